From an optimization exercise on the open Yosys and OpenROAD flow, aimed at small area; shortcuts taken in it are not production practice.
At most, simulation tests tie the RTL to the original design; equivalence was not proved.
Order is by start time. A run may have started before the one above it ended, and the first run may already hold edits.
Not every run is shown, and edits may drop behaviour that the tests do not exercise.
For runs 3, 6 and 7, only the layout was checked, not whether the RTL still works.
No driver is modelled on the clock port, so clocking that relies on it looks cheaper here than on a real chip.
Power figures rest on the tool's default switching activity, not on a simulated workload.

**flow/constraint.sdc**
```tcl
create_clock -name core_clock -period 10.0 [get_ports {clk}]
set_input_delay 2.0000 -clock core_clock [delete_from_list [all_inputs] [get_ports {clk}]]
set_output_delay 2.0000 -clock core_clock [all_outputs]
set_load 0.01 [all_outputs]
```
**flow/config.mk**
```make
export PLATFORM = sky130hd
export DESIGN_NAME = imu_pose_gesture_recognizer_top
export DESIGN_NICKNAME = imu_pose_gesture_recognizer_top
export VERILOG_FILES = /design/flow/design.v
export SDC_FILE = /design/flow/constraint.sdc
export NUM_CORES = 4
export LEC_CHECK = 0
export CAP_MARGIN = 20
export CORE_MARGIN = 2
export CORE_UTILIZATION = 40
export SLEW_MARGIN = 20
```
**flow/run.sh**
```bash
#!/bin/bash
# synth_recipe.tcl (not shown) runs the flow's synth.tcl, then flattens the netlist and writes it again
# the make line also repeats each setting of config.mk as NAME=value (left out here)
make -C /OpenROAD-flow-scripts/flow DESIGN_CONFIG=/design/flow/config.mk WORK_HOME=/design/flow/orfs CLKGATE_MAP_FILE= SYNTH_SCRIPT=/design/flow/synth_recipe.tcl finish
```
**flow/design.v**
```verilog
package imupg_pkg;
    localparam logic [1:0] PH_WAIT_POSE    = 2'd0;
    localparam logic [1:0] PH_ARMED        = 2'd1;
    localparam logic [1:0] PH_WAIT_RELEASE = 2'd2;
    localparam logic [1:0] PH_WAIT_NEUTRAL = 2'd3;
    localparam logic [2:0] POSE_UNKNOWN = 3'd0;
    localparam logic [2:0] POSE_FLAT    = 3'd1;
    localparam logic [2:0] POSE_CCW90   = 3'd2;
    localparam logic [2:0] POSE_CW90    = 3'd3;
    localparam logic [2:0] POSE_CW180   = 3'd4;
    localparam logic [1:0] GEST_NONE  = 2'd0;
    localparam logic [1:0] GEST_LEFT  = 2'd1;
    localparam logic [1:0] GEST_RIGHT = 2'd2;
    localparam logic [1:0] GEST_UP    = 2'd3;
    localparam logic [2:0] REG_TRIGGER_MOTION  = 3'd0;
    localparam logic [2:0] REG_RELEASE_MOTION  = 3'd1;
    localparam logic [2:0] REG_RELEASE_TIMEOUT = 3'd2;
    localparam logic [2:0] REG_POSE_HOLD       = 3'd3;
    localparam logic [2:0] REG_ARM_MOTION      = 3'd4;
    localparam logic [2:0] REG_NEUTRAL_HOLD    = 3'd5;
    localparam logic [16:0] RST_TRIGGER_MOTION  = 17'd10000;
    localparam logic [16:0] RST_RELEASE_MOTION  = 17'd4000;
    localparam logic [15:0] RST_RELEASE_TIMEOUT = 16'd700;
    localparam logic [15:0] RST_POSE_HOLD       = 16'd180;
    localparam logic [16:0] RST_ARM_MOTION      = 17'd5000;
    localparam logic [15:0] RST_NEUTRAL_HOLD    = 16'd200;
endpackage
module imupg_cfg_regs (
    input  logic        clk,
    input  logic        rst_n,
    input  logic        psel,
    input  logic        penable,
    input  logic        pwrite,
    input  logic [4:0]  paddr,
    input  logic [31:0] pwdata,
    output logic [31:0] prdata,
    output logic        pready,
    output logic [16:0] trigger_motion_level,
    output logic [16:0] release_motion_level,
    output logic [15:0] release_timeout_ms,
    output logic [15:0] pose_hold_ms,
    output logic [16:0] arm_motion_limit,
    output logic [15:0] neutral_hold_ms
);
    logic       wr_en;
    logic [2:0] reg_idx;
    assign wr_en   = psel && penable && pwrite;
    assign reg_idx = paddr[4:2];
    assign pready  = 1'b1;
    always_comb
    begin
        case (reg_idx)
            imupg_pkg::REG_TRIGGER_MOTION:  prdata = {15'd0, trigger_motion_level};
            imupg_pkg::REG_RELEASE_MOTION:  prdata = {15'd0, release_motion_level};
            imupg_pkg::REG_RELEASE_TIMEOUT: prdata = {16'd0, release_timeout_ms};
            imupg_pkg::REG_POSE_HOLD:       prdata = {16'd0, pose_hold_ms};
            imupg_pkg::REG_ARM_MOTION:      prdata = {15'd0, arm_motion_limit};
            imupg_pkg::REG_NEUTRAL_HOLD:    prdata = {16'd0, neutral_hold_ms};
            default:                        prdata = 32'd0;
        endcase
    end
    always_ff @(posedge clk or negedge rst_n)
    begin
        if (!rst_n)
        begin
            trigger_motion_level <= imupg_pkg::RST_TRIGGER_MOTION;
            release_motion_level <= imupg_pkg::RST_RELEASE_MOTION;
            release_timeout_ms   <= imupg_pkg::RST_RELEASE_TIMEOUT;
            pose_hold_ms         <= imupg_pkg::RST_POSE_HOLD;
            arm_motion_limit     <= imupg_pkg::RST_ARM_MOTION;
            neutral_hold_ms      <= imupg_pkg::RST_NEUTRAL_HOLD;
        end
        else if (wr_en)
        begin
            case (reg_idx)
                imupg_pkg::REG_TRIGGER_MOTION:  trigger_motion_level <= pwdata[16:0];
                imupg_pkg::REG_RELEASE_MOTION:  release_motion_level <= pwdata[16:0];
                imupg_pkg::REG_RELEASE_TIMEOUT: release_timeout_ms   <= pwdata[15:0];
                imupg_pkg::REG_POSE_HOLD:       pose_hold_ms         <= pwdata[15:0];
                imupg_pkg::REG_ARM_MOTION:      arm_motion_limit     <= pwdata[16:0];
                imupg_pkg::REG_NEUTRAL_HOLD:    neutral_hold_ms      <= pwdata[15:0];
                default: ;
            endcase
        end
    end
endmodule
module imupg_feature (
    input  logic signed [15:0] accel_x,
    input  logic signed [15:0] accel_y,
    input  logic signed [15:0] accel_z,
    input  logic signed [15:0] gyro_x,
    input  logic signed [15:0] gyro_y,
    input  logic signed [15:0] gyro_z,
    output logic [2:0]         pose,
    output logic [16:0]        motion
);
    logic [16:0] mag_x;
    logic [16:0] mag_y;
    logic [16:0] mag_z;
    logic [16:0] gmag_x;
    logic [16:0] gmag_y;
    logic [16:0] gmag_z;
    assign mag_x  = accel_x[15] ? (17'd0 - {accel_x[15], accel_x}) : {1'b0, accel_x};
    assign mag_y  = accel_y[15] ? (17'd0 - {accel_y[15], accel_y}) : {1'b0, accel_y};
    assign mag_z  = accel_z[15] ? (17'd0 - {accel_z[15], accel_z}) : {1'b0, accel_z};
    assign gmag_x = gyro_x[15]  ? (17'd0 - {gyro_x[15], gyro_x})   : {1'b0, gyro_x};
    assign gmag_y = gyro_y[15]  ? (17'd0 - {gyro_y[15], gyro_y})   : {1'b0, gyro_y};
    assign gmag_z = gyro_z[15]  ? (17'd0 - {gyro_z[15], gyro_z})   : {1'b0, gyro_z};
    assign motion = gmag_x + gmag_y + gmag_z;
    always_comb
    begin
        if (mag_z >= mag_x && mag_z >= mag_y)
            pose = accel_z[15] ? imupg_pkg::POSE_CW180 : imupg_pkg::POSE_FLAT;
        else if (mag_x >= mag_y)
            pose = accel_x[15] ? imupg_pkg::POSE_CW90 : imupg_pkg::POSE_CCW90;
        else
            pose = accel_y[15] ? imupg_pkg::POSE_CW90 : imupg_pkg::POSE_CCW90;
    end
endmodule
module imupg_fsm #(
    parameter int TIME_BITS = 32
) (
    input  logic                  clk,
    input  logic                  rst_n,
    input  logic                  step,
    input  logic [2:0]            pose,
    input  logic [16:0]           motion,
    input  logic [TIME_BITS-1:0]  now,
    input  logic [16:0]           trigger_motion_level,
    input  logic [16:0]           release_motion_level,
    input  logic [15:0]           release_timeout_ms,
    input  logic [15:0]           pose_hold_ms,
    input  logic [16:0]           arm_motion_limit,
    input  logic [15:0]           neutral_hold_ms,
    output logic [1:0]            gesture_code,
    output logic [1:0]            phase_after
);
    logic [1:0]           phase_reg, phase_next;
    logic [2:0]           locked_pose_reg, locked_pose_next;
    logic [2:0]           prev_pose_reg, prev_pose_next;
    logic [TIME_BITS-1:0] gesture_time_reg, gesture_time_next;
    logic [TIME_BITS-1:0] pose_since_reg, pose_since_next;
    logic [TIME_BITS-1:0] neutral_since_reg, neutral_since_next;
    logic [1:0]           code_reg, code_next;
    logic [1:0]           res_phase_reg;
    logic [TIME_BITS-1:0] since_gesture;
    logic [TIME_BITS-1:0] since_pose;
    logic [TIME_BITS-1:0] neutral_start;
    logic [TIME_BITS-1:0] since_neutral;
    logic [1:0]           fire_code;
    assign since_gesture = now - gesture_time_reg;
    assign since_pose    = now - pose_since_reg;
    assign neutral_start = (neutral_since_reg == '0) ? now : neutral_since_reg;
    assign since_neutral = now - neutral_start;
    always_comb
    begin
        case (locked_pose_reg)
            imupg_pkg::POSE_CCW90: fire_code = imupg_pkg::GEST_LEFT;
            imupg_pkg::POSE_CW90:  fire_code = imupg_pkg::GEST_RIGHT;
            imupg_pkg::POSE_CW180: fire_code = imupg_pkg::GEST_UP;
            default:               fire_code = imupg_pkg::GEST_NONE;
        endcase
    end
    always_comb
    begin
        phase_next         = phase_reg;
        locked_pose_next   = locked_pose_reg;
        prev_pose_next     = prev_pose_reg;
        gesture_time_next  = gesture_time_reg;
        pose_since_next    = pose_since_reg;
        neutral_since_next = neutral_since_reg;
        code_next          = imupg_pkg::GEST_NONE;
        case (phase_reg)
            imupg_pkg::PH_WAIT_RELEASE:
            begin
                if (since_gesture > {{(TIME_BITS-16){1'b0}}, release_timeout_ms} ||
                    motion < release_motion_level)
                begin
                    phase_next         = imupg_pkg::PH_WAIT_NEUTRAL;
                    locked_pose_next   = imupg_pkg::POSE_UNKNOWN;
                    prev_pose_next     = imupg_pkg::POSE_UNKNOWN;
                    pose_since_next    = now;
                    neutral_since_next = now;
                end
            end
            imupg_pkg::PH_WAIT_NEUTRAL:
            begin
                if (pose == imupg_pkg::POSE_FLAT)
                begin
                    neutral_since_next = neutral_start;
                    if (since_neutral >= {{(TIME_BITS-16){1'b0}}, neutral_hold_ms})
                    begin
                        phase_next         = imupg_pkg::PH_WAIT_POSE;
                        locked_pose_next   = imupg_pkg::POSE_UNKNOWN;
                        prev_pose_next     = pose;
                        pose_since_next    = now;
                        neutral_since_next = '0;
                    end
                end
                else
                begin
                    neutral_since_next = '0;
                end
            end
            imupg_pkg::PH_WAIT_POSE:
            begin
                if (pose != prev_pose_reg)
                begin
                    locked_pose_next = imupg_pkg::POSE_UNKNOWN;
                    prev_pose_next   = pose;
                    pose_since_next  = now;
                end
                else if (pose == imupg_pkg::POSE_UNKNOWN || pose == imupg_pkg::POSE_FLAT ||
                         motion >= arm_motion_limit)
                begin
                    pose_since_next = now;
                end
                else if (since_pose >= {{(TIME_BITS-16){1'b0}}, pose_hold_ms})
                begin
                    locked_pose_next = pose;
                    phase_next       = imupg_pkg::PH_ARMED;
                end
            end
            default:  
            begin
                if (motion > trigger_motion_level)
                begin
                    code_next = fire_code;
                    if (fire_code != imupg_pkg::GEST_NONE)
                    begin
                        gesture_time_next  = now;
                        neutral_since_next = '0;
                        phase_next         = imupg_pkg::PH_WAIT_RELEASE;
                    end
                end
            end
        endcase
    end
    always_ff @(posedge clk or negedge rst_n)
    begin
        if (!rst_n)
        begin
            phase_reg         <= imupg_pkg::PH_WAIT_POSE;
            locked_pose_reg   <= imupg_pkg::POSE_UNKNOWN;
            prev_pose_reg     <= imupg_pkg::POSE_UNKNOWN;
            gesture_time_reg  <= '0;
            pose_since_reg    <= '0;
            neutral_since_reg <= '0;
        end
        else if (step)
        begin
            phase_reg         <= phase_next;
            locked_pose_reg   <= locked_pose_next;
            prev_pose_reg     <= prev_pose_next;
            gesture_time_reg  <= gesture_time_next;
            pose_since_reg    <= pose_since_next;
            neutral_since_reg <= neutral_since_next;
        end
    end
    always_ff @(posedge clk)
    begin
        if (step)
        begin
            code_reg      <= code_next;
            res_phase_reg <= phase_next;
        end
    end
    assign gesture_code = code_reg;
    assign phase_after  = res_phase_reg;
endmodule
module imu_pose_gesture_recognizer_top (
    input  logic                             clk,
    input  logic                             rst_n,
    input  logic                             in_valid,
    output logic                             in_ready,
    input  logic signed [15:0]               accel_x,
    input  logic signed [15:0]               accel_y,
    input  logic signed [15:0]               accel_z,
    input  logic signed [15:0]               gyro_x,
    input  logic signed [15:0]               gyro_y,
    input  logic signed [15:0]               gyro_z,
    input  logic [31:0]                      now_ms,
    output logic                             out_valid,
    input  logic                             out_ready,
    output logic [1:0]                       gesture_code,
    output logic [1:0]                       phase_after,
    input  logic                             psel,
    input  logic                             penable,
    input  logic                             pwrite,
    input  logic [4:0]                       paddr,
    input  logic [31:0]                      pwdata,
    output logic [31:0]                      prdata,
    output logic                             pready
);
    localparam int TIME_BITS = 32;
    logic signed [15:0] smp_accel_x, smp_accel_y, smp_accel_z;
    logic signed [15:0] smp_gyro_x, smp_gyro_y, smp_gyro_z;
    logic [31:0]        smp_now_ms;
    logic    in_valid_reg, in_valid_next;
    logic    out_valid_reg, out_valid_next;
    logic    advance;
    logic    in_take;
    logic [16:0] trigger_motion_level;
    logic [16:0] release_motion_level;
    logic [15:0] release_timeout_ms;
    logic [15:0] pose_hold_ms;
    logic [16:0] arm_motion_limit;
    logic [15:0] neutral_hold_ms;
    logic [2:0]  pose;
    logic [16:0] motion;
    assign advance  = in_valid_reg && (!out_valid_reg || out_ready);
    assign in_ready = !in_valid_reg || advance;
    assign in_take  = in_valid && in_ready;
    always_comb
    begin
        in_valid_next  = in_take ? 1'b1 : (advance ? 1'b0 : in_valid_reg);
        out_valid_next = advance ? 1'b1 : (out_ready ? 1'b0 : out_valid_reg);
    end
    always_ff @(posedge clk or negedge rst_n)
    begin
        if (!rst_n)
        begin
            in_valid_reg  <= 1'b0;
            out_valid_reg <= 1'b0;
        end
        else
        begin
            in_valid_reg  <= in_valid_next;
            out_valid_reg <= out_valid_next;
        end
    end
    always_ff @(posedge clk)
    begin
        if (in_take)
        begin
            smp_accel_x <= accel_x;
            smp_accel_y <= accel_y;
            smp_accel_z <= accel_z;
            smp_gyro_x  <= gyro_x;
            smp_gyro_y  <= gyro_y;
            smp_gyro_z  <= gyro_z;
            smp_now_ms  <= now_ms;
        end
    end
    assign out_valid = out_valid_reg;
    imupg_cfg_regs u_cfg (
        .clk     (clk),
        .rst_n   (rst_n),
        .psel    (psel),
        .penable (penable),
        .pwrite  (pwrite),
        .paddr   (paddr),
        .pwdata  (pwdata),
        .prdata  (prdata),
        .pready  (pready),
        .trigger_motion_level (trigger_motion_level),
        .release_motion_level (release_motion_level),
        .release_timeout_ms   (release_timeout_ms),
        .pose_hold_ms         (pose_hold_ms),
        .arm_motion_limit     (arm_motion_limit),
        .neutral_hold_ms      (neutral_hold_ms)
    );
    imupg_feature u_feat (
        .accel_x (smp_accel_x),
        .accel_y (smp_accel_y),
        .accel_z (smp_accel_z),
        .gyro_x  (smp_gyro_x),
        .gyro_y  (smp_gyro_y),
        .gyro_z  (smp_gyro_z),
        .pose    (pose),
        .motion  (motion)
    );
    imupg_fsm #(
        .TIME_BITS (TIME_BITS)
    ) u_fsm (
        .clk          (clk),
        .rst_n        (rst_n),
        .step         (advance),
        .pose         (pose),
        .motion       (motion),
        .now          (smp_now_ms[TIME_BITS-1:0]),
        .trigger_motion_level (trigger_motion_level),
        .release_motion_level (release_motion_level),
        .release_timeout_ms   (release_timeout_ms),
        .pose_hold_ms         (pose_hold_ms),
        .arm_motion_limit     (arm_motion_limit),
        .neutral_hold_ms      (neutral_hold_ms),
        .gesture_code (gesture_code),
        .phase_after  (phase_after)
    );
endmodule
```
==> flow_metrics.py, run 1 <==
metrics = {
    "placement": {
        "hpwl_um": 60900,
        "dp.cells": 3856,
        "place_congestion": 0.909,
        "io_buffers": 177,
    },
    "power_and_ir_drop": {
        "peakVddDrop_mv": 0.125,
        "power_density_mw_per_mm2": 162,
        "p_leak_uw": 0.0128,
    },
    "clock_network": {
        "clock_latency_ps": 580,
        "ctsResizeCount": 0,
        "cts_htree_levels": 2,
        "hold_buffers": 0,
        "cts_buffers": 41,
        "clk_pin_slew_ps": 60,
        "cts_tree": "done",
        "cts_setup_buffers": 0,
        "clock_path_buffers": 3,
        "cts_sinks": 337,
        "cts_root_buf": "clkbuf_16",
    },
    "floorplan": {
        "die_h_um": 261,
        "rows": 94,
        "coreArea_sq_mm": 0.0655,
        "die_w_um": 261,
        "ios": 211,
        "die-area_sq_mm": 0.0679,
        "floorplan.initialDensity_pct": 40.2,
    },
    "detailed_routing": {
        "routed_via_density": 5.68,
        "first_pass_iters": 5,
        "drc": 0,
        "drtAntennaViolNets": 0,
        "wl_per_cell_um": 19.8,
        "dr.first_iter.drc_count": 1568,
        "postRouteWirelength_um": 77900,
        "vias": 22300,
    },
    "logic_synthesis": {
        "avgSynthCellArea_sq_um": 9.09,
        "synthFlopType": "dfrtp_1",
        "synth_async_sr_flop_share_pct": 60.8,
        "synth.top_cell.area_share_pct": 16.7,
        "synth-seq-area-share_pct": 34.7,
        "synth_top_area_cell": "dfrtp_1",
        "synth-edff-count": 132,
        "ys_ff_latch": 337,
        "syn-cell-area_sq_mm": 0.0263,
        "synth_cells": 2896,
        "yosys.cell_types.count": 103,
        "yosysWarnings": 4,
        "synthTopCellsByArea": "dfrtp_1, edfxtp_1, ha_1",
    },
    "setup_path": {
        "worst_path_max_delay_cell": "or4_1",
        "reg2reg_slack_ps": 2320,
        "cp_common_cell": "o21ai_0",
        "cp_slowest_stage_delay_ps": 610,
        "cp_max_fo": 34,
        "r2r-end": "u_fsm.neutral_since_reg[9]",
        "critPathCaptureType": "register",
        "worstPathRequired_ps": 10500,
        "r2r_start": "smp_gyro_z[0]",
        "cp.arrival_ps": 8180,
        "cpLargestDelayFamily": "compound AO/OA/AOI/OAI gates",
        "cp_num_cells": 31,
        "critPathBufInv": 5,
        "criticalPathCategory": "reg2reg",
        "reg2reg_depth": 31,
        "critPathLaunchType": "register",
    },
    "sta": {
        "post-route-min-period_ps": 7680,
        "fin_hold_ws_ps": 497,
        "slew_viol_final": 0,
        "fin_skew_ps": 21.9,
        "fmax_mhz": 130,
        "setup_viol": 0,
        "worst_slew_pin_slew_ps": 1010,
        "hold_violations": 0,
        "rsz0062_at_grt": "no",
        "max-slew-margin-rel_pct": 31.3,
        "fin_crit_sh_pct": 76.8,
        "finalSetupTns_ps": 0,
    },
    "finish": {
        "final_common_cell": "nand2_1",
        "multiInputGateArea_sq_mm": 0.0157,
        "fin_util_pct": 46.2,
        "n_fill_cell": 6181,
        "area_growth_pct": 15.0,
        "final_cell_mix": "nand2_1, inv_1, ha_1",
        "antennaDiodeCount": 0,
        "final_cells": 3932,
        "final-seq-area_sq_mm": 0.00913,
        "drive_above_1_share_pct": 8.57,
        "nets": 3495,
    },
    "flow_run": {
        "cap_violations": 0,
    },
    "hold_path": {
        "min-delay-start": "in_valid_reg",
        "whs_path_depth": 1,
        "hold_end": "out_valid_reg",
        "worst_hold_path_type": "reg2reg",
    },
    "global_route": {
        "grt-ovfl-total": 0,
        "grt_pass1_vias": 22300,
        "grt_max_degree": 108,
        "antenna_found_initial": 1,
        "gr-usage-all-layers_pct": 22.9,
        "grt_pass1_wl_um": 123000,
    },
    "run_status": {
        "status": "timing/DRC/antenna clean",
    },
}
## per-stage QoR
stage | area, sq um | worst slack, ps | power, uW
6_report | 30300 | 2320 | 4900
5_1_grt | 30300 | 1560 | 5230
4_1_cts | 30300 | 2240 | 4950
3_5_place_dp | 28900 | 2300 | 3310
3_3_place_gp | 28900 | 2410 | 3250
2_1_floorplan | 26400 | 3680 | 2780
## cell type report
cell class                 count  area share (%)
clock buffer                  53            3.69
clock inverter                22            1.02
inverter                     270            3.35
multi-input combinational   2185            51.8
sequential                   337            30.1
tap                          864            3.57
timing repair buffer         201            6.47
## worst reg2reg max path: cells and delay by family (launching register included)
kind / cells / cell delay, ps
AOI/OAI and AO/OA: 12 / 2240
muxes: 2 / 390
adders and majority gates: 5 / 1580
DFF: 1 / 410
and+or+nand+nor: 7 / 2040
buffers and inverters: 5 / 950
## Yosys cell counts, types with 17 or more instances
library cell and n:
nand2_1 304, inv_1 270, ha_1 267, o21ai_0 242, dfrtp_1 176, a21oi_1 173, edfxtp_1 132, nor2_1 119
clkbuf_1 79, xor2_1 74, xnor2_1 70, nand3_1 68, a21o_1 64, a22oi_1 50, nor3_1 48, nand4_1 44
o211ai_1 35, nand2b_1 32, nor4_1 31, dfstp_2 29, mux2_4 29, a211oi_1 27, a22o_2 27, nor2b_1 27
o21a_1 25, or3_1 25, o31ai_1 23, mux2_2 21, o21ai_2 21, fa_1 20, or4_1 20, and3_1 18
buf_4 17
## routing by layer
| metal | vias up | global-route usage [%] | wire length [um] |
|---|---|---|---|
| li1 | 10800 | - | - |
| met1 | 10800 | 29.7 | 34400 |
| met2 | 619 | 39.7 | 37700 |
| met3 | 119 | 2.80 | 3700 |
| met4 | 2 | 6.87 | 2090 |
| met5 | - | 0 | 13 |
## worst max path at each step
stage	startpoint	endpoint
detailed placement	smp_gyro_z[0]	u_fsm.neutral_since_reg[3]
finish	smp_gyro_z[0]	u_fsm.neutral_since_reg[9]
CTS	smp_gyro_z[0]	u_fsm.neutral_since_reg[9]
global placement	smp_gyro_z[0]	u_fsm.neutral_since_reg[25]
floorplan	smp_gyro_y[15]	u_fsm.pose_since_reg[10]
global route	smp_gyro_z[0]	u_fsm.neutral_since_reg[27]
## power breakdown
part	switching [uW]	internal [uW]
combinational	921	657
sequential	120	1600
clock	631	975
## logic make-up (layout without fill, tap and decap cells)
family	after synthesis	count (layout)	share of synthesized area, %
flops	337	337	34.7
buf+inv	394	546	6.27
mux	66	66	3.16
fa+ha+maj	287	287	14.2
other cells	2	22	0.0285
simple gates	823	823	15.8
compound gates	843	843	21.1
xor+xnor	144	144	4.79
==> run 2, diff against run 1 <==
==> flow/design.v (replaced) <==
package imupg_pkg;
    localparam logic [1:0] PH_WAIT_POSE    = 2'd0;
    localparam logic [1:0] PH_ARMED        = 2'd1;
    localparam logic [1:0] PH_WAIT_RELEASE = 2'd2;
    localparam logic [1:0] PH_WAIT_NEUTRAL = 2'd3;
    localparam logic [1:0] POSE_FLAT    = 2'd0;
    localparam logic [1:0] POSE_CCW90   = 2'd1;
    localparam logic [1:0] POSE_CW90    = 2'd2;
    localparam logic [1:0] POSE_CW180   = 2'd3;
    localparam logic [2:0] REG_TRIGGER_MOTION  = 3'd0;
    localparam logic [2:0] REG_RELEASE_MOTION  = 3'd1;
    localparam logic [2:0] REG_RELEASE_TIMEOUT = 3'd2;
    localparam logic [2:0] REG_POSE_HOLD       = 3'd3;
    localparam logic [2:0] REG_ARM_MOTION      = 3'd4;
    localparam logic [2:0] REG_NEUTRAL_HOLD    = 3'd5;
    localparam logic [16:0] RST_TRIGGER_MOTION  = 17'd10000;
    localparam logic [16:0] RST_RELEASE_MOTION  = 17'd4000;
    localparam logic [15:0] RST_RELEASE_TIMEOUT = 16'd700;
    localparam logic [15:0] RST_POSE_HOLD       = 16'd180;
    localparam logic [16:0] RST_ARM_MOTION      = 17'd5000;
    localparam logic [15:0] RST_NEUTRAL_HOLD    = 16'd200;
endpackage
module imupg_cfg_regs (
    input  logic        clk,
    input  logic        rst_n,
    input  logic        psel,
    input  logic        penable,
    input  logic        pwrite,
    input  logic [4:0]  paddr,
    input  logic [31:0] pwdata,
    output logic [31:0] prdata,
    output logic        pready,
    output logic [16:0] trigger_motion_level,
    output logic [16:0] release_motion_level,
    output logic [15:0] release_timeout_ms,
    output logic [15:0] pose_hold_ms,
    output logic [16:0] arm_motion_limit,
    output logic [15:0] neutral_hold_ms
);
    logic       wr_en;
    logic [2:0] reg_idx;
    assign wr_en   = psel && penable && pwrite;
    assign reg_idx = paddr[4:2];
    assign pready  = 1'b1;
    always_comb
    begin
        case (reg_idx)
            imupg_pkg::REG_TRIGGER_MOTION:  prdata = {15'd0, trigger_motion_level};
            imupg_pkg::REG_RELEASE_MOTION:  prdata = {15'd0, release_motion_level};
            imupg_pkg::REG_RELEASE_TIMEOUT: prdata = {16'd0, release_timeout_ms};
            imupg_pkg::REG_POSE_HOLD:       prdata = {16'd0, pose_hold_ms};
            imupg_pkg::REG_ARM_MOTION:      prdata = {15'd0, arm_motion_limit};
            imupg_pkg::REG_NEUTRAL_HOLD:    prdata = {16'd0, neutral_hold_ms};
            default:                        prdata = 32'd0;
        endcase
    end
    always_ff @(posedge clk or negedge rst_n)
    begin
        if (!rst_n)
        begin
            trigger_motion_level <= imupg_pkg::RST_TRIGGER_MOTION;
            release_motion_level <= imupg_pkg::RST_RELEASE_MOTION;
            release_timeout_ms   <= imupg_pkg::RST_RELEASE_TIMEOUT;
            pose_hold_ms         <= imupg_pkg::RST_POSE_HOLD;
            arm_motion_limit     <= imupg_pkg::RST_ARM_MOTION;
            neutral_hold_ms      <= imupg_pkg::RST_NEUTRAL_HOLD;
        end
        else if (wr_en)
        begin
            case (reg_idx)
                imupg_pkg::REG_TRIGGER_MOTION:  trigger_motion_level <= pwdata[16:0];
                imupg_pkg::REG_RELEASE_MOTION:  release_motion_level <= pwdata[16:0];
                imupg_pkg::REG_RELEASE_TIMEOUT: release_timeout_ms   <= pwdata[15:0];
                imupg_pkg::REG_POSE_HOLD:       pose_hold_ms         <= pwdata[15:0];
                imupg_pkg::REG_ARM_MOTION:      arm_motion_limit     <= pwdata[16:0];
                imupg_pkg::REG_NEUTRAL_HOLD:    neutral_hold_ms      <= pwdata[15:0];
                default: ;
            endcase
        end
    end
endmodule
module imupg_feature (
    input  logic signed [15:0] accel_x,
    input  logic signed [15:0] accel_y,
    input  logic signed [15:0] accel_z,
    input  logic signed [15:0] gyro_x,
    input  logic signed [15:0] gyro_y,
    input  logic signed [15:0] gyro_z,
    output logic [1:0]         pose,
    output logic [16:0]        motion
);
    logic [16:0] mag_x, mag_y, mag_z;
    assign mag_x = accel_x[15] ? (17'd0 - {accel_x[15], accel_x}) : {1'b0, accel_x};
    assign mag_y = accel_y[15] ? (17'd0 - {accel_y[15], accel_y}) : {1'b0, accel_y};
    assign mag_z = accel_z[15] ? (17'd0 - {accel_z[15], accel_z}) : {1'b0, accel_z};
    assign motion = {1'b0, gyro_x ^ {16{gyro_x[15]}}} + {1'b0, gyro_y ^ {16{gyro_y[15]}}} +
                    {1'b0, gyro_z ^ {16{gyro_z[15]}}} +
                    {16'd0, gyro_x[15]} + {16'd0, gyro_y[15]} + {16'd0, gyro_z[15]};
    always_comb
    begin
        if (mag_z >= mag_x && mag_z >= mag_y)
            pose = accel_z[15] ? imupg_pkg::POSE_CW180 : imupg_pkg::POSE_FLAT;
        else if (mag_x >= mag_y)
            pose = accel_x[15] ? imupg_pkg::POSE_CW90 : imupg_pkg::POSE_CCW90;
        else
            pose = accel_y[15] ? imupg_pkg::POSE_CW90 : imupg_pkg::POSE_CCW90;
    end
endmodule
module imupg_fsm (
    input  logic                  clk,
    input  logic                  rst_n,
    input  logic                  step,
    input  logic [1:0]            pose,
    input  logic [16:0]           motion,
    input  logic [31:0]           now,
    input  logic [16:0]           trigger_motion_level,
    input  logic [16:0]           release_motion_level,
    input  logic [15:0]           release_timeout_ms,
    input  logic [15:0]           pose_hold_ms,
    input  logic [16:0]           arm_motion_limit,
    input  logic [15:0]           neutral_hold_ms,
    output logic [1:0]            gesture_code,
    output logic [1:0]            phase_after
);
    logic [1:0]  phase_reg, phase_next;
    logic [1:0]  prev_pose_reg, prev_pose_next;    
    logic [31:0] stamp_reg;
    logic        stamp_load;
    logic        idle_reg, idle_next;              
    logic        fired_reg, fired_next;
    logic [31:0] since;
    logic [15:0] time_limit;
    logic        time_ok;
    logic [16:0] motion_limit;
    logic        motion_ge;
    assign since = now - stamp_reg;
    always_comb
    begin
        case (phase_reg)
            imupg_pkg::PH_WAIT_RELEASE: time_limit = release_timeout_ms;
            imupg_pkg::PH_WAIT_NEUTRAL: time_limit = neutral_hold_ms;
            default:                    time_limit = pose_hold_ms;
        endcase
    end
    assign time_ok = (since[31:16] != 16'd0) ||
                     ({1'b0, since[15:0]} + {1'b0, ~time_limit} + {16'd0, phase_reg != imupg_pkg::PH_WAIT_RELEASE}) >> 16 != 17'd0;
    always_comb
    begin
        case (phase_reg)
            imupg_pkg::PH_WAIT_RELEASE: motion_limit = release_motion_level;
            imupg_pkg::PH_ARMED:        motion_limit = trigger_motion_level;
            default:                    motion_limit = arm_motion_limit;
        endcase
    end
    assign motion_ge = ({1'b0, motion} + {1'b0, ~motion_limit} + {17'd0, phase_reg != imupg_pkg::PH_ARMED}) >> 17 != 18'd0;
    always_comb
    begin
        phase_next     = phase_reg;
        prev_pose_next = prev_pose_reg;
        idle_next      = idle_reg;
        fired_next     = 1'b0;
        stamp_load     = 1'b0;
        case (phase_reg)
            imupg_pkg::PH_WAIT_RELEASE:
            begin
                if (time_ok || !motion_ge)
                begin
                    phase_next = imupg_pkg::PH_WAIT_NEUTRAL;
                    stamp_load = 1'b1;
                    idle_next  = (now == 32'd0);
                end
            end
            imupg_pkg::PH_WAIT_NEUTRAL:
            begin
                if (pose == imupg_pkg::POSE_FLAT)
                begin
                    if (idle_reg ? (neutral_hold_ms == 16'd0) : time_ok)
                    begin
                        phase_next     = imupg_pkg::PH_WAIT_POSE;
                        prev_pose_next = imupg_pkg::POSE_FLAT;
                        stamp_load     = 1'b1;
                    end
                    else if (idle_reg)
                    begin
                        stamp_load = 1'b1;
                        idle_next  = (now == 32'd0);
                    end
                end
                else
                begin
                    idle_next = 1'b1;
                end
            end
            imupg_pkg::PH_WAIT_POSE:
            begin
                if (pose != prev_pose_reg)
                begin
                    prev_pose_next = pose;
                    stamp_load     = 1'b1;
                end
                else if (pose == imupg_pkg::POSE_FLAT || motion_ge)
                begin
                    stamp_load = 1'b1;
                end
                else if (time_ok)
                begin
                    phase_next = imupg_pkg::PH_ARMED;
                end
            end
            default:  
            begin
                if (motion_ge)
                begin
                    fired_next = 1'b1;
                    stamp_load = 1'b1;
                    phase_next = imupg_pkg::PH_WAIT_RELEASE;
                end
            end
        endcase
    end
    always_ff @(posedge clk or negedge rst_n)
    begin
        if (!rst_n)
        begin
            phase_reg     <= imupg_pkg::PH_WAIT_POSE;
            prev_pose_reg <= imupg_pkg::POSE_FLAT;
        end
        else if (step)
        begin
            phase_reg     <= phase_next;
            prev_pose_reg <= prev_pose_next;
        end
    end
    always_ff @(posedge clk)
    begin
        if (step)
        begin
            idle_reg  <= idle_next;
            fired_reg <= fired_next;
        end
        if (step && stamp_load)
            stamp_reg <= now;
    end
    assign gesture_code = fired_reg ? prev_pose_reg : 2'd0;
    assign phase_after  = phase_reg;
endmodule
module imu_pose_gesture_recognizer_top (
    input  logic                             clk,
    input  logic                             rst_n,
    input  logic                             in_valid,
    output logic                             in_ready,
    input  logic signed [15:0]               accel_x,
    input  logic signed [15:0]               accel_y,
    input  logic signed [15:0]               accel_z,
    input  logic signed [15:0]               gyro_x,
    input  logic signed [15:0]               gyro_y,
    input  logic signed [15:0]               gyro_z,
    input  logic [31:0]                      now_ms,
    output logic                             out_valid,
    input  logic                             out_ready,
    output logic [1:0]                       gesture_code,
    output logic [1:0]                       phase_after,
    input  logic                             psel,
    input  logic                             penable,
    input  logic                             pwrite,
    input  logic [4:0]                       paddr,
    input  logic [31:0]                      pwdata,
    output logic [31:0]                      prdata,
    output logic                             pready
);
    logic [1:0]  smp_pose;
    logic [16:0] smp_motion;
    logic [31:0] smp_now_ms;
    logic    in_valid_reg, in_valid_next;
    logic    out_valid_reg, out_valid_next;
    logic    advance;
    logic    in_take;
    logic [16:0] trigger_motion_level;
    logic [16:0] release_motion_level;
    logic [15:0] release_timeout_ms;
    logic [15:0] pose_hold_ms;
    logic [16:0] arm_motion_limit;
    logic [15:0] neutral_hold_ms;
    logic [1:0]  pose;
    logic [16:0] motion;
    assign advance  = in_valid_reg && (!out_valid_reg || out_ready);
    assign in_ready = !in_valid_reg || advance;
    assign in_take  = in_valid && in_ready;
    always_comb
    begin
        in_valid_next  = in_take ? 1'b1 : (advance ? 1'b0 : in_valid_reg);
        out_valid_next = advance ? 1'b1 : (out_ready ? 1'b0 : out_valid_reg);
    end
    always_ff @(posedge clk or negedge rst_n)
    begin
        if (!rst_n)
        begin
            in_valid_reg  <= 1'b0;
            out_valid_reg <= 1'b0;
        end
        else
        begin
            in_valid_reg  <= in_valid_next;
            out_valid_reg <= out_valid_next;
        end
    end
    imupg_feature u_feat (
        .accel_x (accel_x),
        .accel_y (accel_y),
        .accel_z (accel_z),
        .gyro_x  (gyro_x),
        .gyro_y  (gyro_y),
        .gyro_z  (gyro_z),
        .pose    (pose),
        .motion  (motion)
    );
    always_ff @(posedge clk)
    begin
        if (in_take)
        begin
            smp_pose   <= pose;
            smp_motion <= motion;
            smp_now_ms <= now_ms;
        end
    end
    assign out_valid = out_valid_reg;
    imupg_cfg_regs u_cfg (
        .clk     (clk),
        .rst_n   (rst_n),
        .psel    (psel),
        .penable (penable),
        .pwrite  (pwrite),
        .paddr   (paddr),
        .pwdata  (pwdata),
        .prdata  (prdata),
        .pready  (pready),
        .trigger_motion_level (trigger_motion_level),
        .release_motion_level (release_motion_level),
        .release_timeout_ms   (release_timeout_ms),
        .pose_hold_ms         (pose_hold_ms),
        .arm_motion_limit     (arm_motion_limit),
        .neutral_hold_ms      (neutral_hold_ms)
    );
    imupg_fsm u_fsm (
        .clk          (clk),
        .rst_n        (rst_n),
        .step         (advance),
        .pose         (smp_pose),
        .motion       (smp_motion),
        .now          (smp_now_ms),
        .trigger_motion_level (trigger_motion_level),
        .release_motion_level (release_motion_level),
        .release_timeout_ms   (release_timeout_ms),
        .pose_hold_ms         (pose_hold_ms),
        .arm_motion_limit     (arm_motion_limit),
        .neutral_hold_ms      (neutral_hold_ms),
        .gesture_code (gesture_code),
        .phase_after  (phase_after)
    );
endmodule
==> flow_metrics.py, run 2 <==
metrics = {
    "setup_path": {
        "cp_slowest_stage_delay_ps": 900,
        "crit_chain": "clkdlybuf4s50_1, nor3b_4, a22oi_1, nand3_1, clkdlybuf4s50_1",
        "cp_max_fo": 17,
        "cpLargestDelayFamily": "buffers and inverters",
        "worstPathRequired_ps": 8000,
        "criticalPathCategory": "in2out",
        "reg2reg_depth": 22,
        "critPathBufInv": 2,
        "reg2reg_slack_ps": 4020,
        "cp_common_cell": "clkdlybuf4s50_1",
        "cp_num_cells": 5,
        "critPathCaptureType": "output port",
        "critPathLaunchType": "primary input",
        "worst_path_max_delay_cell": "nor3b_4",
        "cp.arrival_ps": 4660,
    },
    "clock_network": {
        "cts_buffers": 17,
        "clk_pin_slew_ps": 80,
        "cts_setup_buffers": 0,
        "hold_buffers": 0,
        "cts_htree_levels": 4,
        "clock_latency_ps": 450,
        "cts_tree": "done",
        "cts_root_buf": "clkbuf_16",
        "cts_sinks": 190,
        "ctsResizeCount": 0,
        "clock_path_buffers": 2,
    },
    "sta": {
        "slew_viol_final": 0,
        "fmax_mhz": 150,
        "rsz0062_at_grt": "no",
        "finalSetupTns_ps": 0,
        "setup_viol": 0,
        "post-route-min-period_ps": 6660,
        "layout_setup_ws_ps": 3340,
        "hold_violations": 0,
        "fin_crit_sh_pct": 66.6,
        "fin_skew_ps": 17.2,
        "max-slew-margin-rel_pct": 20.4,
        "worst_slew_pin_slew_ps": 1190,
    },
    "finish": {
        "area_growth_pct": 19.5,
        "drive_above_1_share_pct": 12.9,
        "final_cell_mix": "clkdlybuf4s50_1, ha_1, mux2_2",
        "final_common_cell": "clkdlybuf4s50_1",
        "nets": 1937,
    },
    "floorplan": {
        "ios": 211,
        "rows": 69,
        "coreArea_sq_mm": 0.0357,
        "die_w_um": 195,
        "die_h_um": 195,
        "floorplan.initialDensity_pct": 40.8,
        "die-area_sq_mm": 0.0380,
    },
    "logic_synthesis": {
        "synth_xor_xnor_area_share_pct": 6.96,
        "synthMuxAreaShare_pct": 8.14,
        "synth-edff-count": 85,
        "post-synth-top-count-cell": "ha_1",
        "synth.top_cell.area_share_pct": 17.5,
        "synth_async_sr_flop_share_pct": 55.3,
        "synth-seq-area-share_pct": 35.7,
        "yosys.area_share.simple_pct": 11.1,
        "synthAdderAreaFrac_pct": 15.4,
        "yosys.cell_types.count": 84,
        "yosysWarnings": 4,
        "syn-cell-area_sq_mm": 0.0146,
        "synthTopCellsByArea": "edfxtp_1, ha_1, dfrtp_1",
        "ys_ff_latch": 190,
        "synthFlopType": "edfxtp_1",
        "synth_top_area_cell": "edfxtp_1",
        "synth-compound-area-share_pct": 17.6,
        "netlist_top_cells_count": "ha_1, mux2_2, inv_1",
        "synth_comb_area_leader": "compound AO/OA/AOI/OAI gates",
        "avgSynthCellArea_sq_um": 10.2,
        "synth_cells": 1434,
    },
    "global_route": {
        "grt_pass1_vias": 11600,
        "grt_pass1_wl_um": 62000,
        "gr-usage-all-layers_pct": 20.6,
        "antenna_found_initial": 3,
        "grt_max_degree": 57,
        "grt-ovfl-total": 0,
    },
    "hold_path": {
        "worst_hold_path_type": "reg2reg",
        "whs_path_depth": 1,
    },
    "placement": {
        "place_congestion": 0.876,
        "pre_cts_slack_ps": 3320,
        "hpwl_um": 30200,
        "io_buffers": 177,
    },
    "power_and_ir_drop": {
        "power_density_mw_per_mm2": 223,
        "peakVddDrop_mv": 0.146,
        "p_leak_uw": 0.00728,
    },
    "detailed_routing": {
        "routed_via_density": 5.59,
        "drc": 0,
        "postRouteWirelength_um": 39400,
        "wl_per_cell_um": 19.0,
        "first_pass_iters": 5,
        "vias": 11600,
        "dr.first_iter.drc_count": 707,
        "drtAntennaViolNets": 0,
    },
    "run_status": {
        "status": "timing/DRC/antenna clean",
    },
    "flow_run": {
        "cap_violations": 0,
    },
}
## run 2: final timing paths
kind                                     from                endpoint
max in group asynchronous               rst_n  u_cfg.pose_hold_ms[12]
worst min register to register   in_valid_reg           out_valid_reg
worst max-delay path                 paddr[2]               prdata[6]
min in group asynchronous               rst_n      u_fsm.phase_reg[0]
worst max register to register  smp_now_ms[0]      u_fsm.stamp_reg[9]
worst min-delay path             in_valid_reg           out_valid_reg
## run 2: logic make-up (layout without fill, tap and decap cells)
group / Yosys count / after routing
mux: 106 / 106
simple gates: 315 / 315
buf+inv: 160 / 314
other cells: 2 / 24
fa+ha+maj: 170 / 170
flops: 190 / 190
compound gates: 375 / 375
xor+xnor: 116 / 116
## run 2: per-layer routing
metal  part of all wire [%]  track usage (%)  up-vias  routed length (um)
li1                       -                -     5611                   -
met1                     45             27.1     5582               17800
met2                     48             34.9      320               18800
met3                    5.0             3.44       53                1960
met4                    2.1             6.39        2                 819
met5                  0.041                0        -                  16
## run 2: final cells by class
class	instances	area (sq um)
inverter	94	353
sequential	190	5220
multi-input combinational	1104	8790
clock inverter	15	215
clock buffer	17	425
tap	461	577
antenna	2	5.00
fill	3356	18300
timing repair buffer	188	1850
## run 2: where the power goes
| part | internal (uW) | switching, uW |
|---|---|---|
| sequential | 1050 | 110 |
| clock | 368 | 362 |
| combinational | 825 | 1160 |
| total | 2250 | 1630 |
## run 2: metrics by stage
step	power, uW	std cells	utilization [%]	hold slack [ps]	area (sq um)
CTS	3910	2069	48.8	497	17400
floorplan	2550	1454	-	450	14700
global route	4200	2069	48.8	511	17400
global placement	3110	2037	47.0	470	16800
finish	3880	2071	48.8	495	17400
detailed placement	3160	2037	47.0	478	16800
==> run 3, diff against run 2 <==
--- a/flow/design.v
+++ b/flow/design.v
@@ -30,53 +30,69 @@
     input  logic [31:0] pwdata,
     output logic [31:0] prdata,
     output logic        pready,
-    output logic [16:0] trigger_motion_level,
-    output logic [16:0] release_motion_level,
-    output logic [15:0] release_timeout_ms,
-    output logic [15:0] pose_hold_ms,
-    output logic [16:0] arm_motion_limit,
-    output logic [15:0] neutral_hold_ms
+    output logic [5:0]  written,
+    output logic [16:0] trigger_q,
+    output logic [16:0] release_q,
+    output logic [15:0] timeout_q,
+    output logic [15:0] pose_hold_q,
+    output logic [16:0] arm_q,
+    output logic [15:0] neutral_q
 );
     logic       wr_en;
     logic [2:0] reg_idx;
+    logic [5:0] wr_sel;
+    logic [5:0] rd_sel;
     assign wr_en   = psel && penable && pwrite;
     assign reg_idx = paddr[4:2];
     assign pready  = 1'b1;
     always_comb
     begin
+        rd_sel = 6'd0;
         case (reg_idx)
-            imupg_pkg::REG_TRIGGER_MOTION:  prdata = {15'd0, trigger_motion_level};
-            imupg_pkg::REG_RELEASE_MOTION:  prdata = {15'd0, release_motion_level};
-            imupg_pkg::REG_RELEASE_TIMEOUT: prdata = {16'd0, release_timeout_ms};
-            imupg_pkg::REG_POSE_HOLD:       prdata = {16'd0, pose_hold_ms};
-            imupg_pkg::REG_ARM_MOTION:      prdata = {15'd0, arm_motion_limit};
-            imupg_pkg::REG_NEUTRAL_HOLD:    prdata = {16'd0, neutral_hold_ms};
-            default:                        prdata = 32'd0;
+            imupg_pkg::REG_TRIGGER_MOTION:  rd_sel[0] = 1'b1;
+            imupg_pkg::REG_RELEASE_MOTION:  rd_sel[1] = 1'b1;
+            imupg_pkg::REG_RELEASE_TIMEOUT: rd_sel[2] = 1'b1;
+            imupg_pkg::REG_POSE_HOLD:       rd_sel[3] = 1'b1;
+            imupg_pkg::REG_ARM_MOTION:      rd_sel[4] = 1'b1;
+            imupg_pkg::REG_NEUTRAL_HOLD:    rd_sel[5] = 1'b1;
+            default: ;
         endcase
     end
+    assign wr_sel = wr_en ? rd_sel : 6'd0;
     always_ff @(posedge clk or negedge rst_n)
     begin
         if (!rst_n)
-        begin
-            trigger_motion_level <= imupg_pkg::RST_TRIGGER_MOTION;
-            release_motion_level <= imupg_pkg::RST_RELEASE_MOTION;
-            release_timeout_ms   <= imupg_pkg::RST_RELEASE_TIMEOUT;
-            pose_hold_ms         <= imupg_pkg::RST_POSE_HOLD;
-            arm_motion_limit     <= imupg_pkg::RST_ARM_MOTION;
-            neutral_hold_ms      <= imupg_pkg::RST_NEUTRAL_HOLD;
-        end
-        else if (wr_en)
-        begin
-            case (reg_idx)
-                imupg_pkg::REG_TRIGGER_MOTION:  trigger_motion_level <= pwdata[16:0];
-                imupg_pkg::REG_RELEASE_MOTION:  release_motion_level <= pwdata[16:0];
-                imupg_pkg::REG_RELEASE_TIMEOUT: release_timeout_ms   <= pwdata[15:0];
-                imupg_pkg::REG_POSE_HOLD:       pose_hold_ms         <= pwdata[15:0];
-                imupg_pkg::REG_ARM_MOTION:      arm_motion_limit     <= pwdata[16:0];
-                imupg_pkg::REG_NEUTRAL_HOLD:    neutral_hold_ms      <= pwdata[15:0];
-                default: ;
-            endcase
-        end
+            written <= 6'd0;
+        else
+            written <= written | wr_sel;
+    end
+    always_ff @(posedge clk)
+    begin
+        if (wr_sel[0]) trigger_q   <= pwdata[16:0];
+        if (wr_sel[1]) release_q   <= pwdata[16:0];
+        if (wr_sel[2]) timeout_q   <= pwdata[15:0];
+        if (wr_sel[3]) pose_hold_q <= pwdata[15:0];
+        if (wr_sel[4]) arm_q       <= pwdata[16:0];
+        if (wr_sel[5]) neutral_q   <= pwdata[15:0];
+    end
+    always_comb
+    begin
+        logic [5:0] take_q, take_rst;
+        take_q   = rd_sel & written;
+        take_rst = rd_sel & ~written;
+        prdata = 32'd0;
+        prdata[16:0] = ({17{take_q[0]}} & trigger_q)
+                     | ({17{take_q[1]}} & release_q)
+                     | ({17{take_q[2]}} & {1'b0, timeout_q})
+                     | ({17{take_q[3]}} & {1'b0, pose_hold_q})
+                     | ({17{take_q[4]}} & arm_q)
+                     | ({17{take_q[5]}} & {1'b0, neutral_q})
+                     | ({17{take_rst[0]}} & imupg_pkg::RST_TRIGGER_MOTION)
+                     | ({17{take_rst[1]}} & imupg_pkg::RST_RELEASE_MOTION)
+                     | ({17{take_rst[2]}} & {1'b0, imupg_pkg::RST_RELEASE_TIMEOUT})
+                     | ({17{take_rst[3]}} & {1'b0, imupg_pkg::RST_POSE_HOLD})
+                     | ({17{take_rst[4]}} & imupg_pkg::RST_ARM_MOTION)
+                     | ({17{take_rst[5]}} & {1'b0, imupg_pkg::RST_NEUTRAL_HOLD});
     end
 endmodule
 module imupg_feature (
@@ -89,18 +105,56 @@
     output logic [1:0]         pose,
     output logic [16:0]        motion
 );
-    logic [16:0] mag_x, mag_y, mag_z;
-    assign mag_x = accel_x[15] ? (17'd0 - {accel_x[15], accel_x}) : {1'b0, accel_x};
-    assign mag_y = accel_y[15] ? (17'd0 - {accel_y[15], accel_y}) : {1'b0, accel_y};
-    assign mag_z = accel_z[15] ? (17'd0 - {accel_z[15], accel_z}) : {1'b0, accel_z};
-    assign motion = {1'b0, gyro_x ^ {16{gyro_x[15]}}} + {1'b0, gyro_y ^ {16{gyro_y[15]}}} +
-                    {1'b0, gyro_z ^ {16{gyro_z[15]}}} +
-                    {16'd0, gyro_x[15]} + {16'd0, gyro_y[15]} + {16'd0, gyro_z[15]};
+    function automatic logic [15:0] mag16(input logic [15:0] v);
+        logic [15:0] m;
+        logic        seen;
+        seen = 1'b0;
+        for (int i = 0; i < 16; i++)
+        begin
+            m[i] = v[i] ^ (v[15] & seen);
+            seen = seen | v[i];
+        end
+        mag16 = m;
+    endfunction
+    function automatic logic ge16(input logic [15:0] a, input logic [15:0] b);
+        logic c;
+        c = 1'b1;
+        for (int i = 0; i < 16; i++)
+            c = (a[i] & ~b[i]) | (a[i] & c) | (~b[i] & c);
+        ge16 = c;
+    endfunction
+    logic [15:0] mag_x, mag_y, mag_z;
+    logic [15:0] gmag_x, gmag_y, gmag_z;
+    logic        z_ge_x, z_ge_y, x_ge_y;
+    assign mag_x  = mag16(accel_x);
+    assign mag_y  = mag16(accel_y);
+    assign mag_z  = mag16(accel_z);
+    assign gmag_x = mag16(gyro_x);
+    assign gmag_y = mag16(gyro_y);
+    assign gmag_z = mag16(gyro_z);
     always_comb
     begin
-        if (mag_z >= mag_x && mag_z >= mag_y)
+        logic [15:0] s, c;
+        logic        k;
+        s = gmag_x ^ gmag_y ^ gmag_z;
+        c = (gmag_x & gmag_y) | (gmag_x & gmag_z) | (gmag_y & gmag_z);
+        motion[0] = s[0];
+        k = 1'b0;
+        for (int i = 1; i < 16; i++)
+        begin
+            motion[i] = s[i] ^ c[i-1] ^ k;
+            k = (s[i] & c[i-1]) | (s[i] & k) | (c[i-1] & k);
+        end
+        motion[16] = c[15] ^ k;
+    end
+    assign z_ge_x = ge16(mag_z, mag_x);
+    assign z_ge_y = ge16(mag_z, mag_y);
+    assign x_ge_y = ge16(mag_x, mag_y);
+    always_comb
+    begin
+        if (z_ge_x && z_ge_y)
             pose = accel_z[15] ? imupg_pkg::POSE_CW180 : imupg_pkg::POSE_FLAT;
-        else if (mag_x >= mag_y)
+        else if (x_ge_y)
             pose = accel_x[15] ? imupg_pkg::POSE_CW90 : imupg_pkg::POSE_CCW90;
         else
             pose = accel_y[15] ? imupg_pkg::POSE_CW90 : imupg_pkg::POSE_CCW90;
@@ -113,12 +167,13 @@
     input  logic [1:0]            pose,
     input  logic [16:0]           motion,
     input  logic [31:0]           now,
-    input  logic [16:0]           trigger_motion_level,
-    input  logic [16:0]           release_motion_level,
-    input  logic [15:0]           release_timeout_ms,
-    input  logic [15:0]           pose_hold_ms,
-    input  logic [16:0]           arm_motion_limit,
-    input  logic [15:0]           neutral_hold_ms,
+    input  logic [5:0]            written,
+    input  logic [16:0]           trigger_q,
+    input  logic [16:0]           release_q,
+    input  logic [15:0]           timeout_q,
+    input  logic [15:0]           pose_hold_q,
+    input  logic [16:0]           arm_q,
+    input  logic [15:0]           neutral_q,
     output logic [1:0]            gesture_code,
     output logic [1:0]            phase_after
 );
@@ -133,26 +188,47 @@
     logic        time_ok;
     logic [16:0] motion_limit;
     logic        motion_ge;
-    assign since = now - stamp_reg;
+    logic sel_release, sel_neutral, sel_armed;
+    logic neutral_hold_zero;
+    assign sel_release = (phase_reg == imupg_pkg::PH_WAIT_RELEASE);
+    assign sel_neutral = (phase_reg == imupg_pkg::PH_WAIT_NEUTRAL);
+    assign sel_armed   = (phase_reg == imupg_pkg::PH_ARMED);
+    assign time_limit = ({16{sel_release & written[2]}} & timeout_q)
+                      | ({16{sel_release & ~written[2]}} & imupg_pkg::RST_RELEASE_TIMEOUT)
+                      | ({16{sel_neutral & written[5]}} & neutral_q)
+                      | ({16{sel_neutral & ~written[5]}} & imupg_pkg::RST_NEUTRAL_HOLD)
+                      | ({16{~sel_release & ~sel_neutral & written[3]}} & pose_hold_q)
+                      | ({16{~sel_release & ~sel_neutral & ~written[3]}} & imupg_pkg::RST_POSE_HOLD);
+    assign neutral_hold_zero = written[5] && (neutral_q == 16'd0);
     always_comb
     begin
-        case (phase_reg)
-            imupg_pkg::PH_WAIT_RELEASE: time_limit = release_timeout_ms;
-            imupg_pkg::PH_WAIT_NEUTRAL: time_limit = neutral_hold_ms;
-            default:                    time_limit = pose_hold_ms;
-        endcase
-    end
-    assign time_ok = (since[31:16] != 16'd0) ||
-                     ({1'b0, since[15:0]} + {1'b0, ~time_limit} + {16'd0, phase_reg != imupg_pkg::PH_WAIT_RELEASE}) >> 16 != 17'd0;
+        logic b, c, hi;
+        b = 1'b1;
+        for (int i = 0; i < 32; i++)
+        begin
+            since[i] = now[i] ^ ~stamp_reg[i] ^ b;
+            b = (now[i] & ~stamp_reg[i]) | (now[i] & b) | (~stamp_reg[i] & b);
+        end
+        hi = |since[31:16];
+        c = (phase_reg != imupg_pkg::PH_WAIT_RELEASE);
+        for (int i = 0; i < 16; i++)
+            c = (since[i] & ~time_limit[i]) | (since[i] & c) | (~time_limit[i] & c);
+        time_ok = hi | c;
+    end
+    assign motion_limit = ({17{sel_release & written[1]}} & release_q)
+                        | ({17{sel_release & ~written[1]}} & imupg_pkg::RST_RELEASE_MOTION)
+                        | ({17{sel_armed & written[0]}} & trigger_q)
+                        | ({17{sel_armed & ~written[0]}} & imupg_pkg::RST_TRIGGER_MOTION)
+                        | ({17{~sel_release & ~sel_armed & written[4]}} & arm_q)
+                        | ({17{~sel_release & ~sel_armed & ~written[4]}} & imupg_pkg::RST_ARM_MOTION);
     always_comb
     begin
-        case (phase_reg)
-            imupg_pkg::PH_WAIT_RELEASE: motion_limit = release_motion_level;
-            imupg_pkg::PH_ARMED:        motion_limit = trigger_motion_level;
-            default:                    motion_limit = arm_motion_limit;
-        endcase
+        logic c;
+        c = (phase_reg != imupg_pkg::PH_ARMED);
+        for (int i = 0; i < 17; i++)
+            c = (motion[i] & ~motion_limit[i]) | (motion[i] & c) | (~motion_limit[i] & c);
+        motion_ge = c;
     end
-    assign motion_ge = ({1'b0, motion} + {1'b0, ~motion_limit} + {17'd0, phase_reg != imupg_pkg::PH_ARMED}) >> 17 != 18'd0;
     always_comb
     begin
         phase_next     = phase_reg;
@@ -174,7 +250,7 @@
             begin
                 if (pose == imupg_pkg::POSE_FLAT)
                 begin
-                    if (idle_reg ? (neutral_hold_ms == 16'd0) : time_ok)
+                    if (idle_reg ? neutral_hold_zero : time_ok)
                     begin
                         phase_next     = imupg_pkg::PH_WAIT_POSE;
                         prev_pose_next = imupg_pkg::POSE_FLAT;
@@ -275,12 +351,13 @@
     logic    out_valid_reg, out_valid_next;
     logic    advance;
     logic    in_take;
-    logic [16:0] trigger_motion_level;
-    logic [16:0] release_motion_level;
-    logic [15:0] release_timeout_ms;
-    logic [15:0] pose_hold_ms;
-    logic [16:0] arm_motion_limit;
-    logic [15:0] neutral_hold_ms;
+    logic [5:0]  cfg_written;
+    logic [16:0] trigger_q;
+    logic [16:0] release_q;
+    logic [15:0] timeout_q;
+    logic [15:0] pose_hold_q;
+    logic [16:0] arm_q;
+    logic [15:0] neutral_q;
     logic [1:0]  pose;
     logic [16:0] motion;
     assign advance  = in_valid_reg && (!out_valid_reg || out_ready);
@@ -334,12 +411,13 @@
         .pwdata  (pwdata),
         .prdata  (prdata),
         .pready  (pready),
-        .trigger_motion_level (trigger_motion_level),
-        .release_motion_level (release_motion_level),
-        .release_timeout_ms   (release_timeout_ms),
-        .pose_hold_ms         (pose_hold_ms),
-        .arm_motion_limit     (arm_motion_limit),
-        .neutral_hold_ms      (neutral_hold_ms)
+        .written     (cfg_written),
+        .trigger_q   (trigger_q),
+        .release_q   (release_q),
+        .timeout_q   (timeout_q),
+        .pose_hold_q (pose_hold_q),
+        .arm_q       (arm_q),
+        .neutral_q   (neutral_q)
     );
     imupg_fsm u_fsm (
         .clk          (clk),
@@ -348,12 +426,13 @@
         .pose         (smp_pose),
         .motion       (smp_motion),
         .now          (smp_now_ms),
-        .trigger_motion_level (trigger_motion_level),
-        .release_motion_level (release_motion_level),
-        .release_timeout_ms   (release_timeout_ms),
-        .pose_hold_ms         (pose_hold_ms),
-        .arm_motion_limit     (arm_motion_limit),
-        .neutral_hold_ms      (neutral_hold_ms),
+        .written     (cfg_written),
+        .trigger_q   (trigger_q),
+        .release_q   (release_q),
+        .timeout_q   (timeout_q),
+        .pose_hold_q (pose_hold_q),
+        .arm_q       (arm_q),
+        .neutral_q   (neutral_q),
         .gesture_code (gesture_code),
         .phase_after  (phase_after)
     );
==> flow/flow/run.sh (new file) <==
#!/bin/bash
# Layout: the standard flow (standard.sh), with two changes that only
# shrink overhead cells: the port buffers are the smallest buffer, and CTS
# adds no dummy loads. Synthesis, floorplan, power grid, tap cells, placement
# and routing are the standard ones.
set -euo pipefail
cd "$(dirname "$0")/.."
bash standard.sh \
    "BUFFER_PORTS_ARGS=-buffer_cell sky130_fd_sc_hd__buf_1" \
    "CTS_ARGS=-sink_clustering_enable -repair_clock_nets -dont_use_dummy_load" \
    finish > make_finish.log 2>&1
==> flow/standard.sh (new file) <==
#!/bin/bash
# synth_recipe.tcl (not shown) runs the flow's synth.tcl, then flattens the netlist and writes it again
# the make line also repeats each setting of config.mk as NAME=value (left out here)
make -C /OpenROAD-flow-scripts/flow DESIGN_CONFIG=/design/flow/config.mk WORK_HOME=/design/flow/orfs CLKGATE_MAP_FILE= SYNTH_SCRIPT=/design/flow/synth_recipe.tcl "${@:-finish}"
removed: flow/run.sh
==> flow_metrics.py, run 3 <==
metrics = {
    "finish": {
        "final_common_cell": "edfxtp_1",
        "area_growth_pct": 13.6,
        "fin_util_pct": 45.9,
        "final_cell_mix": "edfxtp_1, buf_1, inv_1",
        "drive_above_1_share_pct": 9.23,
        "nets": 1540,
    },
    "global_route": {
        "grt_pass1_wl_um": 53300,
        "grt-ovfl-total": 0,
        "gr-usage-all-layers_pct": 20.9,
        "antenna_found_initial": 1,
        "grt_pass1_vias": 9510,
        "grt_max_degree": 52,
    },
    "hold_path": {
        "worst_hold_path_type": "reg2reg",
        "min-delay-start": "smp_now_ms[20]",
    },
    "floorplan": {
        "coreArea_sq_mm": 0.0314,
        "floorplan.initialDensity_pct": 40.4,
        "rows": 65,
        "die_h_um": 182,
        "die_w_um": 182,
        "die-area_sq_mm": 0.0331,
        "ios": 211,
    },
    "sta": {
        "setup_viol": 37,
        "fin_skew_ps": 28.0,
        "post-route-min-period_ps": 11080,
        "max-slew-margin-rel_pct": 18.8,
        "hold_violations": 0,
        "fmax_mhz": 90.2,
        "worst_slew_pin_slew_ps": 1210,
        "fin_crit_sh_pct": 111,
        "finalSetupTns_ps": -39520,
        "rsz0062_at_grt": "yes",
        "fin_hold_ws_ps": 481,
        "layout_setup_ws_ps": -1080,
        "slew_viol_final": 0,
    },
    "clock_network": {
        "cts_buffers": 17,
        "cts_sinks": 196,
        "cts_htree_levels": 4,
        "cts_root_buf": "clkbuf_16",
        "cts_tree": "done",
        "clock_latency_ps": 450,
        "clock_path_buffers": 2,
        "clk_pin_slew_ps": 60,
    },
    "detailed_routing": {
        "drc": 0,
        "postRouteWirelength_um": 34400,
        "first_pass_iters": 9,
        "dr.first_iter.drc_count": 952,
        "routed_via_density": 5.74,
        "drtAntennaViolNets": 0,
        "wl_per_cell_um": 20.2,
        "vias": 9779,
    },
    "flow_run": {
        "cap_violations": 0,
    },
    "setup_path": {
        "r2r_start": "smp_now_ms[0]",
        "critPathCaptureType": "register",
        "worst_path_max_delay_cell": "fa_2",
        "timing.critical_path.from": "smp_now_ms[0]",
        "cp.arrival_ps": 11260,
        "cp_max_fo": 32,
        "cp_slowest_stage_delay_ps": 520,
        "cpLargestDelayFamily": "adder cells",
        "worstPathRequired_ps": 10170,
        "critPathBufInv": 4,
        "critPathLaunchType": "register",
        "cp_common_cell": "fa_2",
        "criticalPathCategory": "reg2reg",
    },
    "placement": {
        "pre_cts_slack_ps": -1060,
        "place_congestion": 0.865,
        "hpwl_um": 26000,
        "io_buffers": 177,
    },
    "logic_synthesis": {
        "synthFlopType": "edfxtp_1",
        "post-synth-top-count-cell": "edfxtp_1",
        "synth-edff-count": 184,
        "synthTopCellsByArea": "edfxtp_1, fa_1, xor2_1",
        "yosysWarnings": 4,
        "synth_top_area_cell": "edfxtp_1",
        "syn-cell-area_sq_mm": 0.0127,
        "yosys.cell_types.count": 88,
        "avgSynthCellArea_sq_um": 11.2,
        "netlist_top_cells_count": "edfxtp_1, inv_1, nand2_1",
        "synth.top_cell.area_share_pct": 43.6,
        "synth_async_sr_flop_share_pct": 6.12,
        "synth_cells": 1132,
        "ys_ff_latch": 196,
        "synth-seq-area-share_pct": 45.9,
    },
    "power_and_ir_drop": {
        "power_density_mw_per_mm2": 194,
        "p_leak_uw": 0.00507,
        "peakVddDrop_mv": 0.108,
    },
    "run_status": {
        "status": "finished with violations",
        "so.violations": "negative setup slack",
    },
}
==> run 3: changes by cell type after synthesis, sizes merged, moves of 18 or more <==
cell and change:
a22oi -54, fa +43, xnor2 -26, a222oi +31
nand2 -18, edfxtp +99, dfrtp -64, dfstp -29
ha -147, mux2 -100, nand2b +18, a21oi -43
==> run 3: path summary, 6_finish.rpt <==
path,depth (start not counted),to,slack (ps)
worst max-delay path,44,u_fsm.stamp_reg[5],-1080
worst min-delay path,0,u_fsm.stamp_reg[20],480
worst max register to register,44,u_fsm.stamp_reg[5],-1080
worst min register to register,0,u_fsm.stamp_reg[20],480
max in group asynchronous,1,u_fsm.prev_pose_reg[0],7820
min in group asynchronous,1,u_cfg.written[5],1630
==> run 3: metrics by stage <==
step / std cells / area, sq um / total power, uW
2_1_floorplan: 1146 / 12800 / 1860
3_3_place_gp: 1681 / 13900 / 2240
3_5_place_dp: 1681 / 13900 / 2250
4_1_cts: 1700 / 14400 / 2820
5_1_grt: 1703 / 14400 / 2990
6_report: 1703 / 14400 / 2800
==> run 3: cell families (layout without fill, tap and decap cells) <==
family,count (synthesis),in the layout,share of synthesized area (%)
compound gates,291,291,17.3
other cells,2,17,0.0592
simple gates,307,307,13.1
flops,196,196,45.9
xor+xnor,89,89,6.27
fa+ha+maj,81,81,11.3
buf+inv,156,310,5.26
mux,10,10,0.829
==> run 3: layout make-up <==
type / count / area [sq um]
Fill cell: 2946 / 17000
Multi-Input combinational cell: 794 / 6430
Sequential cell: 196 / 5830
Timing Repair Buffer: 204 / 891
Tap cell: 402 / 503
Clock buffer: 17 / 425
Inverter: 89 / 334
Antenna cell: 1 / 2.50
==> run 3: power by group <==
group | leakage [uW] | switching (uW) | internal [uW] | total, uW
clock network | 0.000209 | 265 | 296 | 561
registers | 0.00184 | 71.8 | 1020 | 1090
logic | 0.00302 | 708 | 440 | 1150
total | 0.00507 | 1040 | 1760 | 2800
==> run 3: per-layer routing <==
metal	vias to the layer above	GRT usage (%)	part of all wire, %
met5	-	0	0
met4	0	8.13	3.3
met3	52	4.15	7.8
met2	421	34.2	47
met1	4715	27.5	42
li1	4591	-	-
==> run 3: what timing repair did <==
| item | 4_1_cts | 5_1_grt |
|---|---|---|
| hold endpoints to repair | 0 | 0 |
| pin swaps | 2 | 3 |
| setup buffers | 2 | 1 |
| endpoints found under the setup margin | 37 | 37 |
| resized for setup | 2 | 3 |
| hold buffers | 0 | 0 |
==> run 4, diff against run 3 <==
--- a/flow/design.v
+++ b/flow/design.v
@@ -103,53 +103,53 @@
     input  logic signed [15:0] gyro_y,
     input  logic signed [15:0] gyro_z,
     output logic [1:0]         pose,
-    output logic [16:0]        motion
+    output logic [16:0]        motion_n
 );
-    function automatic logic [15:0] mag16(input logic [15:0] v);
+    function automatic logic [15:0] mag16(input logic [15:0] v, input logic inv);
         logic [15:0] m;
         logic        seen;
         seen = 1'b0;
         for (int i = 0; i < 16; i++)
         begin
-            m[i] = v[i] ^ (v[15] & seen);
+            m[i] = v[i] ^ (v[15] & seen) ^ inv;
             seen = seen | v[i];
         end
         mag16 = m;
     endfunction
-    function automatic logic ge16(input logic [15:0] a, input logic [15:0] b);
+    function automatic logic ge16(input logic [15:0] a, input logic [15:0] nb, input logic cin);
         logic c;
-        c = 1'b1;
+        c = cin;
         for (int i = 0; i < 16; i++)
-            c = (a[i] & ~b[i]) | (a[i] & c) | (~b[i] & c);
+            c = (a[i] & nb[i]) | (a[i] & c) | (nb[i] & c);
         ge16 = c;
     endfunction
-    logic [15:0] mag_x, mag_y, mag_z;
-    logic [15:0] gmag_x, gmag_y, gmag_z;
+    logic [15:0] mag_z, mag_x, mag_x_n, mag_y_n;
     logic        z_ge_x, z_ge_y, x_ge_y;
-    assign mag_x  = mag16(accel_x);
-    assign mag_y  = mag16(accel_y);
-    assign mag_z  = mag16(accel_z);
-    assign gmag_x = mag16(gyro_x);
-    assign gmag_y = mag16(gyro_y);
-    assign gmag_z = mag16(gyro_z);
+    assign mag_z   = mag16(accel_z, 1'b0);
+    assign mag_x   = mag16(accel_x, 1'b0);
+    assign mag_x_n = mag16(accel_x, 1'b1);
+    assign mag_y_n = mag16(accel_y, 1'b1);
+    assign z_ge_x = ge16(mag_z, mag_x_n, 1'b1);
+    assign z_ge_y = ge16(mag_z, mag_y_n, 1'b1);
+    assign x_ge_y = ge16(mag_x, mag_y_n, 1'b1);
     always_comb
     begin
-        logic [15:0] s, c;
+        logic [15:0] a, b, z, s, c;
         logic        k;
-        s = gmag_x ^ gmag_y ^ gmag_z;
-        c = (gmag_x & gmag_y) | (gmag_x & gmag_z) | (gmag_y & gmag_z);
-        motion[0] = s[0];
-        k = 1'b0;
+        a = {1'b1, gyro_x[14:0] ^ ~{15{gyro_x[15]}}};
+        b = {1'b1, gyro_y[14:0] ^ ~{15{gyro_y[15]}}};
+        z = mag16(gyro_z, 1'b1);
+        s = a ^ b ^ z;
+        c = (a & b) | (a & z) | (b & z);
+        motion_n[0] = s[0] ^ ~gyro_x[15] ^ ~gyro_y[15];
+        k = (s[0] & ~gyro_x[15]) | (s[0] & ~gyro_y[15]) | (~gyro_x[15] & ~gyro_y[15]);
         for (int i = 1; i < 16; i++)
         begin
-            motion[i] = s[i] ^ c[i-1] ^ k;
+            motion_n[i] = s[i] ^ c[i-1] ^ k;
             k = (s[i] & c[i-1]) | (s[i] & k) | (c[i-1] & k);
         end
-        motion[16] = c[15] ^ k;
+        motion_n[16] = c[15] ^ k ^ 1'b1;
     end
-    assign z_ge_x = ge16(mag_z, mag_x);
-    assign z_ge_y = ge16(mag_z, mag_y);
-    assign x_ge_y = ge16(mag_x, mag_y);
     always_comb
     begin
         if (z_ge_x && z_ge_y)
@@ -165,7 +165,7 @@
     input  logic                  rst_n,
     input  logic                  step,
     input  logic [1:0]            pose,
-    input  logic [16:0]           motion,
+    input  logic [16:0]           motion_n,      
     input  logic [31:0]           now,
     input  logic [5:0]            written,
     input  logic [16:0]           trigger_q,
@@ -183,7 +183,7 @@
     logic        stamp_load;
     logic        idle_reg, idle_next;              
     logic        fired_reg, fired_next;
-    logic [31:0] since;
+    logic [15:0] since_n;
     logic [15:0] time_limit;
     logic        time_ok;
     logic [16:0] motion_limit;
@@ -202,18 +202,26 @@
     assign neutral_hold_zero = written[5] && (neutral_q == 16'd0);
     always_comb
     begin
-        logic b, c, hi;
-        b = 1'b1;
-        for (int i = 0; i < 32; i++)
+        logic [15:0] now_n, same, succ;
+        logic        d, e, hi_zero0, hi_zero1, hi;
+        now_n = ~now[15:0];
+        d = 1'b0;
+        for (int i = 0; i < 16; i++)
         begin
-            since[i] = now[i] ^ ~stamp_reg[i] ^ b;
-            b = (now[i] & ~stamp_reg[i]) | (now[i] & b) | (~stamp_reg[i] & b);
+            since_n[i] = now_n[i] ^ stamp_reg[i] ^ d;
+            d = (now_n[i] & stamp_reg[i]) | (now_n[i] & d) | (stamp_reg[i] & d);
         end
-        hi = |since[31:16];
-        c = (phase_reg != imupg_pkg::PH_WAIT_RELEASE);
+        same = ~(now[31:16] ^ stamp_reg[31:16]);
+        succ[0] = ~same[0];
+        for (int i = 1; i < 16; i++)
+            succ[i] = ~(same[i] ^ (now[15+i] | ~stamp_reg[15+i]));
+        hi_zero0 = &same;
+        hi_zero1 = &succ;
+        hi = d ? ~hi_zero1 : ~hi_zero0;
+        e = (phase_reg == imupg_pkg::PH_WAIT_RELEASE);
         for (int i = 0; i < 16; i++)
-            c = (since[i] & ~time_limit[i]) | (since[i] & c) | (~time_limit[i] & c);
-        time_ok = hi | c;
+            e = (since_n[i] & time_limit[i]) | (since_n[i] & e) | (time_limit[i] & e);
+        time_ok = hi | ~e;
     end
     assign motion_limit = ({17{sel_release & written[1]}} & release_q)
                         | ({17{sel_release & ~written[1]}} & imupg_pkg::RST_RELEASE_MOTION)
@@ -223,11 +231,11 @@
                         | ({17{~sel_release & ~sel_armed & ~written[4]}} & imupg_pkg::RST_ARM_MOTION);
     always_comb
     begin
-        logic c;
-        c = (phase_reg != imupg_pkg::PH_ARMED);
+        logic e;
+        e = (phase_reg == imupg_pkg::PH_ARMED);
         for (int i = 0; i < 17; i++)
-            c = (motion[i] & ~motion_limit[i]) | (motion[i] & c) | (~motion_limit[i] & c);
-        motion_ge = c;
+            e = (motion_n[i] & motion_limit[i]) | (motion_n[i] & e) | (motion_limit[i] & e);
+        motion_ge = ~e;
     end
     always_comb
     begin
@@ -345,7 +353,7 @@
     output logic                             pready
 );
     logic [1:0]  smp_pose;
-    logic [16:0] smp_motion;
+    logic [16:0] smp_motion_n;
     logic [31:0] smp_now_ms;
     logic    in_valid_reg, in_valid_next;
     logic    out_valid_reg, out_valid_next;
@@ -359,7 +367,7 @@
     logic [16:0] arm_q;
     logic [15:0] neutral_q;
     logic [1:0]  pose;
-    logic [16:0] motion;
+    logic [16:0] motion_n;
     assign advance  = in_valid_reg && (!out_valid_reg || out_ready);
     assign in_ready = !in_valid_reg || advance;
     assign in_take  = in_valid && in_ready;
@@ -389,14 +397,14 @@
         .gyro_y  (gyro_y),
         .gyro_z  (gyro_z),
         .pose    (pose),
-        .motion  (motion)
+        .motion_n (motion_n)
     );
     always_ff @(posedge clk)
     begin
         if (in_take)
         begin
             smp_pose   <= pose;
-            smp_motion <= motion;
+            smp_motion_n <= motion_n;
             smp_now_ms <= now_ms;
         end
     end
@@ -424,7 +432,7 @@
         .rst_n        (rst_n),
         .step         (advance),
         .pose         (smp_pose),
-        .motion       (smp_motion),
+        .motion_n     (smp_motion_n),
         .now          (smp_now_ms),
         .written     (cfg_written),
         .trigger_q   (trigger_q),
==> flow_metrics.py, run 4 <==
metrics = {
    "detailed_routing": {
        "wl_per_cell_um": 20.0,
        "wl_met1_um": 14200,
        "highest_layer": "met5",
        "drc": 0,
        "postRouteWirelength_um": 33200,
        "routed_via_density": 5.83,
        "dr_wl_met3_um": 3030,
        "vias": 9710,
        "wl_met2_um": 15300,
        "first_pass_iters": 6,
        "drtAntennaViolNets": 0,
        "dr.first_iter.drc_count": 910,
    },
    "placement": {
        "io_buffers": 177,
        "place_congestion": 0.911,
        "hpwl_um": 25200,
        "pre_cts_slack_ps": 611,
        "dp.cells": 1646,
        "dpl-instance-area_sq_mm": 0.0135,
    },
    "logic_synthesis": {
        "synthTopCellsByArea": "edfxtp_1, fa_1, xnor2_1",
        "netlist_top_cells_count": "edfxtp_1, nand2_1, xnor2_1",
        "synth-seq-area-share_pct": 46.8,
        "synth_cells": 1107,
        "yosysWarnings": 4,
        "syn-cell-area_sq_mm": 0.0124,
        "synth_async_sr_flop_share_pct": 6.12,
        "yosys.cell_types.count": 77,
        "synthFlopType": "edfxtp_1",
        "synth-edff-count": 184,
        "post-synth-top-count-cell": "edfxtp_1",
        "synth.top_cell.area_share_pct": 44.4,
        "ys_ff_latch": 196,
        "synth_top_area_cell": "edfxtp_1",
        "avgSynthCellArea_sq_um": 11.2,
    },
    "setup_path": {
        "worst_path_max_delay_cell": "a2111oi_0",
        "criticalPathCategory": "reg2reg",
        "cp_common_cell": "fa_1",
        "worstPathRequired_ps": 10060,
        "cp.arrival_ps": 9120,
        "critPathBufInv": 4,
        "cpLargestDelayFamily": "adder cells",
        "cp_max_fo": 32,
        "cp_slowest_stage_delay_ps": 590,
        "critPathCaptureType": "register",
        "crit_chain": "inv_1, ha_1, inv_1, fa_1, inv_1, fa_1, fa_1, fa_1, fa_1, fa_1, fa_1, fa_1, fa_1, fa_1, fa_1, fa_1, fa_1, fa_1, fa_1, o221ai_1, a22oi_1, a2111oi_0, o221a_2, buf_4",
        "critPathLaunchType": "register",
    },
    "finish": {
        "nets": 1509,
        "design_area_sq_mm": 0.0139,
        "fin_util_pct": 45.5,
        "drive_above_1_share_pct": 5.13,
        "final_common_cell": "edfxtp_1",
        "final_cells": 1665,
        "final_cell_mix": "edfxtp_1, buf_1, nand2_1",
        "n_fill_cell": 2872,
        "area_growth_pct": 11.8,
    },
    "power_and_ir_drop": {
        "power_density_mw_per_mm2": 195,
        "peakVddDrop_mv": 0.125,
        "p_leak_uw": 0.00483,
    },
    "clock_network": {
        "cts_buffers": 17,
        "cts_sinks": 196,
        "cts_tree": "done",
        "clock_path_buffers": 2,
        "ctsResizeCount": 0,
        "cts_setup_buffers": 0,
        "clk_pin_slew_ps": 70,
        "clock_latency_ps": 420,
        "hold_buffers": 0,
        "cts_root_buf": "clkbuf_16",
        "cts_htree_levels": 4,
    },
    "floorplan": {
        "die-area_sq_mm": 0.0325,
        "die_h_um": 180,
        "coreArea_sq_mm": 0.0306,
        "die_w_um": 180,
        "floorplan.initialDensity_pct": 40.7,
        "rows": 64,
        "ios": 211,
    },
    "sta": {
        "worst_slew_pin_slew_ps": 1130,
        "slew_viol_final": 0,
        "max-slew-margin-rel_pct": 24.5,
        "finalSetupTns_ps": 0,
        "fmax_mhz": 110,
        "hold_violations": 0,
        "layout_setup_ws_ps": 943,
        "rsz0062_at_grt": "no",
        "post-route-min-period_ps": 9060,
        "setup_viol": 0,
        "fin_crit_sh_pct": 90.6,
        "fin_skew_ps": 21.5,
    },
    "run_status": {
        "status": "timing/DRC/antenna clean",
    },
    "flow_run": {
        "cap_violations": 0,
    },
    "hold_path": {
        "worst_hold_path_type": "reg2reg",
    },
    "global_route": {
        "antenna_found_initial": 2,
        "grt-ovfl-total": 0,
        "grt_max_degree": 52,
        "grt_pass1_vias": 9295,
        "gr-usage-all-layers_pct": 20.0,
        "grt_pass1_wl_um": 51000,
    },
}
==> run 4: logic make-up (layout without fill, tap and decap cells) <==
| logic type | Yosys count | in the layout | share of synthesized area [%] |
|---|---|---|---|
| and+or+nand+nor | 315 | 315 | 13.6 |
| AOI/OAI and AO/OA | 277 | 277 | 16.6 |
| DFF | 196 | 196 | 46.8 |
| buffers and inverters | 125 | 272 | 4.44 |
| xor gates and xnor gates | 108 | 108 | 7.66 |
| adders and majority gates | 80 | 80 | 10.6 |
| muxes | 4 | 4 | 0.332 |
| other | 2 | 17 | 0.0603 |
==> run 4: path summary, 6_finish.rpt <==
path | slack [ps] | cells past startpoint | start | to
min in group asynchronous | 1760 | 1 | rst_n | u_cfg.written[4]
worst max-delay path | 940 | 24 | smp_now_ms[0] | u_fsm.stamp_reg[9]
worst min register to register | 480 | 0 | smp_now_ms[25] | u_fsm.stamp_reg[25]
worst min-delay path | 480 | 0 | smp_now_ms[25] | u_fsm.stamp_reg[25]
max in group asynchronous | 7590 | 1 | rst_n | u_cfg.written[2]
worst max register to register | 940 | 24 | smp_now_ms[0] | u_fsm.stamp_reg[9]
==> run 4: where the power goes <==
group          internal [uW]  switching (uW)  leakage [uW]  total, uW
registers               1020            70.6       0.00184       1090
logic                    415             656       0.00279       1070
clock network            296             256      0.000209        552
==> run 4: through the flow <==
stage | hold WS [ps] | power [uW]
final | 481 | 2720
after CTS | 480 | 2720
after global routing | 495 | 2880
after detailed placement | 464 | 2170
after floorplan | 449 | 1830
after global placement | 463 | 2150
==> run 4: layout make-up <==
cell class              instances  area [sq um]  share of cell area, %
clock buffers                  17           425                   3.06
inverters                      62           233                   1.67
flip-flops and latches        196          5830                   41.9
repair buffers                193           788                   5.67
multi-input cells             800          6140                   44.2
diodes                          1          2.50                 0.0180
well taps                     396           495                   3.56
==> run 4: routing by layer <==
layer	up-vias	track usage, %
li1	4499	-
met1	4726	27.8
met2	447	31.6
met3	36	4.47
met4	2	5.68
met5	-	0
==> run 5, diff against run 4 <==
==> flow/flow/run.sh (replaced) <==
#!/bin/bash
# Layout: the standard flow (standard.sh), with changes that only shrink
# overhead cells: the port buffers are the smallest buffer, and CTS builds
# the clock tree from small clock buffers and adds no dummy loads.
# Synthesis, floorplan, power grid, tap cells, placement and routing are the
# standard ones.
set -euo pipefail
cd "$(dirname "$0")/.."
bash standard.sh \
    "BUFFER_PORTS_ARGS=-buffer_cell sky130_fd_sc_hd__buf_1" \
    "CTS_ARGS=-sink_clustering_enable -repair_clock_nets -dont_use_dummy_load -buf_list {sky130_fd_sc_hd__clkbuf_8} -root_buf sky130_fd_sc_hd__clkbuf_8" \
    finish > make_finish.log 2>&1
==> flow_metrics.py, run 5 <==
metrics = {
    "detailed_routing": {
        "first_pass_iters": 8,
        "drc": 0,
        "postRouteWirelength_um": 33200,
        "drtAntennaViolNets": 0,
        "routed_via_density": 5.80,
        "wl_per_cell_um": 19.9,
        "vias": 9659,
        "dr.first_iter.drc_count": 838,
    },
    "logic_synthesis": {
        "synthTopCellsByArea": "edfxtp_1, fa_1, xnor2_1",
        "synth_async_sr_flop_share_pct": 6.12,
        "yosysWarnings": 4,
        "synth_top_area_cell": "edfxtp_1",
        "synth-seq-area-share_pct": 46.8,
        "synth.top_cell.area_share_pct": 44.4,
        "yosys.cell_types.count": 77,
        "avgSynthCellArea_sq_um": 11.2,
        "synth-edff-count": 184,
        "synth_cells": 1107,
        "post-synth-top-count-cell": "edfxtp_1",
        "synthFlopType": "edfxtp_1",
        "syn-cell-area_sq_mm": 0.0124,
        "ys_ff_latch": 196,
        "netlist_top_cells_count": "edfxtp_1, nand2_1, xnor2_1",
    },
    "setup_path": {
        "cpLargestDelayFamily": "adder cells",
        "criticalPathCategory": "reg2reg",
        "cp_max_fo": 32,
        "critPathBufInv": 4,
        "critPathCaptureType": "register",
        "cp_slowest_stage_delay_ps": 590,
        "crit_chain": "inv_1, ha_1, inv_1, fa_1, inv_1, fa_1, fa_1, fa_1, fa_1, fa_1, fa_1, fa_1, fa_1, fa_1, fa_1, fa_1, fa_1, fa_1, fa_1, o221ai_1, a22oi_1, a2111oi_0, o221a_2, buf_4",
        "cp_common_cell": "fa_1",
        "reg2reg_slack_ps": 930,
        "worstPathRequired_ps": 10090,
        "worst_path_max_delay_cell": "a2111oi_0",
        "critPathLaunchType": "register",
        "cp.arrival_ps": 9160,
    },
    "global_route": {
        "top_usage_layer": "met2",
        "grt_pass1_wl_um": 50700,
        "gr-usage-all-layers_pct": 19.9,
        "use_met1_pct": 27.7,
        "grt_pass1_vias": 9265,
        "grt_max_degree": 52,
        "antenna_found_initial": 2,
        "grt-ovfl-total": 0,
        "grt_util_met3_pct": 4.87,
        "grt_use_met2_pct": 31.5,
    },
    "finish": {
        "drive_above_1_share_pct": 5.13,
        "final_common_cell": "edfxtp_1",
        "area_growth_pct": 10.2,
        "final_cell_mix": "edfxtp_1, buf_1, nand2_1",
        "n_fill_cell": 2890,
        "design_area_sq_mm": 0.0137,
        "nets": 1509,
    },
    "clock_network": {
        "ctsResizeCount": 0,
        "cts_tree": "done",
        "clock_latency_ps": 460,
        "cts_setup_buffers": 0,
        "cts_sinks": 196,
        "cts_root_buf": "clkbuf_8",
        "cts_buffers": 17,
        "cts_htree_levels": 4,
        "hold_buffers": 0,
        "clk_pin_slew_ps": 100,
        "clock_path_buffers": 2,
    },
    "sta": {
        "slew_viol_final": 0,
        "fin_crit_sh_pct": 90.7,
        "fin_skew_ps": 32.0,
        "setup_viol": 0,
        "hold_violations": 0,
        "layout_setup_ws_ps": 929,
        "fmax_mhz": 110,
        "worst_slew_pin_slew_ps": 1140,
        "post-route-min-period_ps": 9070,
        "finalSetupTns_ps": 0,
        "rsz0062_at_grt": "no",
        "fin_hold_ws_ps": 488,
        "max-slew-margin-rel_pct": 23.5,
    },
    "power_and_ir_drop": {
        "p_sw_uw": 960,
        "share_seq_of_total_power_pct": 42.9,
        "power.share.clock_pct": 15.2,
        "p_leak_uw": 0.00475,
        "p_comb_share_pct": 41.9,
        "power_density_mw_per_mm2": 186,
        "p_sw_share_pct": 37.7,
        "peakVddDrop_mv": 0.0843,
        "finalPower_uw": 2550,
        "p_int_uw": 1590,
    },
    "floorplan": {
        "die_h_um": 180,
        "coreArea_sq_mm": 0.0306,
        "die_w_um": 180,
        "floorplan.initialDensity_pct": 40.7,
        "die-area_sq_mm": 0.0325,
        "rows": 64,
        "ios": 211,
    },
    "placement": {
        "io_buffers": 177,
        "dpl-instance-area_sq_mm": 0.0135,
        "hpwl_um": 25200,
        "pre_cts_slack_ps": 611,
        "place_congestion": 0.911,
    },
    "run_status": {
        "status": "timing/DRC/antenna clean",
    },
    "flow_run": {
        "cap_violations": 0,
    },
    "hold_path": {
        "worst_hold_path_type": "reg2reg",
    },
}
run 5: changes by cell type in the layout (fill, tap and decap cells not counted):
| cell | change |
|---|---|
| clkbuf_16 | -17 |
| clkbuf_8 | +17 |
run 5: path summary, 6_finish.rpt:
check,endpoint,depth (start not counted),start
worst max-delay path,u_fsm.stamp_reg[9],24,smp_now_ms[0]
worst min-delay path,u_fsm.stamp_reg[25],0,smp_now_ms[25]
worst max register to register,u_fsm.stamp_reg[9],24,smp_now_ms[0]
worst min register to register,u_fsm.stamp_reg[25],0,smp_now_ms[25]
max in group asynchronous,u_cfg.written[2],1,rst_n
min in group asynchronous,u_cfg.written[4],1,rst_n
run 5: cell type report:
class	instances	area, sq um	area share [%]
flip-flops and latches	196	5830	42.5
diodes	1	2.50	0.0182
inverters	62	233	1.70
repair buffers	193	788	5.74
well taps	396	495	3.61
multi-input cells	800	6140	44.8
clock buffers	17	234	1.71
run 5: logic make-up after synthesis:
| group | after synthesis | synth area share [%] |
|---|---|---|
| mux | 4 | 0.332 |
| compound gates | 277 | 16.6 |
| other cells | 2 | 0.0603 |
| flops | 196 | 46.8 |
| fa+ha+maj | 80 | 10.6 |
| simple gates | 315 | 13.6 |
| buf+inv | 125 | 4.44 |
| xor+xnor | 108 | 7.66 |
run 5: per-stage QoR:
stage	std cells	utilization (%)
global route	1664	44.9
finish	1665	44.9
detailed placement	1646	44.0
CTS	1663	44.8
global placement	1646	44.0
floorplan	1121	-
run 5: power by group through the flow:
stage	combinational (uW)	sequential, uW	clock, uW
2_1_floorplan	751	1080	0
3_3_place_gp	1050	1110	0
3_5_place_dp	1060	1110	0
4_1_cts	1070	1090	395
5_1_grt	1180	1100	424
6_report	1070	1090	388
run 5: routing by layer:
layer / vias up / part of all wire [%]
met5: - / 0.048
met4: 2 / 1.5
met3: 37 / 8.7
met2: 396 / 46
met1: 4723 / 43
li1: 4501 / -
==> run 6, diff against run 5 <==
--- a/flow/design.v
+++ b/flow/design.v
@@ -214,7 +214,7 @@
         same = ~(now[31:16] ^ stamp_reg[31:16]);
         succ[0] = ~same[0];
         for (int i = 1; i < 16; i++)
-            succ[i] = ~(same[i] ^ (now[15+i] | ~stamp_reg[15+i]));
+            succ[i] = ~(same[i] ^ (now[15+i] | same[i-1]));
         hi_zero0 = &same;
         hi_zero1 = &succ;
         hi = d ? ~hi_zero1 : ~hi_zero0;
--- a/flow/config.mk
+++ b/flow/config.mk
@@ -7,5 +7,5 @@
 export LEC_CHECK = 0
 export CAP_MARGIN = 20
 export CORE_MARGIN = 2
-export CORE_UTILIZATION = 40
+export CORE_UTILIZATION = 65
 export SLEW_MARGIN = 20
==> flow_metrics.py, run 6 <==
metrics = {
    "run_status": {
        "status": "timing/DRC/antenna clean",
    },
    "power_and_ir_drop": {
        "peakVddDrop_mv": 0.0876,
        "finalPower_uw": 2590,
        "p_leak_uw": 0.00474,
        "power_density_mw_per_mm2": 191,
    },
    "floorplan": {
        "rows": 50,
        "die-area_sq_mm": 0.0204,
        "die_h_um": 143,
        "ios": 211,
        "floorplan.initialDensity_pct": 66.5,
        "coreArea_sq_mm": 0.0188,
        "die_w_um": 143,
    },
    "sta": {
        "hold_violations": 0,
        "fmax_mhz": 112,
        "fin_skew_ps": 46.2,
        "worst_slew_pin_slew_ps": 1180,
        "max-slew-margin-rel_pct": 21.1,
        "setup_viol": 0,
        "fin_crit_sh_pct": 89.5,
        "slew_viol_final": 0,
        "finalSetupTns_ps": 0,
        "fin_hold_ws_ps": 481,
        "post-route-min-period_ps": 8950,
        "rsz0062_at_grt": "no",
    },
    "setup_path": {
        "worstPathRequired_ps": 10220,
        "criticalPathCategory": "in2reg",
        "critPathLaunchType": "primary input",
        "cp_max_fo": 2,
        "critPathCaptureType": "register",
        "cp.arrival_ps": 9170,
    },
    "clock_network": {
        "cts_setup_buffers": 0,
        "cts_htree_levels": 4,
        "hold_buffers": 0,
        "clock_latency_ps": 470,
        "cts_root_buf": "clkbuf_8",
        "cts_buffers": 17,
        "clock_path_buffers": 2,
        "clk_pin_slew_ps": 110,
        "cts_sinks": 196,
        "cts_tree": "done",
        "ctsResizeCount": 0,
    },
    "logic_synthesis": {
        "synthTopCellsByArea": "edfxtp_1, fa_1, xnor2_1",
        "ys_ff_latch": 196,
        "yosys.area_share.simple_pct": 13.1,
        "yosysWarnings": 4,
        "post-synth-top-count-cell": "edfxtp_1",
        "synthMuxAreaShare_pct": 0.660,
        "synth_cells": 1112,
        "synth_comb_area_leader": "compound AO/OA/AOI/OAI gates",
        "yosys.cell_types.count": 91,
        "synth_xor_xnor_area_share_pct": 7.96,
        "synthFlopType": "edfxtp_1",
        "syn-cell-area_sq_mm": 0.0125,
        "synth_async_sr_flop_share_pct": 6.12,
        "synth-compound-area-share_pct": 16.5,
        "synth.top_cell.area_share_pct": 44.1,
        "synth-edff-count": 184,
        "avgSynthCellArea_sq_um": 11.3,
        "synthAdderAreaFrac_pct": 10.2,
        "synth_top_area_cell": "edfxtp_1",
        "synth-seq-area-share_pct": 46.5,
        "netlist_top_cells_count": "edfxtp_1, xnor2_1, inv_1",
    },
    "finish": {
        "final_cells": 1523,
        "final_common_cell": "edfxtp_1",
        "fin_util_pct": 72.0,
        "drive_above_1_share_pct": 5.54,
        "nets": 1504,
        "area_growth_pct": 8.22,
        "final_cell_mix": "edfxtp_1, buf_1, xnor2_1",
        "antennaDiodeCount": 0,
    },
    "detailed_routing": {
        "postRouteWirelength_um": 32500,
        "dr.first_iter.drc_count": 1034,
        "vias": 9891,
        "routed_via_density": 6.49,
        "drc": 0,
        "first_pass_iters": 7,
        "wl_per_cell_um": 21.4,
        "drtAntennaViolNets": 0,
    },
    "flow_run": {
        "cap_violations": 0,
    },
    "global_route": {
        "grt_pass1_vias": 9404,
        "antenna_found_initial": 0,
        "grt_pass1_wl_um": 50000,
        "grt_max_degree": 52,
        "grt-ovfl-total": 0,
        "gr-usage-all-layers_pct": 32.3,
    },
    "placement": {
        "io_buffers": 177,
        "place_congestion": 0.959,
        "dp.cells": 1506,
        "hpwl_um": 24500,
    },
    "hold_path": {
        "worst_hold_path_type": "reg2reg",
    },
}
-- run 6: changes by cell type after synthesis, moves of 5 or more --
cell | previous run | this run
a221o_1 | 6 | 13
a221oi_1 | 4 | 13
a22oi_1 | 35 | 21
and2_1 | 18 | 13
and3b_1 | 5 | 0
inv_1 | 62 | 69
nand2_1 | 90 | 65
nor2_1 | 40 | 53
nor3_1 | 12 | 18
o21ai_0 | 41 | 36
o31ai_1 | 19 | 25
-- run 6: power breakdown --
part,total [uW],internal [uW],switching (uW)
clock,384,151,233
sequential,1100,1020,77.2
combinational,1110,434,673
total,2590,1600,983
-- run 6: critical path: stages --
cell and delay, ps:
buf_1 100, xnor2_1 210, fa_1 460, fa_1 390, fa_1 390, fa_1 390, fa_1 410, fa_1 390
fa_1 390, fa_1 390, fa_1 390, fa_1 400, fa_1 400, fa_1 410, fa_1 400, fa_1 410
fa_1 390, fa_1 400, fa_1 430
-- run 6: path summary, 6_finish.rpt --
kind	from	to	slack (ps)	depth (start not counted)
worst max-delay path	gyro_y[15]	smp_motion_n[15]	1050	19
worst min-delay path	smp_now_ms[3]	u_fsm.stamp_reg[3]	480	0
worst max register to register	smp_now_ms[0]	u_fsm.stamp_reg[9]	1070	28
worst min register to register	smp_now_ms[3]	u_fsm.stamp_reg[3]	480	0
max in group asynchronous	rst_n	u_cfg.written[3]	7770	1
min in group asynchronous	rst_n	u_cfg.written[0]	1640	1
-- run 6: routing by layer --
| metal | global-route usage, % | wire length (um) | up-vias |
|---|---|---|---|
| met4 | 13.5 | 1330 | 0 |
| li1 | - | - | 4463 |
| met5 | 0 | 0 | - |
| met1 | 43.7 | 12900 | 4736 |
| met2 | 51.4 | 15000 | 600 |
| met3 | 6.61 | 3320 | 92 |
-- run 6: per-stage QoR --
| stage | instance area (sq um) | worst slack (ps) |
|---|---|---|
| floorplan | 12600 | 191 |
| global placement | 13300 | 644 |
| detailed placement | 13300 | 554 |
| CTS | 13500 | 1030 |
| global route | 13600 | 639 |
| finish | 13600 | 1050 |
-- run 6: cell type report --
cell class | instances | area, sq um
Sequential cell | 196 | 5830
Tap cell | 260 | 325
Timing Repair Buffer | 189 | 754
Fill cell | 1390 | 5280
Multi-Input combinational cell | 792 | 6150
Inverter | 69 | 259
Clock buffer | 17 | 234
-- run 6: kinds of logic after synthesis --
logic type | Yosys count
xor gates and xnor gates | 113
DFF | 196
and+or+nand+nor | 309
buffers and inverters | 138
other | 2
adders and majority gates | 76
muxes | 8
AOI/OAI and AO/OA | 270
==> run 7, diff against run 6 <==
--- a/flow/config.mk
+++ b/flow/config.mk
@@ -7,5 +7,5 @@
 export LEC_CHECK = 0
 export CAP_MARGIN = 20
 export CORE_MARGIN = 2
-export CORE_UTILIZATION = 65
+export CORE_UTILIZATION = 40
 export SLEW_MARGIN = 20
==> flow_metrics.py, run 7 <==
metrics = {
    "clock_network": {
        "cts_setup_buffers": 0,
        "cts_sinks": 196,
        "clk_pin_slew_ps": 110,
        "cts_buffers": 17,
        "ctsResizeCount": 0,
        "hold_buffers": 0,
        "cts_tree": "done",
        "clock_path_buffers": 2,
        "clock_latency_ps": 470,
        "cts_root_buf": "clkbuf_8",
        "cts_htree_levels": 4,
    },
    "detailed_routing": {
        "wl_per_cell_um": 20.4,
        "routed_via_density": 5.86,
        "vias": 9756,
        "postRouteWirelength_um": 33900,
        "drtAntennaViolNets": 0,
        "first_pass_iters": 6,
        "dr.first_iter.drc_count": 882,
        "drc": 0,
    },
    "placement": {
        "io_buffers": 177,
        "hpwl_um": 25800,
        "pre_cts_slack_ps": 548,
        "place_congestion": 0.930,
        "dp.cells": 1646,
    },
    "sta": {
        "slew_viol_final": 0,
        "post-route-min-period_ps": 9160,
        "worst_slew_pin_slew_ps": 1090,
        "fin_skew_ps": 37.9,
        "max-slew-margin-rel_pct": 26.6,
        "rsz0062_at_grt": "no",
        "fin_crit_sh_pct": 91.6,
        "finalSetupTns_ps": 0,
        "setup_viol": 0,
        "layout_setup_ws_ps": 841,
        "hold_violations": 0,
        "fmax_mhz": 109,
    },
    "logic_synthesis": {
        "synth_top_area_cell": "edfxtp_1",
        "yosys.cell_types.count": 91,
        "synth.top_cell.area_share_pct": 44.1,
        "synth-edff-count": 184,
        "synth-seq-area-share_pct": 46.5,
        "syn-cell-area_sq_mm": 0.0125,
        "synth_async_sr_flop_share_pct": 6.12,
        "avgSynthCellArea_sq_um": 11.3,
        "post-synth-top-count-cell": "edfxtp_1",
        "netlist_top_cells_count": "edfxtp_1, xnor2_1, inv_1",
        "synthFlopType": "edfxtp_1",
        "ys_ff_latch": 196,
        "synthTopCellsByArea": "edfxtp_1, fa_1, xnor2_1",
        "synth_cells": 1112,
        "yosysWarnings": 4,
    },
    "finish": {
        "area_growth_pct": 9.90,
        "n_fill_cell": 2886,
        "final_common_cell": "edfxtp_1",
        "drive_above_1_share_pct": 5.76,
        "nets": 1508,
        "final_cell_mix": "edfxtp_1, buf_1, xnor2_1",
        "fin_util_pct": 44.9,
        "final_cells": 1664,
    },
    "hold_path": {
        "worst_hold_path_type": "reg2reg",
    },
    "floorplan": {
        "die-area_sq_mm": 0.0327,
        "ios": 211,
        "die_h_um": 181,
        "die_w_um": 181,
        "coreArea_sq_mm": 0.0307,
        "rows": 64,
        "floorplan.initialDensity_pct": 40.8,
    },
    "setup_path": {
        "critPathLaunchType": "register",
        "cp_common_cell": "fa_1",
        "worst_path_max_delay_cell": "a21oi_4",
        "criticalPathCategory": "reg2reg",
        "critPathBufInv": 4,
        "critPathCaptureType": "register",
        "cp.arrival_ps": 9230,
        "worstPathRequired_ps": 10070,
        "cpLargestDelayFamily": "adder cells",
        "cp_max_fo": 32,
        "cp_slowest_stage_delay_ps": 810,
    },
    "power_and_ir_drop": {
        "power_density_mw_per_mm2": 186,
        "p_leak_uw": 0.00477,
        "peakVddDrop_mv": 0.0841,
    },
    "flow_run": {
        "cap_violations": 0,
    },
    "global_route": {
        "grt_max_degree": 52,
        "grt_pass1_wl_um": 52000,
        "antenna_found_initial": 2,
        "grt_pass1_vias": 9545,
        "gr-usage-all-layers_pct": 20.5,
        "grt-ovfl-total": 0,
    },
    "run_status": {
        "status": "timing/DRC/antenna clean",
    },
}
[run 7: cell counts after synthesis]
No cell type changed its count.
[run 7: cell families after synthesis]
family	count (synthesis)	synth area share, %
adders and majority gates	76	10.2
AOI/OAI and AO/OA	270	16.5
other	2	0.0600
and+or+nand+nor	309	13.1
DFF	196	46.5
xor gates and xnor gates	113	7.96
muxes	8	0.660
buffers and inverters	138	5.02
[run 7: layout make-up]
| cell class | instances | area (sq um) | share of cell area (%) |
|---|---|---|---|
| multi-input combinational | 792 | 6160 | 44.8 |
| clock buffer | 17 | 234 | 1.70 |
| sequential | 196 | 5830 | 42.3 |
| inverter | 69 | 259 | 1.88 |
| timing repair buffer | 193 | 785 | 5.70 |
| tap | 396 | 495 | 3.60 |
| antenna | 1 | 2.50 | 0.0182 |
[run 7: report_power, final]
group	internal [uW]	total (uW)	leakage (uW)	switching [uW]
logic	429	1080	0.00281	646
registers	1020	1090	0.00184	73.8
clock network	151	393	0.000122	242
total	1600	2560	0.00477	962
[run 7: routing by layer]
layer	vias to the layer above	share of wire (%)	GRT usage (%)
met5	-	0.032	0
met2	450	46	32.9
li1	4474	-	-
met3	56	8.7	4.88
met4	2	2.3	6.03
met1	4774	42	27.6
[run 7: worst paths after layout]
kind,startpoint,endpoint,slack [ps],cells past startpoint
max reg2reg,smp_now_ms[0],u_fsm.stamp_reg[9],840,27
min reg2reg,smp_now_ms[18],u_fsm.stamp_reg[18],500,0
max,smp_now_ms[0],u_fsm.stamp_reg[9],840,27
min,smp_now_ms[18],u_fsm.stamp_reg[18],500,0
max in group asynchronous,rst_n,u_cfg.written[3],7700,1
min in group asynchronous,rst_n,u_fsm.phase_reg[1],1690,1
[run 7: worst reg2reg max path, stage by stage, from the launching register on]
cell,delay [ps]
edfxtp_1,390
inv_1,60
ha_1,180
inv_1,70
fa_1,160
inv_1,50
fa_1,410
fa_1,420
fa_1,420
fa_1,450
fa_1,430
fa_1,430
fa_1,430
fa_1,420
fa_1,440
fa_1,430
fa_1,420
fa_1,420
fa_1,450
inv_1,80
maj3_1,170
o2111ai_1,100
a2bb2oi_1,170
maj3_2,350
a311oi_2,310
and2_1,200
a21oi_1,80
a21oi_4,810
[run 7: stage by stage]
| stage | hold WS [ps] | instance area, sq um | total power, uW |
|---|---|---|---|
| 2_1_floorplan | 450 | 12600 | 1830 |
| 3_3_place_gp | 468 | 13500 | 2160 |
| 3_5_place_dp | 472 | 13500 | 2180 |
| 4_1_cts | 489 | 13800 | 2570 |
| 5_1_grt | 497 | 13800 | 2730 |
| 6_report | 497 | 13800 | 2560 |
==> run 8, diff against run 7 <==
--- a/flow/design.v
+++ b/flow/design.v
@@ -181,8 +181,7 @@
     logic [1:0]  prev_pose_reg, prev_pose_next;    
     logic [31:0] stamp_reg;
     logic        stamp_load;
-    logic        idle_reg, idle_next;              
-    logic        fired_reg, fired_next;
+    logic        flag_reg, flag_next;
     logic [15:0] since_n;
     logic [15:0] time_limit;
     logic        time_ok;
@@ -218,10 +217,7 @@
         hi_zero0 = &same;
         hi_zero1 = &succ;
         hi = d ? ~hi_zero1 : ~hi_zero0;
-        e = (phase_reg == imupg_pkg::PH_WAIT_RELEASE);
-        for (int i = 0; i < 16; i++)
-            e = (since_n[i] & time_limit[i]) | (since_n[i] & e) | (time_limit[i] & e);
-        time_ok = hi | ~e;
+        time_ok = hi | ((phase_reg == imupg_pkg::PH_WAIT_RELEASE) ? (~since_n > time_limit) : (~since_n >= time_limit));
     end
     assign motion_limit = ({17{sel_release & written[1]}} & release_q)
                         | ({17{sel_release & ~written[1]}} & imupg_pkg::RST_RELEASE_MOTION)
@@ -241,8 +237,7 @@
     begin
         phase_next     = phase_reg;
         prev_pose_next = prev_pose_reg;
-        idle_next      = idle_reg;
-        fired_next     = 1'b0;
+        flag_next      = 1'b0;
         stamp_load     = 1'b0;
         case (phase_reg)
             imupg_pkg::PH_WAIT_RELEASE:
@@ -251,28 +246,28 @@
                 begin
                     phase_next = imupg_pkg::PH_WAIT_NEUTRAL;
                     stamp_load = 1'b1;
-                    idle_next  = (now == 32'd0);
+                    flag_next  = (now == 32'd0);
                 end
             end
             imupg_pkg::PH_WAIT_NEUTRAL:
             begin
                 if (pose == imupg_pkg::POSE_FLAT)
                 begin
-                    if (idle_reg ? neutral_hold_zero : time_ok)
+                    flag_next = flag_reg && (now == 32'd0);
+                    if (flag_reg ? neutral_hold_zero : time_ok)
                     begin
                         phase_next     = imupg_pkg::PH_WAIT_POSE;
                         prev_pose_next = imupg_pkg::POSE_FLAT;
                         stamp_load     = 1'b1;
                     end
-                    else if (idle_reg)
+                    else if (flag_reg)
                     begin
                         stamp_load = 1'b1;
-                        idle_next  = (now == 32'd0);
                     end
                 end
                 else
                 begin
-                    idle_next = 1'b1;
+                    flag_next = 1'b1;
                 end
             end
             imupg_pkg::PH_WAIT_POSE:
@@ -295,7 +290,7 @@
             begin
                 if (motion_ge)
                 begin
-                    fired_next = 1'b1;
+                    flag_next  = 1'b1;
                     stamp_load = 1'b1;
                     phase_next = imupg_pkg::PH_WAIT_RELEASE;
                 end
@@ -319,13 +314,12 @@
     begin
         if (step)
         begin
-            idle_reg  <= idle_next;
-            fired_reg <= fired_next;
+            flag_reg <= flag_next;
         end
         if (step && stamp_load)
             stamp_reg <= now;
     end
-    assign gesture_code = fired_reg ? prev_pose_reg : 2'd0;
+    assign gesture_code = (phase_reg == imupg_pkg::PH_WAIT_RELEASE && flag_reg) ? prev_pose_reg : 2'd0;
     assign phase_after  = phase_reg;
 endmodule
 module imu_pose_gesture_recognizer_top (
--- a/flow/config.mk
+++ b/flow/config.mk
@@ -7,5 +7,5 @@
 export LEC_CHECK = 0
 export CAP_MARGIN = 20
 export CORE_MARGIN = 2
-export CORE_UTILIZATION = 40
+export CORE_UTILIZATION = 65
 export SLEW_MARGIN = 20
==> flow_metrics.py, run 8 <==
metrics = {
    "finish": {
        "final_cells": 1486,
        "nets": 1509,
        "n_fill_cell": 1370,
        "fin_util_pct": 71.8,
        "final_common_cell": "edfxtp_1",
        "multiInputGateArea_sq_mm": 0.00599,
        "drive_above_1_share_pct": 5.59,
        "final_cell_mix": "edfxtp_1, buf_1, nand2_1",
        "area_growth_pct": 8.95,
        "antennaDiodeCount": 0,
        "final-seq-area_sq_mm": 0.00580,
    },
    "sta": {
        "layout_setup_ws_ps": 1050,
        "setup_viol": 0,
        "rsz0062_at_grt": "no",
        "slew_viol_final": 0,
        "post-route-min-period_ps": 8950,
        "max-slew-margin-rel_pct": 23.6,
        "fin_crit_sh_pct": 89.5,
        "finalSetupTns_ps": 0,
        "worst_slew_pin_slew_ps": 1150,
        "fmax_mhz": 112,
        "fin_skew_ps": 30.6,
        "hold_violations": 0,
    },
    "setup_path": {
        "cp.arrival_ps": 9160,
        "critPathLaunchType": "primary input",
        "critPathBufInv": 1,
        "r2r-end": "u_fsm.stamp_reg[11]",
        "reg2reg_slack_ps": 1490,
        "cp_common_cell": "fa_1",
        "crit_chain": "buf_1, xnor2_1, fa_1, fa_1, fa_1, fa_1, fa_1, fa_1, fa_1, fa_1, fa_1, fa_1, fa_1, fa_1, fa_1, fa_1, fa_1, fa_1, fa_1",
        "criticalPathCategory": "in2reg",
        "critPathCaptureType": "register",
        "cp_slowest_stage_delay_ps": 480,
        "reg2reg_depth": 36,
        "worstPathRequired_ps": 10210,
        "worst_path_max_delay_cell": "fa_1",
        "cp_max_fo": 2,
        "r2r_start": "smp_now_ms[0]",
        "cpLargestDelayFamily": "adder cells",
    },
    "placement": {
        "place_congestion": 0.913,
        "hpwl_um": 22100,
        "pre_cts_slack_ps": 560,
        "dp.cells": 1469,
        "io_buffers": 177,
    },
    "logic_synthesis": {
        "syn-cell-area_sq_mm": 0.0123,
        "synth_top_area_cell": "edfxtp_1",
        "synthTopCellsByArea": "edfxtp_1, fa_1, xnor2_1",
        "yosys.cell_types.count": 72,
        "synthFlopType": "edfxtp_1",
        "yosysWarnings": 4,
        "synth.top_cell.area_share_pct": 44.7,
        "netlist_top_cells_count": "edfxtp_1, nand2_1, inv_1",
        "synth-edff-count": 183,
        "post-synth-top-count-cell": "edfxtp_1",
        "synth_async_sr_flop_share_pct": 6.15,
        "synth-seq-area-share_pct": 47.2,
        "synth_cells": 1082,
        "avgSynthCellArea_sq_um": 11.4,
        "ys_ff_latch": 195,
    },
    "floorplan": {
        "die_h_um": 141,
        "die_w_um": 141,
        "floorplan.initialDensity_pct": 65.9,
        "die-area_sq_mm": 0.0200,
        "coreArea_sq_mm": 0.0186,
        "ios": 211,
        "rows": 50,
    },
    "global_route": {
        "grt_pass1_vias": 9069,
        "grt_max_degree": 52,
        "grt_pass1_wl_um": 47300,
        "grt-ovfl-total": 0,
        "use_met1_pct": 42.3,
        "grt_util_met3_pct": 7.80,
        "grt_use_met2_pct": 46.5,
        "top_usage_layer": "met2",
        "gr-usage-all-layers_pct": 30.6,
        "antenna_found_initial": 0,
    },
    "power_and_ir_drop": {
        "finalPower_uw": 2590,
        "peakVddDrop_mv": 0.100,
        "p_leak_uw": 0.00478,
        "power_density_mw_per_mm2": 193,
    },
    "clock_network": {
        "cts_buffers": 17,
        "clock_latency_ps": 460,
        "cts_tree": "done",
        "clock_path_buffers": 2,
        "cts_setup_buffers": 0,
        "cts_htree_levels": 4,
        "cts_sinks": 195,
        "clk_pin_slew_ps": 90,
        "cts_root_buf": "clkbuf_8",
        "ctsResizeCount": 0,
        "hold_buffers": 0,
    },
    "detailed_routing": {
        "postRouteWirelength_um": 29800,
        "drc": 0,
        "drtAntennaViolNets": 0,
        "wl_per_cell_um": 20.0,
        "vias": 9351,
        "first_pass_iters": 9,
        "dr.first_iter.drc_count": 1013,
        "routed_via_density": 6.29,
    },
    "run_status": {
        "status": "timing/DRC/antenna clean",
    },
    "hold_path": {
        "whs_path_depth": 0,
        "min-delay-start": "smp_now_ms[18]",
        "hold_end": "u_fsm.stamp_reg[18]",
        "worst_hold_path_type": "reg2reg",
    },
    "flow_run": {
        "cap_violations": 0,
    },
}
[run 8: cell families after synthesis]
kind of cell               synth area share (%)
xor gates and xnor gates                   7.55
DFF                                        47.2
and+or+nand+nor                            13.2
AOI/OAI and AO/OA                          14.4
adders and majority gates                  12.3
buffers and inverters                      4.84
muxes                                     0.428
other                                    0.0611
[run 8: how the worst max path moves through the flow]
stage,start,depth (start not counted),end
6_report,gyro_y[15],19,smp_motion_n[15]
5_1_grt,gyro_y[15],19,smp_motion_n[15]
4_1_cts,gyro_y[15],19,smp_motion_n[15]
3_5_place_dp,gyro_y[15],19,smp_motion_n[15]
3_3_place_gp,gyro_y[15],19,smp_motion_n[15]
2_1_floorplan,gyro_x[15],20,smp_motion_n[15]
[run 8: layer usage]
metal	share of wire, %	vias to the layer above
li1	-	4362
met5	0	-
met3	11	80
met1	41	4383
met2	45	526
met4	3.6	0
[run 8: stage by stage]
step | hold slack [ps] | area, sq um
final | 491 | 13400
after global routing | 512 | 13400
after CTS | 490 | 13400
after detailed placement | 468 | 13200
after global placement | 471 | 13200
after floorplan | 449 | 12300
[run 8: cell type report]
cell class | instances | area share [%]
clock buffers | 17 | 1.75
inverters | 74 | 2.07
multi-input cells | 771 | 44.7
flip-flops and latches | 195 | 43.3
well taps | 234 | 2.19
repair buffers | 195 | 5.97
[run 8: where the power goes]
part	switching, uW	internal [uW]
Sequential	59.0	1020
Clock	228	151
Combinational	677	450
==> run 9, diff against run 8 <==
--- a/flow/config.mk
+++ b/flow/config.mk
@@ -5,7 +5,7 @@
 export SDC_FILE = /design/flow/constraint.sdc
 export NUM_CORES = 4
 export LEC_CHECK = 0
-export CAP_MARGIN = 20
+export CAP_MARGIN = 0
 export CORE_MARGIN = 2
 export CORE_UTILIZATION = 65
-export SLEW_MARGIN = 20
+export SLEW_MARGIN = 0
==> flow_metrics.py, run 9 <==
metrics = {
    "detailed_routing": {
        "first_pass_iters": 9,
        "wl_met1_um": 12200,
        "dr.first_iter.drc_count": 1013,
        "drtAntennaViolNets": 0,
        "wl_met2_um": 13300,
        "drc": 0,
        "postRouteWirelength_um": 29800,
        "dr_wl_met3_um": 3250,
        "routed_via_density": 6.29,
        "wl_per_cell_um": 20.0,
        "vias": 9351,
        "highest_layer": "met4",
    },
    "setup_path": {
        "cp_slowest_stage_delay_ps": 480,
        "worstPathRequired_ps": 10210,
        "critPathLaunchType": "primary input",
        "cp_num_cells": 19,
        "cp_max_fo": 2,
        "criticalPathCategory": "in2reg",
        "timing.critical_path.from": "gyro_y[15]",
        "crit_chain": "buf_1, xnor2_1, fa_1, fa_1, fa_1, fa_1, fa_1, fa_1, fa_1, fa_1, fa_1, fa_1, fa_1, fa_1, fa_1, fa_1, fa_1, fa_1, fa_1",
        "r2r_start": "smp_now_ms[0]",
        "crit_path_end": "smp_motion_n[15]",
        "worst_path_max_delay_cell": "fa_1",
        "reg2reg_slack_ps": 1490,
        "critPathBufInv": 1,
        "reg2reg_depth": 36,
        "cp.arrival_ps": 9160,
        "cpLargestDelayFamily": "adder cells",
        "critPathCaptureType": "register",
        "cp_common_cell": "fa_1",
        "r2r-end": "u_fsm.stamp_reg[11]",
    },
    "sta": {
        "finalSetupTns_ps": 0,
        "hold_violations": 0,
        "rsz0062_at_grt": "no",
        "layout_setup_ws_ps": 1050,
        "fmax_mhz": 112,
        "setup_viol": 0,
        "max-slew-margin-rel_pct": 23.6,
        "slew_viol_final": 0,
        "fin_crit_sh_pct": 89.5,
        "fin_skew_ps": 30.6,
        "fin_hold_ws_ps": 491,
        "worst_slew_pin_slew_ps": 1150,
        "post-route-min-period_ps": 8950,
    },
    "finish": {
        "n_fill_cell": 1370,
        "area_growth_pct": 8.95,
        "drive_above_1_share_pct": 5.59,
        "final_cell_mix": "edfxtp_1, buf_1, nand2_1",
        "antennaDiodeCount": 0,
        "final-seq-area_sq_mm": 0.00580,
        "final_common_cell": "edfxtp_1",
        "multiInputGateArea_sq_mm": 0.00599,
        "nets": 1509,
    },
    "clock_network": {
        "clock_path_buffers": 2,
        "cts_sinks": 195,
        "cts_root_buf": "clkbuf_8",
        "cts_htree_levels": 4,
        "clk_pin_slew_ps": 90,
        "hold_buffers": 0,
        "clock_latency_ps": 460,
        "cts_setup_buffers": 0,
        "ctsResizeCount": 0,
        "cts_buffers": 17,
        "cts_tree": "done",
    },
    "floorplan": {
        "die-area_sq_mm": 0.0200,
        "die_h_um": 141,
        "floorplan.initialDensity_pct": 65.9,
        "ios": 211,
        "die_w_um": 141,
        "coreArea_sq_mm": 0.0186,
        "rows": 50,
    },
    "global_route": {
        "grt-ovfl-total": 0,
        "antenna_found_initial": 0,
        "grt_max_degree": 52,
        "gr-usage-all-layers_pct": 30.6,
        "grt_pass1_wl_um": 47300,
        "grt_pass1_vias": 9069,
    },
    "logic_synthesis": {
        "synth-seq-area-share_pct": 47.2,
        "synth-edff-count": 183,
        "synthTopCellsByArea": "edfxtp_1, fa_1, xnor2_1",
        "post-synth-top-count-cell": "edfxtp_1",
        "yosysWarnings": 4,
        "synthFlopType": "edfxtp_1",
        "synth_cells": 1082,
        "synth.top_cell.area_share_pct": 44.7,
        "synth_async_sr_flop_share_pct": 6.15,
        "syn-cell-area_sq_mm": 0.0123,
        "netlist_top_cells_count": "edfxtp_1, nand2_1, inv_1",
        "synth_top_area_cell": "edfxtp_1",
        "ys_ff_latch": 195,
        "yosys.cell_types.count": 72,
        "avgSynthCellArea_sq_um": 11.4,
    },
    "power_and_ir_drop": {
        "power_density_mw_per_mm2": 193,
        "p_leak_uw": 0.00478,
        "finalPower_uw": 2590,
        "peakVddDrop_mv": 0.100,
    },
    "flow_run": {
        "cap_violations": 0,
    },
    "run_status": {
        "status": "timing/DRC/antenna clean",
    },
    "placement": {
        "hpwl_um": 22100,
        "io_buffers": 177,
        "place_congestion": 0.913,
        "pre_cts_slack_ps": 560,
    },
    "hold_path": {
        "worst_hold_path_type": "reg2reg",
        "min-delay-start": "smp_now_ms[18]",
    },
}
[run 9: cell counts in the layout (fill, tap and decap cells not counted)]
Identical to the previous run, type by type.
[run 9: how the worst min path moves through the flow]
stage	end	slack, ps	depth (start not counted)
finish	u_fsm.stamp_reg[18]	490	0
CTS	u_fsm.stamp_reg[30]	490	0
detailed placement	u_fsm.stamp_reg[30]	470	0
global placement	u_fsm.stamp_reg[11]	470	0
global route	u_fsm.stamp_reg[26]	510	0
floorplan	out_valid_reg	450	1
[run 9: logic make-up after synthesis]
group | share of synthesized area [%]
other cells | 0.0611
buf+inv | 4.84
flops | 47.2
mux | 0.428
compound gates | 14.4
simple gates | 13.2
fa+ha+maj | 12.3
xor+xnor | 7.55
[run 9: where the power goes]
| group | switching, uW | internal (uW) | total, uW |
|---|---|---|---|
| Combinational | 677 | 450 | 1130 |
| Clock | 228 | 151 | 378 |
| Sequential | 59.0 | 1020 | 1080 |
| Total | 964 | 1620 | 2590 |
[run 9: routing by layer]
layer	global-route usage [%]	vias up
met5	0	-
li1	-	4362
met4	13.3	0
met1	42.3	4383
met3	7.80	80
met2	46.5	526
[run 9: through the flow]
step,instance area [sq um],utilization (%),instances
floorplan,12300,-,1096
global placement,13200,70.6,1469
detailed placement,13200,70.6,1469
CTS,13400,71.8,1486
global route,13400,71.8,1486
finish,13400,71.8,1486
[run 9: layout make-up]
class / instances / area share, %
clock buffer: 17 / 1.75
inverter: 74 / 2.07
multi-input combinational: 771 / 44.7
sequential: 195 / 43.3
tap: 234 / 2.19
timing repair buffer: 195 / 5.97
==> run 10, diff against run 9 <==
==> flow/flow/run.sh (replaced) <==
#!/bin/bash
# Layout: the standard flow (standard.sh), with changes that only shrink
# overhead cells: the port buffers are the smallest buffer, CTS builds the
# clock tree from clkbuf_8 and adds no dummy loads, and after CTS a power
# recovery pass downsizes cells that have slack to spare (flow/post_cts.tcl).
# Synthesis, floorplan, power grid, tap cells, placement and routing are the
# standard ones. Each ORFS step logs to orfs/logs/; make's own output goes
# to make_finish.log.
set -euo pipefail
cd "$(dirname "$0")/.."
bash standard.sh \
    "BUFFER_PORTS_ARGS=-buffer_cell sky130_fd_sc_hd__buf_1" \
    "CTS_ARGS=-sink_clustering_enable -repair_clock_nets -dont_use_dummy_load -buf_list {sky130_fd_sc_hd__clkbuf_8} -root_buf sky130_fd_sc_hd__clkbuf_8" \
    "POST_CTS_TCL=$PWD/flow/post_cts.tcl" \
    finish > make_finish.log 2>&1
==> flow/flow/post_cts.tcl (new file) <==
# Sourced by ORFS's CTS step (POST_CTS_TCL) after its own timing repair.
# Power recovery: downsize cells on paths whose slack allows it. This only
# swaps cells for smaller ones of the same function; the cells keep their
# places, and detailed placement checks that they stay legal.
estimate_parasitics -placement
repair_timing -recover_power 100 -verbose
detailed_placement
check_placement -verbose
estimate_parasitics -placement
report_worst_slack -max
report_worst_slack -min
--- a/flow/config.mk
+++ b/flow/config.mk
@@ -5,7 +5,7 @@
 export SDC_FILE = /design/flow/constraint.sdc
 export NUM_CORES = 4
 export LEC_CHECK = 0
-export CAP_MARGIN = 0
+export CAP_MARGIN = 20
 export CORE_MARGIN = 2
 export CORE_UTILIZATION = 65
-export SLEW_MARGIN = 0
+export SLEW_MARGIN = 20
==> flow_metrics.py, run 10 <==
metrics = {
    "run_status": {
        "status": "timing/DRC/antenna clean",
    },
    "logic_synthesis": {
        "synth-edff-count": 183,
        "synth-seq-area-share_pct": 47.2,
        "synthTopCellsByArea": "edfxtp_1, fa_1, xnor2_1",
        "synth_async_sr_flop_share_pct": 6.15,
        "syn-cell-area_sq_mm": 0.0123,
        "post-synth-top-count-cell": "edfxtp_1",
        "synth_top_area_cell": "edfxtp_1",
        "avgSynthCellArea_sq_um": 11.4,
        "ys_ff_latch": 195,
        "yosysWarnings": 4,
        "synth.top_cell.area_share_pct": 44.7,
        "netlist_top_cells_count": "edfxtp_1, nand2_1, inv_1",
        "synth_cells": 1082,
        "synthFlopType": "edfxtp_1",
        "yosys.cell_types.count": 72,
    },
    "setup_path": {
        "cp_max_fo": 2,
        "critPathLaunchType": "primary input",
        "criticalPathCategory": "in2reg",
        "cp.arrival_ps": 9160,
        "crit_chain": "buf_1, xnor2_1, fa_1, fa_1, fa_1, fa_1, fa_1, fa_1, fa_1, fa_1, fa_1, fa_1, fa_1, fa_1, fa_1, fa_1, fa_1, fa_1, fa_1",
        "worst_path_max_delay_cell": "fa_1",
        "worstPathRequired_ps": 10210,
        "cp_common_cell": "fa_1",
        "critPathCaptureType": "register",
        "cp_slowest_stage_delay_ps": 480,
        "reg2reg_slack_ps": 1490,
    },
    "finish": {
        "n_fill_cell": 1378,
        "drive_above_1_share_pct": 5.41,
        "nets": 1513,
        "design_area_sq_mm": 0.0134,
        "antennaDiodeCount": 0,
        "final_common_cell": "edfxtp_1",
        "final_cell_mix": "edfxtp_1, buf_1, nand2_1",
        "area_growth_pct": 9.07,
    },
    "clock_network": {
        "clk_pin_slew_ps": 90,
        "cts_tree": "done",
        "clock_latency_ps": 470,
        "cts_sinks": 195,
    },
    "global_route": {
        "gr-usage-all-layers_pct": 30.6,
        "grt_pass1_vias": 9036,
        "antenna_found_initial": 0,
        "grt-ovfl-total": 0,
        "grt_max_degree": 52,
        "grt_pass1_wl_um": 47400,
    },
    "sta": {
        "hold_violations": 0,
        "max-slew-margin-rel_pct": 27.4,
        "fin_crit_sh_pct": 89.5,
        "fmax_mhz": 112,
        "setup_viol": 0,
        "finalSetupTns_ps": 0,
        "rsz0062_at_grt": "no",
        "fin_skew_ps": 30.9,
        "slew_viol_final": 0,
        "worst_slew_pin_slew_ps": 1080,
        "post-route-min-period_ps": 8950,
    },
    "power_and_ir_drop": {
        "peakVddDrop_mv": 0.101,
        "p_int_uw": 1620,
        "p_leak_uw": 0.00477,
        "p_comb_share_pct": 43.5,
        "share_seq_of_total_power_pct": 41.8,
        "power.share.clock_pct": 14.7,
        "p_sw_share_pct": 37.3,
        "p_sw_uw": 964,
        "power_density_mw_per_mm2": 193,
    },
    "floorplan": {
        "rows": 50,
        "floorplan.initialDensity_pct": 65.9,
        "coreArea_sq_mm": 0.0186,
        "ios": 211,
        "die_h_um": 141,
        "die_w_um": 141,
        "die-area_sq_mm": 0.0200,
    },
    "detailed_routing": {
        "drc": 0,
        "first_pass_iters": 7,
        "wl_per_cell_um": 20.0,
        "dr.first_iter.drc_count": 1053,
        "vias": 9354,
        "routed_via_density": 6.28,
        "postRouteWirelength_um": 29900,
        "drtAntennaViolNets": 0,
    },
    "flow_run": {
        "cap_violations": 0,
    },
    "hold_path": {
        "worst_hold_path_type": "reg2reg",
    },
    "placement": {
        "hpwl_um": 22100,
        "place_congestion": 0.913,
        "dpl-instance-area_sq_mm": 0.0132,
        "io_buffers": 177,
    },
}
[run 10: through the flow]
stage / util (%) / setup WS [ps] / hold WS, ps / cells / power, uW
finish: 71.9 / 1050 / 495 / 1490 / 2590
global route: 71.9 / 867 / 512 / 1490 / 2770
detailed placement: 70.6 / 560 / 468 / 1469 / 2200
global placement: 70.6 / 672 / 471 / 1469 / 2170
floorplan: - / 191 / 449 / 1096 / 1870
[run 10: path summary, 6_finish.rpt]
path,from,cells past startpoint,endpoint
setup / recovery,gyro_y[15],19,smp_motion_n[15]
hold / removal,smp_now_ms[30],0,u_fsm.stamp_reg[30]
setup reg to reg,smp_now_ms[0],36,u_fsm.stamp_reg[11]
hold reg to reg,smp_now_ms[30],0,u_fsm.stamp_reg[30]
max in group asynchronous,rst_n,1,u_fsm.prev_pose_reg[1]
min in group asynchronous,rst_n,1,u_cfg.written[3]
[run 10: area by class of cell]
class,count,area (sq um),area share (%)
Sequential cell,195,5800,43.2
Timing Repair Buffer,199,828,6.18
Multi-Input combinational cell,771,5970,44.6
Inverter,74,278,2.07
Tap cell,234,293,2.18
Clock buffer,17,234,1.75
[run 10: logic make-up after synthesis]
logic type	share of synthesized area (%)
compound gates	14.4
simple gates	13.2
mux	0.428
buf+inv	4.84
other cells	0.0611
flops	47.2
xor+xnor	7.55
fa+ha+maj	12.3
[run 10: critical path, delay by kind of cell]
family / cells / cell delay (ps)
buf+inv: 1 / 110
fa+ha+maj: 17 / 6850
xor+xnor: 1 / 220
[run 10: power by group through the flow]
stage | combinational (uW) | clock, uW | sequential, uW
after floorplan | 788 | 0 | 1080
after global placement | 1080 | 0 | 1090
after detailed placement | 1110 | 0 | 1100
after global routing | 1260 | 413 | 1090
final | 1130 | 379 | 1080
[run 10: routing by layer]
metal | track usage, % | share of wire [%] | vias to the layer above
met5 | 0 | 0 | -
met4 | 11.2 | 2.9 | 0
met3 | 7.66 | 11 | 61
met2 | 47.4 | 45 | 522
met1 | 42.6 | 41 | 4402
li1 | - | - | 4369
==> run 11, diff against run 10 <==
==> flow/flow/run.sh (replaced) <==
#!/bin/bash
# Layout: the standard flow (standard.sh), with changes that only shrink
# overhead cells: the port buffers are the smallest buffer, and CTS builds
# the clock tree from small clock buffers and adds no dummy loads.
# Synthesis, floorplan, power grid, tap cells, placement and routing are the
# standard ones.
set -euo pipefail
cd "$(dirname "$0")/.."
bash standard.sh \
    "BUFFER_PORTS_ARGS=-buffer_cell sky130_fd_sc_hd__buf_1" \
    "CTS_ARGS=-sink_clustering_enable -repair_clock_nets -dont_use_dummy_load -buf_list {sky130_fd_sc_hd__clkbuf_8} -root_buf sky130_fd_sc_hd__clkbuf_8" \
    finish > make_finish.log 2>&1
--- a/flow/config.mk
+++ b/flow/config.mk
@@ -7,5 +7,5 @@
 export LEC_CHECK = 0
 export CAP_MARGIN = 20
 export CORE_MARGIN = 2
-export CORE_UTILIZATION = 65
+export CORE_UTILIZATION = 55
 export SLEW_MARGIN = 20
removed: flow/flow/post_cts.tcl
==> flow_metrics.py, run 11 <==
metrics = {
    "clock_network": {
        "hold_buffers": 0,
        "clk_pin_slew_ps": 90,
        "clock_path_buffers": 2,
        "cts_htree_levels": 4,
        "cts_setup_buffers": 0,
        "cts_root_buf": "clkbuf_8",
        "cts_tree": "done",
        "cts_sinks": 195,
        "clock_latency_ps": 470,
        "cts_buffers": 17,
        "ctsResizeCount": 0,
    },
    "logic_synthesis": {
        "synthTopCellsByArea": "edfxtp_1, fa_1, xnor2_1",
        "netlist_top_cells_count": "edfxtp_1, nand2_1, inv_1",
        "synth-edff-count": 183,
        "ys_ff_latch": 195,
        "synth-seq-area-share_pct": 47.2,
        "synth_async_sr_flop_share_pct": 6.15,
        "post-synth-top-count-cell": "edfxtp_1",
        "syn-cell-area_sq_mm": 0.0123,
        "synthFlopType": "edfxtp_1",
        "avgSynthCellArea_sq_um": 11.4,
        "yosysWarnings": 4,
        "synth_top_area_cell": "edfxtp_1",
        "synth_cells": 1082,
        "yosys.cell_types.count": 72,
        "synth.top_cell.area_share_pct": 44.7,
    },
    "setup_path": {
        "r2r_start": "smp_now_ms[0]",
        "cp_common_cell": "fa_1",
        "cp_num_cells": 19,
        "criticalPathCategory": "in2reg",
        "cp_slowest_stage_delay_ps": 490,
        "critPathLaunchType": "primary input",
        "reg2reg_slack_ps": 1420,
        "reg2reg_depth": 34,
        "cp_max_fo": 15,
        "r2r-end": "u_fsm.stamp_reg[28]",
        "critPathBufInv": 1,
        "worst_path_max_delay_cell": "fa_1",
        "cpLargestDelayFamily": "adder cells",
        "worstPathRequired_ps": 10210,
        "crit_chain": "buf_1, nand2_1, xor2_1, fa_1, fa_1, fa_1, fa_1, fa_1, fa_1, fa_1, fa_1, fa_1, fa_1, fa_1, fa_1, fa_1, fa_1, fa_1, fa_1",
        "cp.arrival_ps": 9230,
        "critPathCaptureType": "register",
    },
    "sta": {
        "max-slew-margin-rel_pct": 28.9,
        "fmax_mhz": 111,
        "fin_crit_sh_pct": 90.1,
        "rsz0062_at_grt": "no",
        "finalSetupTns_ps": 0,
        "hold_violations": 0,
        "slew_viol_final": 0,
        "fin_skew_ps": 36.3,
        "setup_viol": 0,
        "post-route-min-period_ps": 9010,
        "worst_slew_pin_slew_ps": 1060,
        "layout_setup_ws_ps": 985,
    },
    "detailed_routing": {
        "postRouteWirelength_um": 31100,
        "wl_per_cell_um": 20.2,
        "vias": 9361,
        "routed_via_density": 6.10,
        "dr.first_iter.drc_count": 1129,
        "drtAntennaViolNets": 0,
        "drc": 0,
        "first_pass_iters": 7,
    },
    "finish": {
        "final_common_cell": "edfxtp_1",
        "drive_above_1_share_pct": 5.66,
        "final_cell_mix": "edfxtp_1, buf_1, nand2_1",
        "area_growth_pct": 9.58,
        "fin_util_pct": 61.5,
        "nets": 1511,
    },
    "floorplan": {
        "floorplan.initialDensity_pct": 56.1,
        "die_w_um": 153,
        "rows": 54,
        "ios": 211,
        "die-area_sq_mm": 0.0236,
        "die_h_um": 153,
        "coreArea_sq_mm": 0.0219,
    },
    "global_route": {
        "grt_pass1_wl_um": 48600,
        "grt_pass1_vias": 8970,
        "antenna_found_initial": 1,
        "grt_max_degree": 52,
        "gr-usage-all-layers_pct": 26.6,
        "grt-ovfl-total": 0,
    },
    "placement": {
        "io_buffers": 177,
        "hpwl_um": 23100,
        "pre_cts_slack_ps": 477,
        "place_congestion": 0.902,
    },
    "power_and_ir_drop": {
        "peakVddDrop_mv": 0.0864,
        "finalPower_uw": 2600,
        "p_leak_uw": 0.00479,
        "power_density_mw_per_mm2": 193,
    },
    "run_status": {
        "status": "timing/DRC/antenna clean",
    },
    "hold_path": {
        "whs_path_depth": 0,
        "worst_hold_path_type": "reg2reg",
        "min-delay-start": "smp_now_ms[11]",
        "hold_end": "u_fsm.stamp_reg[11]",
    },
    "flow_run": {
        "cap_violations": 0,
    },
}
run 11: cells by family after synthesis:
group | Yosys count | share of synthesized area, %
fa+ha+maj | 96 | 12.3
buf+inv | 130 | 4.84
flops | 195 | 47.2
compound gates | 237 | 14.4
simple gates | 312 | 13.2
xor+xnor | 105 | 7.55
mux | 5 | 0.428
other cells | 2 | 0.0611
run 11: worst register-to-register path, delay by kind of cell (launching register included):
family | cells | cell delay [ps]
AOI/OAI and AO/OA | 2 | 1190
buffers and inverters | 12 | 1100
adders and majority gates | 16 | 4880
and+or+nand+nor | 4 | 690
DFF | 1 | 420
run 11: stage by stage:
step | cells | hold slack, ps | area [sq um]
floorplan | 1096 | 449 | 12300
global route | 1535 | 485 | 13500
global placement | 1517 | 469 | 13200
detailed placement | 1517 | 469 | 13200
finish | 1535 | 464 | 13500
CTS | 1534 | 464 | 13500
run 11: final cells by class:
type | count | area, sq um
Fill cell | 1877 | 8430
Multi-Input combinational cell | 771 | 5990
Sequential cell | 195 | 5800
Timing Repair Buffer | 197 | 815
Tap cell | 280 | 350
Inverter | 74 | 278
Clock buffer | 17 | 234
Antenna cell | 1 | 2.50
run 11: power breakdown:
part	internal, uW	leakage (uW)	switching, uW
logic	452	0.00285	680
registers	1020	0.00182	59.3
clock network	151	0.000122	235
run 11: how the worst max path moves through the flow:
| stage | startpoint | to |
|---|---|---|
| after floorplan | gyro_x[15] | smp_motion_n[15] |
| after global placement | gyro_z[15] | smp_motion_n[15] |
| after detailed placement | gyro_z[15] | smp_motion_n[15] |
| after CTS | gyro_z[15] | smp_motion_n[15] |
| after global routing | gyro_z[15] | smp_motion_n[15] |
| final | gyro_z[15] | smp_motion_n[15] |
run 11: routing by layer:
metal	share of wire, %	vias up	GRT usage, %
met1	44	4491	39.3
met2	44	468	40.2
li1	-	4354	-
met4	2.5	0	8.87
met3	9.4	48	4.39
met5	0	-	0
==> run 12, diff against run 11 <==
--- a/flow/config.mk
+++ b/flow/config.mk
@@ -7,5 +7,5 @@
 export LEC_CHECK = 0
 export CAP_MARGIN = 20
 export CORE_MARGIN = 2
-export CORE_UTILIZATION = 55
+export CORE_UTILIZATION = 72
 export SLEW_MARGIN = 20
==> flow_metrics.py, run 12 <==
metrics = {
    "run_status": {
        "status": "timing/DRC/antenna clean",
    },
    "detailed_routing": {
        "first_pass_iters": 9,
        "dr.first_iter.drc_count": 1095,
        "drtAntennaViolNets": 0,
        "wl_per_cell_um": 21.0,
        "vias": 9785,
        "routed_via_density": 6.64,
        "postRouteWirelength_um": 31000,
        "drc": 0,
    },
    "floorplan": {
        "coreArea_sq_mm": 0.0166,
        "ios": 211,
        "rows": 47,
        "die_w_um": 135,
        "die-area_sq_mm": 0.0181,
        "die_h_um": 135,
        "floorplan.initialDensity_pct": 73.8,
    },
    "setup_path": {
        "worst_path_max_delay_cell": "fa_1",
        "critPathBufInv": 1,
        "crit_chain": "buf_1, xnor2_1, fa_1, fa_1, fa_1, fa_1, fa_1, fa_1, fa_1, fa_1, fa_1, fa_1, fa_1, fa_1, fa_1, fa_1, fa_1, fa_1, fa_1",
        "cp_common_cell": "fa_1",
        "criticalPathCategory": "in2reg",
        "critPathCaptureType": "register",
        "worstPathRequired_ps": 10230,
        "cp.arrival_ps": 9180,
        "cp_slowest_stage_delay_ps": 450,
        "critPathLaunchType": "primary input",
        "cp_max_fo": 2,
        "cpLargestDelayFamily": "adder cells",
    },
    "placement": {
        "pre_cts_slack_ps": 587,
        "place_congestion": 0.912,
        "hpwl_um": 23200,
        "io_buffers": 177,
    },
    "power_and_ir_drop": {
        "p_sw_uw": 1000,
        "p_sw_share_pct": 38.1,
        "power.share.clock_pct": 14.5,
        "p_leak_uw": 0.00478,
        "peakVddDrop_mv": 0.161,
        "share_seq_of_total_power_pct": 41.1,
        "p_comb_share_pct": 44.5,
        "p_int_uw": 1630,
        "power_density_mw_per_mm2": 197,
    },
    "logic_synthesis": {
        "syn-cell-area_sq_mm": 0.0123,
        "avgSynthCellArea_sq_um": 11.4,
        "synth_top_area_cell": "edfxtp_1",
        "yosysWarnings": 4,
        "yosys.cell_types.count": 72,
        "ys_ff_latch": 195,
        "synthTopCellsByArea": "edfxtp_1, fa_1, xnor2_1",
        "netlist_top_cells_count": "edfxtp_1, nand2_1, inv_1",
        "synth.top_cell.area_share_pct": 44.7,
        "synthFlopType": "edfxtp_1",
        "post-synth-top-count-cell": "edfxtp_1",
        "synth-seq-area-share_pct": 47.2,
        "synth-edff-count": 183,
        "synth_cells": 1082,
        "synth_async_sr_flop_share_pct": 6.15,
    },
    "clock_network": {
        "cts_sinks": 195,
        "ctsResizeCount": 0,
        "clock_latency_ps": 480,
        "clock_path_buffers": 2,
        "cts_buffers": 17,
        "cts_root_buf": "clkbuf_8",
        "hold_buffers": 0,
        "cts_htree_levels": 4,
        "clk_pin_slew_ps": 100,
        "cts_setup_buffers": 0,
        "cts_tree": "done",
    },
    "global_route": {
        "grt_pass1_wl_um": 48600,
        "antenna_found_initial": 2,
        "grt_pass1_vias": 9573,
        "gr-usage-all-layers_pct": 35.1,
        "grt-ovfl-total": 0,
        "grt_max_degree": 52,
    },
    "sta": {
        "fmax_mhz": 112,
        "fin_crit_sh_pct": 89.4,
        "layout_setup_ws_ps": 1060,
        "max-slew-margin-rel_pct": 22.7,
        "worst_slew_pin_slew_ps": 1160,
        "post-route-min-period_ps": 8940,
        "fin_skew_ps": 28.1,
        "setup_viol": 0,
        "finalSetupTns_ps": 0,
        "rsz0062_at_grt": "no",
        "slew_viol_final": 0,
        "hold_violations": 0,
    },
    "finish": {
        "area_growth_pct": 8.89,
        "final_common_cell": "edfxtp_1",
        "drive_above_1_share_pct": 5.75,
        "final_cell_mix": "edfxtp_1, buf_1, nand2_1",
        "n_fill_cell": 1075,
        "antennaDiodeCount": 0,
        "nets": 1510,
    },
    "flow_run": {
        "cap_violations": 0,
    },
    "hold_path": {
        "worst_hold_path_type": "reg2reg",
    },
}
[run 12: layout make-up]
class | count | area, sq um | share of cell area (%)
multi-input cells | 771 | 5990 | 44.8
inverters | 74 | 278 | 2.08
clock buffers | 17 | 234 | 1.75
flip-flops and latches | 195 | 5800 | 43.3
repair buffers | 196 | 807 | 6.03
well taps | 220 | 275 | 2.06
[run 12: cells by family after synthesis]
logic type,count (synthesis),synth area share [%]
muxes,5,0.428
other,2,0.0611
DFF,195,47.2
and+or+nand+nor,312,13.2
adders and majority gates,96,12.3
xor gates and xnor gates,105,7.55
AOI/OAI and AO/OA,237,14.4
buffers and inverters,130,4.84
[run 12: routing by layer]
metal	up-vias	part of all wire [%]	GRT usage [%]	wire, um
met5	-	0.061	0	19
met4	2	4.4	15.4	1350
met3	125	12	9.35	3630
met2	698	47	56.6	14500
met1	4599	37	45.2	11500
li1	4361	-	-	-
[run 12: final timing paths]
check                                       to  slack, ps  cells after the start      startpoint
max in group asynchronous     u_cfg.written[1]       7910                      1           rst_n
setup reg to reg            u_fsm.phase_reg[1]       1170                     37   smp_now_ms[0]
hold / removal             u_fsm.stamp_reg[26]        470                      0  smp_now_ms[26]
setup / recovery              smp_motion_n[15]       1060                     19      gyro_x[15]
hold reg to reg            u_fsm.stamp_reg[26]        470                      0  smp_now_ms[26]
min in group asynchronous     u_cfg.written[3]       1580                      1           rst_n
[run 12: power by group through the flow]
stage               sequential, uW  clock [uW]  combinational [uW]
floorplan                     1080           0                 788
global placement              1090           0                1070
detailed placement            1100           0                1130
CTS                           1080         383                1150
global route                  1090         408                1280
finish                        1080         382                1170
[run 12: stage by stage]
step | util, % | total power [uW] | instances | area, sq um | hold WS, ps
floorplan | - | 1870 | 1096 | 12300 | 449
finish | 80.4 | 2640 | 1473 | 13400 | 473
detailed placement | 79.0 | 2230 | 1456 | 13100 | 466
global route | 80.4 | 2780 | 1473 | 13400 | 479
CTS | 80.4 | 2610 | 1473 | 13400 | 479
global placement | 79.0 | 2160 | 1456 | 13100 | 465
[run 12: worst register-to-register path: cells and delay by family (launching register included)]
kind	cells	cell delay [ps]
buffers and inverters	10	680
flip-flops	1	420
adder cells (fa/ha/maj)	17	5330
AO/OA/AOI/OAI	4	960
AND/OR/NAND/NOR	5	930
multiplexers	1	410
==> run 13, diff against run 12 <==
==> flow/flow/run.sh (replaced) <==
#!/bin/bash
# Layout: the standard flow (standard.sh), with changes that only shrink
# overhead cells: the port buffers are the smallest buffer, CTS builds the
# clock tree from clkbuf_8 and adds no dummy loads, and the constant outputs
# share one tie cell per value instead of one tie cell each.
# Synthesis, floorplan, power grid, tap cells, placement and routing are the
# standard ones. Each ORFS step logs to orfs/logs/; make's own output goes
# to make_finish.log.
set -euo pipefail
cd "$(dirname "$0")/.."
bash standard.sh \
    "BUFFER_PORTS_ARGS=-buffer_cell sky130_fd_sc_hd__buf_1" \
    "CTS_ARGS=-sink_clustering_enable -repair_clock_nets -dont_use_dummy_load -buf_list {sky130_fd_sc_hd__clkbuf_8} -root_buf sky130_fd_sc_hd__clkbuf_8" \
    "SKIP_REPAIR_TIE_FANOUT=1" \
    finish > make_finish.log 2>&1
--- a/flow/config.mk
+++ b/flow/config.mk
@@ -7,5 +7,5 @@
 export LEC_CHECK = 0
 export CAP_MARGIN = 20
 export CORE_MARGIN = 2
-export CORE_UTILIZATION = 72
+export CORE_UTILIZATION = 65
 export SLEW_MARGIN = 20
==> flow_metrics.py, run 13 <==
metrics = {
    "finish": {
        "final_common_cell": "edfxtp_1",
        "nets": 1496,
        "area_growth_pct": 8.66,
        "antennaDiodeCount": 0,
        "drive_above_1_share_pct": 5.73,
        "n_fill_cell": 1421,
        "final_cell_mix": "edfxtp_1, buf_1, nand2_1",
    },
    "setup_path": {
        "criticalPathCategory": "in2reg",
        "worstPathRequired_ps": 10220,
        "cp.arrival_ps": 9230,
        "cp_max_fo": 15,
        "critPathCaptureType": "register",
        "critPathLaunchType": "primary input",
    },
    "sta": {
        "fmax_mhz": 111,
        "setup_viol": 0,
        "fin_crit_sh_pct": 90.2,
        "rsz0062_at_grt": "no",
        "slew_viol_final": 0,
        "post-route-min-period_ps": 9020,
        "hold_violations": 0,
        "fin_hold_ws_ps": 479,
        "fin_skew_ps": 43.6,
        "max-slew-margin-rel_pct": 21.1,
        "finalSetupTns_ps": 0,
        "worst_slew_pin_slew_ps": 1180,
    },
    "clock_network": {
        "cts_root_buf": "clkbuf_8",
        "clk_pin_slew_ps": 90,
        "cts_tree": "done",
        "clock_path_buffers": 2,
        "cts_sinks": 195,
        "ctsResizeCount": 0,
        "hold_buffers": 0,
        "cts_setup_buffers": 0,
        "clock_latency_ps": 480,
        "cts_buffers": 17,
        "cts_htree_levels": 4,
    },
    "floorplan": {
        "die_w_um": 141,
        "floorplan.initialDensity_pct": 65.9,
        "rows": 50,
        "die_h_um": 141,
        "ios": 211,
        "die-area_sq_mm": 0.0200,
        "coreArea_sq_mm": 0.0186,
    },
    "logic_synthesis": {
        "synthTopCellsByArea": "edfxtp_1, fa_1, xnor2_1",
        "synth-seq-area-share_pct": 47.2,
        "ys_ff_latch": 195,
        "syn-cell-area_sq_mm": 0.0123,
        "post-synth-top-count-cell": "edfxtp_1",
        "avgSynthCellArea_sq_um": 11.4,
        "synth-edff-count": 183,
        "synth_cells": 1082,
        "synth_top_area_cell": "edfxtp_1",
        "netlist_top_cells_count": "edfxtp_1, nand2_1, inv_1",
        "synth.top_cell.area_share_pct": 44.7,
        "synth_async_sr_flop_share_pct": 6.15,
        "yosysWarnings": 4,
        "synthFlopType": "edfxtp_1",
        "yosys.cell_types.count": 72,
    },
    "detailed_routing": {
        "vias": 9377,
        "drtAntennaViolNets": 0,
        "wl_per_cell_um": 20.6,
        "postRouteWirelength_um": 30300,
        "drc": 0,
        "dr.first_iter.drc_count": 1200,
        "first_pass_iters": 9,
        "routed_via_density": 6.37,
    },
    "global_route": {
        "gr-usage-all-layers_pct": 31.2,
        "grt_pass1_vias": 9097,
        "grt-ovfl-total": 0,
        "grt_pass1_wl_um": 47700,
        "antenna_found_initial": 0,
        "grt_max_degree": 52,
    },
    "power_and_ir_drop": {
        "p_leak_uw": 0.00474,
        "power_density_mw_per_mm2": 195,
        "peakVddDrop_mv": 0.0906,
    },
    "flow_run": {
        "cap_violations": 0,
    },
    "placement": {
        "hpwl_um": 22700,
        "io_buffers": 177,
        "place_congestion": 0.895,
    },
    "hold_path": {
        "worst_hold_path_type": "reg2reg",
    },
    "run_status": {
        "status": "timing/DRC/antenna clean",
    },
}
[run 13: final cells by class]
cell class | instances | area [sq um] | area share [%]
Timing Repair Buffer | 196 | 807 | 6.04
Inverter | 74 | 278 | 2.08
Multi-Input combinational cell | 757 | 5940 | 44.5
Clock buffer | 17 | 234 | 1.75
Sequential cell | 195 | 5800 | 43.4
Tap cell | 234 | 293 | 2.19
[run 13: report_power, final]
part	internal [uW]	leakage (uW)	switching, uW
clock network	151	0.000122	236
registers	1020	0.00182	59.0
logic	453	0.00280	682
total	1620	0.00474	977
[run 13: final timing paths]
| check | to | cells after the start | slack, ps | from |
|---|---|---|---|---|
| setup / recovery | smp_motion_n[15] | 19 | 980 | gyro_z[15] |
| hold / removal | u_fsm.stamp_reg[11] | 0 | 480 | smp_now_ms[11] |
| setup reg to reg | u_fsm.phase_reg[1] | 37 | 1430 | smp_now_ms[0] |
| hold reg to reg | u_fsm.stamp_reg[11] | 0 | 480 | smp_now_ms[11] |
| max in group asynchronous | u_cfg.written[5] | 1 | 7910 | rst_n |
| min in group asynchronous | u_cfg.written[3] | 1 | 1580 | rst_n |
[run 13: kinds of logic after synthesis]
family	synth area share, %
compound gates	14.4
simple gates	13.2
fa+ha+maj	12.3
xor+xnor	7.55
other cells	0.0611
buf+inv	4.84
mux	0.428
flops	47.2
[run 13: per-layer routing]
metal / share of wire, % / up-vias / GRT usage, %
met3: 9.8 / 66 / 6.28
li1: - / 4345 / -
met2: 45 / 510 / 48.9
met5: 0 / - / 0
met4: 3.1 / 0 / 12.5
met1: 42 / 4456 / 43.2
[run 13: per-stage QoR]
step | std cells | setup slack (ps) | area, sq um | power (uW) | utilization, %
final | 1473 | 984 | 13400 | 2600 | 71.6
after global routing | 1473 | 626 | 13400 | 2770 | 71.6
after CTS | 1473 | 984 | 13400 | 2590 | 71.6
after detailed placement | 1456 | 470 | 13100 | 2210 | 70.4
after global placement | 1455 | 615 | 13100 | 2180 | 70.3
after floorplan | 1082 | 191 | 12300 | 1870 | -
[run 13: critical path: stages]
cell,delay (ps)
buf_1,400
nand2_1,150
xor2_1,220
fa_1,470
fa_1,460
fa_1,390
fa_1,390
fa_1,410
fa_1,390
fa_1,390
fa_1,390
fa_1,390
fa_1,390
fa_1,390
fa_1,390
fa_1,390
fa_1,390
fa_1,390
fa_1,430
==> run 14, diff against run 13 <==
==> flow/flow/run.sh (replaced) <==
#!/bin/bash
# Layout: the standard flow (standard.sh), with changes that only shrink
# overhead cells: the port buffers are the smallest buffer, and the clock
# tree is a balanced two-level tree of a few large clock buffers built by
# flow/clock_tree.tcl before CTS (CTS skips its nets and adds no buffers).
# Synthesis, floorplan, power grid, tap cells, placement and routing are the
# standard ones. Each ORFS step logs to orfs/logs/; make's own output goes
# to make_finish.log.
set -euo pipefail
cd "$(dirname "$0")/.."
export FLOW_CLK_LEAVES=7
bash standard.sh \
    "BUFFER_PORTS_ARGS=-buffer_cell sky130_fd_sc_hd__buf_1" \
    "PRE_CTS_TCL=$PWD/flow/clock_tree.tcl" \
    "CTS_ARGS=-sink_clustering_enable -repair_clock_nets -dont_use_dummy_load" \
    finish > make_finish.log 2>&1
==> flow/flow/clock_tree.tcl (new file) <==
# Sourced by ORFS's CTS step (PRE_CTS_TCL) before clock_tree_synthesis.
# A two-level clock tree made by hand: the clock port drives one root
# buffer, which drives FLOW_CLK_LEAVES leaf buffers; each leaf drives the
# clock pins of one group of registers. The groups are equal-sized: the
# registers are cut into vertical strips by x, each strip into groups by y,
# and each leaf buffer starts at its group's centre (detailed placement
# then legalises it). Every register sits two buffers from the clock port.
# CTS is then told to skip these nets, so it adds nothing of its own.
proc my_clock_tree {K leaf_master root_master} {
  set block [ord::get_db_block]
  set db [ord::get_db]
  set clk_net [$block findNet clk]
  set pts {}
  foreach it [$clk_net getITerms] {
    set loc [[$it getInst] getLocation]
    lappend pts [list [lindex $loc 0] [lindex $loc 1] $it]
  }
  set pts [lsort -integer -index 0 $pts]
  set n [llength $pts]
  set kx [expr {int(sqrt($K))}]
  while {$K % $kx != 0} { incr kx -1 }
  set ky [expr {$K / $kx}]
  set groups {}
  set per_x [expr {int(ceil(double($n) / $kx))}]
  for {set i 0} {$i < $kx} {incr i} {
    set col [lrange $pts [expr {$i*$per_x}] [expr {($i+1)*$per_x - 1}]]
    set col [lsort -integer -index 1 $col]
    set m [llength $col]
    set per_y [expr {int(ceil(double($m) / $ky))}]
    for {set j 0} {$j < $ky} {incr j} {
      set g [lrange $col [expr {$j*$per_y}] [expr {($j+1)*$per_y - 1}]]
      if {[llength $g] > 0} { lappend groups $g }
    }
  }
  set leaf [$db findMaster $leaf_master]
  set rootm [$db findMaster $root_master]
  set root [odb::dbInst_create $block $rootm clkroot_buf]
  set root_out [odb::dbNet_create $block clkroot_net]
  $root_out setSigType CLOCK
  set skip [list clkroot_net]
  set gi 0
  set sx 0
  set sy 0
  foreach g $groups {
    set b [odb::dbInst_create $block $leaf clkleaf_buf_$gi]
    set net [odb::dbNet_create $block clkleaf_net_$gi]
    $net setSigType CLOCK
    lappend skip clkleaf_net_$gi
    set cx 0
    set cy 0
    foreach p $g {
      set it [lindex $p 2]
      $it disconnect
      $it connect $net
      incr cx [lindex $p 0]
      incr cy [lindex $p 1]
    }
    set cx [expr {$cx / [llength $g]}]
    set cy [expr {$cy / [llength $g]}]
    incr sx $cx
    incr sy $cy
    $b setLocation $cx $cy
    $b setPlacementStatus PLACED
    [$b findITerm A] connect $root_out
    [$b findITerm X] connect $net
    puts "clock leaf $gi: [llength $g] registers"
    incr gi
  }
  $root setLocation [expr {$sx / $gi}] [expr {$sy / $gi}]
  $root setPlacementStatus PLACED
  [$root findITerm A] connect $clk_net
  [$root findITerm X] connect $root_out
  set_cts_config -skip_nets $skip
}

my_clock_tree $::env(FLOW_CLK_LEAVES) sky130_fd_sc_hd__clkbuf_16 sky130_fd_sc_hd__clkbuf_4
==> flow_metrics.py, run 14 <==
metrics = {
    "run_status": {
        "status": "timing/DRC/antenna clean",
    },
    "detailed_routing": {
        "vias": 9256,
        "drc": 0,
        "highest_layer": "met4",
        "wl_per_cell_um": 19.9,
        "first_pass_iters": 9,
        "postRouteWirelength_um": 29400,
        "drtAntennaViolNets": 0,
        "routed_via_density": 6.26,
        "wl_met2_um": 13000,
        "dr_wl_met3_um": 3090,
        "wl_met1_um": 12200,
        "dr.first_iter.drc_count": 1067,
    },
    "logic_synthesis": {
        "synthFlopType": "edfxtp_1",
        "netlist_top_cells_count": "edfxtp_1, nand2_1, inv_1",
        "synthMuxAreaShare_pct": 0.428,
        "avgSynthCellArea_sq_um": 11.4,
        "synth_async_sr_flop_share_pct": 6.15,
        "synth.top_cell.area_share_pct": 44.7,
        "post-synth-top-count-cell": "edfxtp_1",
        "synth-edff-count": 183,
        "synth_xor_xnor_area_share_pct": 7.55,
        "synth_comb_area_leader": "compound AO/OA/AOI/OAI gates",
        "synthAdderAreaFrac_pct": 12.3,
        "synth-seq-area-share_pct": 47.2,
        "yosys.cell_types.count": 72,
        "synth_cells": 1082,
        "synth-compound-area-share_pct": 14.4,
        "synthTopCellsByArea": "edfxtp_1, fa_1, xnor2_1",
        "synth_top_area_cell": "edfxtp_1",
        "yosys.area_share.simple_pct": 13.2,
        "ys_ff_latch": 195,
        "syn-cell-area_sq_mm": 0.0123,
        "yosysWarnings": 4,
    },
    "setup_path": {
        "worst_path_max_delay_cell": "fa_1",
        "critPathLaunchType": "primary input",
        "critPathBufInv": 1,
        "cp.arrival_ps": 9160,
        "crit_chain": "buf_1, xnor2_1, fa_1, fa_1, fa_1, fa_1, fa_1, fa_1, fa_1, fa_1, fa_1, fa_1, fa_1, fa_1, fa_1, fa_1, fa_1, fa_1, fa_1",
        "worstPathRequired_ps": 10280,
        "cp_max_fo": 2,
        "cpLargestDelayFamily": "adder cells",
        "cp_slowest_stage_delay_ps": 480,
        "criticalPathCategory": "in2reg",
        "cp_common_cell": "fa_1",
        "critPathCaptureType": "register",
    },
    "finish": {
        "multiInputGateArea_sq_mm": 0.00599,
        "final-seq-area_sq_mm": 0.00580,
        "final_common_cell": "edfxtp_1",
        "design_area_sq_mm": 0.0133,
        "area_growth_pct": 8.55,
        "nets": 1500,
        "final_cells": 1478,
        "final_cell_mix": "edfxtp_1, buf_1, nand2_1",
        "n_fill_cell": 1374,
        "drive_above_1_share_pct": 4.91,
    },
    "sta": {
        "post-route-min-period_ps": 8880,
        "hold_violations": 0,
        "finalSetupTns_ps": 0,
        "slew_viol_final": 0,
        "fin_skew_ps": 11.8,
        "fin_crit_sh_pct": 88.8,
        "max-slew-margin-rel_pct": 27.3,
        "rsz0062_at_grt": "no",
        "setup_viol": 0,
        "fmax_mhz": 113,
        "fin_hold_ws_ps": 493,
        "worst_slew_pin_slew_ps": 1090,
    },
    "clock_network": {
        "clock_latency_ps": 530,
        "hold_buffers": 0,
        "ctsResizeCount": 0,
        "cts_setup_buffers": 0,
        "clk_pin_slew_ps": 110,
    },
    "placement": {
        "dp.cells": 1469,
        "io_buffers": 177,
        "place_congestion": 0.913,
        "dpl-instance-area_sq_mm": 0.0132,
        "hpwl_um": 22100,
    },
    "floorplan": {
        "floorplan.initialDensity_pct": 65.9,
        "die_h_um": 141,
        "ios": 211,
        "coreArea_sq_mm": 0.0186,
        "die_w_um": 141,
        "die-area_sq_mm": 0.0200,
        "rows": 50,
    },
    "global_route": {
        "antenna_found_initial": 1,
        "gr-usage-all-layers_pct": 29.4,
        "grt-ovfl-total": 0,
        "grt_pass1_vias": 8983,
        "grt_max_degree": 52,
        "grt_pass1_wl_um": 46700,
    },
    "power_and_ir_drop": {
        "peakVddDrop_mv": 0.115,
        "finalPower_uw": 2550,
        "p_leak_uw": 0.00474,
        "power_density_mw_per_mm2": 192,
    },
    "flow_run": {
        "cap_violations": 0,
    },
    "hold_path": {
        "worst_hold_path_type": "reg2reg",
    },
}
[run 14: kinds of logic (layout without fill, tap and decap cells)]
logic type	count (synthesis)	count (layout)
AOI/OAI and AO/OA	237	237
xor gates and xnor gates	105	105
adders and majority gates	96	96
buffers and inverters	130	277
DFF	195	195
muxes	5	5
other	2	17
and+or+nand+nor	312	312
[run 14: through the flow]
stage | utilization, % | worst slack (ps)
global route | 71.5 | 852
detailed placement | 70.6 | 560
floorplan | - | 191
global placement | 70.6 | 672
finish | 71.5 | 1120
CTS | 71.5 | 547
[run 14: power by group]
group / leakage, uW / internal (uW) / total (uW) / switching, uW
Combinational: 0.00283 / 450 / 1120 / 672
Sequential: 0.00182 / 1020 / 1080 / 58.1
Clock: 0.0000909 / 130 / 354 / 224
[run 14: final cells by class]
| class | instances | share of cell area, % |
|---|---|---|
| Tap cell | 234 | 2.20 |
| Antenna cell | 1 | 0.0188 |
| Sequential cell | 195 | 43.5 |
| Multi-Input combinational cell | 771 | 44.9 |
| Inverter | 74 | 2.08 |
| Timing Repair Buffer | 195 | 5.99 |
| Buffer | 8 | 1.37 |
[run 14: final timing paths]
path	endpoint	start	cells after the start	slack (ps)
max	smp_motion_n[15]	gyro_y[15]	19	1120
max reg2reg	u_fsm.stamp_reg[13]	smp_now_ms[0]	36	1470
min	u_fsm.stamp_reg[30]	smp_now_ms[30]	0	490
max in group asynchronous	u_cfg.written[0]	rst_n	1	8000
min in group asynchronous	u_fsm.phase_reg[0]	rst_n	1	1510
min reg2reg	u_fsm.stamp_reg[30]	smp_now_ms[30]	0	490
[run 14: worst reg2reg max path, delay by kind of cell (launching register included)]
kind / cells / cell delay, ps
adders and majority gates: 17 / 5240
DFF: 1 / 430
and+or+nand+nor: 6 / 1070
buffers and inverters: 11 / 950
AOI/OAI and AO/OA: 2 / 530
[run 14: metal layers]
layer | global-route usage (%) | vias up
li1 | - | 4342
met2 | 45.9 | 493
met3 | 5.10 | 69
met4 | 10.0 | 0
met5 | 0 | -
met1 | 42.3 | 4352
==> run 15, diff against run 14 <==
==> flow/flow/run.sh (replaced) <==
#!/bin/bash
# Layout: the standard flow (standard.sh), with changes that only shrink
# overhead cells: the port buffers are the smallest buffer, and the clock
# tree is a balanced two-level tree of a few large clock buffers built by
# flow/clock_tree.tcl before CTS (CTS skips its nets and adds no buffers),
# and the constant outputs share one tie cell per value instead of one each.
# Synthesis, floorplan, power grid, tap cells, placement and routing are the
# standard ones. Each ORFS step logs to orfs/logs/; make's own output goes
# to make_finish.log.
set -euo pipefail
cd "$(dirname "$0")/.."
export FLOW_CLK_LEAVES=7
bash standard.sh \
    "BUFFER_PORTS_ARGS=-buffer_cell sky130_fd_sc_hd__buf_1" \
    "PRE_CTS_TCL=$PWD/flow/clock_tree.tcl" \
    "CTS_ARGS=-sink_clustering_enable -repair_clock_nets -dont_use_dummy_load" \
    "SKIP_REPAIR_TIE_FANOUT=1" \
    finish > make_finish.log 2>&1
==> flow_metrics.py, run 15 <==
metrics = {
    "global_route": {
        "grt_pass1_wl_um": 47700,
        "grt-ovfl-total": 0,
        "grt_max_degree": 52,
        "gr-usage-all-layers_pct": 30.2,
        "antenna_found_initial": 1,
        "grt_pass1_vias": 9019,
    },
    "logic_synthesis": {
        "yosysWarnings": 4,
        "synthTopCellsByArea": "edfxtp_1, fa_1, xnor2_1",
        "syn-cell-area_sq_mm": 0.0123,
        "netlist_top_cells_count": "edfxtp_1, nand2_1, inv_1",
        "synth_async_sr_flop_share_pct": 6.15,
        "synth-seq-area-share_pct": 47.2,
        "synth_cells": 1082,
        "yosys.cell_types.count": 72,
        "ys_ff_latch": 195,
        "avgSynthCellArea_sq_um": 11.4,
        "synthFlopType": "edfxtp_1",
        "synth.top_cell.area_share_pct": 44.7,
        "post-synth-top-count-cell": "edfxtp_1",
        "synth-edff-count": 183,
        "synth_top_area_cell": "edfxtp_1",
    },
    "setup_path": {
        "r2r_start": "smp_now_ms[0]",
        "reg2reg_depth": 34,
        "reg2reg_slack_ps": 1440,
        "worstPathRequired_ps": 10290,
        "criticalPathCategory": "in2reg",
        "r2r-end": "u_fsm.stamp_reg[4]",
        "cp.arrival_ps": 9250,
        "critPathCaptureType": "register",
        "cp_max_fo": 15,
        "critPathLaunchType": "primary input",
    },
    "sta": {
        "fmax_mhz": 112,
        "setup_viol": 0,
        "post-route-min-period_ps": 8960,
        "max-slew-margin-rel_pct": 26.1,
        "rsz0062_at_grt": "no",
        "fin_skew_ps": 15.2,
        "finalSetupTns_ps": 0,
        "slew_viol_final": 0,
        "worst_slew_pin_slew_ps": 1110,
        "fin_crit_sh_pct": 89.6,
        "hold_violations": 0,
    },
    "power_and_ir_drop": {
        "p_leak_uw": 0.00471,
        "power.share.clock_pct": 13.9,
        "p_sw_uw": 963,
        "share_seq_of_total_power_pct": 42.1,
        "p_comb_share_pct": 44.0,
        "p_sw_share_pct": 37.5,
        "power_density_mw_per_mm2": 193,
        "p_int_uw": 1600,
        "peakVddDrop_mv": 0.101,
    },
    "finish": {
        "nets": 1488,
        "fin_util_pct": 71.4,
        "final_cell_mix": "edfxtp_1, buf_1, nand2_1",
        "final_common_cell": "edfxtp_1",
        "drive_above_1_share_pct": 5.12,
        "area_growth_pct": 8.38,
    },
    "flow_run": {
        "cap_violations": 0,
    },
    "detailed_routing": {
        "drc": 0,
        "postRouteWirelength_um": 30400,
        "drtAntennaViolNets": 0,
        "first_pass_iters": 8,
        "dr.first_iter.drc_count": 1253,
        "wl_per_cell_um": 20.7,
        "vias": 9313,
        "routed_via_density": 6.35,
    },
    "floorplan": {
        "die_w_um": 141,
        "die_h_um": 141,
        "floorplan.initialDensity_pct": 65.9,
        "coreArea_sq_mm": 0.0186,
        "die-area_sq_mm": 0.0200,
        "ios": 211,
        "rows": 50,
    },
    "placement": {
        "place_congestion": 0.895,
        "io_buffers": 177,
        "hpwl_um": 22700,
    },
    "hold_path": {
        "worst_hold_path_type": "reg2reg",
        "whs_path_depth": 0,
        "hold_end": "u_fsm.stamp_reg[25]",
        "min-delay-start": "smp_now_ms[25]",
    },
    "clock_network": {
        "clk_pin_slew_ps": 110,
        "clock_latency_ps": 530,
        "cts_setup_buffers": 0,
        "ctsResizeCount": 0,
        "hold_buffers": 0,
    },
    "run_status": {
        "status": "timing/DRC/antenna clean",
    },
}
run 15: per-stage QoR:
step / instances / setup slack (ps) / power, uW / hold slack, ps / area (sq um)
2_1_floorplan: 1082 / 191 / 1870 / 449 / 12300
6_report: 1466 / 1040 / 2570 / 495 / 13300
3_5_place_dp: 1456 / 470 / 2210 / 463 / 13100
3_3_place_gp: 1455 / 615 / 2180 / 463 / 13100
4_1_cts: 1464 / 477 / 2480 / 463 / 13300
5_1_grt: 1466 / 686 / 2740 / 510 / 13300
run 15: power groups by stage:
stage / combinational [uW] / clock [uW] / sequential, uW
after detailed placement: 1110 / 0 / 1100
after CTS: 1120 / 265 / 1100
final: 1130 / 357 / 1080
after global placement: 1080 / 0 / 1090
after floorplan: 788 / 0 / 1080
after global routing: 1270 / 384 / 1090
run 15: layout make-up:
| cell class | instances | area, sq um |
|---|---|---|
| antenna | 1 | 2.50 |
| buffer | 8 | 183 |
| fill | 1413 | 5330 |
| inverter | 74 | 278 |
| multi-input combinational | 757 | 5940 |
| sequential | 195 | 5800 |
| tap | 234 | 293 |
| timing repair buffer | 197 | 822 |
run 15: worst max-delay path by stage:
stage / from / endpoint / slack, ps / depth (start not counted)
after detailed placement: gyro_z[15] / smp_motion_n[15] / 470 / 19
after CTS: gyro_z[15] / smp_motion_n[15] / 480 / 19
after floorplan: gyro_x[15] / smp_motion_n[15] / 190 / 20
after global routing: gyro_z[15] / smp_motion_n[15] / 690 / 19
after global placement: gyro_z[15] / smp_motion_n[15] / 610 / 19
final: gyro_z[15] / smp_motion_n[15] / 1040 / 19
run 15: routing by layer:
| metal | vias up | wire length [um] | GRT usage (%) |
|---|---|---|---|
| met3 | 52 | 2970 | 3.34 |
| met5 | - | 0 | 0 |
| met1 | 4419 | 13000 | 44.9 |
| met4 | 0 | 756 | 6.11 |
| met2 | 502 | 13700 | 49.0 |
| li1 | 4340 | - | - |
run 15: logic make-up (layout without fill, tap and decap cells):
family          count (synthesis)  after routing  synth area share (%)
simple gates                  312            312                  13.2
compound gates                237            237                  14.4
flops                         195            195                  47.2
buf+inv                       130            279                  4.84
xor+xnor                      105            105                  7.55
fa+ha+maj                      96             96                  12.3
mux                             5              5                 0.428
other cells                     2              3                0.0611
run 15: critical path: stages:
cell,delay (ps)
buf_1,410
nand2_1,150
xor2_1,220
fa_1,470
fa_1,460
fa_1,390
fa_1,390
fa_1,410
fa_1,390
fa_1,390
fa_1,390
fa_1,390
fa_1,390
fa_1,390
fa_1,390
fa_1,390
fa_1,400
fa_1,390
fa_1,430
==> run 16, diff against run 15 <==
==> flow/flow/run.sh (replaced) <==
#!/bin/bash
# Layout: the standard flow (standard.sh), with changes that only shrink
# overhead cells:
#  - the port buffers are the smallest buffer;
#  - the clock tree is a balanced two-level tree of a few large clock
#    buffers built by flow/clock_tree.tcl before CTS (CTS skips its nets and
#    adds no buffers);
#  - the constant outputs share one tie cell per value instead of one each;
#  - after synthesis, the resizer may not use the large buffers buf_4 and up
#    (the platform's own don't-use list is kept), so repairs use buf_1/buf_2.
# Synthesis runs first on its own, unchanged, with the standard settings.
# Floorplan, power grid, tap cells, placement and routing are the standard
# ones. Each ORFS step logs to orfs/logs/; make's own output goes to
# make_synth.log and make_finish.log.
set -euo pipefail
cd "$(dirname "$0")/.."
export FLOW_CLK_LEAVES=7
bash standard.sh synth > make_synth.log 2>&1
PLATFORM_DONT_USE="sky130_fd_sc_hd__probe_p_8 sky130_fd_sc_hd__probec_p_8 \
sky130_fd_sc_hd__lpflow_bleeder_1 sky130_fd_sc_hd__lpflow_clkbufkapwr_1 \
sky130_fd_sc_hd__lpflow_clkbufkapwr_16 sky130_fd_sc_hd__lpflow_clkbufkapwr_2 \
sky130_fd_sc_hd__lpflow_clkbufkapwr_4 sky130_fd_sc_hd__lpflow_clkbufkapwr_8 \
sky130_fd_sc_hd__lpflow_clkinvkapwr_1 sky130_fd_sc_hd__lpflow_clkinvkapwr_16 \
sky130_fd_sc_hd__lpflow_clkinvkapwr_2 sky130_fd_sc_hd__lpflow_clkinvkapwr_4 \
sky130_fd_sc_hd__lpflow_clkinvkapwr_8 sky130_fd_sc_hd__lpflow_decapkapwr_12 \
sky130_fd_sc_hd__lpflow_decapkapwr_3 sky130_fd_sc_hd__lpflow_decapkapwr_4 \
sky130_fd_sc_hd__lpflow_decapkapwr_6 sky130_fd_sc_hd__lpflow_decapkapwr_8 \
sky130_fd_sc_hd__lpflow_inputiso0n_1 sky130_fd_sc_hd__lpflow_inputiso0p_1 \
sky130_fd_sc_hd__lpflow_inputiso1n_1 sky130_fd_sc_hd__lpflow_inputiso1p_1 \
sky130_fd_sc_hd__lpflow_inputisolatch_1 sky130_fd_sc_hd__lpflow_isobufsrc_1 \
sky130_fd_sc_hd__lpflow_isobufsrc_16 sky130_fd_sc_hd__lpflow_isobufsrc_2 \
sky130_fd_sc_hd__lpflow_isobufsrc_4 sky130_fd_sc_hd__lpflow_isobufsrc_8 \
sky130_fd_sc_hd__lpflow_isobufsrckapwr_16 sky130_fd_sc_hd__lpflow_lsbuf_lh_hl_isowell_tap_1 \
sky130_fd_sc_hd__lpflow_lsbuf_lh_hl_isowell_tap_2 sky130_fd_sc_hd__lpflow_lsbuf_lh_hl_isowell_tap_4 \
sky130_fd_sc_hd__lpflow_lsbuf_lh_isowell_4 sky130_fd_sc_hd__lpflow_lsbuf_lh_isowell_tap_1 \
sky130_fd_sc_hd__lpflow_lsbuf_lh_isowell_tap_2 sky130_fd_sc_hd__lpflow_lsbuf_lh_isowell_tap_4"
BIG_BUFFERS="sky130_fd_sc_hd__buf_4 sky130_fd_sc_hd__buf_6 sky130_fd_sc_hd__buf_8 \
sky130_fd_sc_hd__buf_12 sky130_fd_sc_hd__buf_16"
bash standard.sh \
    "BUFFER_PORTS_ARGS=-buffer_cell sky130_fd_sc_hd__buf_1" \
    "PRE_CTS_TCL=$PWD/flow/clock_tree.tcl" \
    "CTS_ARGS=-sink_clustering_enable -repair_clock_nets -dont_use_dummy_load" \
    "SKIP_REPAIR_TIE_FANOUT=1" \
    "DONT_USE_CELLS=$PLATFORM_DONT_USE $BIG_BUFFERS" \
    finish > make_finish.log 2>&1
==> flow_metrics.py, run 16 <==
metrics = {
    "run_status": {
        "status": "timing/DRC/antenna clean",
    },
    "floorplan": {
        "coreArea_sq_mm": 0.0186,
        "ios": 211,
        "die_w_um": 141,
        "floorplan.initialDensity_pct": 65.9,
        "die-area_sq_mm": 0.0200,
        "die_h_um": 141,
        "rows": 50,
    },
    "detailed_routing": {
        "first_pass_iters": 7,
        "dr.first_iter.drc_count": 1132,
        "drc": 0,
        "postRouteWirelength_um": 30400,
        "wl_per_cell_um": 20.7,
        "drtAntennaViolNets": 0,
        "routed_via_density": 6.34,
        "vias": 9302,
    },
    "clock_network": {
        "clk_pin_slew_ps": 100,
        "hold_buffers": 0,
        "clock_latency_ps": 530,
        "cts_setup_buffers": 0,
        "ctsResizeCount": 0,
    },
    "power_and_ir_drop": {
        "p_leak_uw": 0.00475,
        "power_density_mw_per_mm2": 193,
        "peakVddDrop_mv": 0.102,
    },
    "finish": {
        "n_fill_cell": 1429,
        "final_cells": 1467,
        "nets": 1489,
        "final_common_cell": "edfxtp_1",
        "final-seq-area_sq_mm": 0.00580,
        "final_cell_mix": "edfxtp_1, buf_1, nand2_1",
        "drive_above_1_share_pct": 3.65,
        "multiInputGateArea_sq_mm": 0.00593,
        "area_growth_pct": 8.50,
    },
    "sta": {
        "finalSetupTns_ps": 0,
        "post-route-min-period_ps": 8950,
        "fmax_mhz": 112,
        "max-slew-margin-rel_pct": 22.5,
        "slew_viol_final": 0,
        "fin_skew_ps": 13.7,
        "rsz0062_at_grt": "no",
        "fin_crit_sh_pct": 89.5,
        "fin_hold_ws_ps": 498,
        "hold_violations": 0,
        "worst_slew_pin_slew_ps": 1160,
        "setup_viol": 0,
    },
    "placement": {
        "hpwl_um": 23100,
        "io_buffers": 177,
        "place_congestion": 0.893,
        "dp.cells": 1458,
    },
    "logic_synthesis": {
        "synth_xor_xnor_area_share_pct": 7.55,
        "synth_cells": 1082,
        "ys_ff_latch": 195,
        "netlist_top_cells_count": "edfxtp_1, nand2_1, inv_1",
        "synthMuxAreaShare_pct": 0.428,
        "syn-cell-area_sq_mm": 0.0123,
        "synth.top_cell.area_share_pct": 44.7,
        "synthFlopType": "edfxtp_1",
        "synth-compound-area-share_pct": 14.4,
        "yosys.area_share.simple_pct": 13.2,
        "avgSynthCellArea_sq_um": 11.4,
        "post-synth-top-count-cell": "edfxtp_1",
        "synth_async_sr_flop_share_pct": 6.15,
        "synth_comb_area_leader": "compound AO/OA/AOI/OAI gates",
        "yosysWarnings": 4,
        "synthAdderAreaFrac_pct": 12.3,
        "synth-edff-count": 183,
        "synth-seq-area-share_pct": 47.2,
        "synthTopCellsByArea": "edfxtp_1, fa_1, xnor2_1",
        "synth_top_area_cell": "edfxtp_1",
        "yosys.cell_types.count": 72,
    },
    "hold_path": {
        "worst_hold_path_type": "reg2reg",
        "min-delay-start": "smp_now_ms[19]",
    },
    "setup_path": {
        "r2r_start": "smp_now_ms[0]",
        "cp_max_fo": 32,
        "cp.arrival_ps": 9050,
        "critPathLaunchType": "register",
        "crit_path_end": "u_fsm.stamp_reg[16]",
        "r2r-end": "u_fsm.stamp_reg[16]",
        "cp_slowest_stage_delay_ps": 590,
        "criticalPathCategory": "reg2reg",
        "reg2reg_slack_ps": 1050,
        "worstPathRequired_ps": 10110,
        "critPathCaptureType": "register",
        "worst_path_max_delay_cell": "clkdlybuf4s18_2",
        "timing.critical_path.from": "smp_now_ms[0]",
        "cp_common_cell": "fa_1",
        "reg2reg_depth": 36,
    },
    "global_route": {
        "gr-usage-all-layers_pct": 29.9,
        "grt_pass1_vias": 8897,
        "antenna_found_initial": 1,
        "grt_pass1_wl_um": 46900,
        "grt_max_degree": 35,
        "grt-ovfl-total": 0,
    },
    "flow_run": {
        "cap_violations": 0,
    },
}
[run 16: layout make-up]
class                           count  share of cell area, %
Multi-Input combinational cell    757                   44.5
Sequential cell                   195                   43.5
Timing Repair Buffer              198                   6.34
Tap cell                          234                   2.20
Inverter                           74                   2.08
Buffer                              8                   1.37
Antenna cell                        1                 0.0188
[run 16: routing by layer]
metal	vias to the layer above	global-route usage, %	part of all wire, %	wire length (um)
li1	4337	-	-	-
met1	4433	42.9	41	12500
met2	485	48.5	46	14100
met3	47	4.25	10	3150
met4	0	8.05	2.5	772
met5	-	0	0	0
[run 16: cells by family (layout without fill, tap and decap cells)]
| kind of cell | Yosys count | count (layout) |
|---|---|---|
| xor gates and xnor gates | 105 | 105 |
| muxes | 5 | 5 |
| adders and majority gates | 96 | 96 |
| buffers and inverters | 130 | 280 |
| and+or+nand+nor | 312 | 312 |
| other | 2 | 3 |
| AOI/OAI and AO/OA | 237 | 237 |
| DFF | 195 | 195 |
[run 16: critical path, delay by kind of cell (launching register included)]
kind,cells,cell delay (ps)
simple gates,6,1060
flops,1,430
fa+ha+maj,17,5200
compound gates,2,550
buf+inv,11,1270
[run 16: worst min-delay path by stage]
stage / endpoint / slack [ps] / cells after the start
finish: u_fsm.stamp_reg[19] / 500 / 0
global route: u_fsm.stamp_reg[7] / 520 / 0
CTS: u_fsm.stamp_reg[19] / 480 / 0
detailed placement: out_valid_reg / 480 / 1
global placement: out_valid_reg / 460 / 1
floorplan: out_valid_reg / 450 / 1
[run 16: per-stage QoR]
stage | area (sq um) | setup slack, ps | utilization, % | power, uW
after floorplan | 12300 | 191 | - | 1870
after global placement | 13100 | 610 | 70.5 | 2170
after detailed placement | 13100 | 499 | 70.5 | 2220
after CTS | 13300 | 508 | 71.5 | 2490
after global routing | 13300 | 286 | 71.5 | 2740
final | 13300 | 1050 | 71.5 | 2570
[run 16: report_power, final]
part / internal, uW / leakage, uW / total [uW] / switching, uW
registers: 1020 / 0.00182 / 1080 / 58.6
clock network: 130 / 0.0000909 / 356 / 226
logic: 450 / 0.00284 / 1130 / 685

[static timing again, ports no longer ideal]
No port has a modelled driver above. Below, the same layouts with a new extraction and two added sets of constraints. Step 1 (the two cells are an assumption about what drives the block):
set clk [get_ports {clk}]
set_driving_cell -lib_cell sky130_fd_sc_hd__clkbuf_16 $clk
set_driving_cell -lib_cell sky130_fd_sc_hd__buf_2 [delete_from_list [all_inputs] $clk]
Step 2, shift: input delay + t, output delay - t, t = (earliest + latest rising clock arrival at the registers) / 2. This alone moves slack from input paths to output paths. a / b / c = ideal ports / drivers / drivers and shift; a / b = the first two.
run | shift t [ns] | setup slack, ns | pins driven straight from the clock port
run 1 | 0.627 | 2.320 / 2.320 / 2.320 | 1
run 2 | 0.498 | 3.338 / 3.301 / 3.301 | 1
run 3 | 0.482 | -1.085 / -1.085 / -1.085 | 1
run 4 | 0.456 | 0.943 / 0.943 / 0.664 | 1
run 5 | 0.484 | 0.929 / 0.929 / 0.671 | 1
run 6 | 0.492 | 1.050 / 1.065 / 0.573 | 1
run 7 | 0.494 | 0.841 / 0.841 / 0.578 | 1
run 8 | 0.487 | 1.045 / 1.057 / 0.569 | 1
run 9 | 0.487 | 1.045 / 1.057 / 0.569 | 1
run 10 | 0.490 | 1.050 / 1.062 / 0.571 | 1
run 11 | 0.492 | 0.985 / 1.003 / 0.511 | 1
run 12 | 0.502 | 1.057 / 1.070 / 0.567 | 1
run 13 | 0.493 | 0.984 / 0.996 / 0.503 | 1
run 14 | 0.558 | 1.120 / 1.129 / 0.571 | 1
run 15 | 0.560 | 1.040 / 1.051 / 0.491 | 1
run 16 | 0.560 | 1.054 / 1.054 / 0.554 | 1
